This is an optimization exercise on Yosys and OpenROAD, whose aim is small area, a short achievable clock period and few clock cycles per item, not a production implementation.
In this exercise RTL edits were held to simulation tests only and were not proved equivalent to the original.
Runs are listed by start time; runs that overlapped did not see each other's results, and the first one shown may already differ from the original design.
Some runs may be left out. An edit can pass the tests and still lose a function that they never use.
Power figures rest on the tool's default switching activity, not on a simulated workload.

**design.v**
```verilog
`default_nettype none
package scs_pkg;
  localparam int KEY_W          = 32;
  localparam int VAL_W          = 32;
  localparam int CFG_W          = 5;
  localparam int MIN_CAPACITY   = 2;
  localparam int RESET_CAPACITY = 16;
  localparam logic [1:0] OP_GET = 2'd0;
  localparam logic [1:0] OP_PUT = 2'd1;
  localparam logic [1:0] OP_DEL = 2'd2;
  localparam logic [1:0] OP_REF = 2'd3;
  localparam logic STATUS_OK   = 1'b0;
  localparam logic STATUS_MISS = 1'b1;
  localparam logic [2:0] CELL_HOLD      = 3'd0;
  localparam logic [2:0] CELL_MATCH     = 3'd1;
  localparam logic [2:0] CELL_UPDATE    = 3'd2;
  localparam logic [2:0] CELL_SHIFT_HIT = 3'd3;
  localparam logic [2:0] CELL_SHIFT_ALL = 3'd4;
  localparam logic [2:0] CELL_ROTATE    = 3'd5;
  localparam logic [2:0] CELL_LOAD      = 3'd6;
  typedef struct packed {
    logic [KEY_W-1:0] key;
    logic [VAL_W-1:0] value;
    logic             refd;
    logic             valid;
  } entry_t;
  typedef struct packed {
    logic             seen;
    logic [VAL_W-1:0] value;
    logic             refd;
  } chain_t;
  typedef struct packed {
    logic [2:0]       op;
    logic             wr_val;
    logic [KEY_W-1:0] key;
    logic [VAL_W-1:0] value;
  } cell_ctrl_t;
endpackage
`default_nettype wire
`default_nettype none
module scs_cell #(
  parameter int IDX   = 0,
  parameter int CNT_W = 5
) (
  input  wire logic             clk_i,
  input  wire logic             rst_ni,
  input  wire scs_pkg::cell_ctrl_t       ctrl_i,
  input  wire logic [CNT_W-1:0] count_i,
  input  wire scs_pkg::entry_t           next_i,
  input  wire scs_pkg::chain_t           chain_i,
  output scs_pkg::entry_t                entry_o,
  output scs_pkg::chain_t                chain_o,
  output logic                  hit_o
);
  logic [scs_pkg::KEY_W-1:0] key_q;
  logic [scs_pkg::VAL_W-1:0] value_q;
  logic             refd_q;
  logic             valid_q;
  logic             hit_q;
  scs_pkg::entry_t           entry_d;
  logic             hit_d;
  logic             seen_incl;
  logic             at_tail;
  logic             below_tail;
  logic             at_count;
  scs_pkg::entry_t           bus_entry;
  assign entry_o    = {key_q, value_q, refd_q, valid_q};
  assign hit_o      = hit_q;
  assign seen_incl  = chain_i.seen | hit_q;
  assign chain_o.seen  = seen_incl;
  assign chain_o.value = chain_i.value | (hit_q ? value_q : {scs_pkg::VAL_W{1'b0}});
  assign chain_o.refd  = chain_i.refd | (hit_q & refd_q);
  assign at_tail    = (CNT_W'(IDX + 1) == count_i);
  assign below_tail = (CNT_W'(IDX + 1) < count_i);
  assign at_count   = (CNT_W'(IDX) == count_i);
  assign bus_entry  = {ctrl_i.key, ctrl_i.value, 1'b0, 1'b1};
  always_comb begin
    entry_d = entry_o;
    hit_d   = hit_q;
    unique case (ctrl_i.op)
      scs_pkg::CELL_HOLD: begin
      end
      scs_pkg::CELL_MATCH: begin
        hit_d = valid_q && (key_q == ctrl_i.key);
      end
      scs_pkg::CELL_UPDATE: begin
        if (hit_q) begin
          entry_d.refd = 1'b1;
          if (ctrl_i.wr_val) begin
            entry_d.value = ctrl_i.value;
          end
        end
      end
      scs_pkg::CELL_SHIFT_HIT: begin
        if (seen_incl) begin
          entry_d = next_i;
        end
      end
      scs_pkg::CELL_SHIFT_ALL: begin
        entry_d = next_i;
      end
      scs_pkg::CELL_ROTATE: begin
        if (below_tail) begin
          entry_d = next_i;
        end else if (at_tail) begin
          entry_d = bus_entry;
        end
      end
      scs_pkg::CELL_LOAD: begin
        if (at_count) begin
          entry_d = bus_entry;
        end
      end
      default: begin
      end
    endcase
  end
  always_ff @(posedge clk_i or negedge rst_ni) begin
    if (!rst_ni) begin
      refd_q  <= 1'b0;
      valid_q <= 1'b0;
      hit_q   <= 1'b0;
    end else begin
      refd_q  <= entry_d.refd;
      valid_q <= entry_d.valid;
      hit_q   <= hit_d;
    end
  end
  always_ff @(posedge clk_i) begin
    key_q   <= entry_d.key;
    value_q <= entry_d.value;
  end
endmodule
`default_nettype wire
`default_nettype none
module second_chance_cache_set_top #(
  parameter int MAX_ENTRIES = 16
) (
  input  wire logic              clk_i,
  input  wire logic              rst_ni,
  input  wire logic              cfg_we_i,
  input  wire logic [scs_pkg::CFG_W-1:0]  cfg_wdata_i,
  input  wire logic              s_axis_tvalid,
  output logic                   s_axis_tready,
  input  wire logic [63:0]       s_axis_tdata,   
  input  wire logic [1:0]        s_axis_tuser,   
  output logic                   m_axis_tvalid,
  input  wire logic              m_axis_tready,
  output logic [39:0]            m_axis_tdata,   
  output logic [0:0]             m_axis_tuser    
);
  localparam int CNT_W     = $clog2(MAX_ENTRIES + 1);
  localparam int CAP_RESET = (scs_pkg::RESET_CAPACITY > MAX_ENTRIES) ? MAX_ENTRIES : scs_pkg::RESET_CAPACITY;
  localparam logic [2:0] ST_IDLE   = 3'd0;
  localparam logic [2:0] ST_MATCH  = 3'd1;
  localparam logic [2:0] ST_EXEC   = 3'd2;
  localparam logic [2:0] ST_EVICT  = 3'd3;
  localparam logic [2:0] ST_INSERT = 3'd4;
  logic [2:0]       state_q, state_d;
  logic [CNT_W-1:0] count_q, count_d;
  logic [CNT_W-1:0] cap_q;
  logic [1:0]       req_op_q;
  logic [scs_pkg::KEY_W-1:0] req_key_q;
  logic [scs_pkg::VAL_W-1:0] req_data_q;
  logic             m_valid_q;
  logic             res_status_q, res_status_d;
  logic [scs_pkg::VAL_W-1:0] res_data_q, res_data_d;
  logic             res_ref_q, res_ref_d;
  logic             out_load;
  logic             out_free;
  logic             in_accept;
  logic             hit;
  localparam int ENTRY_W = scs_pkg::KEY_W + scs_pkg::VAL_W + 2;
  localparam int CHAIN_W = scs_pkg::VAL_W + 2;
  scs_pkg::cell_ctrl_t       ctrl;
  logic [MAX_ENTRIES*ENTRY_W-1:0]   cell_entry;
  logic [MAX_ENTRIES*ENTRY_W-1:0]   cell_next;
  logic [(MAX_ENTRIES+1)*CHAIN_W-1:0] chain;
  logic [MAX_ENTRIES-1:0] hit_vec;
  scs_pkg::entry_t           head_entry;
  scs_pkg::chain_t           chain_end;
  assign chain[CHAIN_W-1:0] = '0;
  assign head_entry = cell_entry[ENTRY_W-1:0];
  assign chain_end  = chain[MAX_ENTRIES*CHAIN_W +: CHAIN_W];
  for (genvar g = 0; g < MAX_ENTRIES; g++) begin : g_cell
    if (g == MAX_ENTRIES - 1) begin : g_last
      assign cell_next[g*ENTRY_W +: ENTRY_W] = '0;
    end else begin : g_mid
      assign cell_next[g*ENTRY_W +: ENTRY_W] = cell_entry[(g+1)*ENTRY_W +: ENTRY_W];
    end
    scs_cell #(
      .IDX   (g),
      .CNT_W (CNT_W)
    ) u_cell (
      .clk_i   (clk_i),
      .rst_ni  (rst_ni),
      .ctrl_i  (ctrl),
      .count_i (count_q),
      .next_i  (cell_next[g*ENTRY_W +: ENTRY_W]),
      .chain_i (chain[g*CHAIN_W +: CHAIN_W]),
      .entry_o (cell_entry[g*ENTRY_W +: ENTRY_W]),
      .chain_o (chain[(g+1)*CHAIN_W +: CHAIN_W]),
      .hit_o   (hit_vec[g])
    );
  end
  assign hit           = chain_end.seen;
  assign s_axis_tready = (state_q == ST_IDLE);
  assign in_accept     = s_axis_tvalid && s_axis_tready;
  assign out_free      = !m_valid_q || m_axis_tready;
  assign m_axis_tvalid = m_valid_q;
  assign m_axis_tdata  = {7'b0, res_ref_q, res_data_q};
  assign m_axis_tuser  = res_status_q;
  always_comb begin
    state_d      = state_q;
    count_d      = count_q;
    out_load     = 1'b0;
    res_status_d = scs_pkg::STATUS_OK;
    res_data_d   = '0;
    res_ref_d    = 1'b0;
    ctrl.op      = scs_pkg::CELL_HOLD;
    ctrl.wr_val  = 1'b0;
    ctrl.key     = req_key_q;
    ctrl.value   = req_data_q;
    unique case (state_q)
      ST_IDLE: begin
        if (in_accept) begin
          state_d = ST_MATCH;
        end
      end
      ST_MATCH: begin
        ctrl.op = scs_pkg::CELL_MATCH;
        state_d = ST_EXEC;
      end
      ST_EXEC: begin
        if (out_free) begin
          unique case (req_op_q)
            scs_pkg::OP_GET: begin
              if (hit) begin
                ctrl.op = scs_pkg::CELL_UPDATE;
              end
              out_load     = 1'b1;
              res_status_d = hit ? scs_pkg::STATUS_OK : scs_pkg::STATUS_MISS;
              res_data_d   = chain_end.value;
              state_d      = ST_IDLE;
            end
            scs_pkg::OP_PUT: begin
              if (hit) begin
                ctrl.op     = scs_pkg::CELL_UPDATE;
                ctrl.wr_val = 1'b1;
                out_load    = 1'b1;
                state_d     = ST_IDLE;
              end else if (count_q >= cap_q) begin
                state_d = ST_EVICT;
              end else begin
                state_d = ST_INSERT;
              end
            end
            scs_pkg::OP_DEL: begin
              if (hit) begin
                ctrl.op = scs_pkg::CELL_SHIFT_HIT;
                count_d = count_q - CNT_W'(1);
              end
              out_load     = 1'b1;
              res_status_d = hit ? scs_pkg::STATUS_OK : scs_pkg::STATUS_MISS;
              state_d      = ST_IDLE;
            end
            scs_pkg::OP_REF: begin
              out_load     = 1'b1;
              res_status_d = hit ? scs_pkg::STATUS_OK : scs_pkg::STATUS_MISS;
              res_ref_d    = chain_end.refd;
              state_d      = ST_IDLE;
            end
            default: begin
            end
          endcase
        end
      end
      ST_EVICT: begin
        if (!head_entry.refd) begin
          ctrl.op = scs_pkg::CELL_SHIFT_ALL;
          count_d = count_q - CNT_W'(1);
          state_d = ST_INSERT;
        end else begin
          ctrl.op    = scs_pkg::CELL_ROTATE;
          ctrl.key   = head_entry.key;
          ctrl.value = head_entry.value;
        end
      end
      ST_INSERT: begin
        if (out_free) begin
          ctrl.op  = scs_pkg::CELL_LOAD;
          count_d  = count_q + CNT_W'(1);
          out_load = 1'b1;
          state_d  = ST_IDLE;
        end
      end
      default: begin
        state_d = ST_IDLE;
      end
    endcase
  end
  always_ff @(posedge clk_i or negedge rst_ni) begin
    if (!rst_ni) begin
      state_q   <= ST_IDLE;
      count_q   <= '0;
      cap_q     <= CNT_W'(CAP_RESET);
      m_valid_q <= 1'b0;
    end else begin
      state_q <= state_d;
      count_q <= count_d;
      if (cfg_we_i && (cfg_wdata_i >= scs_pkg::CFG_W'(scs_pkg::MIN_CAPACITY))) begin
        if (32'(cfg_wdata_i) > 32'(MAX_ENTRIES)) begin
          cap_q <= CNT_W'(MAX_ENTRIES);
        end else begin
          cap_q <= CNT_W'(cfg_wdata_i);
        end
      end
      if (out_load) begin
        m_valid_q <= 1'b1;
      end else if (m_axis_tready) begin
        m_valid_q <= 1'b0;
      end
    end
  end
  always_ff @(posedge clk_i) begin
    if (in_accept) begin
      req_op_q   <= s_axis_tuser;
      req_key_q  <= s_axis_tdata[31:0];
      req_data_q <= s_axis_tdata[63:32];
    end
    if (out_load) begin
      res_status_q <= res_status_d;
      res_data_q   <= res_data_d;
      res_ref_q    <= res_ref_d;
    end
  end
endmodule
`default_nettype wire
```
**run.sh**
```bash
#!/bin/bash
# synth_recipe.tcl (not shown) runs the flow's synth.tcl, then flattens the netlist and writes it again
# the make line also repeats each setting of config.mk as NAME=value (left out here)
make -C /OpenROAD-flow-scripts/flow DESIGN_CONFIG=/design/flow/config.mk WORK_HOME=/design/flow/orfs CLKGATE_MAP_FILE= SYNTH_SCRIPT=/design/flow/synth_recipe.tcl finish
```
**config.mk**
```make
export PLATFORM = sky130hd
export DESIGN_NAME = second_chance_cache_set_top
export DESIGN_NICKNAME = second_chance_cache_set_top
export VERILOG_FILES = /design/flow/design.v
export SDC_FILE = /design/flow/constraint.sdc
export NUM_CORES = 4
export LEC_CHECK = 0
export CAP_MARGIN = 20
export CORE_MARGIN = 2
export CORE_UTILIZATION = 40
export SLEW_MARGIN = 20
```
**constraint.sdc**
```tcl
create_clock -name core_clock -period 6.0 [get_ports {clk_i}]
set_input_delay 1.2000 -clock core_clock [delete_from_list [all_inputs] [get_ports {clk_i}]]
set_output_delay 1.2000 -clock core_clock [all_outputs]
set_load 0.01 [all_outputs]
```
==> flow_summary_export.csv, run 1 <==
group,metric,value,unit
worst_setup_path,cpPeakStageDelay,1020,ps
detailed_routing,drt_wl_total,297700,um
yosys,ys_seq_area_frac,0.5695,
die,core_area,0.1540,sq mm
cells_and_area,area_growth,14.62,%
place,post-place-ws,1196,ps
worst_setup_path,endpoint_kind,"flop",
sta,finalSetupTns,0,ps
die,chipWidth,397.7,um
clock_tree,numCtsBuffers,137,
sta,worst_pin_slew,1278,ps
detailed_routing,drtPass1Iterations,10,
sta,finalSetupViolations,0,
worst_setup_path,crit_arrival,5440,ps
sta,worst_hold_slack,263.0,ps
clock_tree,cts-resized-gates,0,
cells_and_area,final_util,0.4612,
detailed_routing,ant_nets,0,
worst_setup_path,start_kind,"flop",
worst_setup_path,crit_family,"compound AO/OA/AOI/OAI gates",
die,die_y,397.7,um
yosys,syn-cell-area,0.06199,sq mm
place,placed_area,0.06621,sq mm
yosys,synth_top_area_cell,"edfxtp_1",
clock_tree,cts_tree,"built",
cells_and_area,finalNetCount,5974,
grt,grtUsageTotal,0.3669,
sta,clock_skew,65.41,ps
sta,rsz0062_at_grt,"false",
power_and_ir_drop,leakage,23.54,nW
detailed_routing,wl_per_cell,36.93,um
yosys,ys_async_sr_fraction,0.05228,
worst_setup_path,path_buf_inv,2,
yosys,syn_avg_cell_area,10.54,sq um
cells_and_area,fill_cells,14304,
cells_and_area,final_layout_size_suffix_gt1_frac,0.1054,
worst_setup_path,critPathRequiredTime,6560,ps
yosys,synth_top_area_share,0.5445,
flow_run,timing.max_cap.violations,0,
detailed_routing,avgViaCountPerCell,6.808,
worst_setup_path,path_cells,"and4b_4 -> buf_12 -> mux2i_4 -> buf_4 -> nor2_1 -> a221oi_1 -> nand4_1 -> o31ai_1",
min_path,hold_class,"input pin to async pin",
place,portBuffers,111,
detailed_routing,drt_iter0_markers,9799,
grt,grt_first_pass_wirelength,405600,um
die,initial_core_util,0.4024,
power_and_ir_drop,ir_drop,0.3462,mV
sta,final_hold_viol_count,0,
worst_setup_path,crit_fanout,24,
grt,grt_pass1_vias,51190,
sta,fin_crit,4884,ps
die,die_area,0.1581,sq mm
yosys,yosys_register_bits,1186,
clock_tree,numClockSinks,1186,
yosys,synth_area_leaders,"edfxtp_1 (54%), a21oi_1 (6.4%), nor2_1 (5.3%)",
cells_and_area,layout.cells.non_filler,8060,
sta,post-route-period-util,0.8140,
detailed_routing,vias,54872,
place,place_hpwl,188900,um
place,dp.cells,7781,
yosys,synth.yosys.warnings,17,
yosys,synth_edf_count,1124,
clock_tree,insertion_delay,830,ps
die,ioPinCount,119,
clock_tree,cts_root_buffer,"clkbuf_16",
place,gp_congestion,1.034,
clock_tree,clkTransAtPathRegs,70,ps
yosys,yosys.cell_types.count,98,
clock_tree,cts_hold_buffers,0,
clock_tree,cts_buffer_depth,3,
worst_setup_path,critical_path_class,"flop to flop",
yosys,ys.flop_type,"edfxtp_1",
outcome,status,"no timing/DRC/antenna violations",
sta,finalMaxSlewViolations,0,
sta,fmax,204.8,MHz
cells_and_area,fin_area,0.07105,sq mm
power_and_ir_drop,totalPowerFinal,41.89,mW
die,fp-row-count,144,
power_and_ir_drop,cellPowerDensity,589.6,mW/mm^2
sta,finalWorstSetupSlack,1116,ps
clock_tree,cts_setup_buffers,0,
worst_setup_path,critPathSlowestCell,"o31ai_1",
grt,grt_max_degree,82,
grt,grt.overflow.total,0,
sta,relSlewSlack,0.1469,
yosys,synthCells,5884,
clock_tree,htreeDepth,4,
grt,antenna_found_initial,19,
detailed_routing,drc,0,
## final timing paths
check | slack, ps | end | cells after the start | startpoint
max in group asynchronous | 4580 | g_cell[11].u_cell.hit_q$_DFFE_PN0N_ | 2 | rst_ni
max reg2reg | 1120 | g_cell[12].u_cell.hit_q$_DFFE_PN0N_ | 8 | g_cell[0].u_cell.refd_q$_DFFE_PN0P_
max | 1120 | g_cell[12].u_cell.hit_q$_DFFE_PN0N_ | 8 | g_cell[0].u_cell.refd_q$_DFFE_PN0P_
min reg2reg | 460 | cap_q[4]$_DFFE_PN1P_ | 2 | cap_q[4]$_DFFE_PN1P_
min | 260 | g_cell[13].u_cell.hit_q$_DFFE_PN0N_ | 1 | rst_ni
min in group core_clock | 460 | cap_q[4]$_DFFE_PN1P_ | 2 | cap_q[4]$_DFFE_PN1P_
## placed cells by master (no fill, tap or decap), drive strengths merged, types with 61 or more instances in the layout
master / n
clkinv: 77
nand2: 326
dfrtp: 61
edfxtp: 1124
a22oi: 79
nor2: 879
inv: 143
xnor2: 170
o21ai: 309
a221oi: 138
nor3: 84
buf: 268
mux2i: 85
nand3: 82
clkbuf: 167
a22o: 111
a21oi: 790
xor2: 207
nor4: 65
clkdlybuf4s50: 110
o22ai: 92
## synthesized netlist by cell type (all sizes together), types with 33 or more instances
cell and number:
and3 58, inv 136, nor2 879, nand2 326, nand3 82, xor2 207
a22o 111, xnor2 170, o21ai 309, dfrtp 61, a222oi 35, a31oi 55
clkbuf 269, edfxtp 1124, a221oi 138, mux2i 85, nand4 45, buf 253
nor2b 33, nor3 84, a22oi 79, o22ai 92, a2111oi 36, nor4 65
a21oi 790
## report_power, final
part	internal, mW	switching (mW)	leakage (nW)	total [mW]
Combinational	4.63	11.5	10.2	16.2
Sequential	13.9	3.10	11.1	17.0
Clock	4.89	3.82	2.22	8.71
## cell type report
type | count | area, sq um | share of cell area
Antenna cell | 18 | 45.04 | 0.0006340
Clock buffer | 167 | 3581 | 0.05040
Clock inverter | 85 | 1008 | 0.01419
Inverter | 152 | 570.5 | 0.008030
Multi-Input combinational cell | 4030 | 24580 | 0.3459
Sequential cell | 1186 | 35330 | 0.4972
Tap cell | 2044 | 2557 | 0.03600
Timing Repair Buffer | 378 | 3383 | 0.04762
## kinds of logic (layout without fill, tap and decap cells)
| family | after synthesis | after routing | share of synthesized area |
|---|---|---|---|
| compound gates | 1890 | 1890 | 0.1950 |
| other cells | 1 | 25 | 0.00006049 |
| flops | 1186 | 1186 | 0.5695 |
| fa+ha+maj | 13 | 13 | 0.002624 |
| xor+xnor | 377 | 377 | 0.05327 |
| buf+inv | 674 | 782 | 0.04640 |
| simple gates | 1656 | 1656 | 0.1165 |
| mux | 87 | 87 | 0.01657 |
## state kept, by name, indices dropped and copies added (netlist names), 16 cells and up
register / flops
g_cell.u_cell.refd_q: 16
g_cell.u_cell.hit_q: 16
req_key_q: 32
res_data_q: 32
g_cell.u_cell.valid_q: 16
g_cell.u_cell.key_q: 512
req_data_q: 32
g_cell.u_cell.value_q: 512
## per-layer routing
metal | track usage | vias up | part of all wire
met5 | 0 | - | 0.00035
met4 | 0.2463 | 14 | 0.084
met2 | 0.5323 | 4795 | 0.41
met1 | 0.4614 | 26660 | 0.36
li1 | - | 21986 | -
met3 | 0.1269 | 1417 | 0.14
Testbench counts, summed over its fixed seeds: cycles 68,060, requests 20,000.
==> run 2, diff against run 1 <==
==> design.v (replaced) <==
`default_nettype none
package scs_pkg;
  localparam int KEY_W          = 32;
  localparam int VAL_W          = 32;
  localparam int CFG_W          = 5;
  localparam int MIN_CAPACITY   = 2;
  localparam int RESET_CAPACITY = 16;
  localparam logic [1:0] OP_GET = 2'd0;
  localparam logic [1:0] OP_PUT = 2'd1;
  localparam logic [1:0] OP_DEL = 2'd2;
  localparam logic [1:0] OP_REF = 2'd3;
endpackage
`default_nettype wire
`default_nettype none
module second_chance_cache_set_top #(
  parameter int MAX_ENTRIES = 16
) (
  input  wire logic              clk_i,
  input  wire logic              rst_ni,
  input  wire logic              cfg_we_i,
  input  wire logic [scs_pkg::CFG_W-1:0]  cfg_wdata_i,
  input  wire logic              s_axis_tvalid,
  output logic                   s_axis_tready,
  input  wire logic [63:0]       s_axis_tdata,
  input  wire logic [1:0]        s_axis_tuser,
  output logic                   m_axis_tvalid,
  input  wire logic              m_axis_tready,
  output logic [39:0]            m_axis_tdata,
  output logic [0:0]             m_axis_tuser
);
  localparam int N         = MAX_ENTRIES;
  localparam int KW        = scs_pkg::KEY_W;
  localparam int VW        = scs_pkg::VAL_W;
  localparam int CNT_W     = $clog2(N + 1);
  localparam int CAP_RESET = (scs_pkg::RESET_CAPACITY > N) ? N : scs_pkg::RESET_CAPACITY;
  localparam int RES_W     = VW + 2;   
  logic          req_v_q;
  logic [1:0]    req_op_q;
  logic [KW-1:0] req_key_q;
  logic [VW-1:0] req_val_q;
  logic [N*KW-1:0] keys_q;
  logic [N*VW-1:0] vals_q;
  logic [N-1:0]    valid_q;
  logic [N-1:0]    ref_q;
  logic [N*N-1:0]  bef_q;      
  logic [CNT_W-1:0] count_q;
  logic [CNT_W-1:0] cap_q;
  logic             m_v_q, sk_v_q;
  logic [RES_W-1:0] m_q, sk_q;
  logic exec;
  assign exec          = req_v_q & ~sk_v_q;
  assign s_axis_tready = ~req_v_q | ~sk_v_q;
  assign m_axis_tvalid = m_v_q;
  assign m_axis_tdata  = {7'b0, m_q[VW:0]};
  assign m_axis_tuser  = m_q[VW+1];
  logic [N-1:0] ahead [N];
  always_comb begin
    for (int s = 0; s < N; s++) begin
      for (int j = 0; j < N; j++) begin
        if (j < s)       ahead[s][j] = bef_q[j*N+s];
        else if (j > s)  ahead[s][j] = ~bef_q[s*N+j];
        else             ahead[s][j] = 1'b0;
      end
    end
  end
  logic [N-1:0] hit, cand, pred_c, pred_v, victim_c, head, victim, free_first, ins;
  logic         hit_any, any_cand, full;
  logic [VW-1:0] rd_val;
  logic          rd_ref;
  always_comb begin
    for (int s = 0; s < N; s++) begin
      hit[s] = valid_q[s] & (keys_q[s*KW +: KW] == req_key_q);
    end
    hit_any = |hit;
    cand    = valid_q & ~ref_q;
    any_cand = |cand;
    for (int s = 0; s < N; s++) begin
      pred_c[s]   = |(cand & ahead[s]);
      pred_v[s]   = |(valid_q & ahead[s]);
      victim_c[s] = cand[s] & ~pred_c[s];
      head[s]     = valid_q[s] & ~pred_v[s];
    end
    victim = any_cand ? victim_c : head;
    free_first = ~valid_q & (valid_q + 1'b1);
    full = (count_q >= cap_q);
    ins  = full ? victim : free_first;
    rd_val = '0;
    rd_ref = 1'b0;
    for (int s = 0; s < N; s++) begin
      rd_val = rd_val | (vals_q[s*VW +: VW] & {VW{hit[s]}});
      rd_ref = rd_ref | (ref_q[s] & hit[s]);
    end
  end
  logic is_get, is_put, is_del, is_ref;
  assign is_get = (req_op_q == scs_pkg::OP_GET);
  assign is_put = (req_op_q == scs_pkg::OP_PUT);
  assign is_del = (req_op_q == scs_pkg::OP_DEL);
  assign is_ref = (req_op_q == scs_pkg::OP_REF);
  logic put_miss, put_hit, rot_en, evict;
  logic [N-1:0] wr_key, wr_val, set_ref, clr_ref, rot, del;
  always_comb begin
    put_miss = exec & is_put & ~hit_any;
    put_hit  = exec & is_put & hit_any;
    evict    = put_miss & full;
    rot_en   = evict & any_cand;
    wr_key   = {N{put_miss}} & ins;
    wr_val   = wr_key | ({N{put_hit}} & hit);
    set_ref  = {N{exec & (is_get | is_put)}} & hit;
    clr_ref  = {N{evict}} & ref_q & ~pred_c;
    rot      = {N{rot_en}} & valid_q & ref_q & ~pred_c;
    del      = {N{exec & is_del}} & hit;
  end
  logic [RES_W-1:0] res;
  assign res = {~hit_any & ~is_put, is_ref & rd_ref, is_get ? rd_val : {VW{1'b0}}};
  always_ff @(posedge clk_i) begin
    for (int s = 0; s < N; s++) begin
      if (wr_key[s]) keys_q[s*KW +: KW] <= req_key_q;
      if (wr_val[s]) vals_q[s*VW +: VW] <= req_val_q;
      if (wr_key[s])      ref_q[s] <= 1'b0;
      else if (clr_ref[s]) ref_q[s] <= 1'b0;
      else if (set_ref[s]) ref_q[s] <= 1'b1;
    end
    for (int i = 0; i < N; i++) begin
      for (int j = 0; j < N; j++) begin
        if (j <= i) begin
        end else if (wr_key[i])                 bef_q[i*N+j] <= 1'b0;
        else if (wr_key[j])            bef_q[i*N+j] <= 1'b1;
        else if (rot[i] & ~rot[j])     bef_q[i*N+j] <= 1'b0;
        else if (rot[j] & ~rot[i])     bef_q[i*N+j] <= 1'b1;
      end
    end
    if (s_axis_tvalid & s_axis_tready) begin
      req_op_q  <= s_axis_tuser;
      req_key_q <= s_axis_tdata[31:0];
      req_val_q <= s_axis_tdata[63:32];
    end
    if (sk_v_q) begin
      if (m_axis_tready) m_q <= sk_q;
    end else if (exec) begin
      if (~m_v_q | m_axis_tready) m_q <= res;
      else                        sk_q <= res;
    end
  end
  always_ff @(posedge clk_i or negedge rst_ni) begin
    if (!rst_ni) begin
      req_v_q <= 1'b0;
      valid_q <= '0;
      count_q <= '0;
      cap_q   <= CNT_W'(CAP_RESET);
      m_v_q   <= 1'b0;
      sk_v_q  <= 1'b0;
    end else begin
      if (s_axis_tvalid & s_axis_tready) req_v_q <= 1'b1;
      else if (exec)                     req_v_q <= 1'b0;
      valid_q <= (valid_q | wr_key) & ~del;
      if (put_miss & ~full)          count_q <= count_q + 1'b1;
      else if (exec & is_del & hit_any) count_q <= count_q - 1'b1;
      if (cfg_we_i && (cfg_wdata_i >= scs_pkg::CFG_W'(scs_pkg::MIN_CAPACITY))) begin
        if (32'(cfg_wdata_i) > 32'(N)) cap_q <= CNT_W'(N);
        else                           cap_q <= CNT_W'(cfg_wdata_i);
      end
      if (sk_v_q) begin
        if (m_axis_tready) sk_v_q <= 1'b0;
      end else if (exec) begin
        m_v_q <= 1'b1;
        if (m_v_q & ~m_axis_tready) sk_v_q <= 1'b1;
      end else if (m_axis_tready) begin
        m_v_q <= 1'b0;
      end
    end
  end
endmodule
`default_nettype wire
==> run 2 against run 1 <==
Non-clock buffer count fell by 63. Final cell count fell by 23%. Via count fell by 28%. Largest power group unchanged. Highest routed layer unchanged. Total power fell by 47%. Worst hold slack improved by 200 ps.
==> flow_summary_export.csv, run 2 <==
group,metric,value,unit
sta,final_hold_viol_count,0,
detailed_routing,wl_per_cell,32.63,um
worst_setup_path,cpPeakStageDelay,990,ps
yosys,synth_edf_count,1158,
worst_setup_path,crit_family,"simple AND/OR/NAND/NOR gates",
clock_tree,cts_tree,"built",
worst_setup_path,endpoint_kind,"flop",
die,fp-row-count,138,
min_path,hold_class,"flop to flop",
power_and_ir_drop,ir_drop,0.2895,mV
grt,grt_first_pass_wirelength,286300,um
die,ioPinCount,119,
yosys,synth_top_area_cell,"edfxtp_1",
sta,clock_skew,35.56,ps
detailed_routing,drc,0,
place,gp_congestion,1.040,
yosys,synth_top_area_share,0.6086,
grt,grt.overflow.total,0,
yosys,ys_async_sr_fraction,0.02192,
die,die_area,0.1459,sq mm
power_and_ir_drop,pwr-share-clk,0.382,
detailed_routing,drt_iter0_markers,5758,
outcome,status,"no timing/DRC/antenna violations",
clock_tree,cts_root_buffer,"clkbuf_16",
clock_tree,cts_hold_buffers,0,
power_and_ir_drop,pwr-share-comb,0.129,
yosys,synth_commonest_cells,"edfxtp_1 (1158), xor2_1 (264), xnor2_1 (261)",
yosys,syn-cell-area,0.05714,sq mm
die,core_area,0.1416,sq mm
clock_tree,cts_setup_buffers,0,
detailed_routing,avgViaCountPerCell,6.361,
die,die_y,382.0,um
detailed_routing,ant_nets,0,
sta,finalSetupViolations,0,
worst_setup_path,critical_path_class,"flop to flop",
place,place_hpwl,123000,um
detailed_routing,drt_wl_total,202600,um
worst_setup_path,path_cells,"xor2_1 -> and4b_1 -> and4b_1 -> nand4_1 -> o2111ai_1 -> or4_2 -> buf_4 -> nor3_4 -> buf_4 -> a211oi_1 -> nor3_1",
worst_setup_path,crit_fanout,16,
power_and_ir_drop,leakage,21.18,nW
grt,grt_pass1_vias,38089,
cells_and_area,final_layout_size_suffix_gt1_frac,0.1209,
yosys,synth_most_common_cell,"edfxtp_1",
sta,relSlewSlack,0.1998,
sta,post-route-period-util,0.8491,
cells_and_area,fin_area,0.06570,sq mm
sta,fin_crit,5095,ps
clock_tree,htreeDepth,4,
power_and_ir_drop,seqPwrFrac,0.489,
worst_setup_path,critPathSlowestCell,"or4_2",
clock_tree,insertion_delay,800,ps
yosys,ys.flop_type,"edfxtp_1",
place,post-place-ws,1098,ps
cells_and_area,final_common_cell,"edfxtp_1",
sta,worst_pin_slew,1200,ps
power_and_ir_drop,cellPowerDensity,340.9,mW/mm^2
sta,finalMaxSlewViolations,0,
worst_setup_path,start_kind,"flop",
clock_tree,numClockSinks,1323,
cells_and_area,finalNetCount,4291,
yosys,synthCells,4002,
die,chipWidth,382.0,um
detailed_routing,vias,39482,
yosys,ys_seq_area_frac,0.6690,
clock_tree,cts-resized-gates,0,
cells_and_area,final_util,0.4640,
clock_tree,clkTransAtPathRegs,60,ps
worst_setup_path,critPathRequiredTime,6700,ps
yosys,yosys_register_bits,1323,
clock_tree,numCtsBuffers,141,
cells_and_area,area_growth,14.98,%
yosys,yosys.cell_types.count,97,
worst_setup_path,path_buf_inv,2,
worst_setup_path,reg2reg_slack,910,ps
place,portBuffers,111,
flow_run,timing.max_cap.violations,0,
place,placed_area,0.06117,sq mm
clock_tree,cts_buffer_depth,3,
sta,finalWorstSetupSlack,905.2,ps
yosys,syn_avg_cell_area,14.28,sq um
sta,finalSetupTns,0,ps
die,initial_core_util,0.4036,
grt,antenna_found_initial,7,
yosys,synth_area_leaders,"edfxtp_1 (61%), dfxtp_1 (4.8%), xor2_1 (4.0%)",
grt,grt_max_degree,49,
yosys,synth.yosys.warnings,2,
detailed_routing,drtPass1Iterations,8,
power_and_ir_drop,internal_power,16.24,mW
worst_setup_path,crit_arrival,5800,ps
cells_and_area,final_cell_mix,"edfxtp_1 (1158), xor2_1 (264), xnor2_1 (261), buf_4 (179), nor4_1 (143)",
sta,fmax,196.3,MHz
sta,rsz0062_at_grt,"false",
grt,grtUsageTotal,0.2732,
power_and_ir_drop,p_switching,6.153,mW
power_and_ir_drop,p_sw_frac,0.2748,
[run 2: path summary, 6_finish.rpt]
kind	from	to	depth (start not counted)
min in group asynchronous	rst_ni	req_v_q$_DFFE_PN0P_	1
max in group asynchronous	rst_ni	valid_q[11]$_DFF_PN0_	1
hold reg to reg	cap_q[4]$_DFFE_PN1P_	cap_q[4]$_DFFE_PN1P_	2
setup / recovery	req_key_q[10]$_DFFE_PP_	ahead[13][4]$_SDFFE_PP0P_	11
setup reg to reg	req_key_q[10]$_DFFE_PP_	ahead[13][4]$_SDFFE_PP0P_	11
hold / removal	cap_q[4]$_DFFE_PN1P_	cap_q[4]$_DFFE_PN1P_	2
[run 2: power groups by stage]
| stage | Clock [mW] | Combinational, mW | Sequential [mW] |
|---|---|---|---|
| after CTS | 8.66 | 2.82 | 10.9 |
| after floorplan | 0 | 1.52 | 11.0 |
| after detailed placement | 0 | 2.81 | 11.1 |
| after global placement | 0 | 2.83 | 11.1 |
| final | 8.55 | 2.90 | 10.9 |
| after global routing | 9.00 | 3.01 | 11.0 |
[run 2: cell type report]
| cell class | instances | area (sq um) |
|---|---|---|
| antenna | 1 | 2.502 |
| clock buffer | 181 | 3719 |
| clock inverter | 72 | 795.8 |
| fill | 12531 | 75890 |
| inverter | 62 | 232.7 |
| multi-input combinational | 2363 | 17410 |
| sequential | 1323 | 38220 |
| tap | 1890 | 2365 |
| timing repair buffer | 315 | 2950 |
[run 2: worst min-delay path: stages, from the launching register on]
cell and delay [ps]:
dfstp_2 360, nand2_1 50, nand2_1 50
[run 2: stage by stage]
step	std cells	hold slack, ps	power (mW)
2_1_floorplan	4008	438.7	12.53
3_3_place_gp	5953	452.0	13.95
3_5_place_dp	5953	454.9	13.94
4_1_cts	6206	464.6	22.42
5_1_grt	6206	489.6	22.99
6_report	6207	460.0	22.40
[run 2: logic make-up after synthesis]
kind of cell    synth area share
flops                     0.6690
simple gates             0.09223
compound gates            0.1178
xor+xnor                 0.08076
buf+inv                  0.03112
mux                     0.007007
fa+ha+maj               0.002102
other cells           0.00006563
[run 2: layer usage]
layer	global-route usage	wire (um)	up-vias
li1	-	-	16348
met1	0.3801	83460	19978
met2	0.4071	88140	2550
met3	0.06385	21030	598
met4	0.1211	9888	8
met5	0	53	-
Testbench counts for the RTL of run 2, summed over its fixed seeds: cycles 20,016, requests 20,000.
==> run 3, diff against run 2 <==
--- a/design.v
+++ b/design.v
@@ -65,2 +65,3 @@
   end
+  logic [N-1:0] hit_q, hit_d;
   logic [N-1:0] hit, cand, pred_c, pred_v, victim_c, head, victim, free_first, ins;
@@ -70,5 +71,3 @@
   always_comb begin
-    for (int s = 0; s < N; s++) begin
-      hit[s] = valid_q[s] & (keys_q[s*KW +: KW] == req_key_q);
-    end
+    hit     = hit_q;
     hit_any = |hit;
@@ -112,2 +111,12 @@
   end
+  logic          eq_prev;
+  logic [KW-1:0] in_key;
+  assign in_key  = s_axis_tdata[KW-1:0];
+  assign eq_prev = (in_key == req_key_q);
+  always_comb begin
+    for (int s = 0; s < N; s++) begin
+      hit_d[s] = wr_key[s] ? eq_prev
+                           : (valid_q[s] & ~del[s] & (keys_q[s*KW +: KW] == in_key));
+    end
+  end
   logic [RES_W-1:0] res;
@@ -131,3 +140,4 @@
     end
-    if (s_axis_tvalid & s_axis_tready) begin
+    if (s_axis_tready) begin
+      hit_q     <= hit_d;
       req_op_q  <= s_axis_tuser;
==> run 3 against run 2 <==
Worst setup slack gained 250 ps. Clock skew about the same. Die area fell by 1.0%.
==> flow_summary_export.csv, run 3 <==
group,metric,value,unit
detailed_routing,drtPass1Iterations,7,
clock_tree,cts_root_buffer,"clkbuf_16",
cells_and_area,final_layout_size_suffix_gt1_frac,0.1195,
power_and_ir_drop,totalPowerFinal,23.02,mW
yosys,ys.flop_type,"edfxtp_1",
grt,met1_usage,0.4097,
die,core_area,0.1399,sq mm
clock_tree,cts_tree,"built",
sta,post-route-period-util,0.8082,
grt,grt_pass1_vias,37804,
sta,finalSetupTns,0,ps
sta,worst_pin_slew,1310,ps
place,gp_congestion,1.062,
power_and_ir_drop,cellPowerDensity,351.9,mW/mm^2
cells_and_area,finalNetCount,4276,
clock_tree,insertion_delay,800,ps
clock_tree,clkTransAtPathRegs,60,ps
power_and_ir_drop,leakage,21.69,nW
grt,grt-busiest-layer,"met2",
yosys,ys_async_sr_fraction,0.02166,
yosys,synth_top_area_cell,"edfxtp_1",
yosys,synth_most_common_cell,"edfxtp_1",
die,initial_core_util,0.4042,
die,fp-row-count,137,
sta,finalSetupViolations,0,
yosys,syn-cell-area,0.05654,sq mm
grt,antenna_found_initial,9,
worst_setup_path,start_kind,"flop",
detailed_routing,drt_iter0_markers,5426,
clock_tree,cts-resized-gates,0,
sta,finalMaxSlewViolations,0,
detailed_routing,wl_per_cell,36.67,um
yosys,synth_commonest_cells,"edfxtp_1 (1174), xor2_1 (435), clkbuf_1 (223)",
die,chipWidth,380.0,um
sta,relSlewSlack,0.1235,
sta,final_hold_viol_count,0,
yosys,syn_avg_cell_area,14.20,sq um
worst_setup_path,crit_fanout,39,
worst_setup_path,critical_path_class,"flop to flop",
yosys,yosys_register_bits,1339,
cells_and_area,final_common_cell,"edfxtp_1",
sta,fin_crit,4849,ps
detailed_routing,drt_wl_total,226800,um
die,ioPinCount,119,
clock_tree,numClockSinks,1339,
sta,fmax,206.2,MHz
sta,clock_skew,35.32,ps
die,die_y,380.0,um
grt,grt_first_pass_wirelength,311300,um
clock_tree,htreeDepth,4,
grt,grt.overflow.total,0,
grt,grtUsageTotal,0.3080,
yosys,synth_edf_count,1174,
clock_tree,cts_buffer_depth,3,
clock_tree,numCtsBuffers,144,
grt,grt_max_degree,55,
min_path,hold_class,"flop to flop",
die,die_area,0.1444,sq mm
cells_and_area,final_cell_mix,"edfxtp_1 (1174), xor2_1 (435), buf_4 (201), a22oi_1 (197), nand2_1 (147)",
worst_setup_path,crit_arrival,5290,ps
detailed_routing,avgViaCountPerCell,6.404,
yosys,synth.yosys.warnings,2,
outcome,status,"no timing/DRC/antenna violations",
grt,gr-usage-met3,0.07634,
yosys,synth_area_leaders,"edfxtp_1 (62%), xor2_1 (6.7%), dfxtp_1 (4.8%)",
detailed_routing,vias,39607,
yosys,synth_top_area_share,0.6235,
sta,rsz0062_at_grt,"false",
clock_tree,cts_hold_buffers,0,
clock_tree,cts_setup_buffers,0,
detailed_routing,drc,0,
yosys,yosys.cell_types.count,88,
yosys,ys_seq_area_frac,0.6846,
place,portBuffers,111,
detailed_routing,ant_nets,0,
cells_and_area,area_growth,15.73,%
worst_setup_path,endpoint_kind,"flop",
cells_and_area,fill_cells,12282,
flow_run,timing.max_cap.violations,0,
yosys,synthCells,3982,
grt,met2_usage,0.4605,
worst_setup_path,critPathRequiredTime,6440,ps
place,place_hpwl,140300,um
power_and_ir_drop,ir_drop,0.2916,mV
[run 3: path summary, 6_finish.rpt]
kind                                       from                    end  slack [ps]  cells after the start
max                         hit_q[11]$_DFFE_PN_  keys_q[278]$_DFFE_PP_        1150                      9
min                        cap_q[4]$_DFFE_PN1P_   cap_q[4]$_DFFE_PN1P_         470                      2
max reg2reg                 hit_q[11]$_DFFE_PN_  keys_q[278]$_DFFE_PP_        1150                      9
min reg2reg                cap_q[4]$_DFFE_PN1P_   cap_q[4]$_DFFE_PN1P_         470                      2
max in group asynchronous                rst_ni       sk_v_q$_DFF_PN0_        4720                      2
min in group asynchronous                rst_ni  valid_q[13]$_DFF_PN0_         860                      2
[run 3: cell type report]
cell class / instances / area, sq um / area share
antenna: 8 / 20.02 / 0.0003060
clock buffer: 188 / 3811 / 0.05825
clock inverter: 68 / 533.0 / 0.008146
inverter: 58 / 222.7 / 0.003404
multi-input combinational: 2310 / 16650 / 0.2544
sequential: 1339 / 38710 / 0.5916
tap: 1876 / 2347 / 0.03587
timing repair buffer: 338 / 3141 / 0.04800
[run 3: where the power goes]
| part | internal (mW) | total, mW | switching (mW) | leakage, nW |
|---|---|---|---|---|
| clock network | 4.67 | 8.40 | 3.73 | 2.11 |
| logic | 1.02 | 3.39 | 2.37 | 7.37 |
| registers | 10.8 | 11.2 | 0.402 | 12.2 |
[run 3: metal layers]
| metal | wire, um | share of wire | vias up |
|---|---|---|---|
| met1 | 88040 | 0.39 | 20136 |
| met4 | 15010 | 0.066 | 0 |
| met3 | 24660 | 0.11 | 728 |
| met5 | 0 | 0 | - |
| met2 | 99080 | 0.44 | 2807 |
| li1 | - | - | 15936 |
[run 3: per-stage QoR]
stage / area (sq um) / cells / utilization / setup WS (ps) / hold WS, ps
2_1_floorplan: 56560 / 3988 / - / 1749 / 438.7
3_3_place_gp: 61050 / 5921 / 0.4365 / 1198 / 452.3
3_5_place_dp: 61070 / 5921 / 0.4366 / 1518 / 451.2
4_1_cts: 65410 / 6177 / 0.4676 / 1610 / 466.7
5_1_grt: 65410 / 6177 / 0.4676 / 1321 / 474.5
6_report: 65430 / 6185 / 0.4678 / 1151 / 465.1
[run 3: worst max-delay path, stage by stage, from the launching register on]
cell and delay (ps):
edfxtp_1 390, nor4_1 400, nand4_1 730, nor2_1 540, nand2_1 370, nor4_2 920, nor2_1 430, buf_4 320
inv_2 80, buf_12 240
[run 3: cells by family after synthesis]
kind of cell / share of synthesized area
and+or+nand+nor: 0.08159
other: 0.00006633
adders and majority gates: 0.005665
buffers and inverters: 0.02441
AOI/OAI and AO/OA: 0.1134
DFF: 0.6846
xor gates and xnor gates: 0.08489
muxes: 0.005400
Testbench counts for the RTL of run 3, summed over its fixed seeds: cycles 20,016, requests 20,000.
==> run 4, diff against run 3 <==
--- a/config.mk
+++ b/config.mk
@@ -10,2 +10,3 @@
 export CORE_UTILIZATION = 40
+export SETUP_SLACK_MARGIN = 3.3
 export SLEW_MARGIN = 20
==> run 4 against run 3 <==
Die area unchanged. Flip-flop and latch count unchanged. Area after synthesis stayed put. Sequential power hardly changed. Largest cell class unchanged.
==> flow_summary_export.csv, run 4 <==
group,metric,value,unit
die,ioPinCount,119,
outcome,status,"no timing/DRC/antenna violations",
die,die_area,0.1444,sq mm
detailed_routing,drtPass1Iterations,8,
place,portBuffers,111,
sta,finalSetupViolations,0,
worst_setup_path,r2r-end,"vals_q[6]$_DFFE_PP_",
detailed_routing,ant_nets,0,
flow_run,timing.max_cap.violations,0,
worst_setup_path,crit_fanout,8,
place,place_hpwl,139700,um
yosys,synth_top_area_cell,"edfxtp_1",
worst_setup_path,path_cells,"buf_4 -> nor3b_1 -> nor4_2 -> nand4_1 -> nor2_1 -> o21ai_2 -> a21oi_4 -> buf_12 -> a21o_4 -> buf_12",
sta,fmax,300.0,MHz
clock_tree,cts_tree,"built",
die,chipWidth,380.0,um
yosys,synth_most_common_cell,"edfxtp_1",
detailed_routing,vias,44132,
yosys,synth.yosys.warnings,2,
yosys,ys_async_sr_fraction,0.02166,
die,die_y,380.0,um
worst_setup_path,crit_family,"simple AND/OR/NAND/NOR gates",
worst_setup_path,reg2reg_slack,2670,ps
worst_setup_path,endpoint_kind,"flop",
cells_and_area,area_growth,33.51,%
yosys,synth_edf_count,1174,
power_and_ir_drop,cellPowerDensity,314.4,mW/mm^2
clock_tree,insertion_delay,810,ps
worst_setup_path,cpPeakStageDelay,570,ps
die,fp-row-count,137,
min_path,hold_start,"cap_q[4]$_DFFE_PN1P_",
detailed_routing,avgViaCountPerCell,6.677,
detailed_routing,wl_per_cell,40.61,um
yosys,synth_top_area_share,0.6235,
place,post-place-ws,1221,ps
yosys,synth_area_leaders,"edfxtp_1 (62%), xor2_1 (6.7%), dfxtp_1 (4.8%)",
die,core_area,0.1399,sq mm
grt,grt_max_degree,55,
cells_and_area,final_layout_size_suffix_gt1_frac,0.2724,
worst_setup_path,critPathSlowestCell,"dfrtp_2",
clock_tree,clkTransAtPathRegs,70,ps
yosys,ys.flop_type,"edfxtp_1",
worst_setup_path,crit_arrival,3830,ps
cells_and_area,final_common_cell,"edfxtp_1",
yosys,yosys.cell_types.count,88,
grt,grt_first_pass_wirelength,355600,um
clock_tree,htreeDepth,4,
worst_setup_path,crit-reg2reg-launch,"valid_q[15]$_DFF_PN0_",
sta,post-route-period-util,0.5556,
sta,finalMaxSlewViolations,0,
sta,rsz0062_at_grt,"true",
worst_setup_path,critical_path_class,"flop to flop",
grt,antenna_found_initial,8,
sta,fin_crit,3334,ps
detailed_routing,drt_iter0_markers,7421,
worst_setup_path,crit_start,"valid_q[15]$_DFF_PN0_",
die,initial_core_util,0.4042,
clock_tree,cts_root_buffer,"clkbuf_16",
yosys,syn_avg_cell_area,14.20,sq um
grt,grt_pass1_vias,41352,
sta,clock_skew,49.61,ps
worst_setup_path,endpoint,"vals_q[6]$_DFFE_PP_",
power_and_ir_drop,ir_drop,0.2848,mV
yosys,synth_commonest_cells,"edfxtp_1 (1174), xor2_1 (435), clkbuf_1 (223)",
grt,grt.overflow.total,0,
yosys,syn-cell-area,0.05654,sq mm
yosys,yosys_register_bits,1339,
sta,worst_pin_slew,1108,ps
cells_and_area,final_cell_mix,"edfxtp_1 (1174), xor2_1 (435), buf_4 (245), a22oi_1 (183), clkbuf_16 (156)",
cells_and_area,fill_cells,11306,
worst_setup_path,critPathRequiredTime,6500,ps
worst_setup_path,path_buf_inv,3,
detailed_routing,drt_wl_total,268500,um
place,gp_congestion,1.054,
sta,finalWorstSetupSlack,2666,ps
yosys,ys_seq_area_frac,0.6846,
sta,final_hold_viol_count,0,
clock_tree,cts_buffer_depth,3,
detailed_routing,drc,0,
sta,finalSetupTns,0,ps
worst_setup_path,path_common_cell,"buf_12",
clock_tree,numClockSinks,1339,
grt,grtUsageTotal,0.3579,
yosys,synthCells,3982,
cells_and_area,finalNetCount,4700,
clock_tree,numCtsBuffers,143,
worst_setup_path,r2r_cells,10,
power_and_ir_drop,leakage,26.14,nW
min_path,hold_class,"flop to flop",
sta,relSlewSlack,0.2545,
worst_setup_path,path_depth,10,
worst_setup_path,start_kind,"flop",
[run 4: cell counts after synthesis]
Identical to the previous run, type by type.
[run 4: tightest hold or removal path, cell delays in order (launching register included)]
cell and delay, ps:
dfstp_2 370, nand2_1 50, nand2_1 50
[run 4: timing repair]
| item | 4_1_cts | 5_1_grt |
|---|---|---|
| gates cloned | 124 | 21 |
| setup buffers | 242 | 49 |
| hold buffers | 0 | 0 |
| resized for setup | 697 | 259 |
| endpoints found under the hold margin | 0 | 0 |
| endpoints found under the setup margin | 1268 | 1201 |
| pin swaps | 150 | 114 |
[run 4: metal layers]
layer / vias to the layer above / routed length (um) / global-route usage
met1: 22191 / 95730 / 0.4543
li1: 16886 / - / -
met5: - / 102 / 0
met3: 1121 / 36840 / 0.1241
met4: 8 / 22660 / 0.2285
met2: 3926 / 113100 / 0.5216
[run 4: cells by family (layout without fill, tap and decap cells)]
| kind of cell | count (synthesis) | count (layout) | synth area share |
|---|---|---|---|
| flip-flops | 1339 | 1339 | 0.6846 |
| AO/OA/AOI/OAI | 885 | 891 | 0.1134 |
| AND/OR/NAND/NOR | 812 | 845 | 0.08159 |
| XOR/XNOR | 548 | 548 | 0.08489 |
| buffers and inverters | 339 | 1037 | 0.02441 |
| adder cells (fa/ha/maj) | 29 | 29 | 0.005665 |
| multiplexers | 29 | 29 | 0.005400 |
| other | 1 | 16 | 0.00006633 |
[run 4: stage by stage]
stage | instances | total power [mW] | hold WS, ps | area (sq um) | util
global placement | 5909 | 14.69 | 455.7 | 61100 | 0.4368
detailed placement | 5910 | 14.72 | 454.6 | 61110 | 0.4369
global route | 6604 | 24.18 | 489.2 | 75470 | 0.5396
CTS | 6531 | 23.50 | 467.4 | 73460 | 0.5252
finish | 6610 | 23.74 | 464.7 | 75480 | 0.5397
floorplan | 3988 | 12.93 | 438.7 | 57350 | -
[run 4: worst min-delay path by stage]
stage                        endpoint  cells past startpoint
2_1_floorplan    cap_q[1]$_DFFE_PN0P_                      2
3_3_place_gp     cap_q[2]$_DFFE_PN0P_                      2
5_1_grt        count_q[4]$_DFFE_PN0P_                      1
4_1_cts          cap_q[4]$_DFFE_PN1P_                      2
6_report         cap_q[4]$_DFFE_PN1P_                      2
3_5_place_dp     cap_q[4]$_DFFE_PN1P_                      2
[run 4: cell type report]
class                   count  area [sq um]  area share
diodes                      9         22.52   0.0002984
inverters                  58         414.1    0.005486
clock buffers             180          3790     0.05021
repair inverters           21         447.9    0.005934
repair buffers            703          9721      0.1288
multi-input cells        2349         19410      0.2572
well taps                1876          2347     0.03110
flip-flops and latches   1339         38730      0.5131
clock inverters            75         598.1    0.007923
[run 4: report_power, final]
group,total [mW],switching (mW),leakage [nW],internal (mW)
clock,8.51,3.80,2.13,4.71
combinational,3.98,2.70,11.8,1.27
sequential,11.2,0.411,12.2,10.8
==> run 5, diff against run 4 <==
==> design.v (replaced) <==
`default_nettype none
package scs_pkg;
  localparam int KEY_W          = 32;
  localparam int VAL_W          = 32;
  localparam int CFG_W          = 5;
  localparam int MIN_CAPACITY   = 2;
  localparam int RESET_CAPACITY = 16;
  localparam logic [1:0] OP_GET = 2'd0;
  localparam logic [1:0] OP_PUT = 2'd1;
  localparam logic [1:0] OP_DEL = 2'd2;
  localparam logic [1:0] OP_REF = 2'd3;
endpackage
`default_nettype wire
`default_nettype none
module second_chance_cache_set_top #(
  parameter int MAX_ENTRIES = 16
) (
  input  wire logic              clk_i,
  input  wire logic              rst_ni,
  input  wire logic              cfg_we_i,
  input  wire logic [scs_pkg::CFG_W-1:0]  cfg_wdata_i,
  input  wire logic              s_axis_tvalid,
  output logic                   s_axis_tready,
  input  wire logic [63:0]       s_axis_tdata,
  input  wire logic [1:0]        s_axis_tuser,
  output logic                   m_axis_tvalid,
  input  wire logic              m_axis_tready,
  output logic [39:0]            m_axis_tdata,
  output logic [0:0]             m_axis_tuser
);
  localparam int N         = MAX_ENTRIES;
  localparam int P         = MAX_ENTRIES + 1;    
  localparam int KW        = scs_pkg::KEY_W;
  localparam int VW        = scs_pkg::VAL_W;
  localparam int CNT_W     = $clog2(N + 1);
  localparam int CAP_RESET = (scs_pkg::RESET_CAPACITY > N) ? N : scs_pkg::RESET_CAPACITY;
  localparam int RES_W     = VW + 2;   
  logic          req_v_q;
  logic [1:0]    req_op_q;
  logic [KW-1:0] req_key_q;
  logic [VW-1:0] req_val_q;
  logic [P-1:0]  eq_q;      
  logic          eqp_q;     
  logic [P-1:0]  new_q;     
  logic [P*KW-1:0] keys_q;
  logic [P*VW-1:0] vals_q;
  logic [P-1:0]    valid_q;
  logic [P-1:0]    ref_q;
  logic [P-1:0]    spare_q;    
  logic [P*P-1:0]  bef_q;      
  logic [CNT_W-1:0] count_q;
  logic [CNT_W-1:0] cap_q;
  logic             s_ready_q;
  logic             m_v_q, sk_v_q;
  logic [RES_W-1:0] m_q, sk_q;
  logic exec, take;
  assign exec          = req_v_q & ~sk_v_q;
  assign take          = s_ready_q;           
  assign s_axis_tready = s_ready_q;
  assign m_axis_tvalid = m_v_q;
  assign m_axis_tdata  = {7'b0, m_q[VW:0]};
  assign m_axis_tuser  = m_q[VW+1];
  logic [P-1:0] ahead [P];
  always_comb begin
    for (int s = 0; s < P; s++) begin
      for (int j = 0; j < P; j++) begin
        if (j < s)       ahead[s][j] = bef_q[j*P+s];
        else if (j > s)  ahead[s][j] = ~bef_q[s*P+j];
        else             ahead[s][j] = 1'b0;
      end
    end
  end
  logic [P-1:0] hit, cand, pred_c, pred_v, victim_c, head, victim, free_next;
  logic         hit_any, any_cand, full;
  logic [VW-1:0] rd_val;
  logic          rd_ref;
  always_comb begin
    for (int s = 0; s < P; s++) begin
      hit[s] = valid_q[s] & (new_q[s] ? eqp_q : eq_q[s]);
    end
    hit_any  = |hit;
    cand     = valid_q & ~ref_q;
    any_cand = |cand;
    for (int s = 0; s < P; s++) begin
      pred_c[s]   = |(cand & ahead[s]);
      pred_v[s]   = |(valid_q & ahead[s]);
      victim_c[s] = cand[s] & ~pred_c[s];
      head[s]     = valid_q[s] & ~pred_v[s];
    end
    victim = any_cand ? victim_c : head;
    free_next = ~(valid_q | spare_q) & ((valid_q | spare_q) + 1'b1);
    full = (count_q >= cap_q);
    rd_val = '0;
    rd_ref = 1'b0;
    for (int s = 0; s < P; s++) begin
      rd_val = rd_val | (vals_q[s*VW +: VW] & {VW{hit[s]}});
      rd_ref = rd_ref | (ref_q[s] & hit[s]);
    end
  end
  logic is_get, is_put, is_del, is_ref;
  assign is_get = (req_op_q == scs_pkg::OP_GET);
  assign is_put = (req_op_q == scs_pkg::OP_PUT);
  assign is_del = (req_op_q == scs_pkg::OP_DEL);
  assign is_ref = (req_op_q == scs_pkg::OP_REF);
  logic put_miss, put_hit, evict, rot_en, del_hit;
  logic [P-1:0] ins, wr_val, set_ref, clr_ref, rot, kill;
  always_comb begin
    put_miss = exec & is_put & ~hit_any;
    put_hit  = exec & is_put;
    evict    = put_miss & full;
    rot_en   = evict & any_cand;
    del_hit  = exec & is_del & hit_any;
    ins      = {P{put_miss}} & spare_q;
    wr_val   = spare_q | ({P{put_hit}} & hit);
    set_ref  = {P{exec & (is_get | is_put)}} & hit;
    clr_ref  = {P{evict}} & ref_q & ~pred_c;
    rot      = {P{rot_en}} & valid_q & ref_q & ~pred_c;
    kill     = ({P{exec & is_del}} & hit) | ({P{evict}} & victim);
  end
  logic [RES_W-1:0] res;
  assign res = {~hit_any & ~is_put, is_ref & rd_ref, is_get ? rd_val : {VW{1'b0}}};
  logic [KW-1:0] in_key;
  logic [P-1:0]  eq_d;
  logic          eqp_d;
  assign in_key = s_axis_tdata[KW-1:0];
  assign eqp_d  = (in_key == req_key_q);
  always_comb begin
    for (int s = 0; s < P; s++) eq_d[s] = (keys_q[s*KW +: KW] == in_key);
  end
  always_ff @(posedge clk_i) begin
    for (int s = 0; s < P; s++) begin
      if (spare_q[s]) keys_q[s*KW +: KW] <= req_key_q;
      if (wr_val[s])  vals_q[s*VW +: VW] <= req_val_q;
      if (ins[s])          ref_q[s] <= 1'b0;
      else if (clr_ref[s]) ref_q[s] <= 1'b0;
      else if (set_ref[s]) ref_q[s] <= 1'b1;
    end
    for (int i = 0; i < P; i++) begin
      for (int j = 0; j < P; j++) begin
        if (j <= i) begin
        end else if (ins[i])           bef_q[i*P+j] <= 1'b0;
        else if (ins[j])               bef_q[i*P+j] <= 1'b1;
        else if (rot[i] & ~rot[j])     bef_q[i*P+j] <= 1'b0;
        else if (rot[j] & ~rot[i])     bef_q[i*P+j] <= 1'b1;
      end
    end
    if (take) begin
      req_op_q  <= s_axis_tuser;
      req_key_q <= s_axis_tdata[31:0];
      req_val_q <= s_axis_tdata[63:32];
      eq_q      <= eq_d;
      eqp_q     <= eqp_d;
    end
    if (sk_v_q) begin
      if (m_axis_tready) m_q <= sk_q;
    end else if (exec) begin
      if (~m_v_q | m_axis_tready) m_q <= res;
      else                        sk_q <= res;
    end
  end
  logic req_v_d, sk_v_d;
  always_comb begin
    if (take) req_v_d = s_axis_tvalid;
    else      req_v_d = req_v_q;           
    sk_v_d = sk_v_q;
    if (sk_v_q) begin
      if (m_axis_tready) sk_v_d = 1'b0;
    end else if (exec) begin
      if (m_v_q & ~m_axis_tready) sk_v_d = 1'b1;
    end
  end
  always_ff @(posedge clk_i or negedge rst_ni) begin
    if (!rst_ni) begin
      req_v_q   <= 1'b0;
      s_ready_q <= 1'b1;
      new_q     <= '0;
      valid_q   <= '0;
      spare_q   <= P'(1);
      count_q   <= '0;
      cap_q     <= CNT_W'(CAP_RESET);
      m_v_q     <= 1'b0;
      sk_v_q    <= 1'b0;
    end else begin
      req_v_q   <= req_v_d;
      sk_v_q    <= sk_v_d;
      s_ready_q <= ~req_v_d | ~sk_v_d;
      if (take) new_q <= ins;
      valid_q <= (valid_q & ~kill) | ins;
      if (put_miss) spare_q <= full ? victim : free_next;
      if (put_miss & ~full) count_q <= count_q + 1'b1;
      else if (del_hit)     count_q <= count_q - 1'b1;
      if (cfg_we_i && (cfg_wdata_i >= scs_pkg::CFG_W'(scs_pkg::MIN_CAPACITY))) begin
        if (32'(cfg_wdata_i) > 32'(N)) cap_q <= CNT_W'(N);
        else                           cap_q <= CNT_W'(cfg_wdata_i);
      end
      if (sk_v_q) begin
      end else if (exec) begin
        m_v_q <= 1'b1;
      end else if (m_axis_tready) begin
        m_v_q <= 1'b0;
      end
    end
  end
endmodule
`default_nettype wire
--- a/config.mk
+++ b/config.mk
@@ -10,3 +10,3 @@
 export CORE_UTILIZATION = 40
-export SETUP_SLACK_MARGIN = 3.3
+export SETUP_SLACK_MARGIN = 3.0
 export SLEW_MARGIN = 20
==> run 5 against run 4 <==
Highest routed layer unchanged. Core utilization shrank 6.4 points. Routed wire length decreased by 13%. Largest power group unchanged. Count of clock-buffer cells in the layout grew 24. Total power increased by 8.3%. Clock skew shrank 6.9 ps. Worst setup slack got worse by 340 ps.
==> flow_summary_export.csv, run 5 <==
group,metric,value,unit
outcome,status,"no timing/DRC/antenna violations",
worst_setup_path,critical_path_class,"flop to flop",
clock_tree,insertion_delay,840,ps
die,die_y,396.5,um
clock_tree,cts_root_buffer,"clkbuf_16",
worst_setup_path,start_kind,"flop",
yosys,yosys_register_bits,1458,
clock_tree,numClockSinks,1458,
sta,worst_pin_slew,1213,ps
detailed_routing,avgViaCountPerCell,6.326,
place,post-place-ws,1677,ps
clock_tree,cts_hold_buffers,0,
grt,grt_first_pass_wirelength,323300,um
place,place_hpwl,140400,um
clock_tree,numCtsBuffers,155,
cells_and_area,final_common_cell,"edfxtp_1",
worst_setup_path,crit_arrival,4260,ps
cells_and_area,fill_cells,13339,
sta,worst_hold_slack,227.1,ps
die,fp-row-count,144,
cells_and_area,area_growth,18.43,%
detailed_routing,drt_wl_total,234800,um
sta,relSlewSlack,0.1870,
yosys,synthCells,4319,
clock_tree,clkTransAtPathRegs,60,ps
sta,post-route-period-util,0.6118,
yosys,syn-cell-area,0.06161,sq mm
yosys,ys_seq_area_frac,0.6805,
detailed_routing,ant_nets,0,
sta,final_hold_viol_count,0,
detailed_routing,wl_met3,25690,um
worst_setup_path,crit_start,"valid_q[13]$_DFF_PN0_",
detailed_routing,route.met2.wl,102500,um
place,portBuffers,111,
yosys,yosys.cell_types.count,81,
clock_tree,cts_buffer_depth,3,
detailed_routing,vias,42730,
yosys,synth_commonest_cells,"edfxtp_1 (1240), xor2_1 (577), a21oi_1 (266)",
place,gp_congestion,1.050,
cells_and_area,finalNetCount,4667,
sta,fin_crit,3671,ps
grt,grt_pass1_vias,41043,
detailed_routing,drt_iter0_markers,6375,
place,placed_area,0.06594,sq mm
yosys,synth_top_area_share,0.6044,
yosys,synth_edf_count,1240,
detailed_routing,wl_per_cell,34.76,um
yosys,synth_area_leaders,"edfxtp_1 (60%), xor2_1 (8.2%), dfxtp_1 (5.0%)",
sta,clock_skew,42.75,ps
grt,grt.overflow.total,0,
cells_and_area,seqCellArea,0.04198,sq mm
power_and_ir_drop,totalPowerFinal,25.71,mW
die,chipWidth,396.5,um
yosys,synth_top_area_cell,"edfxtp_1",
worst_setup_path,endpoint_kind,"flop",
sta,finalWorstSetupSlack,2329,ps
power_and_ir_drop,ir_drop,0.3632,mV
die,ioPinCount,119,
detailed_routing,top_layer,"met5",
min_path,hold_class,"input pin to async pin",
worst_setup_path,crit_fanout,11,
power_and_ir_drop,leakage,24.29,nW
yosys,ys_async_sr_fraction,0.04458,
cells_and_area,final_layout_size_suffix_gt1_frac,0.1793,
sta,rsz0062_at_grt,"true",
cells_and_area,fin_area,0.07297,sq mm
grt,antenna_found_initial,10,
sta,finalSetupTns,0,ps
clock_tree,htreeDepth,4,
die,core_area,0.1535,sq mm
worst_setup_path,critPathRequiredTime,6590,ps
die,initial_core_util,0.4014,
detailed_routing,drtPass1Iterations,9,
sta,finalMaxSlewViolations,0,
yosys,synth_most_common_cell,"edfxtp_1",
power_and_ir_drop,cellPowerDensity,352.4,mW/mm^2
die,die_area,0.1572,sq mm
yosys,synth.yosys.warnings,2,
worst_setup_path,crit-reg2reg-launch,"valid_q[13]$_DFF_PN0_",
detailed_routing,wl_met1,92950,um
grt,grtUsageTotal,0.2919,
worst_setup_path,r2r_cells,8,
detailed_routing,drc,0,
grt,grt_max_degree,56,
cells_and_area,multiInputGateArea,0.01939,sq mm
cells_and_area,final_cell_mix,"edfxtp_1 (1240), xor2_1 (577), a22oi_1 (264), buf_4 (236), a21oi_1 (232)",
flow_run,timing.max_cap.violations,0,
sta,finalSetupViolations,0,
yosys,syn_avg_cell_area,14.27,sq um
sta,fmax,272.4,MHz
clock_tree,cts_tree,"built",
yosys,ys.flop_type,"edfxtp_1",
[run 5: changes by cell type in the layout (fill, tap and decap cells not counted), moves of 52 or more]
cell,change
xnor2_1,-109
buf_6,-52
buf_16,-75
buf_12,-121
a221oi_1,-54
xor2_1,+142
a22oi_1,+81
nand2_1,-85
o21ai_0,+71
a22o_1,-63
edfxtp_1,+66
a21oi_1,+169
[run 5: power by group]
part | internal [mW] | switching, mW | leakage, nW
logic | 1.10 | 2.42 | 8.39
clock network | 5.40 | 4.18 | 2.41
registers | 12.0 | 0.621 | 13.5
[run 5: layout make-up]
class,instances,share of cell area
repair buffers,407,0.05088
clock buffers,204,0.05611
diodes,5,0.0001715
multi-input cells,2496,0.2658
inverters,64,0.003378
well taps,2044,0.03505
flip-flops and latches,1458,0.5753
clock inverters,77,0.01334
[run 5: per-stage QoR]
stage            util  instances
2_1_floorplan       -       4325
3_3_place_gp   0.4294       6382
3_5_place_dp   0.4295       6382
4_1_cts        0.4714       6730
5_1_grt        0.4753       6750
6_report       0.4753       6755
[run 5: critical path: stages, from the launching register on]
cell and delay (ps):
dfrtp_2 540, inv_1 110, buf_6 210, nor2_4 60
or4_1 530, or4_4 590, buf_4 200, nor3_2 910
o22ai_1 290
[run 5: what timing repair did]
| item | 4_1_cts | 5_1_grt |
|---|---|---|
| gates resized for setup | 173 | 110 |
| pin swaps | 23 | 36 |
| setup buffers | 59 | 15 |
| setup endpoints to repair | 637 | 257 |
| cloned | 8 | 4 |
[run 5: worst paths after layout]
path | endpoint | slack [ps]
setup / recovery | spare_q[8]$_DFFE_PN0P_ | 2330
hold / removal | count_q[1]$_DFFE_PN0P_ | 230
setup reg to reg | spare_q[8]$_DFFE_PN0P_ | 2330
hold reg to reg | keys_q[401]$_DFFE_PP_ | 450
max in group asynchronous | spare_q[2]$_DFFE_PN0P_ | 4520
min in group core_clock | keys_q[401]$_DFFE_PP_ | 450
[run 5: cell families after synthesis]
logic type,Yosys count,share of synthesized area
AOI/OAI and AO/OA,996,0.1104
xor gates and xnor gates,580,0.08245
adders and majority gates,48,0.008448
buffers and inverters,375,0.02398
DFF,1458,0.6805
muxes,73,0.01308
other,1,0.00006087
and+or+nand+nor,788,0.08103
[run 5: routing by layer]
layer  up-vias  track usage
met1     21683       0.3940
met5         -            0
met4         6       0.1439
li1      17404            -
met2      2864       0.4360
met3       773      0.07701
Testbench counts for the RTL of run 5, summed over its fixed seeds: cycles 20,016, requests 20,000.
==> run 6, diff against run 5 <==
--- a/config.mk
+++ b/config.mk
@@ -10,3 +10,3 @@
 export CORE_UTILIZATION = 40
-export SETUP_SLACK_MARGIN = 3.0
+export SETUP_SLACK_MARGIN = 3.6
 export SLEW_MARGIN = 20
==> run 6 against run 5 <==
Die area stayed put. Area after synthesis stayed put. Still clean on timing, DRC and antenna. Clock power is 2% higher. Synthesized cell count stayed put.
==> flow_summary_export.csv, run 6 <==
group,metric,value,unit
yosys,synthCells,4319,
yosys,yosys_register_bits,1458,
power_and_ir_drop,pwr-share-clk,0.368,
min_path,hold_class,"input pin to async pin",
clock_tree,cts_root_buffer,"clkbuf_16",
flow_run,timing.max_cap.violations,0,
power_and_ir_drop,cellPowerDensity,341.9,mW/mm^2
yosys,yosys.cell_types.count,81,
grt,grt_pass1_vias,41576,
place,dp.cells,6376,
worst_setup_path,critPathSlowestCell,"or4_4",
place,post-place-ws,1649,ps
sta,relSlewSlack,0.2340,
sta,rsz0062_at_grt,"true",
yosys,synth_area_leaders,"edfxtp_1 (60%), xor2_1 (8.2%), dfxtp_1 (5.0%)",
place,portBuffers,111,
power_and_ir_drop,p_switching,7.518,mW
clock_tree,cts_tree,"built",
yosys,synth_edf_count,1240,
clock_tree,cts_buffer_depth,3,
cells_and_area,final_cell_mix,"edfxtp_1 (1240), xor2_1 (577), buf_4 (303), a22oi_1 (216), a21oi_1 (192)",
worst_setup_path,cpPeakStageDelay,620,ps
yosys,synth_commonest_cells,"edfxtp_1 (1240), xor2_1 (577), a21oi_1 (266)",
cells_and_area,final_common_cell,"edfxtp_1",
grt,grt.overflow.total,0,
worst_setup_path,path_cells,"buf_4 -> nor2b_4 -> or4_4 -> or4_4 -> buf_4 -> buf_12 -> or4_4 -> maj3_2 -> o21a_1",
yosys,synth.yosys.warnings,2,
worst_setup_path,path_common_cell,"or4_4",
die,ioPinCount,119,
place,placed_area,0.06597,sq mm
sta,finalMaxSlewViolations,0,
sta,fin_crit,3575,ps
worst_setup_path,crit_fanout,20,
sta,post-route-period-util,0.5958,
clock_tree,numClockSinks,1458,
yosys,ys_seq_area_frac,0.6805,
detailed_routing,drt_wl_total,245600,um
detailed_routing,drc,0,
power_and_ir_drop,seqPwrFrac,0.470,
outcome,status,"no timing/DRC/antenna violations",
sta,final_hold_viol_count,0,
sta,fmax,279.7,MHz
cells_and_area,final_layout_size_suffix_gt1_frac,0.2864,
detailed_routing,drtPass1Iterations,9,
cells_and_area,layout.cells.non_filler,6973,
clock_tree,clkTransAtPathRegs,70,ps
worst_setup_path,critPathRequiredTime,6670,ps
yosys,syn_avg_cell_area,14.27,sq um
die,die_y,396.5,um
detailed_routing,avgViaCountPerCell,6.407,
cells_and_area,fin_area,0.07757,sq mm
die,chipWidth,396.5,um
worst_setup_path,crit_arrival,4250,ps
yosys,ys_async_sr_fraction,0.04458,
sta,worst_pin_slew,1149,ps
die,die_area,0.1572,sq mm
detailed_routing,ant_nets,0,
grt,grt_max_degree,56,
cells_and_area,fill_cells,12917,
die,core_area,0.1535,sq mm
place,gp_congestion,1.056,
clock_tree,insertion_delay,850,ps
power_and_ir_drop,p_sw_frac,0.2835,
cells_and_area,area_growth,25.90,%
yosys,syn-cell-area,0.06161,sq mm
cells_and_area,finalNetCount,4879,
detailed_routing,vias,44677,
sta,finalWorstSetupSlack,2425,ps
clock_tree,numCtsBuffers,155,
cells_and_area,final_util,0.5053,
yosys,synth_top_area_cell,"edfxtp_1",
detailed_routing,wl_per_cell,35.22,um
power_and_ir_drop,totalPowerFinal,26.52,mW
clock_tree,cts_hold_buffers,0,
sta,worst_hold_slack,234.3,ps
power_and_ir_drop,internal_power,19.00,mW
power_and_ir_drop,ir_drop,0.2687,mV
worst_setup_path,start_kind,"flop",
detailed_routing,drt_iter0_markers,7025,
grt,grt_first_pass_wirelength,327800,um
worst_setup_path,critical_path_class,"flop to flop",
clock_tree,htreeDepth,4,
grt,grtUsageTotal,0.2958,
sta,finalSetupTns,0,ps
place,place_hpwl,140300,um
worst_setup_path,endpoint_kind,"flop",
die,initial_core_util,0.4014,
yosys,synth_top_area_share,0.6044,
grt,antenna_found_initial,9,
sta,clock_skew,71.90,ps
power_and_ir_drop,pwr-share-comb,0.162,
die,fp-row-count,144,
power_and_ir_drop,leakage,26.32,nW
yosys,ys.flop_type,"edfxtp_1",
sta,finalSetupViolations,0,
yosys,synth_most_common_cell,"edfxtp_1",
[run 6: cell count changes in the layout (fill, tap and decap cells not counted), sizes merged, moves of 3 or more]
cell           change
buf              +226
clkdlybuf4s50     -44
clkinv            +19
clkbuf             +8
dlygate4sd2        -6
clkdlybuf4s15      +3
or4                +3
inv                -5
diode              +4
and3               +7
a21o               +5
[run 6: path summary, 6_finish.rpt]
kind                                                 end  cells past startpoint  slack, ps                    from
worst max-delay path            ahead[9][6]$_SDFFE_PP0P_                      9       2430    valid_q[0]$_DFF_PN0_
worst min-delay path                cap_q[3]$_DFFE_PN0P_                      1        230                  rst_ni
worst max register to register  ahead[9][6]$_SDFFE_PP0P_                      9       2430    valid_q[0]$_DFF_PN0_
worst min register to register    count_q[4]$_DFFE_PN0P_                      1        500  count_q[4]$_DFFE_PN0P_
max in group asynchronous           valid_q[6]$_DFF_PN0_                      2       4460                  rst_ni
min in group core_clock           count_q[4]$_DFFE_PN0P_                      1        500  count_q[4]$_DFFE_PN0P_
[run 6: cells by family (layout without fill, tap and decap cells)]
logic type      after synthesis  in the layout  share of synthesized area
compound gates              996           1001                     0.1104
flops                      1458           1458                     0.6805
buf+inv                     375            954                    0.02398
mux                          73             73                    0.01308
fa+ha+maj                    48             48                   0.008448
simple gates                788            799                    0.08103
xor+xnor                    580            580                    0.08245
other cells                   1             16                 0.00006087
[run 6: power by group through the flow]
stage                     Combinational [mW]  Clock (mW)  Sequential [mW]
after floorplan                         1.51           0             12.7
after global placement                  3.10           0             12.6
after detailed placement                3.09           0             12.6
after CTS                               3.75        9.85             12.4
after global routing                    4.38        10.3             12.5
final                                   4.30        9.77             12.5
[run 6: area by class of cell]
cell class	instances	area, sq um	area share
flip-flops and latches	1458	41980	0.5412
multi-input cells	2508	21160	0.2728
repair buffers	607	6350	0.08186
clock buffers	191	4124	0.05316
well taps	2044	2557	0.03297
clock inverters	92	1115	0.01437
inverters	64	261.5	0.003371
diodes	9	22.52	0.0002903
[run 6: critical path: cells and delay by family (launching register included)]
family / cells / cell delay [ps]
fa+ha+maj: 1 / 310
simple gates: 4 / 1900
flops: 1 / 410
buf+inv: 3 / 630
compound gates: 1 / 170
[run 6: what timing repair did]
item / 4_1_cts / 5_1_grt
pin swaps: 110 / 199
setup buffers: 129 / 132
gates resized for setup: 668 / 454
endpoints found under the setup margin: 905 / 714
cloned: 21 / 23
[run 6: metal layers]
layer / part of all wire / vias up / wire length (um) / GRT usage
met3: 0.12 / 877 / 29830 / 0.08627
met1: 0.39 / 22708 / 95210 / 0.4030
li1: - / 17903 / - / -
met4: 0.061 / 8 / 15010 / 0.1376
met5: 0.00031 / - / 76 / 0
met2: 0.43 / 3181 / 105500 / 0.4351
==> run 7, diff against run 6 <==
--- a/design.v
+++ b/design.v
@@ -44,2 +44,3 @@
   logic [P-1:0]  new_q;     
+  logic          new_any_q;
   logic [P*KW-1:0] keys_q;
@@ -52,3 +53,4 @@
   logic [CNT_W-1:0] cap_q;
-  logic             s_ready_q;
+  logic             full_q;     
+  logic             s_busy_q;    
   logic             m_v_q, sk_v_q;
@@ -57,4 +59,4 @@
   assign exec          = req_v_q & ~sk_v_q;
-  assign take          = s_ready_q;           
-  assign s_axis_tready = s_ready_q;
+  assign take          = ~s_busy_q;           
+  assign s_axis_tready = ~s_busy_q;
   assign m_axis_tvalid = m_v_q;
@@ -78,5 +80,5 @@
     for (int s = 0; s < P; s++) begin
-      hit[s] = valid_q[s] & (new_q[s] ? eqp_q : eq_q[s]);
-    end
-    hit_any  = |hit;
+      hit[s] = (valid_q[s] & ~new_q[s] & eq_q[s]) | (new_q[s] & eqp_q);
+    end
+    hit_any  = |(valid_q & ~new_q & eq_q) | (eqp_q & new_any_q);
     cand     = valid_q & ~ref_q;
@@ -90,4 +92,7 @@
     victim = any_cand ? victim_c : head;
-    free_next = ~(valid_q | spare_q) & ((valid_q | spare_q) + 1'b1);
-    full = (count_q >= cap_q);
+    for (int s = 0; s < P; s++) begin
+      free_next[s] = ~(valid_q[s] | spare_q[s]);
+      for (int j = 0; j < s; j++) free_next[s] = free_next[s] & (valid_q[j] | spare_q[j]);
+    end
+    full = full_q;
     rd_val = '0;
@@ -161,2 +166,15 @@
   logic req_v_d, sk_v_d;
+  logic [CNT_W-1:0] count_d, cap_d, count_inc, count_dec;
+  assign count_inc = count_q + 1'b1;
+  assign count_dec = count_q - 1'b1;
+  always_comb begin
+    if (put_miss & ~full) count_d = count_inc;
+    else if (del_hit)     count_d = count_dec;
+    else                  count_d = count_q;
+    cap_d = cap_q;
+    if (cfg_we_i && (cfg_wdata_i >= scs_pkg::CFG_W'(scs_pkg::MIN_CAPACITY))) begin
+      if (32'(cfg_wdata_i) > 32'(N)) cap_d = CNT_W'(N);
+      else                           cap_d = CNT_W'(cfg_wdata_i);
+    end
+  end
   always_comb begin
@@ -174,4 +192,5 @@
       req_v_q   <= 1'b0;
-      s_ready_q <= 1'b1;
+      s_busy_q  <= 1'b0;
       new_q     <= '0;
+      new_any_q <= 1'b0;
       valid_q   <= '0;
@@ -180,2 +199,3 @@
       cap_q     <= CNT_W'(CAP_RESET);
+      full_q    <= 1'b0;
       m_v_q     <= 1'b0;
@@ -185,12 +205,10 @@
       sk_v_q    <= sk_v_d;
-      s_ready_q <= ~req_v_d | ~sk_v_d;
+      s_busy_q  <= req_v_d & sk_v_d;
       if (take) new_q <= ins;
+      if (take) new_any_q <= put_miss;
       valid_q <= (valid_q & ~kill) | ins;
       if (put_miss) spare_q <= full ? victim : free_next;
-      if (put_miss & ~full) count_q <= count_q + 1'b1;
-      else if (del_hit)     count_q <= count_q - 1'b1;
-      if (cfg_we_i && (cfg_wdata_i >= scs_pkg::CFG_W'(scs_pkg::MIN_CAPACITY))) begin
-        if (32'(cfg_wdata_i) > 32'(N)) cap_q <= CNT_W'(N);
-        else                           cap_q <= CNT_W'(cfg_wdata_i);
-      end
+      count_q <= count_d;
+      cap_q   <= cap_d;
+      full_q  <= (count_d >= cap_d);
       if (sk_v_q) begin
--- a/config.mk
+++ b/config.mk
@@ -10,3 +10,3 @@
 export CORE_UTILIZATION = 40
-export SETUP_SLACK_MARGIN = 3.6
+export SETUP_SLACK_MARGIN = 3.3
 export SLEW_MARGIN = 20
==> run 7 against run 6 <==
Die area hardly changed. Routed wire length up 10%. Global-route usage grew 3.0 points. Critical path type unchanged. Largest cell class unchanged.
==> flow_summary_export.csv, run 7 <==
group,metric,value,unit
yosys,ys_seq_area_frac,0.6810,
sta,fmax,327.8,MHz
sta,rsz0062_at_grt,"true",
yosys,synth.yosys.warnings,2,
cells_and_area,final_layout_size_suffix_gt1_frac,0.2567,
cells_and_area,multiInputGateArea,0.02116,sq mm
detailed_routing,drt_iter0_markers,7763,
detailed_routing,avgViaCountPerCell,6.646,
power_and_ir_drop,totalPowerFinal,26.67,mW
power_and_ir_drop,cellPowerDensity,344.6,mW/mm^2
sta,finalMaxSlewViolations,0,
yosys,ys_async_sr_fraction,0.04589,
yosys,syn-cell-area,0.06164,sq mm
clock_tree,numCtsBuffers,158,
cells_and_area,final_common_cell,"edfxtp_1",
detailed_routing,drtPass1Iterations,9,
grt,grt.overflow.total,0,
clock_tree,cts_buffer_depth,3,
place,place_hpwl,158000,um
sta,worst_pin_slew,1237,ps
yosys,synth_most_common_cell,"edfxtp_1",
sta,fin_crit,3050,ps
detailed_routing,drt_wl_total,270500,um
yosys,synth_top_area_cell,"edfxtp_1",
worst_setup_path,r2r_cells,6,
yosys,synth_area_leaders,"edfxtp_1 (60%), xor2_1 (8.2%), dfxtp_1 (5.0%)",
sta,relSlewSlack,0.1756,
cells_and_area,fill_cells,12930,
die,core_area,0.1535,sq mm
yosys,synth_top_area_share,0.6041,
yosys,ys.flop_type,"edfxtp_1",
detailed_routing,ant_nets,0,
yosys,synth_commonest_cells,"edfxtp_1 (1240), xor2_1 (578), a22oi_1 (249)",
clock_tree,cts_hold_buffers,0,
die,fp-row-count,144,
detailed_routing,wl_per_cell,38.62,um
yosys,yosys.cell_types.count,85,
clock_tree,insertion_delay,840,ps
worst_setup_path,critical_path_class,"flop to flop",
clock_tree,numClockSinks,1460,
yosys,yosys_register_bits,1460,
worst_setup_path,critPathRequiredTime,6680,ps
detailed_routing,drc,0,
grt,antenna_found_initial,16,
die,die_y,396.6,um
grt,grt_first_pass_wirelength,354700,um
grt,grtUsageTotal,0.3257,
sta,final_hold_viol_count,0,
cells_and_area,area_growth,25.55,%
sta,post-route-period-util,0.5084,
place,portBuffers,111,
clock_tree,htreeDepth,4,
worst_setup_path,endpoint_kind,"flop",
min_path,hold_class,"input pin to async pin",
sta,finalSetupViolations,0,
cells_and_area,seqCellArea,0.04207,sq mm
power_and_ir_drop,ir_drop,0.2724,mV
clock_tree,cts_root_buffer,"clkbuf_16",
sta,clock_skew,44.97,ps
cells_and_area,final_cell_mix,"edfxtp_1 (1240), xor2_1 (578), buf_4 (322), a22oi_1 (248), clkbuf_16 (177)",
worst_setup_path,start_kind,"flop",
clock_tree,clkTransAtPathRegs,70,ps
die,initial_core_util,0.4015,
cells_and_area,finalNetCount,4908,
sta,finalSetupTns,0,ps
outcome,status,"no timing/DRC/antenna violations",
worst_setup_path,crit_fanout,7,
die,die_area,0.1573,sq mm
place,gp_congestion,1.109,
worst_setup_path,crit_arrival,3730,ps
clock_tree,cts_tree,"built",
detailed_routing,vias,46534,
yosys,synth_edf_count,1240,
die,chipWidth,396.6,um
grt,grt_pass1_vias,42329,
power_and_ir_drop,leakage,26.16,nW
yosys,synthCells,4369,
grt,grt_max_degree,64,
yosys,syn_avg_cell_area,14.11,sq um
die,ioPinCount,119,
flow_run,timing.max_cap.violations,0,
[run 7: cell types whose count changed in the layout (fill, tap and decap cells not counted), sizes merged, moves of 32 or more]
cell           change
nand2             +87
a211oi            +34
buf               -59
or3b              +39
nor3              +57
o22ai             +32
o21ai             -58
nand3b            +43
maj3              -39
clkdlybuf4s15     +40
a21oi            -126
a31oi             +44
nor3b             -56
a221oi            +58
[run 7: final timing paths]
kind	start	to	slack (ps)
worst max register to register	valid_q[7]$_DFF_PN0_	valid_q[0]$_DFF_PN0_	2950
worst min register to register	count_q[4]$_DFF_PN0_	count_q[4]$_DFF_PN0_	480
max in group asynchronous	rst_ni	sk_v_q$_DFF_PN0_	4510
worst min-delay path	rst_ni	cap_q[1]$_DFF_PN0_	180
min in group core_clock	count_q[4]$_DFF_PN0_	count_q[4]$_DFF_PN0_	480
worst max-delay path	valid_q[7]$_DFF_PN0_	valid_q[0]$_DFF_PN0_	2950
[run 7: kinds of logic (layout without fill, tap and decap cells)]
kind of cell,count (synthesis),after routing,share of synthesized area
flip-flops,1460,1460,0.6810
AND/OR/NAND/NOR,968,976,0.09250
AO/OA/AOI/OAI,946,946,0.1115
XOR/XNOR,581,581,0.08256
buffers and inverters,371,943,0.02454
multiplexers,35,35,0.006394
adder cells (fa/ha/maj),7,7,0.001421
other,1,10,0.00006084
[run 7: what timing repair did]
action | 4_1_cts | 5_1_grt
pin swaps | 41 | 243
gates cloned | 5 | 27
setup endpoints to repair | 835 | 290
setup buffers | 94 | 135
gates resized for setup | 441 | 461
[run 7: layout make-up]
| cell class | instances | share of cell area |
|---|---|---|
| diodes | 3 | 0.00009701 |
| well taps | 2044 | 0.03305 |
| inverters | 58 | 0.003120 |
| flip-flops and latches | 1460 | 0.5436 |
| multi-input cells | 2552 | 0.2734 |
| repair buffers | 595 | 0.08052 |
| clock inverters | 81 | 0.01117 |
| clock buffers | 209 | 0.05504 |
[run 7: power breakdown]
part           leakage (nW)  internal [mW]  switching, mW
clock                  2.47           5.56           4.19
combinational          10.2           1.36           2.87
sequential             13.5           12.1          0.580
total                  26.2           19.0           7.64
[run 7: critical path, stage by stage, from the launching register on]
cell,delay [ps]
dfrtp_1,480
inv_1,620
o21ai_0,460
nor3_2,730
nand4_1,160
a21oi_1,320
o21ai_0,120
[run 7: through the flow]
step           instance area [sq um]  worst slack [ps]  instances    util  hold slack [ps]
2_1_floorplan                  61760              3178       4375       -            441.0
3_3_place_gp                   65960              1485       6447  0.4297            458.7
3_5_place_dp                   65970              1502       6448  0.4298            464.0
4_1_cts                        73340              3068       6837  0.4778            144.5
5_1_grt                        77380              2990       6999  0.5041            151.7
6_report                       77390              2950       7002  0.5041            184.4
[run 7: layer usage]
metal	GRT usage	vias to the layer above	routed length [um]
met4	0.1785	26	18820
li1	-	18096	-
met3	0.1008	1046	35600
met1	0.4358	23489	101000
met5	0	-	306
met2	0.4713	3877	114700
Testbench counts for the RTL of run 7, summed over its fixed seeds: cycles 20,016, requests 20,000.
==> run 8, diff against run 7 <==
--- a/config.mk
+++ b/config.mk
@@ -10,2 +10,3 @@
 export CORE_UTILIZATION = 40
+export CTS_BUF_LIST = sky130_fd_sc_hd__clkbuf_8
 export SETUP_SLACK_MARGIN = 3.3
==> run 8 against run 7 <==
Still clean. Register-to-register slack better by 110 ps. Combinational power down 2%. Worst hold slack better by 290 ps. Highest routed layer unchanged. Largest cell class unchanged.
==> flow_summary_export.csv, run 8 <==
group,metric,value,unit
power_and_ir_drop,p_sw_frac,0.2979,
yosys,yosys_register_bits,1460,
clock_tree,numClockSinks,1460,
outcome,status,"no timing/DRC/antenna violations",
cells_and_area,final_cell_mix,"edfxtp_1 (1240), xor2_1 (578), buf_4 (353), a22oi_1 (247), clkbuf_8 (243)",
place,placed_area,0.06597,sq mm
die,die_area,0.1573,sq mm
detailed_routing,wl_per_cell,37.30,um
power_and_ir_drop,ir_drop,0.2452,mV
yosys,syn-cell-area,0.06164,sq mm
clock_tree,numCtsBuffers,234,
clock_tree,cts_tree,"built",
sta,finalWorstSetupSlack,2972,ps
sta,fmax,330.2,MHz
sta,final_hold_viol_count,0,
die,core_area,0.1535,sq mm
die,initial_core_util,0.4015,
power_and_ir_drop,cellPowerDensity,335.9,mW/mm^2
die,chipWidth,396.6,um
worst_setup_path,start_kind,"flop",
place,portBuffers,111,
cells_and_area,final_layout_size_suffix_gt1_frac,0.2371,
sta,finalSetupTns,0,ps
yosys,synth.yosys.warnings,2,
sta,relSlewSlack,0.1715,
yosys,syn_avg_cell_area,14.11,sq um
grt,grt_pass1_vias,43406,
power_and_ir_drop,leakage,25.94,nW
clock_tree,insertion_delay,1060,ps
detailed_routing,drt_iter0_markers,7364,
sta,fin_crit,3028,ps
yosys,synth_edf_count,1240,
worst_setup_path,r2r_cells,17,
flow_run,timing.max_cap.violations,0,
detailed_routing,drtPass1Iterations,8,
worst_setup_path,critical_path_class,"flop to primary output",
power_and_ir_drop,p_switching,7.488,mW
sta,finalMaxSlewViolations,0,
sta,rsz0062_at_grt,"true",
yosys,ys_seq_area_frac,0.6810,
yosys,synth_area_leaders,"edfxtp_1 (60%), xor2_1 (8.2%), dfxtp_1 (5.0%)",
cells_and_area,fin_area,0.07483,sq mm
worst_setup_path,crit_fanout,3,
yosys,yosys.cell_types.count,85,
worst_setup_path,critPathRequiredTime,4800,ps
clock_tree,cts_root_buffer,"clkbuf_8",
power_and_ir_drop,internal_power,17.65,mW
detailed_routing,drt_wl_total,266700,um
detailed_routing,drc,0,
detailed_routing,vias,46448,
die,fp-row-count,144,
clock_tree,cts_buffer_depth,3,
cells_and_area,area_growth,21.40,%
worst_setup_path,crit_arrival,1830,ps
sta,clock_skew,88.79,ps
min_path,whs_path_depth,1,
sta,post-route-period-util,0.5047,
place,place_hpwl,158000,um
yosys,synth_top_area_share,0.6041,
cells_and_area,final_common_cell,"edfxtp_1",
yosys,ys.flop_type,"edfxtp_1",
power_and_ir_drop,pwr-share-clk,0.332,
yosys,ys_async_sr_fraction,0.04589,
grt,grtUsageTotal,0.3272,
grt,grt.overflow.total,0,
yosys,synthCells,4369,
sta,worst_pin_slew,1243,ps
yosys,synth_top_area_cell,"edfxtp_1",
grt,grt_max_degree,64,
grt,grt_first_pass_wirelength,356800,um
power_and_ir_drop,seqPwrFrac,0.504,
cells_and_area,finalNetCount,4969,
yosys,synth_commonest_cells,"edfxtp_1 (1240), xor2_1 (578), a22oi_1 (249)",
grt,antenna_found_initial,24,
power_and_ir_drop,pwr-share-comb,0.165,
sta,finalSetupViolations,0,
clock_tree,clkTransAtPathRegs,60,ps
clock_tree,htreeDepth,4,
place,gp_congestion,1.109,
place,post-place-ws,1502,ps
die,ioPinCount,119,
detailed_routing,ant_nets,0,
detailed_routing,avgViaCountPerCell,6.497,
min_path,hold_class,"flop to flop",
yosys,synth_most_common_cell,"edfxtp_1",
die,die_y,396.6,um
worst_setup_path,endpoint_kind,"primary output",
==> run 8: critical path, stage by stage (launching register included) <==
cell and delay (ps):
dfrtp_1 380, clkinvlp_4 250, buf_6 210
==> run 8: path summary, 6_finish.rpt <==
check                                             to  slack, ps                   from
worst min register to register  count_q[4]$_DFF_PN0_        480   count_q[4]$_DFF_PN0_
worst max register to register      full_q$_DFF_PN0_       3060  valid_q[13]$_DFF_PN0_
worst min-delay path            count_q[4]$_DFF_PN0_        480   count_q[4]$_DFF_PN0_
worst max-delay path                   s_axis_tready       2970     s_busy_q$_DFF_PN0_
min in group asynchronous         cap_q[1]$_DFF_PN0_        580                 rst_ni
max in group asynchronous           sk_v_q$_DFF_PN0_       4070                 rst_ni
==> run 8: logic make-up (layout without fill, tap and decap cells) <==
logic type | Yosys count | in the layout | share of synthesized area
compound gates | 946 | 947 | 0.1115
flops | 1460 | 1460 | 0.6810
buf+inv | 371 | 1071 | 0.02454
xor+xnor | 581 | 581 | 0.08256
simple gates | 968 | 974 | 0.09250
other cells | 1 | 30 | 0.00006084
mux | 35 | 35 | 0.006394
fa+ha+maj | 7 | 7 | 0.001421
==> run 8: cell type report <==
class	count	area, sq um
diodes	23	57.56
fillers	13312	78680
inverters	58	234.0
well taps	2044	2557
flip-flops and latches	1460	42070
multi-input cells	2551	19860
clock buffers	243	3344
repair buffers	581	5545
clock inverters	189	1161
==> run 8: per-layer routing <==
layer  vias to the layer above  wire, um  global-route usage
met2                      3804    113800              0.4742
met5                         -       247            0.003079
met4                        18     17320              0.1732
li1                      18277         -                   -
met3                       979     33900              0.1122
met1                     23370    101500              0.4320
==> run 8: per-stage QoR <==
stage | hold WS, ps | power, mW | instances | util
after floorplan | 441.0 | 14.22 | 4375 | -
after global placement | 458.7 | 15.95 | 6447 | 0.4297
after detailed placement | 464.0 | 15.97 | 6448 | 0.4298
after CTS | 482.7 | 24.73 | 6996 | 0.4734
after global routing | 499.8 | 25.74 | 7130 | 0.4872
final | 475.4 | 25.14 | 7149 | 0.4875
==> run 8: timing repair <==
| item | 4_1_cts | 5_1_grt |
|---|---|---|
| setup buffers | 108 | 121 |
| hold endpoints to repair | 4 | 0 |
| setup endpoints to repair | 829 | 238 |
| hold buffers | 1 | 0 |
| pin swaps | 46 | 58 |
| cloned | 7 | 9 |
| resized for setup | 466 | 191 |
==> run 8: power by group through the flow <==
| stage | sequential [mW] | combinational, mW | clock (mW) |
|---|---|---|---|
| after detailed placement | 13.0 | 2.98 | 0 |
| after global routing | 12.7 | 4.18 | 8.83 |
| after CTS | 12.7 | 3.65 | 8.42 |
| after global placement | 13.0 | 2.98 | 0 |
| after floorplan | 12.8 | 1.44 | 0 |
| final | 12.7 | 4.14 | 8.34 |
==> run 9, diff against run 8 <==
--- a/design.v
+++ b/design.v
@@ -54,3 +54,3 @@
   logic             full_q;     
-  logic             s_busy_q;    
+  logic             s_ready_q;   
   logic             m_v_q, sk_v_q;
@@ -59,4 +59,4 @@
   assign exec          = req_v_q & ~sk_v_q;
-  assign take          = ~s_busy_q;           
-  assign s_axis_tready = ~s_busy_q;
+  assign take          = s_ready_q;           
+  assign s_axis_tready = s_ready_q;
   assign m_axis_tvalid = m_v_q;
@@ -109,4 +109,4 @@
   assign is_ref = (req_op_q == scs_pkg::OP_REF);
-  logic put_miss, put_hit, evict, rot_en, del_hit;
-  logic [P-1:0] ins, wr_val, set_ref, clr_ref, rot, kill;
+  logic put_miss, put_hit, del_hit;
+  logic [P-1:0] ins, wr_val, set_ref, rotc, rot, clr_ref, valid_m, spare_m, valid_o;
   always_comb begin
@@ -114,4 +114,2 @@
     put_hit  = exec & is_put;
-    evict    = put_miss & full;
-    rot_en   = evict & any_cand;
     del_hit  = exec & is_del & hit_any;
@@ -120,5 +118,8 @@
     set_ref  = {P{exec & (is_get | is_put)}} & hit;
-    clr_ref  = {P{evict}} & ref_q & ~pred_c;
-    rot      = {P{rot_en}} & valid_q & ref_q & ~pred_c;
-    kill     = ({P{exec & is_del}} & hit) | ({P{evict}} & victim);
+    rotc     = {P{full & any_cand}} & valid_q & ref_q & ~pred_c;
+    rot      = {P{put_miss}} & rotc;
+    clr_ref  = {P{put_miss & full}} & ref_q & ~pred_c;
+    valid_m  = (valid_q & ~({P{full}} & victim)) | spare_q;
+    spare_m  = full ? victim : free_next;
+    valid_o  = valid_q & ~({P{exec & is_del}} & hit);
   end
@@ -167,2 +168,3 @@
   logic [CNT_W-1:0] count_d, cap_d, count_inc, count_dec;
+  logic             full_d;
   assign count_inc = count_q + 1'b1;
@@ -178,2 +180,5 @@
     end
+    if (put_miss & ~full) full_d = (count_inc >= cap_d);
+    else if (del_hit)     full_d = (count_dec >= cap_d);
+    else                  full_d = (count_q >= cap_d);
   end
@@ -192,3 +197,3 @@
       req_v_q   <= 1'b0;
-      s_busy_q  <= 1'b0;
+      s_ready_q <= 1'b0;
       new_q     <= '0;
@@ -205,10 +210,10 @@
       sk_v_q    <= sk_v_d;
-      s_busy_q  <= req_v_d & sk_v_d;
+      s_ready_q <= ~req_v_d | ~sk_v_d;
       if (take) new_q <= ins;
       if (take) new_any_q <= put_miss;
-      valid_q <= (valid_q & ~kill) | ins;
-      if (put_miss) spare_q <= full ? victim : free_next;
+      valid_q <= put_miss ? valid_m : valid_o;
+      if (put_miss) spare_q <= spare_m;
       count_q <= count_d;
       cap_q   <= cap_d;
-      full_q  <= (count_d >= cap_d);
+      full_q  <= full_d;
       if (sk_v_q) begin
==> run 9 against run 8 <==
Worst hold slack lost 420 ps. Sequential power grew 9%. Synthesized cell count grew 3.8%. Global-route usage shrank 0.17 points. Clock power shrank 2%. Core utilization grew 2.4 points. Non-clock buffer count grew 92. Critical path depth grew 12. Count of clock-buffer cells in the layout grew 4. Final area grew 5.5%. Critical path type is now flop to flop. Highest routed layer unchanged.
==> flow_summary_export.csv, run 9 <==
group,metric,value,unit
outcome,status,"no timing/DRC/antenna violations",
clock_tree,htreeDepth,4,
yosys,synthCells,4533,
clock_tree,numCtsBuffers,235,
cells_and_area,final_cell_mix,"edfxtp_1 (1240), xor2_1 (581), buf_4 (360), a22oi_1 (257), clkbuf_8 (247)",
power_and_ir_drop,internal_power,19.59,mW
sta,fin_crit,3012,ps
detailed_routing,avgViaCountPerCell,6.485,
worst_setup_path,critical_path_class,"flop to flop",
sta,fmax,332.0,MHz
detailed_routing,route.met2.wl,114000,um
sta,relSlewSlack,0.2379,
die,ioPinCount,119,
die,die_y,398.6,um
place,placed_area,0.06646,sq mm
sta,rsz0062_at_grt,"true",
worst_setup_path,crit_arrival,3890,ps
worst_setup_path,cpPeakStageDelay,560,ps
yosys,yosys.cell_types.count,92,
cells_and_area,multiInputGateArea,0.02252,sq mm
detailed_routing,drc,0,
yosys,synth.yosys.warnings,2,
yosys,synth_commonest_cells,"edfxtp_1 (1240), xor2_1 (581), a22oi_1 (265)",
worst_setup_path,path_buf_inv,7,
grt,grt_max_degree,62,
grt,grt_pass1_vias,44687,
yosys,yosys_register_bits,1460,
grt,grtUsageTotal,0.3255,
sta,final_hold_viol_count,0,
yosys,synth_most_common_cell,"edfxtp_1",
detailed_routing,ant_nets,0,
die,chipWidth,398.6,um
detailed_routing,drt_wl_total,272900,um
yosys,ys.flop_type,"edfxtp_1",
yosys,syn-cell-area,0.06229,sq mm
cells_and_area,finalNetCount,5243,
cells_and_area,final_common_cell,"edfxtp_1",
yosys,ys_seq_area_frac,0.6740,
yosys,synth_edf_count,1240,
sta,finalWorstSetupSlack,2988,ps
flow_run,timing.max_cap.violations,0,
place,post-place-ws,1828,ps
detailed_routing,wl_per_cell,36.91,um
place,portBuffers,111,
sta,clock_skew,80.02,ps
cells_and_area,seqCellArea,0.04206,sq mm
grt,grt_first_pass_wirelength,359500,um
place,place_hpwl,154200,um
power_and_ir_drop,cellPowerDensity,377.1,mW/mm^2
sta,worst_pin_slew,1133,ps
clock_tree,cts_buffer_depth,3,
yosys,synth_top_area_cell,"edfxtp_1",
yosys,ys_async_sr_fraction,0.04589,
power_and_ir_drop,seqPwrFrac,0.464,
cells_and_area,area_growth,26.79,%
die,die_area,0.1589,sq mm
cells_and_area,final_layout_size_suffix_gt1_frac,0.2887,
power_and_ir_drop,pwr-share-clk,0.274,
worst_setup_path,start_kind,"flop",
sta,finalMaxSlewViolations,0,
worst_setup_path,critPathRequiredTime,6880,ps
sta,finalSetupTns,0,ps
detailed_routing,vias,47952,
worst_setup_path,critPathSlowestCell,"or4_4",
clock_tree,cts_hold_buffers,0,
yosys,synth_top_area_share,0.5978,
sta,post-route-period-util,0.5020,
place,gp_congestion,1.066,
die,fp-row-count,144,
worst_setup_path,crit_fanout,5,
clock_tree,numClockSinks,1460,
clock_tree,insertion_delay,1020,ps
detailed_routing,top_layer,"met5",
clock_tree,cts_root_buffer,"clkbuf_8",
clock_tree,clkTransAtPathRegs,60,ps
power_and_ir_drop,pwr-share-comb,0.263,
die,initial_core_util,0.4034,
power_and_ir_drop,p_sw_frac,0.3422,
detailed_routing,wl_met1,103200,um
power_and_ir_drop,p_switching,10.19,mW
grt,antenna_found_initial,18,
power_and_ir_drop,ir_drop,0.2401,mV
cells_and_area,fin_area,0.07897,sq mm
detailed_routing,drtPass1Iterations,8,
cells_and_area,fill_cells,13015,
min_path,hold_class,"input pin to async pin",
worst_setup_path,path_common_cell,"buf_12",
detailed_routing,wl_met3,35870,um
yosys,synth_area_leaders,"edfxtp_1 (60%), xor2_1 (8.2%), dfxtp_1 (4.9%)",
detailed_routing,drt_iter0_markers,7625,
worst_setup_path,crit_family,"simple AND/OR/NAND/NOR gates",
clock_tree,cts_tree,"built",
die,core_area,0.1544,sq mm
worst_setup_path,path_cells,"buf_6 -> nand3b_1 -> nand4_1 -> or4_4 -> nor2_4 -> buf_12 -> buf_12 -> buf_12 -> nand2_8 -> buf_12 -> buf_16 -> buf_12 -> nor4_4 -> nor3_1",
sta,finalSetupViolations,0,
power_and_ir_drop,leakage,27.36,nW
yosys,syn_avg_cell_area,13.74,sq um
worst_setup_path,endpoint_kind,"flop",
grt,grt.overflow.total,0,
run 9: timing repair:
item | 4_1_cts | 5_1_grt
gates resized for setup | 644 | 499
endpoints found under the setup margin | 877 | 360
setup buffers | 175 | 156
hold endpoints to repair | 0 | 0
cloned | 28 | 23
pin swaps | 139 | 209
run 9: power groups by stage:
| stage | Sequential [mW] | Combinational (mW) | Clock [mW] |
|---|---|---|---|
| after global placement | 14.0 | 5.29 | 0 |
| after CTS | 13.8 | 6.54 | 8.21 |
| after global routing | 13.9 | 7.96 | 8.65 |
| after detailed placement | 14.1 | 5.27 | 0 |
| after floorplan | 13.9 | 2.66 | 0 |
| final | 13.8 | 7.83 | 8.15 |
run 9: kinds of logic (layout without fill, tap and decap cells):
group	Yosys count	in the layout	share of synthesized area
muxes	50	50	0.009040
AOI/OAI and AO/OA	981	987	0.1134
buffers and inverters	400	1177	0.02603
and+or+nand+nor	1039	1059	0.09194
DFF	1460	1460	0.6740
adders and majority gates	16	16	0.003214
other	1	15	0.00006021
xor gates and xnor gates	586	586	0.08240
run 9: metrics by stage:
step | utilization | hold slack, ps | power (mW) | cells
finish | 0.5114 | 60.30 | 29.78 | 7394
global route | 0.5114 | 39.91 | 30.50 | 7389
floorplan | - | 461.0 | 16.52 | 4539
CTS | 0.4857 | 5.005 | 28.54 | 7207
global placement | 0.4303 | 435.5 | 19.31 | 6575
detailed placement | 0.4304 | 448.8 | 19.34 | 6576
run 9: area by class of cell:
type                       count  area share
clock buffer                 247     0.04305
multi-input combinational   2705      0.2852
clock inverter               181     0.01228
antenna                        8   0.0002535
tap                         2044     0.03239
sequential                  1460      0.5326
inverter                      76    0.004151
timing repair buffer         673     0.09014
run 9: layer usage:
| metal | GRT usage | vias up |
|---|---|---|
| met5 | 0 | - |
| met2 | 0.4737 | 3864 |
| li1 | - | 19026 |
| met1 | 0.4340 | 23929 |
| met3 | 0.1036 | 1115 |
| met4 | 0.1714 | 18 |
run 9: worst paths after layout:
path                                        start                       end  slack [ps]  depth (start not counted)
min in group core_clock    req_key_q[8]$_DFFE_PP_     keys_q[200]$_DFFE_PP_         460                          0
max reg2reg                  valid_q[0]$_DFF_PN0_  ahead[9][2]$_SDFFE_PP0P_        2990                         14
min reg2reg                req_key_q[8]$_DFFE_PP_     keys_q[200]$_DFFE_PP_         460                          0
max in group asynchronous                  rst_ni      valid_q[3]$_DFF_PN0_        4590                          2
min                                        rst_ni   spare_q[14]$_DFFE_PN0P_          60                          1
max                          valid_q[0]$_DFF_PN0_  ahead[9][2]$_SDFFE_PP0P_        2990                         14
run 9: worst register-to-register path, delay by kind of cell, from the launching register on:
kind	cells	cell delay (ps)
buffers and inverters	7	960
DFF	1	530
and+or+nand+nor	7	1370
Testbench counts for the RTL of run 9, summed over its fixed seeds: cycles 20,016, requests 20,000.
==> run 10, diff against run 9 <==
--- a/config.mk
+++ b/config.mk
@@ -10,3 +10,3 @@
 export CORE_UTILIZATION = 40
-export CTS_BUF_LIST = sky130_fd_sc_hd__clkbuf_8
+export CTS_BUF_LIST = sky130_fd_sc_hd__clkbuf_4 sky130_fd_sc_hd__clkbuf_8
 export SETUP_SLACK_MARGIN = 3.3
==> run 10 against run 9 <==
Routed wire length up 0.36%. Final cell count down 0.15%. Critical path depth is 4 lower. Final area about the same. Maximum frequency shrank 1.2%. Critical path type unchanged. Sequential share of layout area barely moved. Worst hold slack worse by 8.2 ps. Combinational power barely moved. Largest cell class unchanged.
==> flow_summary_export.csv, run 10 <==
group,metric,value,unit
outcome,status,"no timing/DRC/antenna violations",
flow_run,timing.max_cap.violations,0,
worst_setup_path,r2r_cells,10,
die,core_area,0.1544,sq mm
power_and_ir_drop,internal_power,20.02,mW
cells_and_area,final_cell_mix,"edfxtp_1 (1240), xor2_1 (581), buf_4 (355), a22oi_1 (254), clkbuf_8 (247)",
worst_setup_path,critical_path_class,"flop to flop",
yosys,synth_edf_count,1240,
yosys,ys_async_sr_fraction,0.04589,
sta,fmax,328.0,MHz
clock_tree,htreeDepth,4,
place,dp.cells,6576,
clock_tree,cts_root_buffer,"clkbuf_8",
sta,finalMaxSlewViolations,0,
detailed_routing,drc,0,
power_and_ir_drop,leakage,27.15,nW
place,place_hpwl,154200,um
sta,rsz0062_at_grt,"true",
grt,grt.overflow.total,0,
power_and_ir_drop,seqPwrFrac,0.456,
grt,grt_max_degree,62,
sta,post-route-period-util,0.5082,
worst_setup_path,critPathRequiredTime,6850,ps
power_and_ir_drop,totalPowerFinal,30.25,mW
yosys,synth_area_leaders,"edfxtp_1 (60%), xor2_1 (8.2%), dfxtp_1 (4.9%)",
clock_tree,clkTransAtPathRegs,70,ps
detailed_routing,drt_wl_total,273900,um
grt,grt_pass1_vias,44752,
worst_setup_path,endpoint_kind,"flop",
yosys,synthCells,4533,
cells_and_area,final_layout_size_suffix_gt1_frac,0.2965,
grt,grtUsageTotal,0.3264,
detailed_routing,wl_per_cell,37.10,um
clock_tree,cts_buffer_depth,3,
die,die_y,398.6,um
clock_tree,cts_tree,"built",
yosys,ys.flop_type,"edfxtp_1",
place,portBuffers,111,
die,initial_core_util,0.4034,
detailed_routing,ant_nets,0,
sta,finalSetupViolations,0,
worst_setup_path,crit_arrival,3890,ps
detailed_routing,drtPass1Iterations,21,
cells_and_area,layout.cells.non_filler,7383,
power_and_ir_drop,cellPowerDensity,383.1,mW/mm^2
yosys,syn_avg_cell_area,13.74,sq um
die,fp-row-count,144,
cells_and_area,final_common_cell,"edfxtp_1",
power_and_ir_drop,p_switching,10.23,mW
clock_tree,cts_hold_buffers,0,
sta,clock_skew,72.64,ps
cells_and_area,finalNetCount,5229,
yosys,ys_seq_area_frac,0.6740,
die,chipWidth,398.6,um
yosys,synth_commonest_cells,"edfxtp_1 (1240), xor2_1 (581), a22oi_1 (265)",
min_path,hold_class,"input pin to async pin",
die,die_area,0.1589,sq mm
detailed_routing,avgViaCountPerCell,6.505,
worst_setup_path,start_kind,"flop",
die,ioPinCount,119,
power_and_ir_drop,pwr-share-comb,0.259,
power_and_ir_drop,p_sw_frac,0.3383,
power_and_ir_drop,pwr-share-clk,0.285,
sta,worst_pin_slew,1099,ps
sta,fin_crit,3049,ps
place,gp_congestion,1.066,
grt,antenna_found_initial,17,
yosys,yosys.cell_types.count,92,
yosys,syn-cell-area,0.06229,sq mm
clock_tree,numClockSinks,1460,
yosys,synth_top_area_share,0.5978,
sta,relSlewSlack,0.2666,
grt,grt_first_pass_wirelength,360600,um
cells_and_area,area_growth,26.76,%
sta,finalSetupTns,0,ps
detailed_routing,drt_iter0_markers,7688,
yosys,synth.yosys.warnings,2,
sta,worst_hold_slack,52.05,ps
yosys,synth_most_common_cell,"edfxtp_1",
power_and_ir_drop,ir_drop,0.2509,mV
yosys,yosys_register_bits,1460,
detailed_routing,vias,48027,
sta,final_hold_viol_count,0,
worst_setup_path,crit_fanout,6,
yosys,synth_top_area_cell,"edfxtp_1",
clock_tree,insertion_delay,1010,ps
clock_tree,numCtsBuffers,235,
-- run 10: cell types whose count changed in the layout (fill, tap and decap cells not counted), sizes merged --
cell,before,now
inv,143,72
clkbuf,260,333
buf,595,580
nand3,65,64
diode,8,11
-- run 10: final cells by class --
| class | count | area [sq um] |
|---|---|---|
| inverter | 76 | 327.8 |
| tap | 2044 | 2557 |
| sequential | 1460 | 42060 |
| timing repair buffer | 660 | 6967 |
| fill | 12977 | 75450 |
| antenna | 11 | 27.53 |
| clock inverter | 110 | 703.2 |
| multi-input combinational | 2704 | 22380 |
| clock buffer | 318 | 3933 |
-- run 10: worst paths after layout --
| path | from | end | slack, ps |
|---|---|---|---|
| worst min register to register | req_key_q[8]$_DFFE_PP_ | keys_q[200]$_DFFE_PP_ | 460 |
| max in group asynchronous | rst_ni | valid_q[3]$_DFF_PN0_ | 4600 |
| worst max register to register | valid_q[0]$_DFF_PN0_ | ahead[3][1]$_SDFFE_PP0P_ | 2950 |
| min in group core_clock | req_key_q[8]$_DFFE_PP_ | keys_q[200]$_DFFE_PP_ | 460 |
| worst max-delay path | valid_q[0]$_DFF_PN0_ | ahead[3][1]$_SDFFE_PP0P_ | 2950 |
| worst min-delay path | rst_ni | spare_q[14]$_DFFE_PN0P_ | 50 |
-- run 10: timing repair --
action / CTS / global route
gates cloned: 29 / 22
setup buffers: 176 / 141
endpoints found under the setup margin: 877 / 358
pin swaps: 139 / 182
gates resized for setup: 645 / 459
-- run 10: worst max-delay path, cell delays in order (launching register included) --
cell and delay (ps):
dfrtp_4 520, buf_6 150, buf_12 120, buf_12 120, nor2b_4 140, a2111oi_4 300, nand4_1 240, or4_4 620
or2_4 380, nor3b_4 230, a311oi_1 60
-- run 10: metrics by stage --
step / util / setup WS [ps] / cell area [sq um]
global route: 0.5112 / 2977 / 78940
finish: 0.5113 / 2951 / 78950
global placement: 0.4303 / 1837 / 66450
CTS: 0.4876 / 3081 / 75290
detailed placement: 0.4304 / 1828 / 66460
floorplan: - / 3029 / 62390
-- run 10: power groups by stage --
| stage | Combinational, mW | Clock (mW) | Sequential (mW) |
|---|---|---|---|
| after floorplan | 2.66 | 0 | 13.9 |
| after global placement | 5.29 | 0 | 14.0 |
| after detailed placement | 5.27 | 0 | 14.1 |
| after CTS | 6.58 | 8.66 | 13.8 |
| after global routing | 7.94 | 9.09 | 13.9 |
| final | 7.84 | 8.61 | 13.8 |
-- run 10: metal layers --
metal  routed length [um]  vias up  part of all wire  global-route usage
met3                35100     1085              0.13             0.09971
li1                     -    19010                 -                   -
met2               115300     3728              0.42              0.4754
met4                19320       14             0.071              0.1768
met1               104000    24190              0.38              0.4359
met5                  264        -           0.00096                   0
-- run 10: cells by family (layout without fill, tap and decap cells) --
logic type                 count (synthesis)  after routing  synth area share
AOI/OAI and AO/OA                        981            987            0.1134
buffers and inverters                    400           1164           0.02603
adders and majority gates                 16             16          0.003214
other                                      1             18        0.00006021
muxes                                     50             50          0.009040
xor gates and xnor gates                 586            586           0.08240
DFF                                     1460           1460            0.6740
and+or+nand+nor                         1039           1058           0.09194
==> run 11, diff against run 10 <==
--- a/design.v
+++ b/design.v
@@ -41,6 +41,3 @@
   logic [VW-1:0] req_val_q;
-  logic [P-1:0]  eq_q;      
-  logic          eqp_q;     
-  logic [P-1:0]  new_q;     
-  logic          new_any_q;
+  logic [P-1:0]  hit_q;     
   logic [P*KW-1:0] keys_q;
@@ -74,3 +71,3 @@
   end
-  logic [P-1:0] hit, cand, pred_c, pred_v, victim_c, head, victim, free_next;
+  logic [P-1:0] hit, cand, vmask, pred_c, victim, free_next;
   logic         hit_any, any_cand, full;
@@ -80,14 +77,12 @@
     for (int s = 0; s < P; s++) begin
-      hit[s] = (valid_q[s] & ~new_q[s] & eq_q[s]) | (new_q[s] & eqp_q);
-    end
-    hit_any  = |(valid_q & ~new_q & eq_q) | (eqp_q & new_any_q);
+      hit[s] = hit_q[s];
+    end
+    hit_any  = |hit_q;
     cand     = valid_q & ~ref_q;
     any_cand = |cand;
-    for (int s = 0; s < P; s++) begin
-      pred_c[s]   = |(cand & ahead[s]);
-      pred_v[s]   = |(valid_q & ahead[s]);
-      victim_c[s] = cand[s] & ~pred_c[s];
-      head[s]     = valid_q[s] & ~pred_v[s];
-    end
-    victim = any_cand ? victim_c : head;
+    vmask = any_cand ? cand : valid_q;
+    for (int s = 0; s < P; s++) begin
+      pred_c[s] = |(vmask & ahead[s]);
+    end
+    victim = vmask & ~pred_c;
     for (int s = 0; s < P; s++) begin
@@ -120,3 +115,3 @@
     rot      = {P{put_miss}} & rotc;
-    clr_ref  = {P{put_miss & full}} & ref_q & ~pred_c;
+    clr_ref  = {P{put_miss & full}} & ref_q & ~(pred_c & {P{any_cand}});
     valid_m  = (valid_q & ~({P{full}} & victim)) | spare_q;
@@ -128,3 +123,3 @@
   logic [KW-1:0] in_key;
-  logic [P-1:0]  eq_d;
+  logic [P-1:0]  eq_d, valid_d, hit_d;
   logic          eqp_d;
@@ -134,2 +129,4 @@
     for (int s = 0; s < P; s++) eq_d[s] = (keys_q[s*KW +: KW] == in_key);
+    valid_d = put_miss ? valid_m : valid_o;
+    hit_d   = (eq_d & valid_d & ~ins) | ({P{eqp_d}} & ins);
   end
@@ -156,4 +153,3 @@
       req_val_q <= s_axis_tdata[63:32];
-      eq_q      <= eq_d;
-      eqp_q     <= eqp_d;
+      hit_q     <= hit_d;
     end
@@ -198,4 +194,2 @@
       s_ready_q <= 1'b0;
-      new_q     <= '0;
-      new_any_q <= 1'b0;
       valid_q   <= '0;
@@ -211,5 +205,3 @@
       s_ready_q <= ~req_v_d | ~sk_v_d;
-      if (take) new_q <= ins;
-      if (take) new_any_q <= put_miss;
-      valid_q <= put_miss ? valid_m : valid_o;
+      valid_q <= valid_d;
       if (put_miss) spare_q <= spare_m;
--- a/config.mk
+++ b/config.mk
@@ -10,3 +10,3 @@
 export CORE_UTILIZATION = 40
-export CTS_BUF_LIST = sky130_fd_sc_hd__clkbuf_4 sky130_fd_sc_hd__clkbuf_8
+export CTS_BUF_LIST = sky130_fd_sc_hd__clkbuf_8
 export SETUP_SLACK_MARGIN = 3.3
==> run 11 against run 10 <==
Die area down 2.8%. Maximum frequency down 3.2%. Register-to-register slack worse by 100 ps. Final area down 5.0%. Area after synthesis down 2.8%. Total power up 20%. Clock skew up 3.9 ps. Sequential share of layout area up 2.2 points. Global-route usage down 2.2 points. Synthesized cell count down 6.4%. Worst hold slack better by 300 ps.
==> flow_summary_export.csv, run 11 <==
group,metric,value,unit
detailed_routing,drtPass1Iterations,9,
worst_setup_path,endpoint_kind,"flop",
die,die_area,0.1545,sq mm
detailed_routing,avgViaCountPerCell,6.275,
clock_tree,numClockSinks,1441,
worst_setup_path,cpPeakStageDelay,540,ps
yosys,ys_async_sr_fraction,0.03400,
sta,fmax,317.4,MHz
place,placed_area,0.06491,sq mm
grt,grt.overflow.total,0,
grt,grt_max_degree,83,
clock_tree,insertion_delay,1020,ps
sta,finalSetupViolations,0,
cells_and_area,final_cell_mix,"edfxtp_1 (1239), xnor2_1 (381), buf_4 (296), a22oi_1 (283), clkbuf_8 (243)",
power_and_ir_drop,cellPowerDensity,482.6,mW/mm^2
cells_and_area,multiInputGateArea,0.02019,sq mm
die,ioPinCount,119,
worst_setup_path,critPathSlowestCell,"dfrtp_4",
sta,finalSetupTns,0,ps
die,core_area,0.1501,sq mm
worst_setup_path,crit_fanout,5,
cells_and_area,area_growth,23.83,%
clock_tree,cts_tree,"built",
worst_setup_path,path_cells,"buf_12 -> clkinvlp_4 -> o22ai_1 -> or4_4 -> nor4_4 -> o221ai_4 -> a211o_4 -> a21oi_4 -> o41ai_2",
place,portBuffers,111,
clock_tree,clkTransAtPathRegs,60,ps
cells_and_area,finalNetCount,4892,
cells_and_area,layout.cells.non_filler,7005,
place,place_hpwl,140000,um
cells_and_area,final_common_cell,"edfxtp_1",
yosys,synth_most_common_cell,"edfxtp_1",
clock_tree,cts_root_buffer,"clkbuf_8",
die,fp-row-count,142,
sta,worst_hold_slack,351.3,ps
sta,finalMaxSlewViolations,0,
place,dp.cells,6289,
flow_run,timing.max_cap.violations,0,
yosys,syn_avg_cell_area,14.28,sq um
yosys,synthCells,4241,
cells_and_area,fin_area,0.07498,sq mm
place,gp_congestion,1.030,
grt,grtUsageTotal,0.3049,
yosys,synth_top_area_cell,"edfxtp_1",
grt,antenna_found_initial,8,
place,post-place-ws,1483,ps
yosys,synth_commonest_cells,"edfxtp_1 (1239), xnor2_1 (389), a22oi_1 (285)",
cells_and_area,final_layout_size_suffix_gt1_frac,0.2724,
power_and_ir_drop,leakage,26.19,nW
worst_setup_path,crit_arrival,3890,ps
sta,rsz0062_at_grt,"true",
yosys,yosys.cell_types.count,90,
detailed_routing,wl_per_cell,34.34,um
yosys,synth_edf_count,1239,
worst_setup_path,critical_path_class,"flop to flop",
die,chipWidth,393.1,um
yosys,yosys_register_bits,1441,
sta,worst_pin_slew,1075,ps
die,die_y,393.1,um
grt,grt_first_pass_wirelength,329200,um
power_and_ir_drop,ir_drop,0.3383,mV
sta,finalWorstSetupSlack,2849,ps
sta,relSlewSlack,0.2831,
detailed_routing,vias,43957,
detailed_routing,drt_wl_total,240500,um
clock_tree,htreeDepth,4,
yosys,ys.flop_type,"edfxtp_1",
sta,fin_crit,3151,ps
detailed_routing,drt_iter0_markers,6655,
yosys,synth_area_leaders,"edfxtp_1 (61%), xnor2_1 (5.6%), dfxtp_1 (5.1%)",
worst_setup_path,start_kind,"flop",
yosys,ys_seq_area_frac,0.6853,
power_and_ir_drop,totalPowerFinal,36.18,mW
sta,clock_skew,76.52,ps
cells_and_area,fill_cells,12726,
yosys,synth.yosys.warnings,2,
cells_and_area,final_util,0.4995,
yosys,synth_top_area_share,0.6144,
outcome,status,"no timing/DRC/antenna violations",
detailed_routing,ant_nets,0,
die,initial_core_util,0.4033,
grt,grt_pass1_vias,41780,
yosys,syn-cell-area,0.06055,sq mm
cells_and_area,seqCellArea,0.04159,sq mm
sta,post-route-period-util,0.5252,
detailed_routing,drc,0,
clock_tree,cts_buffer_depth,3,
clock_tree,numCtsBuffers,233,
worst_setup_path,critPathRequiredTime,6740,ps
sta,final_hold_viol_count,0,
min_path,hold_class,"input pin to async pin",
run 11: per-layer routing:
metal | global-route usage | vias up | routed length (um)
met2 | 0.4582 | 3249 | 105700
met3 | 0.07324 | 714 | 28370
met5 | 0 | - | 34
met1 | 0.4173 | 22369 | 94140
met4 | 0.1409 | 4 | 12340
li1 | - | 17621 | -
run 11: cell type report:
class,count,share of cell area
Clock buffer,243,0.04460
Sequential cell,1441,0.5547
Antenna cell,3,0.0001001
Inverter,70,0.003888
Timing Repair Buffer,595,0.08036
Multi-Input combinational cell,2459,0.2693
Tap cell,2016,0.03364
Clock inverter,178,0.01347
run 11: report_power, final:
group / switching, mW / leakage, nW / total [mW] / internal, mW
clock: 4.16 / 2.49 / 8.09 / 3.93
sequential: 2.18 / 13.7 / 16.4 / 14.2
combinational: 7.21 / 10.0 / 11.7 / 4.52
run 11: worst paths after layout:
kind	from	end	slack [ps]	cells after the start
max	valid_q[13]$_DFF_PN0_	hit_q[0]$_DFFE_PP_	2850	9
min in group core_clock	ahead[16][15]$_SDFFE_PP0P_	ahead[16][15]$_SDFFE_PP0P_	470	1
min	rst_ni	cap_q[3]$_DFF_PN0_	350	2
min reg2reg	ahead[16][15]$_SDFFE_PP0P_	ahead[16][15]$_SDFFE_PP0P_	470	1
max in group asynchronous	rst_ni	spare_q[5]$_DFFE_PN0P_	5030	2
max reg2reg	valid_q[13]$_DFF_PN0_	hit_q[0]$_DFFE_PP_	2850	9
run 11: cell families (layout without fill, tap and decap cells):
kind of cell,after synthesis,count (layout),share of synthesized area
flip-flops,1441,1441,0.6853
AO/OA/AOI/OAI,872,872,0.1069
AND/OR/NAND/NOR,834,836,0.07228
XOR/XNOR,586,586,0.08476
buffers and inverters,349,1086,0.02298
adder cells (fa/ha/maj),119,119,0.02054
multiplexers,39,39,0.007170
other,1,10,0.00006193
run 11: critical path, delay by kind of cell, from the launching register on:
| kind | cells | cell delay (ps) |
|---|---|---|
| and+or+nand+nor | 2 | 1070 |
| DFF | 1 | 540 |
| buffers and inverters | 2 | 310 |
| AOI/OAI and AO/OA | 5 | 960 |
run 11: repair_timing:
action,4_1_cts,5_1_grt
hold endpoints to repair,0,0
pin swaps,173,162
hold buffers,0,0
gates resized for setup,723,241
cloned,11,5
setup endpoints to repair,389,254
setup buffers,209,67
Testbench counts for the RTL of run 11, summed over its fixed seeds: cycles 20,016, requests 20,000.
==> run 12, diff against run 11 <==
--- a/config.mk
+++ b/config.mk
@@ -10,3 +10,4 @@
 export CORE_UTILIZATION = 40
-export CTS_BUF_LIST = sky130_fd_sc_hd__clkbuf_8
+export CTS_CLUSTER_DIAMETER = 100
+export CTS_CLUSTER_SIZE = 22
 export SETUP_SLACK_MARGIN = 3.3
==> run 12 against run 11 <==
Still clean on timing, DRC and antenna. Register-to-register slack got worse by 30 ps. Maximum frequency is 1.1% lower. Count of clock-buffer cells in the layout is 149 lower. Non-clock buffer count is 4 higher. Sequential share of layout area grew 1.6 points. Area after synthesis did not move. Flip-flop and latch count unchanged. Die area did not move. Combinational power is essentially flat. Clock skew about the same. Routed wire length down 1.1%. Sequential power barely moved. Largest cell class unchanged.
==> flow_summary_export.csv, run 12 <==
group,metric,value,unit
power_and_ir_drop,cellPowerDensity,469.5,mW/mm^2
place,gp_congestion,1.030,
clock_tree,cts_buffer_depth,3,
min_path,hold_class,"flop to flop",
grt,grt_pass1_vias,40121,
yosys,syn-cell-area,0.06055,sq mm
power_and_ir_drop,pwr-share-comb,0.352,
yosys,synth_area_leaders,"edfxtp_1 (61%), xnor2_1 (5.6%), dfxtp_1 (5.1%)",
clock_tree,insertion_delay,740,ps
grt,antenna_found_initial,7,
power_and_ir_drop,leakage,24.76,nW
sta,rsz0062_at_grt,"true",
clock_tree,numClockSinks,1441,
worst_setup_path,start_kind,"flop",
cells_and_area,final_common_cell,"edfxtp_1",
outcome,status,"no timing/DRC/antenna violations",
cells_and_area,final_layout_size_suffix_gt1_frac,0.2365,
grt,grtUsageTotal,0.3004,
worst_setup_path,crit_fanout,5,
detailed_routing,drtPass1Iterations,8,
place,portBuffers,111,
sta,fin_crit,3185,ps
detailed_routing,avgViaCountPerCell,6.391,
clock_tree,cts_root_buffer,"clkbuf_16",
worst_setup_path,crit_arrival,3690,ps
clock_tree,numCtsBuffers,78,
sta,clock_skew,76.41,ps
worst_setup_path,critPathRequiredTime,6500,ps
sta,fmax,314.0,MHz
sta,finalSetupTns,0,ps
sta,finalMaxSlewViolations,0,
power_and_ir_drop,p_switching,12.89,mW
place,dp.cells,6289,
detailed_routing,drt_wl_total,237900,um
grt,grt_first_pass_wirelength,324600,um
yosys,synth_edf_count,1239,
die,core_area,0.1501,sq mm
grt,grt_max_degree,83,
yosys,ys_seq_area_frac,0.6853,
yosys,ys.flop_type,"edfxtp_1",
sta,worst_pin_slew,1117,ps
clock_tree,cts_tree,"built",
cells_and_area,area_growth,20.42,%
yosys,syn_avg_cell_area,14.28,sq um
yosys,synth_top_area_cell,"edfxtp_1",
place,place_hpwl,140000,um
yosys,yosys.cell_types.count,90,
cells_and_area,layout.cells.non_filler,6698,
die,chipWidth,393.1,um
die,die_y,393.1,um
sta,post-route-period-util,0.5308,
die,ioPinCount,119,
sta,final_hold_viol_count,0,
yosys,synth_most_common_cell,"edfxtp_1",
sta,finalSetupViolations,0,
flow_run,timing.max_cap.violations,0,
power_and_ir_drop,pwr-share-clk,0.173,
detailed_routing,drt_iter0_markers,6711,
detailed_routing,wl_per_cell,35.51,um
sta,relSlewSlack,0.2551,
power_and_ir_drop,p_sw_frac,0.3767,
yosys,synthCells,4241,
die,fp-row-count,142,
clock_tree,clkTransAtPathRegs,110,ps
clock_tree,htreeDepth,3,
power_and_ir_drop,seqPwrFrac,0.476,
cells_and_area,finalNetCount,4743,
detailed_routing,ant_nets,0,
yosys,ys_async_sr_fraction,0.03400,
power_and_ir_drop,internal_power,21.34,mW
yosys,synth_top_area_share,0.6144,
worst_setup_path,endpoint_kind,"flop",
grt,grt.overflow.total,0,
worst_setup_path,critical_path_class,"flop to flop",
yosys,synth.yosys.warnings,2,
yosys,synth_commonest_cells,"edfxtp_1 (1239), xnor2_1 (389), a22oi_1 (285)",
cells_and_area,final_cell_mix,"edfxtp_1 (1239), xnor2_1 (381), buf_4 (301), a22oi_1 (283), xor2_1 (197)",
detailed_routing,vias,42806,
die,die_area,0.1545,sq mm
die,initial_core_util,0.4033,
yosys,yosys_register_bits,1441,
power_and_ir_drop,ir_drop,0.2954,mV
detailed_routing,drc,0,
==> run 12: metrics by stage <==
| stage | area [sq um] | setup slack [ps] | util | total power [mW] | hold slack (ps) |
|---|---|---|---|---|---|
| 2_1_floorplan | 61190 | 3108 | - | 20.44 | 426.3 |
| 3_3_place_gp | 64890 | 1477 | 0.4322 | 24.74 | 434.7 |
| 3_5_place_dp | 64910 | 1483 | 0.4324 | 24.80 | 444.8 |
| 4_1_cts | 71120 | 2949 | 0.4737 | 32.75 | 468.4 |
| 5_1_grt | 72920 | 2802 | 0.4857 | 35.08 | 517.0 |
| 6_report | 72920 | 2815 | 0.4857 | 34.23 | 489.6 |
==> run 12: critical path, cell delays in order, from the launching register on <==
cell and delay (ps):
dfrtp_2 470, nor2b_4 160, or4_4 580, nor4_4 330, nand2_2 190, buf_12 210, or4_4 500, a21oi_4 180
o21ai_2 120, a22o_1 220
==> run 12: final cells by class <==
cell class | count | area [sq um]
multi-input combinational | 2461 | 20070
sequential | 1441 | 41590
inverter | 70 | 291.5
clock inverter | 15 | 280.3
clock buffer | 94 | 2022
antenna | 2 | 5.005
tap | 2016 | 2522
timing repair buffer | 599 | 6138
fill | 12864 | 77210
==> run 12: logic make-up (layout without fill, tap and decap cells) <==
family | count (synthesis) | count (layout) | share of synthesized area
other | 1 | 9 | 0.00006193
XOR/XNOR | 586 | 586 | 0.08476
flip-flops | 1441 | 1441 | 0.6853
AO/OA/AOI/OAI | 872 | 873 | 0.1069
multiplexers | 39 | 39 | 0.007170
AND/OR/NAND/NOR | 834 | 837 | 0.07228
adder cells (fa/ha/maj) | 119 | 119 | 0.02054
buffers and inverters | 349 | 778 | 0.02298
==> run 12: worst paths after layout <==
kind | from | to | slack, ps | cells after the start
worst min-delay path | ahead[16][15]$_SDFFE_PP0P_ | ahead[16][15]$_SDFFE_PP0P_ | 490 | 1
worst min register to register | ahead[16][15]$_SDFFE_PP0P_ | ahead[16][15]$_SDFFE_PP0P_ | 490 | 1
worst max-delay path | valid_q[1]$_DFF_PN0_ | hit_q[6]$_DFFE_PP_ | 2820 | 9
min in group asynchronous | rst_ni | cap_q[3]$_DFF_PN0_ | 600 | 2
max in group asynchronous | rst_ni | spare_q[2]$_DFFE_PN0P_ | 4790 | 2
worst max register to register | valid_q[1]$_DFF_PN0_ | hit_q[6]$_DFFE_PP_ | 2820 | 9
==> run 12: what timing repair did <==
item,in CTS,in global routing
setup endpoints to repair,364,216
setup buffers,200,85
gates cloned,8,4
hold buffers,0,0
gates resized for setup,601,234
pin swaps,118,138
==> run 12: power by group through the flow <==
| stage | Combinational [mW] | Clock [mW] | Sequential [mW] |
|---|---|---|---|
| 2_1_floorplan | 4.69 | 0 | 15.7 |
| 3_3_place_gp | 8.31 | 0 | 16.4 |
| 4_1_cts | 10.6 | 5.98 | 16.2 |
| 3_5_place_dp | 8.35 | 0 | 16.4 |
| 6_report | 12.0 | 5.91 | 16.3 |
| 5_1_grt | 12.3 | 6.30 | 16.4 |
==> run 12: routing by layer <==
metal / vias up / wire (um) / GRT usage
met1: 21902 / 94120 / 0.4188
met2: 3060 / 103500 / 0.4495
met3: 667 / 28060 / 0.06971
li1: 17171 / - / -
met5: - / 41 / 0
met4: 6 / 12140 / 0.1280
==> run 13, diff against run 12 <==
==> design.v: back to that of run 7 <==
==> run 13 against run 12 <==
Still clean on timing, DRC and antenna. Worst hold slack worse by 240 ps. First-iteration DRC count up 14%. Clock power up 3%. Flip-flop and latch count up 19. Critical path depth up 5. Via count up 6.4%. Total power down 33%. Count of clock-buffer cells in the layout up 20. Final cell count up 1.6%. Clock skew up 0.74 ps. Maximum frequency up 7.9%.
==> flow_summary_export.csv, run 13 <==
group,metric,value,unit
outcome,status,"no timing/DRC/antenna violations",
place,portBuffers,111,
power_and_ir_drop,ir_drop,0.2312,mV
yosys,yosys.cell_types.count,85,
yosys,synthAdderAreaFrac,0.001421,
yosys,synth_comb_area_leader,"compound AO/OA/AOI/OAI gates",
sta,worst_pin_slew,1230,ps
detailed_routing,drt_iter0_markers,7622,
worst_setup_path,crit_fanout,21,
die,core_area,0.1535,sq mm
sta,finalSetupViolations,0,
cells_and_area,fin_area,0.07365,sq mm
detailed_routing,drtPass1Iterations,9,
power_and_ir_drop,cellPowerDensity,310.5,mW/mm^2
grt,grt_max_degree,64,
place,placed_area,0.06597,sq mm
place,dp.cells,6448,
yosys,synth_simple_gate_area_frac,0.09250,
worst_setup_path,endpoint_kind,"flop",
yosys,yosys_register_bits,1460,
worst_setup_path,crit_arrival,3540,ps
worst_setup_path,r2r-end,"ahead[8][0]$_SDFFE_PP0P_",
cells_and_area,area_growth,19.50,%
sta,rsz0062_at_grt,"true",
yosys,ys_async_sr_fraction,0.04589,
yosys,synth_xor_area_frac,0.08256,
worst_setup_path,crit_start,"valid_q[12]$_DFF_PN0_",
detailed_routing,wl_per_cell,38.99,um
die,die_y,396.6,um
clock_tree,cts_hold_buffers,0,
sta,post-route-period-util,0.4919,
worst_setup_path,crit-reg2reg-launch,"valid_q[12]$_DFF_PN0_",
yosys,syn_avg_cell_area,14.11,sq um
yosys,synth.yosys.warnings,2,
detailed_routing,ant_nets,0,
yosys,synth_area_leaders,"edfxtp_1 (60%), xor2_1 (8.2%), dfxtp_1 (5.0%)",
worst_setup_path,reg2reg_slack,3050,ps
clock_tree,cts_root_buffer,"clkbuf_16",
sta,finalSetupTns,0,ps
yosys,ys.flop_type,"edfxtp_1",
worst_setup_path,r2r_cells,14,
die,chipWidth,396.6,um
min_path,hold_class,"input pin to async pin",
sta,relSlewSlack,0.1797,
grt,grt_first_pass_wirelength,353400,um
cells_and_area,layout.cells.non_filler,6807,
yosys,synth_most_common_cell,"edfxtp_1",
die,fp-row-count,144,
yosys,yosys-mux-area-fraction,0.006394,
sta,clock_skew,77.15,ps
sta,fmax,338.9,MHz
clock_tree,cts_buffer_depth,3,
sta,finalMaxSlewViolations,0,
cells_and_area,seqCellArea,0.04207,sq mm
cells_and_area,fill_cells,13264,
worst_setup_path,critPathRequiredTime,6590,ps
cells_and_area,final_cell_mix,"edfxtp_1 (1240), xor2_1 (578), buf_4 (297), a22oi_1 (248), nor4_1 (153)",
detailed_routing,drc,0,
flow_run,timing.max_cap.violations,0,
clock_tree,htreeDepth,3,
cells_and_area,finalNetCount,4795,
yosys,synth_top_area_cell,"edfxtp_1",
sta,finalWorstSetupSlack,3049,ps
place,gp_congestion,1.109,
clock_tree,insertion_delay,770,ps
place,place_hpwl,158000,um
yosys,syn-cell-area,0.06164,sq mm
yosys,ys_seq_area_frac,0.6810,
yosys,synth_top_area_share,0.6041,
clock_tree,numCtsBuffers,80,
sta,fin_crit,2951,ps
cells_and_area,final_common_cell,"edfxtp_1",
detailed_routing,avgViaCountPerCell,6.688,
detailed_routing,drt_wl_total,265400,um
cells_and_area,multiInputGateArea,0.02055,sq mm
yosys,synth_edf_count,1240,
cells_and_area,final_layout_size_suffix_gt1_frac,0.2235,
sta,worst_hold_slack,253.7,ps
clock_tree,clkTransAtPathRegs,90,ps
die,die_area,0.1573,sq mm
grt,grt.overflow.total,0,
place,post-place-ws,1502,ps
power_and_ir_drop,leakage,24.53,nW
detailed_routing,vias,45527,
grt,grt_pass1_vias,41721,
clock_tree,numClockSinks,1460,
grt,grtUsageTotal,0.3240,
worst_setup_path,start_kind,"flop",
yosys,synth_compound_area_frac,0.1115,
clock_tree,cts_tree,"built",
yosys,synthCells,4369,
yosys,synth_commonest_cells,"edfxtp_1 (1240), xor2_1 (578), a22oi_1 (249)",
die,ioPinCount,119,
sta,final_hold_viol_count,0,
worst_setup_path,critical_path_class,"flop to flop",
grt,antenna_found_initial,15,
die,initial_core_util,0.4015,
-- run 13: cell count changes after synthesis, moves of 45 or more --
cell	change
o2111ai_1	+48
o21a_1	-54
nand4_1	-81
a21oi_1	+46
xnor2_1	-386
nand3b_1	+131
nor2_1	-69
maj3_1	-93
a221oi_1	+45
nor4_1	+81
or3b_2	+49
xor2_1	+381
clkbuf_1	+52
-- run 13: layout make-up --
| cell class | instances | share of cell area |
|---|---|---|
| diodes | 3 | 0.0001019 |
| clock buffers | 114 | 0.02920 |
| clock inverters | 16 | 0.003601 |
| inverters | 58 | 0.003279 |
| multi-input cells | 2554 | 0.2790 |
| flip-flops and latches | 1460 | 0.5712 |
| well taps | 2044 | 0.03472 |
| repair buffers | 558 | 0.07891 |
-- run 13: routing by layer --
metal,track usage,vias to the layer above,share of wire
met5,0,-,0.00089
met4,0.1661,20,0.066
met3,0.09730,940,0.13
met2,0.4730,3668,0.43
met1,0.4364,23127,0.38
li1,-,17772,-
-- run 13: worst max path at each step --
stage	end	slack [ps]	cells past startpoint
3_5_place_dp	ahead[13][11]$_SDFFE_PP0P_	1500	7
6_report	ahead[8][0]$_SDFFE_PP0P_	3050	14
4_1_cts	full_q$_DFF_PN0_	3070	16
3_3_place_gp	ahead[13][11]$_SDFFE_PP0P_	1480	7
2_1_floorplan	s_axis_tready	3180	3
5_1_grt	full_q$_DFF_PN0_	2990	15
-- run 13: metrics by stage --
| step | utilization | power, mW |
|---|---|---|
| 2_1_floorplan | - | 14.22 |
| 3_3_place_gp | 0.4297 | 15.95 |
| 3_5_place_dp | 0.4298 | 15.97 |
| 4_1_cts | 0.4650 | 22.46 |
| 5_1_grt | 0.4798 | 23.33 |
| 6_report | 0.4798 | 22.87 |
-- run 13: worst max-delay path: stages (launching register included) --
cell,delay (ps)
dfrtp_2,460
buf_12,210
nand3b_1,170
nand4_1,160
nor3_1,160
buf_4,230
buf_4,270
o211ai_4,110
buf_12,150
buf_12,140
buf_4,140
buf_8,120
buf_16,160
nor3_4,230
a211oi_1,110
-- run 13: cell families after synthesis --
family,after synthesis
buffers and inverters,371
and+or+nand+nor,968
DFF,1460
adders and majority gates,7
xor gates and xnor gates,581
AOI/OAI and AO/OA,946
muxes,35
other,1
-- run 13: timing repair --
action,4_1_cts,5_1_grt
setup buffers,110,87
setup endpoints to repair,852,313
gates cloned,18,11
pin swaps,91,103
gates resized for setup,473,294
-- run 13: where the power goes --
part | switching, mW | internal (mW)
sequential | 0.580 | 12.1
combinational | 2.79 | 1.33
clock | 3.49 | 2.59
total | 6.86 | 16.0
Testbench counts for the RTL of run 13, summed over its fixed seeds: cycles 20,016, requests 20,000.
==> run 14, diff against run 13 <==
--- a/config.mk
+++ b/config.mk
@@ -10,5 +10,4 @@
 export CORE_UTILIZATION = 40
-export CTS_CLUSTER_DIAMETER = 100
-export CTS_CLUSTER_SIZE = 22
-export SETUP_SLACK_MARGIN = 3.3
+export CTS_BUF_LIST = sky130_fd_sc_hd__clkbuf_8
+export SETUP_SLACK_MARGIN = 3.0
 export SLEW_MARGIN = 20
==> run 14 against run 13 <==
Non-clock buffer count down 164. Total power up 7.6%. Sequential power about the same. Critical path depth down 5. Still clean on timing, DRC and antenna. Highest routed layer unchanged. Flip-flop and latch count unchanged. Largest power group unchanged. Worst hold slack worse by 170 ps.
==> flow_summary_export.csv, run 14 <==
group,metric,value,unit
yosys,synth.yosys.warnings,2,
clock_tree,cts_buffer_depth,3,
die,chipWidth,396.6,um
grt,grt_max_degree,57,
grt,grt_pass1_vias,42556,
sta,finalSetupTns,0,ps
worst_setup_path,crit_arrival,4100,ps
clock_tree,cts_root_buffer,"clkbuf_8",
detailed_routing,drtPass1Iterations,10,
clock_tree,insertion_delay,1020,ps
yosys,synth_xor_area_frac,0.08256,
yosys,syn_avg_cell_area,14.11,sq um
die,die_area,0.1573,sq mm
worst_setup_path,crit_start,"valid_q[12]$_DFF_PN0_",
cells_and_area,fill_cells,13526,
cells_and_area,finalNetCount,4779,
sta,fmax,310.0,MHz
yosys,synth_edf_count,1240,
cells_and_area,final_layout_size_suffix_gt1_frac,0.1773,
clock_tree,htreeDepth,4,
worst_setup_path,crit-reg2reg-launch,"valid_q[12]$_DFF_PN0_",
yosys,synth_top_area_cell,"edfxtp_1",
worst_setup_path,r2r-end,"spare_q[5]$_DFFE_PN0N_",
yosys,synthCells,4369,
place,gp_congestion,1.092,
sta,rsz0062_at_grt,"true",
sta,finalMaxSlewViolations,0,
yosys,synth_simple_gate_area_frac,0.09250,
yosys,ys_async_sr_fraction,0.04589,
outcome,status,"no timing/DRC/antenna violations",
sta,final_hold_viol_count,0,
worst_setup_path,r2r_cells,9,
grt,antenna_found_initial,25,
min_path,hold_class,"input pin to async pin",
detailed_routing,drt_iter0_markers,7305,
die,ioPinCount,119,
detailed_routing,wl_per_cell,36.24,um
yosys,synthAdderAreaFrac,0.001421,
grt,grtUsageTotal,0.3129,
sta,fin_crit,3226,ps
detailed_routing,avgViaCountPerCell,6.414,
worst_setup_path,endpoint,"spare_q[5]$_DFFE_PN0N_",
die,initial_core_util,0.4015,
yosys,synth_comb_area_leader,"compound AO/OA/AOI/OAI gates",
flow_run,timing.max_cap.violations,0,
worst_setup_path,start_kind,"flop",
worst_setup_path,critical_path_class,"flop to flop",
place,place_hpwl,155200,um
sta,relSlewSlack,0.2205,
clock_tree,clkTransAtPathRegs,60,ps
yosys,synth_most_common_cell,"edfxtp_1",
die,fp-row-count,144,
cells_and_area,seqCellArea,0.04203,sq mm
detailed_routing,drt_wl_total,251700,um
cells_and_area,area_growth,16.68,%
cells_and_area,final_common_cell,"edfxtp_1",
yosys,ys.flop_type,"edfxtp_1",
yosys,ys_seq_area_frac,0.6810,
worst_setup_path,reg2reg_slack,2770,ps
cells_and_area,layout.cells.non_filler,6944,
yosys,synth_compound_area_frac,0.1115,
detailed_routing,drc,0,
worst_setup_path,endpoint_kind,"flop",
sta,post-route-period-util,0.5377,
yosys,synth_top_area_share,0.6041,
clock_tree,numCtsBuffers,238,
sta,clock_skew,80.30,ps
sta,finalSetupViolations,0,
power_and_ir_drop,ir_drop,0.2039,mV
grt,grt_first_pass_wirelength,345000,um
yosys,synth_area_leaders,"edfxtp_1 (60%), xor2_1 (8.2%), dfxtp_1 (5.0%)",
worst_setup_path,critPathRequiredTime,6870,ps
cells_and_area,final_cell_mix,"edfxtp_1 (1240), xor2_1 (578), clkbuf_8 (253), a22oi_1 (249), buf_4 (246)",
worst_setup_path,crit_fanout,6,
place,dp.cells,6444,
yosys,yosys.cell_types.count,85,
place,portBuffers,111,
detailed_routing,ant_nets,0,
clock_tree,numClockSinks,1460,
power_and_ir_drop,leakage,24.50,nW
grt,grt.overflow.total,0,
detailed_routing,vias,44541,
sta,worst_pin_slew,1169,ps
yosys,synth_commonest_cells,"edfxtp_1 (1240), xor2_1 (578), a22oi_1 (249)",
clock_tree,cts_tree,"built",
power_and_ir_drop,cellPowerDensity,342.1,mW/mm^2
yosys,yosys_register_bits,1460,
cells_and_area,multiInputGateArea,0.01902,sq mm
die,die_y,396.6,um
die,core_area,0.1535,sq mm
yosys,syn-cell-area,0.06164,sq mm
yosys,yosys-mux-area-fraction,0.006394,
==> run 14: cell count changes in the layout (fill, tap and decap cells not counted), moves of 43 or more <==
cell       change
buf_12        -43
buf_4         -51
clkbuf_16     -84
clkbuf_8     +252
clkinv_1      +58
inv_1         +89
==> run 14: kinds of logic (layout without fill, tap and decap cells) <==
| group | Yosys count | count (layout) |
|---|---|---|
| XOR/XNOR | 581 | 581 |
| multiplexers | 35 | 35 |
| adder cells (fa/ha/maj) | 7 | 7 |
| buffers and inverters | 371 | 886 |
| AND/OR/NAND/NOR | 968 | 968 |
| AO/OA/AOI/OAI | 946 | 946 |
| flip-flops | 1460 | 1460 |
| other | 1 | 17 |
==> run 14: final cells by class <==
cell class / instances / share of cell area
clock inverter: 181 / 0.01514
tap: 2044 / 0.03556
clock buffer: 253 / 0.04842
antenna: 10 / 0.0003480
sequential: 1460 / 0.5845
inverter: 58 / 0.003306
timing repair buffer: 394 / 0.04831
multi-input combinational: 2544 / 0.2644
==> run 14: stage by stage <==
step / utilization / hold WS, ps / instance area, sq um / worst slack [ps] / power (mW)
5_1_grt: 0.4684 / 60.83 / 71900 / 2880 / 25.29
3_3_place_gp: 0.4292 / 458.6 / 65880 / 1899 / 15.97
4_1_cts: 0.4649 / 23.22 / 71370 / 2892 / 24.46
6_report: 0.4685 / 81.23 / 71920 / 2774 / 24.60
3_5_place_dp: 0.4293 / 487.1 / 65900 / 2009 / 15.99
2_1_floorplan: - / 441.0 / 61690 / 3002 / 14.22
==> run 14: how the worst min path moves through the flow <==
| stage | start | to | cells after the start |
|---|---|---|---|
| floorplan | count_q[4]$_DFF_PN0_ | count_q[4]$_DFF_PN0_ | 1 |
| CTS | rst_ni | count_q[4]$_DFF_PN0_ | 1 |
| detailed placement | count_q[4]$_DFF_PN0_ | count_q[4]$_DFF_PN0_ | 1 |
| global route | rst_ni | full_q$_DFF_PN0_ | 1 |
| finish | rst_ni | cap_q[3]$_DFF_PN0_ | 1 |
| global placement | count_q[4]$_DFF_PN0_ | count_q[4]$_DFF_PN0_ | 1 |
==> run 14: power breakdown <==
group	switching [mW]	total (mW)	internal [mW]
Clock	4.19	8.41	4.22
Sequential	0.597	12.7	12.1
Combinational	2.48	3.49	1.02
==> run 14: what timing repair did <==
item                       in CTS  in global routing
setup buffers                  30                 26
hold buffers                    0                  0
pin swaps                      11                 18
setup endpoints to repair     494                167
resized for setup             206                 76
==> run 14: worst max-delay path, cell delays in order (launching register included) <==
cell,delay (ps)
dfrtp_1,400
nand2b_1,560
nand4_1,210
or4_4,550
buf_4,170
nor2_4,270
buf_4,310
a41oi_2,270
o21ai_0,230
o21bai_1,140
==> run 14: layer usage <==
metal  vias up  global-route usage  wire length [um]
met3       840             0.09242             29680
met5         -                   0               135
met2      3275              0.4610            109400
li1      17859                   -                 -
met4        16              0.1621             14600
met1     22551              0.4180             97830
==> run 15, diff against run 14 <==
--- a/design.v
+++ b/design.v
@@ -54,3 +54,3 @@
   logic             full_q;     
-  logic             s_busy_q;    
+  logic             s_ready_q;   
   logic             m_v_q, sk_v_q;
@@ -59,4 +59,4 @@
   assign exec          = req_v_q & ~sk_v_q;
-  assign take          = ~s_busy_q;           
-  assign s_axis_tready = ~s_busy_q;
+  assign take          = s_ready_q;           
+  assign s_axis_tready = s_ready_q;
   assign m_axis_tvalid = m_v_q;
@@ -192,3 +192,3 @@
       req_v_q   <= 1'b0;
-      s_busy_q  <= 1'b0;
+      s_ready_q <= 1'b0;
       new_q     <= '0;
@@ -205,3 +205,3 @@
       sk_v_q    <= sk_v_d;
-      s_busy_q  <= req_v_d & sk_v_d;
+      s_ready_q <= ~req_v_d | ~sk_v_d;
       if (take) new_q <= ins;
--- a/config.mk
+++ b/config.mk
@@ -10,4 +10,5 @@
 export CORE_UTILIZATION = 40
-export CTS_BUF_LIST = sky130_fd_sc_hd__clkbuf_8
-export SETUP_SLACK_MARGIN = 3.0
+export CTS_CLUSTER_DIAMETER = 100
+export CTS_CLUSTER_SIZE = 22
+export SETUP_SLACK_MARGIN = 3.3
 export SLEW_MARGIN = 20
==> run 15 against run 14 <==
Clock skew is 0.52 ps higher. Non-clock buffer count up 92. Core utilization fell by 0.058 points. First-iteration DRC count fell by 5.3%. Still clean. Die area up 0.36%. Largest power group unchanged. Worst hold slack gained 160 ps. Clock power down 32%. Sequential share of layout area about the same. Total power shrank 11%. Highest routed layer unchanged. Count of clock-buffer cells in the layout fell by 158.
==> flow_summary_export.csv, run 15 <==
group,metric,value,unit
die,die_y,397.3,um
detailed_routing,avgViaCountPerCell,6.421,
cells_and_area,finalNetCount,4769,
die,fp-row-count,144,
min_path,hold_class,"input pin to async pin",
detailed_routing,drt_iter0_markers,6916,
cells_and_area,final_cell_mix,"edfxtp_1 (1240), xor2_1 (576), buf_4 (294), a22oi_1 (260), nand2_1 (173)",
die,core_area,0.1539,sq mm
flow_run,timing.max_cap.violations,0,
place,portBuffers,111,
clock_tree,cts_tree,"built",
clock_tree,numCtsBuffers,77,
power_and_ir_drop,ir_drop,0.2163,mV
yosys,synth_top_area_share,0.6019,
detailed_routing,route.met2.wl,102100,um
yosys,ys_async_sr_fraction,0.04589,
sta,fin_crit,3037,ps
clock_tree,clkTransAtPathRegs,110,ps
worst_setup_path,crit_family,"simple AND/OR/NAND/NOR gates",
grt,antenna_found_initial,12,
sta,worst_pin_slew,1121,ps
yosys,synth_most_common_cell,"edfxtp_1",
sta,post-route-period-util,0.5062,
sta,finalSetupTns,0,ps
grt,grtUsageTotal,0.2852,
cells_and_area,final_layout_size_suffix_gt1_frac,0.2003,
detailed_routing,drt_wl_total,234000,um
yosys,syn-cell-area,0.06186,sq mm
grt,grt_first_pass_wirelength,319000,um
worst_setup_path,cpPeakStageDelay,380,ps
power_and_ir_drop,totalPowerFinal,21.84,mW
clock_tree,cts_root_buffer,"clkbuf_16",
outcome,status,"no timing/DRC/antenna violations",
grt,grt.overflow.total,0,
clock_tree,cts_buffer_depth,3,
yosys,synth.yosys.warnings,2,
detailed_routing,wl_per_cell,34.62,um
grt,grt_pass1_vias,40409,
detailed_routing,vias,43406,
sta,finalMaxSlewViolations,0,
yosys,synth_area_leaders,"edfxtp_1 (60%), xor2_1 (8.2%), dfxtp_1 (5.0%)",
die,die_area,0.1578,sq mm
yosys,ys.flop_type,"edfxtp_1",
clock_tree,cts_hold_buffers,0,
clock_tree,insertion_delay,760,ps
worst_setup_path,path_depth,11,
worst_setup_path,reg2reg_slack,2960,ps
yosys,synthCells,4400,
worst_setup_path,critical_path_class,"flop to flop",
place,gp_congestion,1.056,
sta,rsz0062_at_grt,"true",
die,ioPinCount,119,
worst_setup_path,r2r_cells,11,
yosys,synth_edf_count,1240,
yosys,syn_avg_cell_area,14.06,sq um
worst_setup_path,crit_arrival,3700,ps
power_and_ir_drop,leakage,23.63,nW
yosys,synth_commonest_cells,"edfxtp_1 (1240), xor2_1 (576), a22oi_1 (261)",
yosys,yosys.cell_types.count,86,
worst_setup_path,crit_fanout,14,
worst_setup_path,path_cells,"buf_4 -> nand2b_4 -> nand2_1 -> nand4b_1 -> buf_4 -> o2111ai_4 -> buf_12 -> buf_12 -> or2_4 -> nand2_1 -> a311oi_2",
detailed_routing,wl_met1,93010,um
detailed_routing,drc,0,
place,place_hpwl,141100,um
sta,fmax,329.2,MHz
power_and_ir_drop,cellPowerDensity,303.4,mW/mm^2
yosys,ys_seq_area_frac,0.6786,
grt,grt_max_degree,60,
detailed_routing,top_layer,"met5",
worst_setup_path,crit-reg2reg-launch,"ref_q[15]$_SDFFE_PP0P_",
worst_setup_path,start_kind,"flop",
cells_and_area,final_common_cell,"edfxtp_1",
worst_setup_path,critPathSlowestCell,"o2111ai_4",
clock_tree,numClockSinks,1460,
cells_and_area,final_util,0.4679,
worst_setup_path,critPathRequiredTime,6660,ps
worst_setup_path,path_buf_inv,4,
sta,final_hold_viol_count,0,
detailed_routing,ant_nets,0,
die,chipWidth,397.3,um
die,initial_core_util,0.4021,
worst_setup_path,endpoint_kind,"flop",
cells_and_area,area_growth,16.38,%
sta,clock_skew,80.82,ps
yosys,synth_top_area_cell,"edfxtp_1",
worst_setup_path,r2r-end,"ahead[15][10]$_SDFFE_PP0P_",
yosys,yosys_register_bits,1460,
clock_tree,htreeDepth,3,
detailed_routing,drtPass1Iterations,10,
sta,finalSetupViolations,0,
sta,relSlewSlack,0.2529,
detailed_routing,wl_met3,26430,um
[run 15: cell count changes in the layout (fill, tap and decap cells not counted), moves of 28 or more]
cell       delta
nor3b_1      +45
nand2_1      +61
inv_1        -85
o31ai_2      +30
clkbuf_16    +81
or3b_2       -38
a211oi_1     -28
buf_4        +48
a221oi_1     -47
clkbuf_8    -252
clkinv_1     -58
o22ai_1      -38
[run 15: logic make-up (layout without fill, tap and decap cells)]
group,count (synthesis),after routing,synth area share
other,1,10,0.00006062
AOI/OAI and AO/OA,887,887,0.1057
xor gates and xnor gates,580,580,0.08211
and+or+nand+nor,1050,1062,0.09724
muxes,53,53,0.009647
buffers and inverters,362,657,0.02526
adders and majority gates,7,7,0.001416
DFF,1460,1460,0.6786
[run 15: repair_timing]
item | CTS | global route
cloned | 9 | 11
setup buffers | 94 | 91
gates resized for setup | 389 | 247
pin swaps | 49 | 102
endpoints found under the setup margin | 872 | 301
[run 15: power breakdown]
group	leakage, nW	switching [mW]	internal (mW)
registers	13.5	0.451	12.1
logic	9.06	2.39	1.17
clock network	1.07	3.33	2.43
total	23.6	6.18	15.7
[run 15: stage by stage]
stage | hold WS, ps | cells | area [sq um] | setup slack (ps)
3_3_place_gp | 475.3 | 6446 | 65700 | 1889
5_1_grt | 234.4 | 6757 | 71990 | 2930
2_1_floorplan | 450.8 | 4406 | 61960 | 3229
4_1_cts | 213.2 | 6655 | 70030 | 3003
3_5_place_dp | 478.3 | 6446 | 65700 | 1950
6_report | 242.9 | 6760 | 72000 | 2963
[run 15: layout make-up]
cell class,count,area [sq um]
clock inverter,11,222.7
tap,2044,2557
clock buffer,95,2004
sequential,1460,42060
multi-input combinational,2596,20340
fill,13487,81870
timing repair buffer,486,4526
antenna,3,7.507
inverter,65,277.8
[run 15: layer usage]
| layer | GRT usage | vias up |
|---|---|---|
| met1 | 0.4013 | 22132 |
| li1 | - | 17607 |
| met4 | 0.1260 | 10 |
| met3 | 0.05730 | 636 |
| met5 | 0 | - |
| met2 | 0.4277 | 3021 |
[run 15: worst max-delay path by stage]
stage	startpoint	to
floorplan	valid_q[14]$_DFF_PN0_	full_q$_DFF_PN0_
global placement	s_axis_tdata[9]	eq_q[14]$_DFFE_PP_
detailed placement	s_axis_tdata[11]	eq_q[12]$_DFFE_PP_
CTS	valid_q[1]$_DFF_PN0_	full_q$_DFF_PN0_
global route	valid_q[12]$_DFF_PN0_	full_q$_DFF_PN0_
finish	ref_q[15]$_SDFFE_PP0P_	ahead[15][10]$_SDFFE_PP0P_
Testbench counts for the RTL of run 15, summed over its fixed seeds: cycles 20,016, requests 20,000.
==> run 16, diff against run 15 <==
--- a/config.mk
+++ b/config.mk
@@ -10,4 +10,3 @@
 export CORE_UTILIZATION = 40
-export CTS_CLUSTER_DIAMETER = 100
-export CTS_CLUSTER_SIZE = 22
+export CTS_BUF_LIST = sky130_fd_sc_hd__clkbuf_8
 export SETUP_SLACK_MARGIN = 3.3
==> run 16 against run 15 <==
Core utilization rose by 1.7 points. Largest power group unchanged. Routed wire length increased by 1.8%. Sequential power about the same.
==> flow_summary_export.csv, run 16 <==
group,metric,value,unit
yosys,ys.flop_type,"edfxtp_1",
worst_setup_path,endpoint_kind,"flop",
cells_and_area,fill_cells,13365,
detailed_routing,drc,0,
power_and_ir_drop,seqPwrFrac,0.512,
outcome,status,"no timing/DRC/antenna violations",
yosys,synth_commonest_cells,"edfxtp_1 (1240), xor2_1 (576), a22oi_1 (261)",
worst_setup_path,path_buf_inv,2,
die,ioPinCount,119,
clock_tree,cts_buffer_depth,3,
place,portBuffers,111,
place,gp_congestion,1.056,
yosys,synth.yosys.warnings,2,
detailed_routing,wl_per_cell,33.67,um
cells_and_area,layout.cells.non_filler,7074,
yosys,ys_seq_area_frac,0.6786,
grt,grt_first_pass_wirelength,325500,um
yosys,syn_avg_cell_area,14.06,sq um
sta,fin_crit,2983,ps
detailed_routing,ant_nets,0,
grt,met2_usage,0.4344,
worst_setup_path,path_cells,"nand3b_1 -> nand4_1 -> or3_4 -> nor4_4 -> buf_6 -> nor2_4 -> xnor2_2 -> inv_1 -> ha_1 -> nand2b_4 -> a21o_1 -> a21oi_2 -> nor2b_1 -> o21ai_1 -> nand2b_1",
sta,finalSetupTns,0,ps
detailed_routing,drtPass1Iterations,9,
power_and_ir_drop,cellPowerDensity,328.7,mW/mm^2
power_and_ir_drop,ir_drop,0.2339,mV
yosys,synth_edf_count,1240,
clock_tree,insertion_delay,1050,ps
worst_setup_path,start_kind,"flop",
detailed_routing,vias,44516,
sta,clock_skew,72.81,ps
min_path,hold_class,"flop to flop",
sta,finalSetupViolations,0,
sta,worst_hold_slack,486.8,ps
die,die_y,397.3,um
yosys,synth_top_area_share,0.6019,
place,dp.cells,6446,
cells_and_area,multiInputGateArea,0.02070,sq mm
clock_tree,numClockSinks,1460,
clock_tree,clkTransAtPathRegs,70,ps
detailed_routing,drt_iter0_markers,6780,
sta,fmax,335.3,MHz
power_and_ir_drop,pwr-share-clk,0.341,
die,chipWidth,397.3,um
cells_and_area,area_growth,20.66,%
place,place_hpwl,141100,um
cells_and_area,seqCellArea,0.04206,sq mm
grt,met1_usage,0.4007,
cells_and_area,final_layout_size_suffix_gt1_frac,0.2474,
die,core_area,0.1539,sq mm
power_and_ir_drop,internal_power,17.45,mW
clock_tree,numCtsBuffers,233,
die,initial_core_util,0.4021,
yosys,ys_async_sr_fraction,0.04589,
yosys,synthCells,4400,
power_and_ir_drop,leakage,25.16,nW
die,fp-row-count,144,
grt,grt_max_degree,60,
detailed_routing,avgViaCountPerCell,6.293,
detailed_routing,drt_wl_total,238200,um
grt,grt_pass1_vias,42089,
yosys,synth_most_common_cell,"edfxtp_1",
worst_setup_path,critPathRequiredTime,6880,ps
grt,grt-busiest-layer,"met2",
sta,rsz0062_at_grt,"true",
sta,worst_pin_slew,1125,ps
grt,grt.overflow.total,0,
cells_and_area,final_common_cell,"edfxtp_1",
yosys,synth_top_area_cell,"edfxtp_1",
clock_tree,cts_tree,"built",
clock_tree,htreeDepth,4,
cells_and_area,final_cell_mix,"edfxtp_1 (1240), xor2_1 (576), buf_4 (271), a22oi_1 (259), clkbuf_8 (244)",
grt,antenna_found_initial,10,
worst_setup_path,crit_fanout,4,
die,die_area,0.1578,sq mm
sta,final_hold_viol_count,0,
yosys,yosys.cell_types.count,86,
flow_run,timing.max_cap.violations,0,
clock_tree,cts_root_buffer,"clkbuf_8",
yosys,synth_area_leaders,"edfxtp_1 (60%), xor2_1 (8.2%), dfxtp_1 (5.0%)",
worst_setup_path,critical_path_class,"flop to flop",
power_and_ir_drop,pwr-share-comb,0.147,
yosys,syn-cell-area,0.06186,sq mm
power_and_ir_drop,p_switching,7.089,mW
worst_setup_path,crit_arrival,3870,ps
yosys,yosys_register_bits,1460,
sta,post-route-period-util,0.4971,
worst_setup_path,crit_family,"simple AND/OR/NAND/NOR gates",
cells_and_area,finalNetCount,4920,
grt,gr-usage-met3,0.07253,
sta,finalMaxSlewViolations,0,
sta,relSlewSlack,0.2501,
place,post-place-ws,1950,ps
sta,finalWorstSetupSlack,3017,ps
power_and_ir_drop,p_sw_frac,0.2889,
worst_setup_path,cpPeakStageDelay,570,ps
grt,grtUsageTotal,0.2915,
worst_setup_path,critPathSlowestCell,"dfrtp_4",
## run 16: cell counts after synthesis
No cell type changed its count.
## run 16: worst reg2reg max path: cells and delay by family, from the launching register on
family                     cells  cell delay (ps)
and+or+nand+nor                8             1210
buffers and inverters          2              230
adders and majority gates      1              260
DFF                            1              570
xor gates and xnor gates       1              170
AOI/OAI and AO/OA              3              410
## run 16: final timing paths
| kind | from | endpoint | slack, ps | cells after the start |
|---|---|---|---|---|
| min reg2reg | count_q[4]$_DFF_PN0_ | count_q[4]$_DFF_PN0_ | 490 | 1 |
| min | count_q[4]$_DFF_PN0_ | count_q[4]$_DFF_PN0_ | 490 | 1 |
| max | valid_q[5]$_DFF_PN0_ | full_q$_DFF_PN0_ | 3020 | 15 |
| max reg2reg | valid_q[5]$_DFF_PN0_ | full_q$_DFF_PN0_ | 3020 | 15 |
| max in group asynchronous | rst_ni | valid_q[11]$_DFF_PN0_ | 4290 | 3 |
| min in group asynchronous | rst_ni | cap_q[1]$_DFF_PN0_ | 530 | 2 |
## run 16: cells by family (layout without fill, tap and decap cells)
family,after synthesis,after routing,synth area share
buffers and inverters,362,972,0.02526
other,1,9,0.00006062
DFF,1460,1460,0.6786
muxes,53,53,0.009647
and+or+nand+nor,1050,1062,0.09724
AOI/OAI and AO/OA,887,887,0.1057
adders and majority gates,7,7,0.001416
xor gates and xnor gates,580,580,0.08211
## run 16: per-layer routing
| layer | wire length, um | up-vias |
|---|---|---|
| met5 | 27 | - |
| met4 | 13080 | 4 |
| met3 | 27200 | 763 |
| met2 | 103500 | 3195 |
| met1 | 94370 | 22510 |
| li1 | - | 18044 |
## run 16: through the flow
| stage | total power [mW] | area, sq um | util |
|---|---|---|---|
| after CTS | 24.28 | 72490 | 0.4711 |
| final | 24.53 | 74640 | 0.4851 |
| after global placement | 15.50 | 65700 | 0.4270 |
| after floorplan | 14.05 | 61960 | - |
| after global routing | 25.27 | 74640 | 0.4851 |
| after detailed placement | 15.53 | 65700 | 0.4270 |
## run 16: power groups by stage
| stage | logic, mW | registers, mW | clock network [mW] |
|---|---|---|---|
| final | 3.61 | 12.6 | 8.37 |
| after global routing | 3.71 | 12.6 | 8.95 |
| after CTS | 3.26 | 12.5 | 8.48 |
| after detailed placement | 2.76 | 12.8 | 0 |
| after global placement | 2.76 | 12.7 | 0 |
| after floorplan | 1.25 | 12.8 | 0 |
## run 16: what timing repair did
item                       in CTS  in global routing
hold buffers                    1                  0
gates cloned                   10                 10
setup endpoints to repair     841                276
pin swaps                      65                177
setup buffers                  99                 80
hold endpoints to repair        7                  0
gates resized for setup       504                331
## run 16: cell type report
type	count	area share
antenna	2	0.00006705
timing repair buffer	481	0.05937
clock buffer	244	0.04499
inverter	65	0.003671
sequential	1460	0.5635
clock inverter	182	0.01685
tap	2044	0.03426
multi-input combinational	2596	0.2773
==> run 17, diff against run 16 <==
--- a/config.mk
+++ b/config.mk
@@ -10,4 +10,5 @@
 export CORE_UTILIZATION = 40
-export CTS_BUF_LIST = sky130_fd_sc_hd__clkbuf_8
-export SETUP_SLACK_MARGIN = 3.3
+export CTS_CLUSTER_DIAMETER = 100
+export CTS_CLUSTER_SIZE = 22
+export SETUP_SLACK_MARGIN = 3.6
 export SLEW_MARGIN = 20
==> run 17 against run 16 <==
Total power decreased by 8.4%. Sequential power about the same. Global-route usage increased by 0.98 points. Register-to-register slack got worse by 120 ps. Sequential share of layout area decreased by 0.30 points. Critical path depth increased by 1. Synthesized cell count unchanged. Area after synthesis unchanged. Final area increased by 0.56%. Core utilization increased by 0.27 points.
==> flow_summary_export.csv, run 17 <==
group,metric,value,unit
clock_tree,numClockSinks,1460,
clock_tree,clkTransAtPathRegs,110,ps
detailed_routing,drtPass1Iterations,10,
yosys,synth_xor_area_frac,0.08211,
yosys,syn_avg_cell_area,14.06,sq um
sta,finalSetupTns,0,ps
clock_tree,cts_hold_buffers,0,
die,die_y,397.3,um
sta,post-route-period-util,0.5174,
worst_setup_path,r2r_cells,16,
detailed_routing,wl_per_cell,35.65,um
clock_tree,cts_buffer_depth,3,
worst_setup_path,r2r-end,"full_q$_DFF_PN0_",
yosys,synth_simple_gate_area_frac,0.09724,
detailed_routing,drt_wl_total,246200,um
die,core_area,0.1539,sq mm
yosys,synth_area_leaders,"edfxtp_1 (60%), xor2_1 (8.2%), dfxtp_1 (5.0%)",
detailed_routing,ant_nets,0,
cells_and_area,final_common_cell,"edfxtp_1",
power_and_ir_drop,leakage,24.97,nW
yosys,synth_top_area_share,0.6019,
sta,finalMaxSlewViolations,0,
clock_tree,insertion_delay,780,ps
detailed_routing,drc,0,
grt,grt_pass1_vias,41655,
yosys,synth_commonest_cells,"edfxtp_1 (1240), xor2_1 (576), a22oi_1 (261)",
sta,fin_crit,3104,ps
yosys,synth_top_area_cell,"edfxtp_1",
place,placed_area,0.06580,sq mm
yosys,synth_most_common_cell,"edfxtp_1",
detailed_routing,vias,44693,
flow_run,timing.max_cap.violations,0,
worst_setup_path,crit-reg2reg-launch,"valid_q[0]$_DFF_PN0_",
yosys,synth.yosys.warnings,2,
grt,antenna_found_initial,8,
detailed_routing,drt_iter0_markers,7148,
worst_setup_path,reg2reg_slack,2900,ps
place,portBuffers,111,
sta,clock_skew,73.94,ps
yosys,synth_comb_area_leader,"compound AO/OA/AOI/OAI gates",
die,initial_core_util,0.4021,
grt,grtUsageTotal,0.3012,
die,die_area,0.1578,sq mm
place,gp_congestion,1.047,
worst_setup_path,endpoint_kind,"flop",
clock_tree,htreeDepth,3,
grt,grt_max_degree,103,
power_and_ir_drop,ir_drop,0.2462,mV
sta,final_hold_viol_count,0,
sta,finalSetupViolations,0,
detailed_routing,avgViaCountPerCell,6.472,
yosys,ys_async_sr_fraction,0.04589,
yosys,synth_compound_area_frac,0.1057,
sta,fmax,322.1,MHz
worst_setup_path,critical_path_class,"flop to flop",
cells_and_area,final_layout_size_suffix_gt1_frac,0.2620,
clock_tree,numCtsBuffers,79,
yosys,yosys.cell_types.count,86,
yosys,yosys-mux-area-fraction,0.009647,
yosys,ys.flop_type,"edfxtp_1",
power_and_ir_drop,cellPowerDensity,299.3,mW/mm^2
worst_setup_path,critPathRequiredTime,6630,ps
yosys,syn-cell-area,0.06186,sq mm
die,chipWidth,397.3,um
die,ioPinCount,119,
cells_and_area,finalNetCount,4913,
worst_setup_path,start_kind,"flop",
yosys,synthAdderAreaFrac,0.001416,
sta,relSlewSlack,0.1649,
worst_setup_path,crit_arrival,3730,ps
yosys,yosys_register_bits,1460,
die,fp-row-count,144,
yosys,synth_edf_count,1240,
place,place_hpwl,145100,um
grt,grt.overflow.total,0,
sta,rsz0062_at_grt,"true",
grt,grt_first_pass_wirelength,335000,um
cells_and_area,fin_area,0.07506,sq mm
min_path,hold_class,"input pin to async pin",
cells_and_area,final_cell_mix,"edfxtp_1 (1240), xor2_1 (576), buf_4 (315), a22oi_1 (259)",
clock_tree,cts_tree,"built",
cells_and_area,area_growth,21.33,%
clock_tree,cts_root_buffer,"clkbuf_16",
outcome,status,"no timing/DRC/antenna violations",
worst_setup_path,crit_fanout,32,
sta,worst_pin_slew,1253,ps
yosys,ys_seq_area_frac,0.6786,
yosys,synthCells,4400,
## run 17: cell counts after synthesis
Identical to the previous run, type by type.
## run 17: final cells by class
class / count / area, sq um
Timing Repair Buffer: 628 / 6466
Clock buffer: 96 / 2051
Fill cell: 13152 / 78810
Sequential cell: 1460 / 42060
Antenna cell: 3 / 7.507
Clock inverter: 14 / 239.0
Multi-Input combinational cell: 2596 / 21400
Inverter: 65 / 275.3
Tap cell: 2044 / 2557
## run 17: metal layers
layer  global-route usage  share of wire  vias to the layer above
met5                    0       0.000053                        -
met4               0.1444          0.059                        2
met3              0.06311           0.11                      754
met2               0.4515           0.44                     3116
met1               0.4180           0.39                    22898
li1                     -              -                    17923
## run 17: logic make-up (layout without fill, tap and decap cells)
logic type	Yosys count	after routing
AND/OR/NAND/NOR	1050	1057
buffers and inverters	362	803
AO/OA/AOI/OAI	887	892
flip-flops	1460	1460
adder cells (fa/ha/maj)	7	7
multiplexers	53	53
other	1	10
XOR/XNOR	580	580
## run 17: how the worst max path moves through the flow
stage,startpoint,to,slack [ps],cells after the start
2_1_floorplan,valid_q[14]$_DFF_PN0_,full_q$_DFF_PN0_,3230,15
3_3_place_gp,s_axis_tdata[4],eq_q[14]$_DFFE_PP_,1800,6
3_5_place_dp,s_axis_tdata[4],eq_q[14]$_DFFE_PP_,1780,6
4_1_cts,eq_q[2]$_DFFE_PP_,full_q$_DFF_PN0_,2910,16
5_1_grt,valid_q[12]$_DFF_PN0_,full_q$_DFF_PN0_,2780,16
6_report,valid_q[0]$_DFF_PN0_,full_q$_DFF_PN0_,2900,16
## run 17: repair_timing
action | CTS | global route
gates cloned | 18 | 6
setup buffers | 205 | 110
endpoints found under the setup margin | 877 | 836
pin swaps | 201 | 121
gates resized for setup | 922 | 256
## run 17: report_power, final
group / switching, mW / leakage [nW] / internal (mW)
logic: 2.53 / 10.4 / 1.44
registers: 0.542 / 13.5 / 12.1
clock network: 3.40 / 1.11 / 2.49
## run 17: critical path, cell delays in order (launching register included)
cell and delay, ps:
dfrtp_1 430, buf_12 190, nand3b_1 160, nand4_1 150, buf_4 190, nor2_4 310, a21oi_2 190, nor2_4 160
xnor2_2 130, inv_1 70, ha_1 270, nand2b_4 130, a21o_1 150, a21oi_1 110, nor2b_1 50, o21ai_1 120
nand2b_1 70
## run 17: metrics by stage
step | utilization | worst slack [ps] | std cells | hold slack (ps) | power [mW]
floorplan | - | 3229 | 4406 | 450.8 | 14.05
global placement | 0.4276 | 1797 | 6454 | 446.2 | 15.56
detailed placement | 0.4276 | 1781 | 6454 | 438.7 | 15.59
CTS | 0.4742 | 2910 | 6787 | 225.4 | 22.08
global route | 0.4878 | 2780 | 6904 | 240.3 | 22.99
finish | 0.4878 | 2896 | 6906 | 235.7 | 22.47

## static timing again, ports no longer ideal
Ports are ideal in the flow. The routed layouts listed here were re-timed in OpenROAD. Step 1 (the two cells are an assumption about what drives the block):
set clk [get_ports {clk_i}]
set_driving_cell -lib_cell sky130_fd_sc_hd__clkbuf_16 $clk
set_driving_cell -lib_cell sky130_fd_sc_hd__buf_2 [delete_from_list [all_inputs] $clk]
Step 2 adds t to the input delays and takes it off the output delays; t is the mean of the earliest and latest rising clock arrival at the registers after step 1. Input paths then give back, and output paths get back, about the clock's delay inside the block. Three values: ideal ports, drivers, drivers and shift; two values: the first two.
run	t, ns	slack for setup (ns)	hold WS [ns]	worst setup path at the end	worst slew at a driven data input, ns
run 1	0.872	1.116 / 1.116 / 1.116	0.263 / 0.211 / 0.460	register to register	0.10
run 2	0.866	0.905 / 0.905 / 0.905	0.460 / 0.437 / 0.460	register to register	0.05
run 3	0.865	1.151 / 1.151 / 1.151	0.465 / 0.465 / 0.465	register to register	0.07
run 4	0.870	2.666 / 2.666 / 2.093	0.465 / 0.465 / 0.465	input to register	0.06
run 5	0.903	2.329 / 2.329 / 2.132	0.227 / 0.165 / 0.451	input to register	0.07
run 6	0.897	2.425 / 2.425 / 2.425	0.234 / 0.180 / 0.501	register to register	0.07
run 7	0.901	2.950 / 2.950 / 2.437	0.184 / 0.169 / 0.478	input to register	0.10
run 8	1.084	2.972 / 2.898 / 2.246	0.475 / 0.475 / 0.475	input to register	0.11
run 9	1.054	2.988 / 2.988 / 2.242	0.060 / 0.012 / 0.455	input to register	0.06
run 10	1.058	2.951 / 2.951 / 2.277	0.052 / -0.004 / 0.456	input to register	0.07
run 11	1.066	2.849 / 2.849 / 2.032	0.351 / 0.294 / 0.474	input to register	0.10
run 12	0.788	2.815 / 2.815 / 2.336	0.490 / 0.490 / 0.490	input to register	0.11
run 13	0.821	3.049 / 3.049 / 2.472	0.254 / 0.232 / 0.481	input to register	0.13
run 14	1.067	2.774 / 2.774 / 1.991	0.081 / 0.020 / 0.488	input to register	0.09
run 15	0.814	2.963 / 2.963 / 2.576	0.243 / 0.186 / 0.485	input to register	0.06
run 16	1.073	3.017 / 3.017 / 2.263	0.487 / 0.470 / 0.487	input to register	0.05
run 17	0.829	2.896 / 2.896 / 2.533	0.236 / 0.184 / 0.462	input to register	0.07
After both steps every run listed still meets setup and hold. For run 11, which loses most, drivers alone change the setup slack by 0.000 ns; drivers and shift together by -0.817 ns.
